From an optimization exercise on the open Yosys and OpenROAD flow, aimed at small area, a short achievable clock period and few clock cycles per item; shortcuts taken in it are not production practice.
Only simulation tests tie the RTL to the original design; equivalence was not proved.
Order is by start time. A run may have started before the one above it ended, and the first run may already hold edits.
The series may have gaps, and a smaller design here may also do less where the tests do not look.

==> design/flow/design.v <==
`timescale 1ns/10ps
module fft_core (
    input  logic               clk,
    input  logic               rst_n,
    input  logic               in_req_i,
    output logic               in_ack_o,
    input  logic signed [15:0] in_re_i,
    input  logic signed [15:0] in_im_i,
    output logic               out_req_o,
    input  logic               out_ack_i,
    output logic signed [15:0] out_re_o,
    output logic signed [15:0] out_im_o,
    output logic [3:0]         out_idx_o,
    output logic               busy_o
);
    logic [5:0] step, nxt;
    logic fire, in_fire, out_fire;
    logic [31:0] rom_nxt, ctl;
    logic is_in, is_out, bport, set_busy, raw, mu_en, mu_ph, s_v, s_n, t_v, t_n, cm;
    logic [3:0] asel, bsel, kidx, msel; logic [1:0] tmode, osel;
    assign {is_in, is_out, asel, bsel, bport, tmode, osel, kidx, set_busy, raw, msel, mu_en, mu_ph, s_v, s_n, t_v, t_n, cm} = ctl;
    logic signed [15:0] r_re [0:15];
    logic signed [15:0] r_im [0:15];
    logic [15:0] we_a, we_b; logic mu_rd;
    assign nxt = (step == 6'd51) ? '0 : step + 1'b1;
    always_comb begin
        case (nxt)
            6'd0: rom_nxt = 32'b10000000001000000000100000000000;
            6'd1: rom_nxt = 32'b10000010001000000000100000000000;
            6'd2: rom_nxt = 32'b10000001001000000000100000000000;
            6'd3: rom_nxt = 32'b10000011001000000000100000000000;
            6'd4: rom_nxt = 32'b10000000101000000000100000000000;
            6'd5: rom_nxt = 32'b10000010101000000000100000000000;
            6'd6: rom_nxt = 32'b10000001101000000000100000000000;
            6'd7: rom_nxt = 32'b10000011101000000000100000000000;
            6'd8: rom_nxt = 32'b10000000011000000000000000000000;
            6'd9: rom_nxt = 32'b10100010011000000000000000000000;
            6'd10: rom_nxt = 32'b10010001011000000000000000000000;
            6'd11: rom_nxt = 32'b10110011011000000000000000000000;
            6'd12: rom_nxt = 32'b10001000111000000000000000000000;
            6'd13: rom_nxt = 32'b00000000100000000000000000000000;
            6'd14: rom_nxt = 32'b10101010111000000000000000000000;
            6'd15: rom_nxt = 32'b00100110110010000000000000000000;
            6'd16: rom_nxt = 32'b10011001111000000000000000000000;
            6'd17: rom_nxt = 32'b00010101110010000000000000000000;
            6'd18: rom_nxt = 32'b10111011111000000001001010000000;
            6'd19: rom_nxt = 32'b00110111110010000000000001000101;
            6'd20: rom_nxt = 32'b00010001100000000000000001101101;
            6'd21: rom_nxt = 32'b00100010100000000000000000000000;
            6'd22: rom_nxt = 32'b00110011100000000000000000000000;
            6'd23: rom_nxt = 32'b00000001000000000000011010000000;
            6'd24: rom_nxt = 32'b00000100110010000000000001000101;
            6'd25: rom_nxt = 32'b00000101010100000000011111101101;
            6'd26: rom_nxt = 32'b00100111010100000000000001001101;
            6'd27: rom_nxt = 32'b00100011000000000000001111101111;
            6'd28: rom_nxt = 32'b00101111110100000000000001001101;
            6'd29: rom_nxt = 32'b00101011100010000000010011101111;
            6'd30: rom_nxt = 32'b01000010000000100000000001000100;
            6'd31: rom_nxt = 32'b00001101110100000000010101110010;
            6'd32: rom_nxt = 32'b01000110010100100010000001000101;
            6'd33: rom_nxt = 32'b00001001100010000000010111101101;
            6'd34: rom_nxt = 32'b01001010100100100100000001010000;
            6'd35: rom_nxt = 32'b00000000000000000000011011101100;
            6'd36: rom_nxt = 32'b01001110110100100110000001010010;
            6'd37: rom_nxt = 32'b00000000000000000000000001101110;
            6'd38: rom_nxt = 32'b01010011000010101000011100000000;
            6'd39: rom_nxt = 32'b00000000000000000000000001001101;
            6'd40: rom_nxt = 32'b01010111010100101010011111101111;
            6'd41: rom_nxt = 32'b00000000000000000000000001001100;
            6'd42: rom_nxt = 32'b01011011100100101100000001111010;
            6'd43: rom_nxt = 32'b01011111110100101110000000000000;
            6'd44: rom_nxt = 32'b01100000000001010000000000000000;
            6'd45: rom_nxt = 32'b01100100000001010010000000000000;
            6'd46: rom_nxt = 32'b01101000000001010100000000000000;
            6'd47: rom_nxt = 32'b01101100000001010110000000000000;
            6'd48: rom_nxt = 32'b01110000000001011000000000000000;
            6'd49: rom_nxt = 32'b01110100000001011010000000000000;
            6'd50: rom_nxt = 32'b01111000000001011100000000000000;
            6'd51: rom_nxt = 32'b01111100000001011110000000000000;
            default: rom_nxt = 32'b10000000001000000000100000000000;
        endcase
    end
    always_comb begin
        we_a='0; we_b='0; mu_rd=1'b0;
        case (step)
            6'd0: begin we_b[0]=1'b1; end
            6'd1: begin we_b[8]=1'b1; end
            6'd2: begin we_b[4]=1'b1; end
            6'd3: begin we_b[12]=1'b1; end
            6'd4: begin we_b[2]=1'b1; end
            6'd5: begin we_b[10]=1'b1; end
            6'd6: begin we_b[6]=1'b1; end
            6'd7: begin we_b[14]=1'b1; end
            6'd8: begin we_a[0]=1'b1; we_b[1]=1'b1; end
            6'd9: begin we_a[8]=1'b1; we_b[9]=1'b1; end
            6'd10: begin we_a[4]=1'b1; we_b[5]=1'b1; end
            6'd11: begin we_a[12]=1'b1; we_b[13]=1'b1; end
            6'd12: begin we_a[2]=1'b1; we_b[3]=1'b1; end
            6'd13: begin we_a[0]=1'b1; we_b[2]=1'b1; end
            6'd14: begin we_a[10]=1'b1; we_b[11]=1'b1; end
            6'd15: begin we_a[9]=1'b1; we_b[11]=1'b1; end
            6'd16: begin we_a[6]=1'b1; we_b[7]=1'b1; end
            6'd17: begin we_a[5]=1'b1; we_b[7]=1'b1; end
            6'd18: begin we_a[14]=1'b1; we_b[15]=1'b1; mu_rd=1'b1; end
            6'd19: begin we_a[13]=1'b1; we_b[15]=1'b1; end
            6'd20: begin we_a[4]=1'b1; we_b[6]=1'b1; end
            6'd21: begin we_a[8]=1'b1; we_b[10]=1'b1; end
            6'd22: begin we_a[12]=1'b1; we_b[14]=1'b1; end
            6'd23: begin we_a[0]=1'b1; we_b[4]=1'b1; mu_rd=1'b1; end
            6'd24: begin we_a[1]=1'b1; we_b[3]=1'b1; end
            6'd25: begin we_a[1]=1'b1; we_b[5]=1'b1; mu_rd=1'b1; end
            6'd26: begin we_a[9]=1'b1; we_b[13]=1'b1; end
            6'd27: begin we_a[8]=1'b1; we_b[12]=1'b1; mu_rd=1'b1; end
            6'd28: begin we_a[11]=1'b1; we_b[15]=1'b1; end
            6'd29: begin we_a[10]=1'b1; we_b[14]=1'b1; mu_rd=1'b1; end
            6'd30: begin we_b[8]=1'b1; end
            6'd31: begin we_a[3]=1'b1; we_b[7]=1'b1; mu_rd=1'b1; end
            6'd32: begin we_b[9]=1'b1; end
            6'd33: begin we_a[2]=1'b1; we_b[6]=1'b1; mu_rd=1'b1; end
            6'd34: begin we_b[10]=1'b1; end
            6'd35: begin mu_rd=1'b1; end
            6'd36: begin we_b[11]=1'b1; end
            6'd38: begin we_b[12]=1'b1; mu_rd=1'b1; end
            6'd40: begin we_b[13]=1'b1; mu_rd=1'b1; end
            6'd42: begin we_b[14]=1'b1; end
            6'd43: begin we_b[15]=1'b1; end
            default: ;
        endcase
    end
    assign in_fire  = is_in && in_req_i && !in_ack_o && !busy_o;
    assign out_fire = is_out && !out_req_o && !out_ack_i;
    assign fire     = in_fire || out_fire || (!is_in && !is_out);
    always_ff @(posedge clk or negedge rst_n) begin
        if (!rst_n) begin
            step <= '0; ctl <= 32'b10000000001000000000100000000000;
            in_ack_o <= 1'b0; out_req_o <= 1'b0; busy_o <= 1'b0;
        end else begin
            if (fire) begin step <= nxt; ctl <= rom_nxt; end
            if (in_fire) in_ack_o <= 1'b1;
            else if (in_ack_o && !in_req_i) in_ack_o <= 1'b0;
            if (in_fire && set_busy) busy_o <= 1'b1;
            if (out_fire) out_req_o <= 1'b1;
            else if (out_req_o && out_ack_i) begin
                out_req_o <= 1'b0;
                if (out_idx_o == 4'd15) busy_o <= 1'b0;
            end
        end
    end
    logic signed [15:0] ra_re, ra_im;
    always_comb begin
        ra_re = 16'sd0; ra_im = 16'sd0;
        case (asel)
            4'd0: begin ra_re = r_re[0]; ra_im = r_im[0]; end
            4'd1: begin ra_re = r_re[1]; ra_im = r_im[1]; end
            4'd2: begin ra_re = r_re[2]; ra_im = r_im[2]; end
            4'd3: begin ra_re = r_re[3]; ra_im = r_im[3]; end
            4'd4: begin ra_re = r_re[4]; ra_im = r_im[4]; end
            4'd5: begin ra_re = r_re[5]; ra_im = r_im[5]; end
            4'd6: begin ra_re = r_re[6]; ra_im = r_im[6]; end
            4'd7: begin ra_re = r_re[7]; ra_im = r_im[7]; end
            4'd8: begin ra_re = r_re[8]; ra_im = r_im[8]; end
            4'd9: begin ra_re = r_re[9]; ra_im = r_im[9]; end
            4'd10: begin ra_re = r_re[10]; ra_im = r_im[10]; end
            4'd11: begin ra_re = r_re[11]; ra_im = r_im[11]; end
            4'd12: begin ra_re = r_re[12]; ra_im = r_im[12]; end
            4'd13: begin ra_re = r_re[13]; ra_im = r_im[13]; end
            4'd14: begin ra_re = r_re[14]; ra_im = r_im[14]; end
            4'd15: begin ra_re = r_re[15]; ra_im = r_im[15]; end
            default: ;
        endcase
    end
    logic signed [15:0] rb_re, rb_im;
    always_comb begin
        rb_re = 16'sd0; rb_im = 16'sd0;
        case (bsel)
            4'd2: begin rb_re = r_re[2]; rb_im = r_im[2]; end
            4'd3: begin rb_re = r_re[3]; rb_im = r_im[3]; end
            4'd4: begin rb_re = r_re[4]; rb_im = r_im[4]; end
            4'd6: begin rb_re = r_re[6]; rb_im = r_im[6]; end
            4'd7: begin rb_re = r_re[7]; rb_im = r_im[7]; end
            4'd8: begin rb_re = r_re[8]; rb_im = r_im[8]; end
            4'd10: begin rb_re = r_re[10]; rb_im = r_im[10]; end
            4'd11: begin rb_re = r_re[11]; rb_im = r_im[11]; end
            4'd12: begin rb_re = r_re[12]; rb_im = r_im[12]; end
            4'd14: begin rb_re = r_re[14]; rb_im = r_im[14]; end
            4'd15: begin rb_re = r_re[15]; rb_im = r_im[15]; end
            default: ;
        endcase
    end
    logic signed [15:0] rm_re, rm_im;
    always_comb begin
        rm_re = 16'sd0; rm_im = 16'sd0;
        case (msel)
            4'd5: begin rm_re = r_re[5]; rm_im = r_im[5]; end
            4'd7: begin rm_re = r_re[7]; rm_im = r_im[7]; end
            4'd9: begin rm_re = r_re[9]; rm_im = r_im[9]; end
            4'd10: begin rm_re = r_re[10]; rm_im = r_im[10]; end
            4'd11: begin rm_re = r_re[11]; rm_im = r_im[11]; end
            4'd13: begin rm_re = r_re[13]; rm_im = r_im[13]; end
            4'd14: begin rm_re = r_re[14]; rm_im = r_im[14]; end
            4'd15: begin rm_re = r_re[15]; rm_im = r_im[15]; end
            default: ;
        endcase
    end
    logic signed [16:0] t_re, t_im;    
    logic signed [16:0] tm_re, tm_im;  
    logic signed [15:0] b_re, b_im;
    assign b_re = bport ? in_re_i : rb_re;
    assign b_im = bport ? in_im_i : rb_im;
    always_comb begin
        case (tmode)
            2'd1:    begin t_re = {b_im[15], b_im}; t_im = {b_re[15], b_re}; end
            2'd2:    begin t_re = tm_re; t_im = tm_im; end
            default: begin t_re = {b_re[15], b_re}; t_im = {b_im[15], b_im}; end
        endcase
    end
    logic signed [16:0] s0_re, s1_re, s0_im, s1_im;
    assign s0_re = {ra_re[15], ra_re} + t_re;
    assign s1_re = {ra_re[15], ra_re} - t_re;
    assign s0_im = {ra_im[15], ra_im} + t_im;
    assign s1_im = {ra_im[15], ra_im} - t_im;
    logic signed [15:0] y0_re, y0_im, y1_re, y1_im;
    assign y0_re = s0_re[16:1];
    assign y1_re = raw ? in_re_i : s1_re[16:1];
    assign y0_im = (tmode == 2'd1) ? s1_im[16:1] : s0_im[16:1];
    assign y1_im = raw ? in_im_i : (tmode == 2'd1) ? s0_im[16:1] : s1_im[16:1];
    logic signed [15:0] mu_u, mu_v;
    always_ff @(posedge clk) begin
        if (fire && mu_rd) begin mu_u <= rm_re; mu_v <= rm_im; end
    end
    logic [16:0] ms, mt;
    assign ms = (s_v ? {mu_v[15], mu_v} : {mu_u[15], mu_u}) ^ {17{s_n}};
    assign mt = (t_v ? {mu_v[15], mu_v} : {mu_u[15], mu_u}) ^ {17{t_n}};
    logic [16:0] mu_fs, mu_gs, mu_ft, mu_gt;
    assign mu_fs = ms ^ 17'h10000;
    assign mu_gs = ~mu_fs;
    assign mu_ft = mt ^ 17'h10000;
    assign mu_gt = ~mu_ft;
    logic [16:0] mu_r1;
    assign mu_r1 = mu_fs;
    logic [16:0] mu_r2;
    assign mu_r2 = mu_gs;
    logic [16:0] mu_r3;
    assign mu_r3 = mu_fs;
    logic [16:0] mu_r4;
    assign mu_r4 = mu_fs ^ {17{~cm}};
    logic [16:0] mu_r5;
    assign mu_r5 = mu_fs & {17{~cm}};
    logic [16:0] mu_r6;
    assign mu_r6 = mu_gs & {17{cm}};
    logic [16:0] mu_r7;
    assign mu_r7 = mu_fs & {17{cm}};
    logic [16:0] mu_r8;
    assign mu_r8 = mu_ft;
    logic [16:0] mu_r9;
    assign mu_r9 = mu_ft & {17{cm}};
    logic [16:0] mu_r10;
    assign mu_r10 = mu_ft & {17{cm}};
    logic [30:0] mu_k;
    always_comb begin
        case ({cm, s_n, t_n})
            3'b000: mu_k = 31'd308088066;
            3'b001: mu_k = 31'd308094336;
            3'b010: mu_k = 31'd308103203;
            3'b011: mu_k = 31'd308109473;
            3'b100: mu_k = 31'd1971197952;
            3'b101: mu_k = 31'd1971209537;
            3'b110: mu_k = 31'd1971209537;
            3'b111: mu_k = 31'd1971221122;
            default: mu_k = 31'd0;
        endcase
    end
    logic mu_x1; assign mu_x1 = mu_r3[0] ^ (cm & mu_ft[0]) ^ mu_k[0];
    logic mu_x2; assign mu_x2 = (mu_r3[0] & (cm & mu_ft[0])) | (mu_k[0] & (mu_r3[0] ^ (cm & mu_ft[0])));
    logic mu_x3; assign mu_x3 = mu_r3[1] ^ (cm ? mu_ft[1] : mu_gt[0]) ^ mu_k[1];
    logic mu_x4; assign mu_x4 = (mu_r3[1] & (cm ? mu_ft[1] : mu_gt[0])) | (mu_k[1] & (mu_r3[1] ^ (cm ? mu_ft[1] : mu_gt[0])));
    logic mu_x5; assign mu_x5 = mu_r3[5] ^ mu_r5[0] ^ (cm ? mu_ft[5] : mu_gt[4]);
    logic mu_x6; assign mu_x6 = (mu_r3[5] & mu_r5[0]) | ((cm ? mu_ft[5] : mu_gt[4]) & (mu_r3[5] ^ mu_r5[0]));
    logic mu_x7; assign mu_x7 = mu_r3[6] ^ mu_r5[1] ^ mu_r7[0];
    logic mu_x8; assign mu_x8 = (mu_r3[6] & mu_r5[1]) | (mu_r7[0] & (mu_r3[6] ^ mu_r5[1]));
    logic mu_x9; assign mu_x9 = (cm ? mu_ft[6] : mu_gt[5]) ^ mu_r10[0] ^ mu_k[6];
    logic mu_x10; assign mu_x10 = ((cm ? mu_ft[6] : mu_gt[5]) & mu_r10[0]) | (mu_k[6] & ((cm ? mu_ft[6] : mu_gt[5]) ^ mu_r10[0]));
    logic mu_x11; assign mu_x11 = mu_r3[7] ^ mu_r5[2] ^ mu_r7[1];
    logic mu_x12; assign mu_x12 = (mu_r3[7] & mu_r5[2]) | (mu_r7[1] & (mu_r3[7] ^ mu_r5[2]));
    logic mu_x13; assign mu_x13 = (~cm & mu_ft[0]) ^ (cm ? mu_ft[7] : mu_gt[6]) ^ mu_r10[1];
    logic mu_x14; assign mu_x14 = ((~cm & mu_ft[0]) & (cm ? mu_ft[7] : mu_gt[6])) | (mu_r10[1] & ((~cm & mu_ft[0]) ^ (cm ? mu_ft[7] : mu_gt[6])));
    logic mu_x15; assign mu_x15 = mu_r3[8] ^ mu_r4[0] ^ mu_r5[3];
    logic mu_x16; assign mu_x16 = (mu_r3[8] & mu_r4[0]) | (mu_r5[3] & (mu_r3[8] ^ mu_r4[0]));
    logic mu_x17; assign mu_x17 = mu_r7[2] ^ (cm ? mu_ft[0] : mu_ft[1]) ^ (cm ? mu_ft[8] : mu_gt[7]);
    logic mu_x18; assign mu_x18 = (mu_r7[2] & (cm ? mu_ft[0] : mu_ft[1])) | ((cm ? mu_ft[8] : mu_gt[7]) & (mu_r7[2] ^ (cm ? mu_ft[0] : mu_ft[1])));
    logic mu_x19; assign mu_x19 = mu_r3[9] ^ mu_r4[1] ^ mu_r5[4];
    logic mu_x20; assign mu_x20 = (mu_r3[9] & mu_r4[1]) | (mu_r5[4] & (mu_r3[9] ^ mu_r4[1]));
    logic mu_x21; assign mu_x21 = mu_r7[3] ^ (cm ? mu_ft[1] : mu_ft[2]) ^ (cm ? mu_ft[9] : mu_gt[8]);
    logic mu_x22; assign mu_x22 = (mu_r7[3] & (cm ? mu_ft[1] : mu_ft[2])) | ((cm ? mu_ft[9] : mu_gt[8]) & (mu_r7[3] ^ (cm ? mu_ft[1] : mu_ft[2])));
    logic mu_x23; assign mu_x23 = mu_r2[0] ^ mu_r3[10] ^ mu_r4[2];
    logic mu_x24; assign mu_x24 = (mu_r2[0] & mu_r3[10]) | (mu_r4[2] & (mu_r2[0] ^ mu_r3[10]));
    logic mu_x25; assign mu_x25 = mu_r5[5] ^ mu_r7[4] ^ (cm & mu_gt[0]);
    logic mu_x26; assign mu_x26 = (mu_r5[5] & mu_r7[4]) | ((cm & mu_gt[0]) & (mu_r5[5] ^ mu_r7[4]));
    logic mu_x27; assign mu_x27 = (cm ? mu_ft[2] : mu_ft[3]) ^ (cm ? mu_ft[10] : mu_gt[9]) ^ mu_r10[4];
    logic mu_x28; assign mu_x28 = ((cm ? mu_ft[2] : mu_ft[3]) & (cm ? mu_ft[10] : mu_gt[9])) | (mu_r10[4] & ((cm ? mu_ft[2] : mu_ft[3]) ^ (cm ? mu_ft[10] : mu_gt[9])));
    logic mu_x29; assign mu_x29 = mu_r2[1] ^ mu_r3[11] ^ mu_r4[3];
    logic mu_x30; assign mu_x30 = (mu_r2[1] & mu_r3[11]) | (mu_r4[3] & (mu_r2[1] ^ mu_r3[11]));
    logic mu_x31; assign mu_x31 = mu_r5[6] ^ mu_r7[5] ^ (cm ? mu_gt[1] : mu_gt[0]);
    logic mu_x32; assign mu_x32 = (mu_r5[6] & mu_r7[5]) | ((cm ? mu_gt[1] : mu_gt[0]) & (mu_r5[6] ^ mu_r7[5]));
    logic mu_x33; assign mu_x33 = (cm ? mu_ft[3] : mu_ft[4]) ^ (cm ? mu_ft[11] : mu_gt[10]) ^ mu_r10[5];
    logic mu_x34; assign mu_x34 = ((cm ? mu_ft[3] : mu_ft[4]) & (cm ? mu_ft[11] : mu_gt[10])) | (mu_r10[5] & ((cm ? mu_ft[3] : mu_ft[4]) ^ (cm ? mu_ft[11] : mu_gt[10])));
    logic mu_x35; assign mu_x35 = mu_r2[2] ^ mu_r3[12] ^ mu_r4[4];
    logic mu_x36; assign mu_x36 = (mu_r2[2] & mu_r3[12]) | (mu_r4[4] & (mu_r2[2] ^ mu_r3[12]));
    logic mu_x37; assign mu_x37 = mu_r5[7] ^ mu_r6[0] ^ mu_r7[6];
    logic mu_x38; assign mu_x38 = (mu_r5[7] & mu_r6[0]) | (mu_r7[6] & (mu_r5[7] ^ mu_r6[0]));
    logic mu_x39; assign mu_x39 = (cm ? mu_gt[2] : mu_gt[1]) ^ (cm ? mu_ft[4] : mu_ft[5]) ^ (cm ? mu_ft[12] : mu_gt[11]);
    logic mu_x40; assign mu_x40 = ((cm ? mu_gt[2] : mu_gt[1]) & (cm ? mu_ft[4] : mu_ft[5])) | ((cm ? mu_ft[12] : mu_gt[11]) & ((cm ? mu_gt[2] : mu_gt[1]) ^ (cm ? mu_ft[4] : mu_ft[5])));
    logic mu_x41; assign mu_x41 = mu_r9[0] ^ mu_r10[6] ^ mu_k[12];
    logic mu_x42; assign mu_x42 = (mu_r9[0] & mu_r10[6]) | (mu_k[12] & (mu_r9[0] ^ mu_r10[6]));
    logic mu_x43; assign mu_x43 = mu_r2[3] ^ mu_r3[13] ^ mu_r4[5];
    logic mu_x44; assign mu_x44 = (mu_r2[3] & mu_r3[13]) | (mu_r4[5] & (mu_r2[3] ^ mu_r3[13]));
    logic mu_x45; assign mu_x45 = mu_r5[8] ^ mu_r6[1] ^ mu_r7[7];
    logic mu_x46; assign mu_x46 = (mu_r5[8] & mu_r6[1]) | (mu_r7[7] & (mu_r5[8] ^ mu_r6[1]));
    logic mu_x47; assign mu_x47 = mu_r8[0] ^ (cm ? mu_gt[3] : mu_gt[2]) ^ (cm ? mu_ft[5] : mu_ft[6]);
    logic mu_x48; assign mu_x48 = (mu_r8[0] & (cm ? mu_gt[3] : mu_gt[2])) | ((cm ? mu_ft[5] : mu_ft[6]) & (mu_r8[0] ^ (cm ? mu_gt[3] : mu_gt[2])));
    logic mu_x49; assign mu_x49 = (cm ? mu_ft[13] : mu_gt[12]) ^ mu_r9[1] ^ mu_r10[7];
    logic mu_x50; assign mu_x50 = ((cm ? mu_ft[13] : mu_gt[12]) & mu_r9[1]) | (mu_r10[7] & ((cm ? mu_ft[13] : mu_gt[12]) ^ mu_r9[1]));
    logic mu_x51; assign mu_x51 = mu_r1[0] ^ mu_r2[4] ^ mu_r3[14];
    logic mu_x52; assign mu_x52 = (mu_r1[0] & mu_r2[4]) | (mu_r3[14] & (mu_r1[0] ^ mu_r2[4]));
    logic mu_x53; assign mu_x53 = mu_r4[6] ^ mu_r5[9] ^ mu_r6[2];
    logic mu_x54; assign mu_x54 = (mu_r4[6] & mu_r5[9]) | (mu_r6[2] & (mu_r4[6] ^ mu_r5[9]));
    logic mu_x55; assign mu_x55 = mu_r7[8] ^ mu_r8[1] ^ (cm ? mu_gt[4] : mu_gt[3]);
    logic mu_x56; assign mu_x56 = (mu_r7[8] & mu_r8[1]) | ((cm ? mu_gt[4] : mu_gt[3]) & (mu_r7[8] ^ mu_r8[1]));
    logic mu_x57; assign mu_x57 = (cm ? mu_ft[6] : mu_ft[7]) ^ (cm ? mu_ft[14] : mu_gt[13]) ^ mu_r9[2];
    logic mu_x58; assign mu_x58 = ((cm ? mu_ft[6] : mu_ft[7]) & (cm ? mu_ft[14] : mu_gt[13])) | (mu_r9[2] & ((cm ? mu_ft[6] : mu_ft[7]) ^ (cm ? mu_ft[14] : mu_gt[13])));
    logic mu_x59; assign mu_x59 = mu_r1[1] ^ mu_r2[5] ^ mu_r3[15];
    logic mu_x60; assign mu_x60 = (mu_r1[1] & mu_r2[5]) | (mu_r3[15] & (mu_r1[1] ^ mu_r2[5]));
    logic mu_x61; assign mu_x61 = mu_r4[7] ^ mu_r5[10] ^ mu_r6[3];
    logic mu_x62; assign mu_x62 = (mu_r4[7] & mu_r5[10]) | (mu_r6[3] & (mu_r4[7] ^ mu_r5[10]));
    logic mu_x63; assign mu_x63 = mu_r7[9] ^ mu_r8[2] ^ (cm ? mu_gt[5] : mu_gt[4]);
    logic mu_x64; assign mu_x64 = (mu_r7[9] & mu_r8[2]) | ((cm ? mu_gt[5] : mu_gt[4]) & (mu_r7[9] ^ mu_r8[2]));
    logic mu_x65; assign mu_x65 = (cm ? mu_ft[7] : mu_ft[8]) ^ (cm ? mu_ft[15] : mu_gt[14]) ^ mu_r9[3];
    logic mu_x66; assign mu_x66 = ((cm ? mu_ft[7] : mu_ft[8]) & (cm ? mu_ft[15] : mu_gt[14])) | (mu_r9[3] & ((cm ? mu_ft[7] : mu_ft[8]) ^ (cm ? mu_ft[15] : mu_gt[14])));
    logic mu_x67; assign mu_x67 = mu_r1[2] ^ mu_r2[6] ^ mu_r3[16];
    logic mu_x68; assign mu_x68 = (mu_r1[2] & mu_r2[6]) | (mu_r3[16] & (mu_r1[2] ^ mu_r2[6]));
    logic mu_x69; assign mu_x69 = mu_r4[8] ^ mu_r5[11] ^ mu_r6[4];
    logic mu_x70; assign mu_x70 = (mu_r4[8] & mu_r5[11]) | (mu_r6[4] & (mu_r4[8] ^ mu_r5[11]));
    logic mu_x71; assign mu_x71 = mu_r7[10] ^ mu_r8[3] ^ (cm ? mu_gt[6] : mu_gt[5]);
    logic mu_x72; assign mu_x72 = (mu_r7[10] & mu_r8[3]) | ((cm ? mu_gt[6] : mu_gt[5]) & (mu_r7[10] ^ mu_r8[3]));
    logic mu_x73; assign mu_x73 = (cm ? mu_ft[8] : mu_ft[9]) ^ (cm ? mu_ft[16] : mu_gt[15]) ^ mu_r9[4];
    logic mu_x74; assign mu_x74 = ((cm ? mu_ft[8] : mu_ft[9]) & (cm ? mu_ft[16] : mu_gt[15])) | (mu_r9[4] & ((cm ? mu_ft[8] : mu_ft[9]) ^ (cm ? mu_ft[16] : mu_gt[15])));
    logic mu_x75; assign mu_x75 = mu_r1[3] ^ mu_r2[7] ^ mu_r4[9];
    logic mu_x76; assign mu_x76 = (mu_r1[3] & mu_r2[7]) | (mu_r4[9] & (mu_r1[3] ^ mu_r2[7]));
    logic mu_x77; assign mu_x77 = mu_r5[12] ^ mu_r6[5] ^ mu_r7[11];
    logic mu_x78; assign mu_x78 = (mu_r5[12] & mu_r6[5]) | (mu_r7[11] & (mu_r5[12] ^ mu_r6[5]));
    logic mu_x79; assign mu_x79 = mu_r8[4] ^ (cm ? mu_gt[7] : mu_gt[6]) ^ (cm ? mu_ft[9] : mu_ft[10]);
    logic mu_x80; assign mu_x80 = (mu_r8[4] & (cm ? mu_gt[7] : mu_gt[6])) | ((cm ? mu_ft[9] : mu_ft[10]) & (mu_r8[4] ^ (cm ? mu_gt[7] : mu_gt[6])));
    logic mu_x81; assign mu_x81 = (~cm & mu_gt[16]) ^ mu_r9[5] ^ mu_r10[11];
    logic mu_x82; assign mu_x82 = ((~cm & mu_gt[16]) & mu_r9[5]) | (mu_r10[11] & ((~cm & mu_gt[16]) ^ mu_r9[5]));
    logic mu_x83; assign mu_x83 = mu_r1[4] ^ mu_r2[8] ^ mu_r4[10];
    logic mu_x84; assign mu_x84 = (mu_r1[4] & mu_r2[8]) | (mu_r4[10] & (mu_r1[4] ^ mu_r2[8]));
    logic mu_x85; assign mu_x85 = mu_r5[13] ^ mu_r6[6] ^ mu_r7[12];
    logic mu_x86; assign mu_x86 = (mu_r5[13] & mu_r6[6]) | (mu_r7[12] & (mu_r5[13] ^ mu_r6[6]));
    logic mu_x87; assign mu_x87 = mu_r8[5] ^ (cm ? mu_gt[8] : mu_gt[7]) ^ (cm ? mu_ft[10] : mu_ft[11]);
    logic mu_x88; assign mu_x88 = (mu_r8[5] & (cm ? mu_gt[8] : mu_gt[7])) | ((cm ? mu_ft[10] : mu_ft[11]) & (mu_r8[5] ^ (cm ? mu_gt[8] : mu_gt[7])));
    logic mu_x89; assign mu_x89 = mu_r9[6] ^ mu_r10[12] ^ mu_k[18];
    logic mu_x90; assign mu_x90 = (mu_r9[6] & mu_r10[12]) | (mu_k[18] & (mu_r9[6] ^ mu_r10[12]));
    logic mu_x91; assign mu_x91 = mu_r1[5] ^ mu_r2[9] ^ mu_r4[11];
    logic mu_x92; assign mu_x92 = (mu_r1[5] & mu_r2[9]) | (mu_r4[11] & (mu_r1[5] ^ mu_r2[9]));
    logic mu_x93; assign mu_x93 = mu_r5[14] ^ mu_r6[7] ^ mu_r7[13];
    logic mu_x94; assign mu_x94 = (mu_r5[14] & mu_r6[7]) | (mu_r7[13] & (mu_r5[14] ^ mu_r6[7]));
    logic mu_x95; assign mu_x95 = mu_r8[6] ^ (cm ? mu_gt[9] : mu_gt[8]) ^ (cm ? mu_ft[11] : mu_ft[12]);
    logic mu_x96; assign mu_x96 = (mu_r8[6] & (cm ? mu_gt[9] : mu_gt[8])) | ((cm ? mu_ft[11] : mu_ft[12]) & (mu_r8[6] ^ (cm ? mu_gt[9] : mu_gt[8])));
    logic mu_x97; assign mu_x97 = mu_r9[7] ^ mu_r10[13] ^ mu_k[19];
    logic mu_x98; assign mu_x98 = (mu_r9[7] & mu_r10[13]) | (mu_k[19] & (mu_r9[7] ^ mu_r10[13]));
    logic mu_x99; assign mu_x99 = mu_r1[6] ^ mu_r2[10] ^ mu_r4[12];
    logic mu_x100; assign mu_x100 = (mu_r1[6] & mu_r2[10]) | (mu_r4[12] & (mu_r1[6] ^ mu_r2[10]));
    logic mu_x101; assign mu_x101 = mu_r5[15] ^ mu_r6[8] ^ mu_r7[14];
    logic mu_x102; assign mu_x102 = (mu_r5[15] & mu_r6[8]) | (mu_r7[14] & (mu_r5[15] ^ mu_r6[8]));
    logic mu_x103; assign mu_x103 = mu_r8[7] ^ (cm ? mu_gt[10] : mu_gt[9]) ^ (cm ? mu_ft[12] : mu_ft[13]);
    logic mu_x104; assign mu_x104 = (mu_r8[7] & (cm ? mu_gt[10] : mu_gt[9])) | ((cm ? mu_ft[12] : mu_ft[13]) & (mu_r8[7] ^ (cm ? mu_gt[10] : mu_gt[9])));
    logic mu_x105; assign mu_x105 = mu_r9[8] ^ mu_r10[14] ^ mu_k[20];
    logic mu_x106; assign mu_x106 = (mu_r9[8] & mu_r10[14]) | (mu_k[20] & (mu_r9[8] ^ mu_r10[14]));
    logic mu_x107; assign mu_x107 = mu_r1[7] ^ mu_r2[11] ^ mu_r4[13];
    logic mu_x108; assign mu_x108 = (mu_r1[7] & mu_r2[11]) | (mu_r4[13] & (mu_r1[7] ^ mu_r2[11]));
    logic mu_x109; assign mu_x109 = mu_r5[16] ^ mu_r6[9] ^ mu_r7[15];
    logic mu_x110; assign mu_x110 = (mu_r5[16] & mu_r6[9]) | (mu_r7[15] & (mu_r5[16] ^ mu_r6[9]));
    logic mu_x111; assign mu_x111 = mu_r8[8] ^ (cm ? mu_gt[11] : mu_gt[10]) ^ (cm ? mu_ft[13] : mu_ft[14]);
    logic mu_x112; assign mu_x112 = (mu_r8[8] & (cm ? mu_gt[11] : mu_gt[10])) | ((cm ? mu_ft[13] : mu_ft[14]) & (mu_r8[8] ^ (cm ? mu_gt[11] : mu_gt[10])));
    logic mu_x113; assign mu_x113 = mu_r9[9] ^ mu_r10[15] ^ mu_k[21];
    logic mu_x114; assign mu_x114 = (mu_r9[9] & mu_r10[15]) | (mu_k[21] & (mu_r9[9] ^ mu_r10[15]));
    logic mu_x115; assign mu_x115 = mu_r1[8] ^ mu_r2[12] ^ mu_r4[14];
    logic mu_x116; assign mu_x116 = (mu_r1[8] & mu_r2[12]) | (mu_r4[14] & (mu_r1[8] ^ mu_r2[12]));
    logic mu_x117; assign mu_x117 = mu_r6[10] ^ mu_r7[16] ^ mu_r8[9];
    logic mu_x118; assign mu_x118 = (mu_r6[10] & mu_r7[16]) | (mu_r8[9] & (mu_r6[10] ^ mu_r7[16]));
    logic mu_x119; assign mu_x119 = (cm ? mu_gt[12] : mu_gt[11]) ^ (cm ? mu_ft[14] : mu_ft[15]) ^ mu_r9[10];
    logic mu_x120; assign mu_x120 = ((cm ? mu_gt[12] : mu_gt[11]) & (cm ? mu_ft[14] : mu_ft[15])) | (mu_r9[10] & ((cm ? mu_gt[12] : mu_gt[11]) ^ (cm ? mu_ft[14] : mu_ft[15])));
    logic mu_x121; assign mu_x121 = mu_r1[9] ^ mu_r2[13] ^ mu_r4[15];
    logic mu_x122; assign mu_x122 = (mu_r1[9] & mu_r2[13]) | (mu_r4[15] & (mu_r1[9] ^ mu_r2[13]));
    logic mu_x123; assign mu_x123 = mu_r6[11] ^ mu_r8[10] ^ (cm ? mu_gt[13] : mu_gt[12]);
    logic mu_x124; assign mu_x124 = (mu_r6[11] & mu_r8[10]) | ((cm ? mu_gt[13] : mu_gt[12]) & (mu_r6[11] ^ mu_r8[10]));
    logic mu_x125; assign mu_x125 = mu_r1[10] ^ mu_r2[14] ^ mu_r4[16];
    logic mu_x126; assign mu_x126 = (mu_r1[10] & mu_r2[14]) | (mu_r4[16] & (mu_r1[10] ^ mu_r2[14]));
    logic mu_x127; assign mu_x127 = mu_r6[12] ^ mu_r8[11] ^ (cm ? mu_gt[14] : mu_gt[13]);
    logic mu_x128; assign mu_x128 = (mu_r6[12] & mu_r8[11]) | ((cm ? mu_gt[14] : mu_gt[13]) & (mu_r6[12] ^ mu_r8[11]));
    logic mu_x129; assign mu_x129 = (cm & mu_ft[16]) ^ mu_r9[12] ^ mu_k[24];
    logic mu_x130; assign mu_x130 = ((cm & mu_ft[16]) & mu_r9[12]) | (mu_k[24] & ((cm & mu_ft[16]) ^ mu_r9[12]));
    logic mu_x131; assign mu_x131 = mu_r1[11] ^ mu_r2[15] ^ mu_r6[13];
    logic mu_x132; assign mu_x132 = (mu_r1[11] & mu_r2[15]) | (mu_r6[13] & (mu_r1[11] ^ mu_r2[15]));
    logic mu_x133; assign mu_x133 = mu_r8[12] ^ (cm ? mu_gt[15] : mu_gt[14]) ^ mu_r9[13];
    logic mu_x134; assign mu_x134 = (mu_r8[12] & (cm ? mu_gt[15] : mu_gt[14])) | (mu_r9[13] & (mu_r8[12] ^ (cm ? mu_gt[15] : mu_gt[14])));
    logic mu_x135; assign mu_x135 = mu_r1[12] ^ mu_r2[16] ^ mu_r6[14];
    logic mu_x136; assign mu_x136 = (mu_r1[12] & mu_r2[16]) | (mu_r6[14] & (mu_r1[12] ^ mu_r2[16]));
    logic mu_x137; assign mu_x137 = mu_r8[13] ^ (cm ? mu_gt[16] : mu_gt[15]) ^ mu_r9[14];
    logic mu_x138; assign mu_x138 = (mu_r8[13] & (cm ? mu_gt[16] : mu_gt[15])) | (mu_r9[14] & (mu_r8[13] ^ (cm ? mu_gt[16] : mu_gt[15])));
    logic mu_x139; assign mu_x139 = mu_r1[13] ^ mu_r6[15] ^ mu_r8[14];
    logic mu_x140; assign mu_x140 = (mu_r1[13] & mu_r6[15]) | (mu_r8[14] & (mu_r1[13] ^ mu_r6[15]));
    logic mu_x141; assign mu_x141 = mu_r1[14] ^ mu_r6[16] ^ mu_r8[15];
    logic mu_x142; assign mu_x142 = (mu_r1[14] & mu_r6[16]) | (mu_r8[15] & (mu_r1[14] ^ mu_r6[16]));
    logic mu_x143; assign mu_x143 = mu_r1[15] ^ mu_r8[16] ^ mu_k[29];
    logic mu_x144; assign mu_x144 = (mu_r1[15] & mu_r8[16]) | (mu_k[29] & (mu_r1[15] ^ mu_r8[16]));
    logic mu_x145; assign mu_x145 = mu_x4 ^ mu_r3[2] ^ (cm ? mu_ft[2] : mu_gt[1]);
    logic mu_x146; assign mu_x146 = (mu_x4 & mu_r3[2]) | ((cm ? mu_ft[2] : mu_gt[1]) & (mu_x4 ^ mu_r3[2]));
    logic mu_x147; assign mu_x147 = mu_x6 ^ mu_x7 ^ mu_x9;
    logic mu_x148; assign mu_x148 = (mu_x6 & mu_x7) | (mu_x9 & (mu_x6 ^ mu_x7));
    logic mu_x149; assign mu_x149 = mu_x8 ^ mu_x10 ^ mu_x11;
    logic mu_x150; assign mu_x150 = (mu_x8 & mu_x10) | (mu_x11 & (mu_x8 ^ mu_x10));
    logic mu_x151; assign mu_x151 = mu_x12 ^ mu_x14 ^ mu_x15;
    logic mu_x152; assign mu_x152 = (mu_x12 & mu_x14) | (mu_x15 & (mu_x12 ^ mu_x14));
    logic mu_x153; assign mu_x153 = mu_x17 ^ mu_r10[2] ^ mu_k[8];
    logic mu_x154; assign mu_x154 = (mu_x17 & mu_r10[2]) | (mu_k[8] & (mu_x17 ^ mu_r10[2]));
    logic mu_x155; assign mu_x155 = mu_x16 ^ mu_x18 ^ mu_x19;
    logic mu_x156; assign mu_x156 = (mu_x16 & mu_x18) | (mu_x19 & (mu_x16 ^ mu_x18));
    logic mu_x157; assign mu_x157 = mu_x21 ^ mu_r10[3] ^ mu_k[9];
    logic mu_x158; assign mu_x158 = (mu_x21 & mu_r10[3]) | (mu_k[9] & (mu_x21 ^ mu_r10[3]));
    logic mu_x159; assign mu_x159 = mu_x20 ^ mu_x22 ^ mu_x23;
    logic mu_x160; assign mu_x160 = (mu_x20 & mu_x22) | (mu_x23 & (mu_x20 ^ mu_x22));
    logic mu_x161; assign mu_x161 = mu_x25 ^ mu_x27 ^ mu_k[10];
    logic mu_x162; assign mu_x162 = (mu_x25 & mu_x27) | (mu_k[10] & (mu_x25 ^ mu_x27));
    logic mu_x163; assign mu_x163 = mu_x24 ^ mu_x26 ^ mu_x28;
    logic mu_x164; assign mu_x164 = (mu_x24 & mu_x26) | (mu_x28 & (mu_x24 ^ mu_x26));
    logic mu_x165; assign mu_x165 = mu_x29 ^ mu_x31 ^ mu_x33;
    logic mu_x166; assign mu_x166 = (mu_x29 & mu_x31) | (mu_x33 & (mu_x29 ^ mu_x31));
    logic mu_x167; assign mu_x167 = mu_x30 ^ mu_x32 ^ mu_x34;
    logic mu_x168; assign mu_x168 = (mu_x30 & mu_x32) | (mu_x34 & (mu_x30 ^ mu_x32));
    logic mu_x169; assign mu_x169 = mu_x35 ^ mu_x37 ^ mu_x39;
    logic mu_x170; assign mu_x170 = (mu_x35 & mu_x37) | (mu_x39 & (mu_x35 ^ mu_x37));
    logic mu_x171; assign mu_x171 = mu_x36 ^ mu_x38 ^ mu_x40;
    logic mu_x172; assign mu_x172 = (mu_x36 & mu_x38) | (mu_x40 & (mu_x36 ^ mu_x38));
    logic mu_x173; assign mu_x173 = mu_x42 ^ mu_x43 ^ mu_x45;
    logic mu_x174; assign mu_x174 = (mu_x42 & mu_x43) | (mu_x45 & (mu_x42 ^ mu_x43));
    logic mu_x175; assign mu_x175 = mu_x47 ^ mu_x49 ^ mu_k[13];
    logic mu_x176; assign mu_x176 = (mu_x47 & mu_x49) | (mu_k[13] & (mu_x47 ^ mu_x49));
    logic mu_x177; assign mu_x177 = mu_x44 ^ mu_x46 ^ mu_x48;
    logic mu_x178; assign mu_x178 = (mu_x44 & mu_x46) | (mu_x48 & (mu_x44 ^ mu_x46));
    logic mu_x179; assign mu_x179 = mu_x50 ^ mu_x51 ^ mu_x53;
    logic mu_x180; assign mu_x180 = (mu_x50 & mu_x51) | (mu_x53 & (mu_x50 ^ mu_x51));
    logic mu_x181; assign mu_x181 = mu_x55 ^ mu_x57 ^ mu_r10[8];
    logic mu_x182; assign mu_x182 = (mu_x55 & mu_x57) | (mu_r10[8] & (mu_x55 ^ mu_x57));
    logic mu_x183; assign mu_x183 = mu_x52 ^ mu_x54 ^ mu_x56;
    logic mu_x184; assign mu_x184 = (mu_x52 & mu_x54) | (mu_x56 & (mu_x52 ^ mu_x54));
    logic mu_x185; assign mu_x185 = mu_x58 ^ mu_x59 ^ mu_x61;
    logic mu_x186; assign mu_x186 = (mu_x58 & mu_x59) | (mu_x61 & (mu_x58 ^ mu_x59));
    logic mu_x187; assign mu_x187 = mu_x63 ^ mu_x65 ^ mu_r10[9];
    logic mu_x188; assign mu_x188 = (mu_x63 & mu_x65) | (mu_r10[9] & (mu_x63 ^ mu_x65));
    logic mu_x189; assign mu_x189 = mu_x60 ^ mu_x62 ^ mu_x64;
    logic mu_x190; assign mu_x190 = (mu_x60 & mu_x62) | (mu_x64 & (mu_x60 ^ mu_x62));
    logic mu_x191; assign mu_x191 = mu_x66 ^ mu_x67 ^ mu_x69;
    logic mu_x192; assign mu_x192 = (mu_x66 & mu_x67) | (mu_x69 & (mu_x66 ^ mu_x67));
    logic mu_x193; assign mu_x193 = mu_x71 ^ mu_x73 ^ mu_r10[10];
    logic mu_x194; assign mu_x194 = (mu_x71 & mu_x73) | (mu_r10[10] & (mu_x71 ^ mu_x73));
    logic mu_x195; assign mu_x195 = mu_x68 ^ mu_x70 ^ mu_x72;
    logic mu_x196; assign mu_x196 = (mu_x68 & mu_x70) | (mu_x72 & (mu_x68 ^ mu_x70));
    logic mu_x197; assign mu_x197 = mu_x74 ^ mu_x75 ^ mu_x77;
    logic mu_x198; assign mu_x198 = (mu_x74 & mu_x75) | (mu_x77 & (mu_x74 ^ mu_x75));
    logic mu_x199; assign mu_x199 = mu_x79 ^ mu_x81 ^ mu_k[17];
    logic mu_x200; assign mu_x200 = (mu_x79 & mu_x81) | (mu_k[17] & (mu_x79 ^ mu_x81));
    logic mu_x201; assign mu_x201 = mu_x76 ^ mu_x78 ^ mu_x80;
    logic mu_x202; assign mu_x202 = (mu_x76 & mu_x78) | (mu_x80 & (mu_x76 ^ mu_x78));
    logic mu_x203; assign mu_x203 = mu_x82 ^ mu_x83 ^ mu_x85;
    logic mu_x204; assign mu_x204 = (mu_x82 & mu_x83) | (mu_x85 & (mu_x82 ^ mu_x83));
    logic mu_x205; assign mu_x205 = mu_x84 ^ mu_x86 ^ mu_x88;
    logic mu_x206; assign mu_x206 = (mu_x84 & mu_x86) | (mu_x88 & (mu_x84 ^ mu_x86));
    logic mu_x207; assign mu_x207 = mu_x90 ^ mu_x91 ^ mu_x93;
    logic mu_x208; assign mu_x208 = (mu_x90 & mu_x91) | (mu_x93 & (mu_x90 ^ mu_x91));
    logic mu_x209; assign mu_x209 = mu_x92 ^ mu_x94 ^ mu_x96;
    logic mu_x210; assign mu_x210 = (mu_x92 & mu_x94) | (mu_x96 & (mu_x92 ^ mu_x94));
    logic mu_x211; assign mu_x211 = mu_x98 ^ mu_x99 ^ mu_x101;
    logic mu_x212; assign mu_x212 = (mu_x98 & mu_x99) | (mu_x101 & (mu_x98 ^ mu_x99));
    logic mu_x213; assign mu_x213 = mu_x100 ^ mu_x102 ^ mu_x104;
    logic mu_x214; assign mu_x214 = (mu_x100 & mu_x102) | (mu_x104 & (mu_x100 ^ mu_x102));
    logic mu_x215; assign mu_x215 = mu_x106 ^ mu_x107 ^ mu_x109;
    logic mu_x216; assign mu_x216 = (mu_x106 & mu_x107) | (mu_x109 & (mu_x106 ^ mu_x107));
    logic mu_x217; assign mu_x217 = mu_x108 ^ mu_x110 ^ mu_x112;
    logic mu_x218; assign mu_x218 = (mu_x108 & mu_x110) | (mu_x112 & (mu_x108 ^ mu_x110));
    logic mu_x219; assign mu_x219 = mu_x114 ^ mu_x115 ^ mu_x117;
    logic mu_x220; assign mu_x220 = (mu_x114 & mu_x115) | (mu_x117 & (mu_x114 ^ mu_x115));
    logic mu_x221; assign mu_x221 = mu_x119 ^ mu_r10[16] ^ mu_k[22];
    logic mu_x222; assign mu_x222 = (mu_x119 & mu_r10[16]) | (mu_k[22] & (mu_x119 ^ mu_r10[16]));
    logic mu_x223; assign mu_x223 = mu_x116 ^ mu_x118 ^ mu_x120;
    logic mu_x224; assign mu_x224 = (mu_x116 & mu_x118) | (mu_x120 & (mu_x116 ^ mu_x118));
    logic mu_x225; assign mu_x225 = mu_x121 ^ mu_x123 ^ (cm ? mu_ft[15] : mu_ft[16]);
    logic mu_x226; assign mu_x226 = (mu_x121 & mu_x123) | ((cm ? mu_ft[15] : mu_ft[16]) & (mu_x121 ^ mu_x123));
    logic mu_x227; assign mu_x227 = mu_x122 ^ mu_x124 ^ mu_x125;
    logic mu_x228; assign mu_x228 = (mu_x122 & mu_x124) | (mu_x125 & (mu_x122 ^ mu_x124));
    logic mu_x229; assign mu_x229 = mu_x126 ^ mu_x128 ^ mu_x130;
    logic mu_x230; assign mu_x230 = (mu_x126 & mu_x128) | (mu_x130 & (mu_x126 ^ mu_x128));
    logic mu_x231; assign mu_x231 = mu_x131 ^ mu_x133 ^ mu_k[25];
    logic mu_x232; assign mu_x232 = (mu_x131 & mu_x133) | (mu_k[25] & (mu_x131 ^ mu_x133));
    logic mu_x233; assign mu_x233 = mu_x132 ^ mu_x134 ^ mu_x135;
    logic mu_x234; assign mu_x234 = (mu_x132 & mu_x134) | (mu_x135 & (mu_x132 ^ mu_x134));
    logic mu_x235; assign mu_x235 = mu_x136 ^ mu_x138 ^ mu_x139;
    logic mu_x236; assign mu_x236 = (mu_x136 & mu_x138) | (mu_x139 & (mu_x136 ^ mu_x138));
    logic mu_x237; assign mu_x237 = mu_x140 ^ mu_x141 ^ mu_r9[16];
    logic mu_x238; assign mu_x238 = (mu_x140 & mu_x141) | (mu_r9[16] & (mu_x140 ^ mu_x141));
    logic mu_x239; assign mu_x239 = mu_x144 ^ mu_r1[16] ^ mu_k[30];
    logic mu_x240; assign mu_x240 = (mu_x144 & mu_r1[16]) | (mu_k[30] & (mu_x144 ^ mu_r1[16]));
    logic mu_x241; assign mu_x241 = mu_x146 ^ mu_r3[3] ^ (cm ? mu_ft[3] : mu_gt[2]);
    logic mu_x242; assign mu_x242 = (mu_x146 & mu_r3[3]) | ((cm ? mu_ft[3] : mu_gt[2]) & (mu_x146 ^ mu_r3[3]));
    logic mu_x243; assign mu_x243 = mu_x148 ^ mu_x149 ^ mu_x13;
    logic mu_x244; assign mu_x244 = (mu_x148 & mu_x149) | (mu_x13 & (mu_x148 ^ mu_x149));
    logic mu_x245; assign mu_x245 = mu_x150 ^ mu_x151 ^ mu_x153;
    logic mu_x246; assign mu_x246 = (mu_x150 & mu_x151) | (mu_x153 & (mu_x150 ^ mu_x151));
    logic mu_x247; assign mu_x247 = mu_x152 ^ mu_x154 ^ mu_x155;
    logic mu_x248; assign mu_x248 = (mu_x152 & mu_x154) | (mu_x155 & (mu_x152 ^ mu_x154));
    logic mu_x249; assign mu_x249 = mu_x156 ^ mu_x158 ^ mu_x159;
    logic mu_x250; assign mu_x250 = (mu_x156 & mu_x158) | (mu_x159 & (mu_x156 ^ mu_x158));
    logic mu_x251; assign mu_x251 = mu_x160 ^ mu_x162 ^ mu_x163;
    logic mu_x252; assign mu_x252 = (mu_x160 & mu_x162) | (mu_x163 & (mu_x160 ^ mu_x162));
    logic mu_x253; assign mu_x253 = mu_x164 ^ mu_x166 ^ mu_x167;
    logic mu_x254; assign mu_x254 = (mu_x164 & mu_x166) | (mu_x167 & (mu_x164 ^ mu_x166));
    logic mu_x255; assign mu_x255 = mu_x168 ^ mu_x170 ^ mu_x171;
    logic mu_x256; assign mu_x256 = (mu_x168 & mu_x170) | (mu_x171 & (mu_x168 ^ mu_x170));
    logic mu_x257; assign mu_x257 = mu_x172 ^ mu_x174 ^ mu_x176;
    logic mu_x258; assign mu_x258 = (mu_x172 & mu_x174) | (mu_x176 & (mu_x172 ^ mu_x174));
    logic mu_x259; assign mu_x259 = mu_x177 ^ mu_x179 ^ mu_x181;
    logic mu_x260; assign mu_x260 = (mu_x177 & mu_x179) | (mu_x181 & (mu_x177 ^ mu_x179));
    logic mu_x261; assign mu_x261 = mu_x178 ^ mu_x180 ^ mu_x182;
    logic mu_x262; assign mu_x262 = (mu_x178 & mu_x180) | (mu_x182 & (mu_x178 ^ mu_x180));
    logic mu_x263; assign mu_x263 = mu_x183 ^ mu_x185 ^ mu_x187;
    logic mu_x264; assign mu_x264 = (mu_x183 & mu_x185) | (mu_x187 & (mu_x183 ^ mu_x185));
    logic mu_x265; assign mu_x265 = mu_x184 ^ mu_x186 ^ mu_x188;
    logic mu_x266; assign mu_x266 = (mu_x184 & mu_x186) | (mu_x188 & (mu_x184 ^ mu_x186));
    logic mu_x267; assign mu_x267 = mu_x189 ^ mu_x191 ^ mu_x193;
    logic mu_x268; assign mu_x268 = (mu_x189 & mu_x191) | (mu_x193 & (mu_x189 ^ mu_x191));
    logic mu_x269; assign mu_x269 = mu_x190 ^ mu_x192 ^ mu_x194;
    logic mu_x270; assign mu_x270 = (mu_x190 & mu_x192) | (mu_x194 & (mu_x190 ^ mu_x192));
    logic mu_x271; assign mu_x271 = mu_x195 ^ mu_x197 ^ mu_x199;
    logic mu_x272; assign mu_x272 = (mu_x195 & mu_x197) | (mu_x199 & (mu_x195 ^ mu_x197));
    logic mu_x273; assign mu_x273 = mu_x196 ^ mu_x198 ^ mu_x200;
    logic mu_x274; assign mu_x274 = (mu_x196 & mu_x198) | (mu_x200 & (mu_x196 ^ mu_x198));
    logic mu_x275; assign mu_x275 = mu_x201 ^ mu_x203 ^ mu_x87;
    logic mu_x276; assign mu_x276 = (mu_x201 & mu_x203) | (mu_x87 & (mu_x201 ^ mu_x203));
    logic mu_x277; assign mu_x277 = mu_x202 ^ mu_x204 ^ mu_x205;
    logic mu_x278; assign mu_x278 = (mu_x202 & mu_x204) | (mu_x205 & (mu_x202 ^ mu_x204));
    logic mu_x279; assign mu_x279 = mu_x207 ^ mu_x95 ^ mu_x97;
    logic mu_x280; assign mu_x280 = (mu_x207 & mu_x95) | (mu_x97 & (mu_x207 ^ mu_x95));
    logic mu_x281; assign mu_x281 = mu_x206 ^ mu_x208 ^ mu_x209;
    logic mu_x282; assign mu_x282 = (mu_x206 & mu_x208) | (mu_x209 & (mu_x206 ^ mu_x208));
    logic mu_x283; assign mu_x283 = mu_x211 ^ mu_x103 ^ mu_x105;
    logic mu_x284; assign mu_x284 = (mu_x211 & mu_x103) | (mu_x105 & (mu_x211 ^ mu_x103));
    logic mu_x285; assign mu_x285 = mu_x210 ^ mu_x212 ^ mu_x213;
    logic mu_x286; assign mu_x286 = (mu_x210 & mu_x212) | (mu_x213 & (mu_x210 ^ mu_x212));
    logic mu_x287; assign mu_x287 = mu_x215 ^ mu_x111 ^ mu_x113;
    logic mu_x288; assign mu_x288 = (mu_x215 & mu_x111) | (mu_x113 & (mu_x215 ^ mu_x111));
    logic mu_x289; assign mu_x289 = mu_x214 ^ mu_x216 ^ mu_x217;
    logic mu_x290; assign mu_x290 = (mu_x214 & mu_x216) | (mu_x217 & (mu_x214 ^ mu_x216));
    logic mu_x291; assign mu_x291 = mu_x218 ^ mu_x220 ^ mu_x222;
    logic mu_x292; assign mu_x292 = (mu_x218 & mu_x220) | (mu_x222 & (mu_x218 ^ mu_x220));
    logic mu_x293; assign mu_x293 = mu_x223 ^ mu_x225 ^ mu_r9[11];
    logic mu_x294; assign mu_x294 = (mu_x223 & mu_x225) | (mu_r9[11] & (mu_x223 ^ mu_x225));
    logic mu_x295; assign mu_x295 = mu_x224 ^ mu_x226 ^ mu_x227;
    logic mu_x296; assign mu_x296 = (mu_x224 & mu_x226) | (mu_x227 & (mu_x224 ^ mu_x226));
    logic mu_x297; assign mu_x297 = mu_x228 ^ mu_x229 ^ mu_x231;
    logic mu_x298; assign mu_x298 = (mu_x228 & mu_x229) | (mu_x231 & (mu_x228 ^ mu_x229));
    logic mu_x299; assign mu_x299 = mu_x230 ^ mu_x232 ^ mu_x233;
    logic mu_x300; assign mu_x300 = (mu_x230 & mu_x232) | (mu_x233 & (mu_x230 ^ mu_x232));
    logic mu_x301; assign mu_x301 = mu_x234 ^ mu_x235 ^ (~cm & mu_gt[16]);
    logic mu_x302; assign mu_x302 = (mu_x234 & mu_x235) | ((~cm & mu_gt[16]) & (mu_x234 ^ mu_x235));
    logic mu_x303; assign mu_x303 = mu_x236 ^ mu_x237 ^ mu_k[28];
    logic mu_x304; assign mu_x304 = (mu_x236 & mu_x237) | (mu_k[28] & (mu_x236 ^ mu_x237));
    logic mu_x305; assign mu_x305 = mu_x238 ^ mu_x142 ^ mu_x143;
    logic mu_x306; assign mu_x306 = (mu_x238 & mu_x142) | (mu_x143 & (mu_x238 ^ mu_x142));
    logic mu_x307; assign mu_x307 = mu_x242 ^ mu_r3[4] ^ (cm ? mu_ft[4] : mu_gt[3]);
    logic mu_x308; assign mu_x308 = (mu_x242 & mu_r3[4]) | ((cm ? mu_ft[4] : mu_gt[3]) & (mu_x242 ^ mu_r3[4]));
    logic mu_x309; assign mu_x309 = mu_x246 ^ mu_x247 ^ mu_x157;
    logic mu_x310; assign mu_x310 = (mu_x246 & mu_x247) | (mu_x157 & (mu_x246 ^ mu_x247));
    logic mu_x311; assign mu_x311 = mu_x248 ^ mu_x249 ^ mu_x161;
    logic mu_x312; assign mu_x312 = (mu_x248 & mu_x249) | (mu_x161 & (mu_x248 ^ mu_x249));
    logic mu_x313; assign mu_x313 = mu_x250 ^ mu_x251 ^ mu_x165;
    logic mu_x314; assign mu_x314 = (mu_x250 & mu_x251) | (mu_x165 & (mu_x250 ^ mu_x251));
    logic mu_x315; assign mu_x315 = mu_x252 ^ mu_x253 ^ mu_x169;
    logic mu_x316; assign mu_x316 = (mu_x252 & mu_x253) | (mu_x169 & (mu_x252 ^ mu_x253));
    logic mu_x317; assign mu_x317 = mu_x254 ^ mu_x255 ^ mu_x173;
    logic mu_x318; assign mu_x318 = (mu_x254 & mu_x255) | (mu_x173 & (mu_x254 ^ mu_x255));
    logic mu_x319; assign mu_x319 = mu_x256 ^ mu_x257 ^ mu_x259;
    logic mu_x320; assign mu_x320 = (mu_x256 & mu_x257) | (mu_x259 & (mu_x256 ^ mu_x257));
    logic mu_x321; assign mu_x321 = mu_x258 ^ mu_x260 ^ mu_x261;
    logic mu_x322; assign mu_x322 = (mu_x258 & mu_x260) | (mu_x261 & (mu_x258 ^ mu_x260));
    logic mu_x323; assign mu_x323 = mu_x262 ^ mu_x264 ^ mu_x265;
    logic mu_x324; assign mu_x324 = (mu_x262 & mu_x264) | (mu_x265 & (mu_x262 ^ mu_x264));
    logic mu_x325; assign mu_x325 = mu_x266 ^ mu_x268 ^ mu_x269;
    logic mu_x326; assign mu_x326 = (mu_x266 & mu_x268) | (mu_x269 & (mu_x266 ^ mu_x268));
    logic mu_x327; assign mu_x327 = mu_x270 ^ mu_x272 ^ mu_x273;
    logic mu_x328; assign mu_x328 = (mu_x270 & mu_x272) | (mu_x273 & (mu_x270 ^ mu_x272));
    logic mu_x329; assign mu_x329 = mu_x274 ^ mu_x276 ^ mu_x277;
    logic mu_x330; assign mu_x330 = (mu_x274 & mu_x276) | (mu_x277 & (mu_x274 ^ mu_x276));
    logic mu_x331; assign mu_x331 = mu_x278 ^ mu_x280 ^ mu_x281;
    logic mu_x332; assign mu_x332 = (mu_x278 & mu_x280) | (mu_x281 & (mu_x278 ^ mu_x280));
    logic mu_x333; assign mu_x333 = mu_x282 ^ mu_x284 ^ mu_x285;
    logic mu_x334; assign mu_x334 = (mu_x282 & mu_x284) | (mu_x285 & (mu_x282 ^ mu_x284));
    logic mu_x335; assign mu_x335 = mu_x286 ^ mu_x288 ^ mu_x289;
    logic mu_x336; assign mu_x336 = (mu_x286 & mu_x288) | (mu_x289 & (mu_x286 ^ mu_x288));
    logic mu_x337; assign mu_x337 = mu_x290 ^ mu_x291 ^ mu_x293;
    logic mu_x338; assign mu_x338 = (mu_x290 & mu_x291) | (mu_x293 & (mu_x290 ^ mu_x291));
    logic mu_x339; assign mu_x339 = mu_x292 ^ mu_x294 ^ mu_x295;
    logic mu_x340; assign mu_x340 = (mu_x292 & mu_x294) | (mu_x295 & (mu_x292 ^ mu_x294));
    logic mu_x341; assign mu_x341 = mu_x298 ^ mu_x299 ^ mu_x137;
    logic mu_x342; assign mu_x342 = (mu_x298 & mu_x299) | (mu_x137 & (mu_x298 ^ mu_x299));
    logic mu_x343; assign mu_x343 = mu_x300 ^ mu_x301 ^ mu_r9[15];
    logic mu_x344; assign mu_x344 = (mu_x300 & mu_x301) | (mu_r9[15] & (mu_x300 ^ mu_x301));
    logic mu_x345; assign mu_x345 = mu_x308 ^ mu_x5 ^ mu_k[5];
    logic mu_x346; assign mu_x346 = (mu_x308 & mu_x5) | (mu_k[5] & (mu_x308 ^ mu_x5));
    logic mu_x347; assign mu_x347 = mu_x312 ^ mu_x313 ^ mu_k[11];
    logic mu_x348; assign mu_x348 = (mu_x312 & mu_x313) | (mu_k[11] & (mu_x312 ^ mu_x313));
    logic mu_x349; assign mu_x349 = mu_x314 ^ mu_x315 ^ mu_x41;
    logic mu_x350; assign mu_x350 = (mu_x314 & mu_x315) | (mu_x41 & (mu_x314 ^ mu_x315));
    logic mu_x351; assign mu_x351 = mu_x316 ^ mu_x317 ^ mu_x175;
    logic mu_x352; assign mu_x352 = (mu_x316 & mu_x317) | (mu_x175 & (mu_x316 ^ mu_x317));
    logic mu_x353; assign mu_x353 = mu_x318 ^ mu_x319 ^ mu_k[14];
    logic mu_x354; assign mu_x354 = (mu_x318 & mu_x319) | (mu_k[14] & (mu_x318 ^ mu_x319));
    logic mu_x355; assign mu_x355 = mu_x320 ^ mu_x321 ^ mu_x263;
    logic mu_x356; assign mu_x356 = (mu_x320 & mu_x321) | (mu_x263 & (mu_x320 ^ mu_x321));
    logic mu_x357; assign mu_x357 = mu_x322 ^ mu_x323 ^ mu_x267;
    logic mu_x358; assign mu_x358 = (mu_x322 & mu_x323) | (mu_x267 & (mu_x322 ^ mu_x323));
    logic mu_x359; assign mu_x359 = mu_x324 ^ mu_x325 ^ mu_x271;
    logic mu_x360; assign mu_x360 = (mu_x324 & mu_x325) | (mu_x271 & (mu_x324 ^ mu_x325));
    logic mu_x361; assign mu_x361 = mu_x326 ^ mu_x327 ^ mu_x275;
    logic mu_x362; assign mu_x362 = (mu_x326 & mu_x327) | (mu_x275 & (mu_x326 ^ mu_x327));
    logic mu_x363; assign mu_x363 = mu_x328 ^ mu_x329 ^ mu_x279;
    logic mu_x364; assign mu_x364 = (mu_x328 & mu_x329) | (mu_x279 & (mu_x328 ^ mu_x329));
    logic mu_x365; assign mu_x365 = mu_x330 ^ mu_x331 ^ mu_x283;
    logic mu_x366; assign mu_x366 = (mu_x330 & mu_x331) | (mu_x283 & (mu_x330 ^ mu_x331));
    logic mu_x367; assign mu_x367 = mu_x332 ^ mu_x333 ^ mu_x287;
    logic mu_x368; assign mu_x368 = (mu_x332 & mu_x333) | (mu_x287 & (mu_x332 ^ mu_x333));
    logic mu_x369; assign mu_x369 = mu_x334 ^ mu_x335 ^ mu_x219;
    logic mu_x370; assign mu_x370 = (mu_x334 & mu_x335) | (mu_x219 & (mu_x334 ^ mu_x335));
    logic mu_x371; assign mu_x371 = mu_x338 ^ mu_x339 ^ mu_x127;
    logic mu_x372; assign mu_x372 = (mu_x338 & mu_x339) | (mu_x127 & (mu_x338 ^ mu_x339));
    logic mu_x373; assign mu_x373 = mu_x340 ^ mu_x296 ^ mu_x297;
    logic mu_x374; assign mu_x374 = (mu_x340 & mu_x296) | (mu_x297 & (mu_x340 ^ mu_x296));
    logic mu_x375; assign mu_x375 = mu_x344 ^ mu_x302 ^ mu_x303;
    logic mu_x376; assign mu_x376 = (mu_x344 & mu_x302) | (mu_x303 & (mu_x344 ^ mu_x302));
    logic mu_x377; assign mu_x377 = mu_x356 ^ mu_x357 ^ mu_k[16];
    logic mu_x378; assign mu_x378 = (mu_x356 & mu_x357) | (mu_k[16] & (mu_x356 ^ mu_x357));
    logic mu_x379; assign mu_x379 = mu_x360 ^ mu_x361 ^ mu_x89;
    logic mu_x380; assign mu_x380 = (mu_x360 & mu_x361) | (mu_x89 & (mu_x360 ^ mu_x361));
    logic mu_x381; assign mu_x381 = mu_x368 ^ mu_x369 ^ mu_x221;
    logic mu_x382; assign mu_x382 = (mu_x368 & mu_x369) | (mu_x221 & (mu_x368 ^ mu_x369));
    logic mu_x383; assign mu_x383 = mu_x370 ^ mu_x336 ^ mu_x337;
    logic mu_x384; assign mu_x384 = (mu_x370 & mu_x336) | (mu_x337 & (mu_x370 ^ mu_x336));
    logic mu_x385; assign mu_x385 = mu_x374 ^ mu_x341 ^ mu_k[26];
    logic mu_x386; assign mu_x386 = (mu_x374 & mu_x341) | (mu_k[26] & (mu_x374 ^ mu_x341));
    logic mu_x387; assign mu_x387 = mu_x376 ^ mu_x304 ^ mu_x305;
    logic mu_x388; assign mu_x388 = (mu_x376 & mu_x304) | (mu_x305 & (mu_x376 ^ mu_x304));
    logic mu_x389; assign mu_x389 = mu_x378 ^ mu_x358 ^ mu_x359;
    logic mu_x390; assign mu_x390 = (mu_x378 & mu_x358) | (mu_x359 & (mu_x378 ^ mu_x358));
    logic mu_x391; assign mu_x391 = mu_x380 ^ mu_x362 ^ mu_x363;
    logic mu_x392; assign mu_x392 = (mu_x380 & mu_x362) | (mu_x363 & (mu_x380 ^ mu_x362));
    logic mu_x393; assign mu_x393 = mu_x384 ^ mu_x371 ^ mu_x129;
    logic mu_x394; assign mu_x394 = (mu_x384 & mu_x371) | (mu_x129 & (mu_x384 ^ mu_x371));
    logic mu_x395; assign mu_x395 = mu_x386 ^ mu_x342 ^ mu_x343;
    logic mu_x396; assign mu_x396 = (mu_x386 & mu_x342) | (mu_x343 & (mu_x386 ^ mu_x342));
    logic mu_x397; assign mu_x397 = mu_x388 ^ mu_x306 ^ mu_x239;
    logic mu_x398; assign mu_x398 = (mu_x388 & mu_x306) | (mu_x239 & (mu_x388 ^ mu_x306));
    logic mu_x399; assign mu_x399 = mu_x392 ^ mu_x364 ^ mu_x365;
    logic mu_x400; assign mu_x400 = (mu_x392 & mu_x364) | (mu_x365 & (mu_x392 ^ mu_x364));
    logic mu_x401; assign mu_x401 = mu_x394 ^ mu_x372 ^ mu_x373;
    logic mu_x402; assign mu_x402 = (mu_x394 & mu_x372) | (mu_x373 & (mu_x394 ^ mu_x372));
    logic mu_x403; assign mu_x403 = mu_x400 ^ mu_x366 ^ mu_x367;
    logic mu_x404; assign mu_x404 = (mu_x400 & mu_x366) | (mu_x367 & (mu_x400 ^ mu_x366));
    logic [30:0] mu_sa, mu_sb, mu_p;
    assign mu_sa = {mu_x397, mu_x387, mu_x396, mu_x395, mu_x402, mu_x401, mu_x393, mu_x382, mu_x404, mu_x403, mu_x399, mu_x391, mu_x390, mu_x389, mu_x377, mu_x354, mu_x352, mu_x350, mu_x348, mu_x347, mu_x310, mu_x309, mu_x244, mu_x243, mu_x346, mu_x345, mu_x307, mu_x241, mu_x145, mu_x2, mu_x1};
    assign mu_sb = {1'b0, 1'b0, mu_x375, 1'b0, mu_x385, 1'b0, 1'b0, mu_x383, mu_x381, 1'b0, 1'b0, 1'b0, mu_x379, 1'b0, 1'b0, mu_x355, mu_x353, mu_x351, mu_x349, 1'b0, mu_x311, 1'b0, mu_x245, mu_k[7], mu_x147, 1'b0, 1'b0, 1'b0, 1'b0, mu_x3, 1'b0};
    assign mu_p = mu_sa + mu_sb;
    logic signed [16:0] tre_hold;
    always_ff @(posedge clk) begin
        if (fire && mu_en) begin
            if (!mu_ph) tre_hold <= mu_p[30:14];
            else begin tm_re <= tre_hold; tm_im <= mu_p[30:14]; end
        end
    end
    always_ff @(posedge clk) begin
        for (int i = 0; i < 16; i++) begin
            if (fire && we_a[i]) begin r_re[i] <= y0_re; r_im[i] <= y0_im; end
            else if (fire && we_b[i]) begin r_re[i] <= y1_re; r_im[i] <= y1_im; end
        end
    end
    always_ff @(posedge clk) begin
        if (out_fire) begin
            out_idx_o <= kidx;
            if (osel == 2'd1) begin out_re_o <= y0_re; out_im_o <= y0_im; end
            else begin out_re_o <= ra_re; out_im_o <= ra_im; end
        end
    end
endmodule
==> design/flow/run.sh <==
#!/bin/bash
# synth_recipe.tcl (not shown) runs the flow's synth.tcl, then flattens the netlist and writes it again
# the make line also repeats each setting of config.mk as NAME=value (left out here)
make -C /OpenROAD-flow-scripts/flow DESIGN_CONFIG=/design/flow/config.mk WORK_HOME=/design/flow/orfs CLKGATE_MAP_FILE= SYNTH_SCRIPT=/design/flow/synth_recipe.tcl finish
==> design/flow/config.mk <==
export PLATFORM = sky130hd
export DESIGN_NAME = fft_core
export DESIGN_NICKNAME = fft_core
export VERILOG_FILES = /design/flow/design.v
export SDC_FILE = /design/flow/constraint.sdc
export NUM_CORES = 4
export LEC_CHECK = 0
export CAP_MARGIN = 20
export CORE_MARGIN = 2
export CORE_UTILIZATION = 40
export SLEW_MARGIN = 20
export SYNTH_MEMORY_MAX_BITS = 65536
==> design/flow/constraint.sdc <==
create_clock -name core_clock -period 8.5 [get_ports {clk}]
set_input_delay 1.7000 -clock core_clock [delete_from_list [all_inputs] [get_ports {clk}]]
set_output_delay 1.7000 -clock core_clock [all_outputs]
set_load 0.01 [all_outputs]
==> metrics list, run 1 <==
- The flow ran to the end and the layout has no timing, DRC or antenna violations.
* Die area: approximately 120,000 um^2
- Antenna-violating nets left: 0
- TritonCTS created 74 clock buffers.
- Via count of the first global-routing pass: ~40,000
- Hold-fix buffers at CTS: 0
* Clock latency on the worst-skew pair: 0.67 ns
* Number of distinct library cell variants in the gate-level netlist after synthesis: approximately 100
* RSZ-0062 raised after global routing: false
* Async set-or-reset flop fraction in the synthesized netlist: 5.82%
- Area fraction of the dominant cell type after synthesis: about two fifths
- Of all cell types, the one taking the most synthesized area is edfxtp_1.
- In the routed design, unresolved DRC markers number 0.
- Once the floorplan was initialized, standard cells occupied ~40% of the core.
- Largest buffer count on any clock path: 3
- After detailed routing, the average wire length per cell comes to approximately 34 um.
- edfxtp_1 is the most common cell in the netlist.
* Start point of the critical path: ctl[1]
- Global routing finished with a remaining overflow of 0.
- In this run the core area contains between 100 and 150 standard-cell rows.
- Number of standard cells after synthesis: 4,627
- Critical path fanouts, max: 13
* Boundary pin count: 75
- The worst setup path is launched from a flop.
- Largest net degree at the start of global routing: 97
- Derived from the worst setup path, the maximum achievable clock frequency is about 130 MHz.
- Number of buffers and inverters on the critical path: 6
- Core Area: 116,000 um^2
- Syn nets: 5,011
- The die is ~350 um tall.
* Post-route clock period utilization: 92.5%
- The tree built by TritonCTS fans out to between 600 and 700 sinks.
- Critical-path top delay cell: fa_1
- Post-synthesis to final-layout area growth: 12.1%
- Detailed Routing Iterations Pass 1: 12
- Cell Chain, Critical Path: clkinvlp_4, xnor2_1, nand2b_1, inv_1, nor2_1, fa_1, inv_1, fa_1, inv_1, fa_1, fa_1, fa_1, inv_1, fa_1, fa_1, fa_1, inv_1, fa_1, nand4b_1, o21ai_1, a41oi_1, o31ai_2, a31oi_1, xor2_1
* Global router's overall resource usage: between 30 and 40%
- Before CTS, the worst setup slack after placement is ~0.19 ns.
- Routability-driven placement finished with a final weighted congestion of between 0.9 and 1.
- The wire-length estimate of the detail-placed layout is roughly 130,000 um.
* Final-layout fill cell count: 10,857
- Worst rel slew slack: a little under a fifth
* Instance count after placement with tap cells included: between 6,000 and 7,000
* Most frequent cells after synthesis: 631 x edfxtp_1, 379 x nand2_1, 364 x a22oi_1
* Total of max-cap violations: 0
- Number of antenna violations at the first check in global routing: 17
- Count of synthesis-stage warnings from yosys: 3
- For this run, the post-layout net count is a little under 5,000.
- Hold Violations, Final: 0
- Beginning of the worst register-to-register path: ctl[1]
- TritonCTS built the clock tree.
* Wire length of the first global-routing pass: between 200,000 and 300,000 um
* WL final: 209,000 um
- Register bit count reported by yosys: 670
- H-tree Lvls: 3
- For this block, the initial DRC count from the detailed router was between 7,000 and 8,000.
* Register-to-Register Setup Slack: 0.63 ns
- Mean instance size in the synthesized netlist: 10.1 um^2
- Input and output buffers added on the ports amount to 74.
- Type of the most critical hold path: flop to flop
- The max-slew violation count was 0.
- Width of the die: 345 um
* Min-delay src: tre_hold[0]
* Routed vias/inst: just under 7
* Post-synth design cell area: about 47,000 um^2
- Of the cells placed in the final design, the portion with a size suffix greater than 1 is a little under a tenth.
- After clock tree synthesis, the clock-pin slew on the worst setup and hold paths is roughly 0.06 ns.
- Count of placed standard cells in the final layout, fillers left out: roughly 6,200
- After layout, the minimum clock period comes to just under 8 ns.
- Total Negative Setup Slacks: 0 ns
- The worst setup path is of the flop to flop kind.
- Setup violations remaining at the end of the flow were counted as 0.
* Worst endpoint required time: ~8.9 ns
* Final worst clock skew: between 0.05 and 0.06 ns
- STA puts the critical path data arrival time at between 8 and 9 ns.
- The routed layout has between 40,000 and 50,000 vias.
* Synth Flop Type: edfxtp_1
* Post-layout worst setup margin: 0.634 ns
- The tree is rooted in a clkbuf_16.
- Synth area leaders: edfxtp_1 41%, fa_1 8.1%, a22oi_1 5.9%, mux2i_1 5.1%, ha_1 4.3%
* Cell repeated most along the worst path: fa_1
- Number of synthesized flops with an enable pin: 631
- Crit end category: flop
- Proportion of synthesized chip area in sequential cells: 42.8%
- Worst Max-Slew Pin Slew: 1.21 ns
- For this run, the slowest stage of the critical path takes 0.53 ns.
- In this design, the largest share of critical-path delay is due to adder cells.
## through the flow
| stage | util [%] | hold slack (ns) | area, um^2 |
|---|---|---|---|
| finish | 45.1 | 0.418 | 52200 |
| global placement | 42.8 | 0.402 | 49600 |
| global route | 45.0 | 0.429 | 52100 |
| CTS | 45.0 | 0.418 | 52100 |
| detailed placement | 42.9 | 0.405 | 49600 |
| floorplan | - | 0.400 | 46500 |
## layout make-up
| cell class | count | area (um^2) | share of cell area, % |
|---|---|---|---|
| Tap cell | 1524 | 1910 | 3.66 |
| Timing Repair Buffer | 256 | 2190 | 4.20 |
| Multi-Input combinational cell | 3210 | 24300 | 46.5 |
| Clock buffer | 91 | 1980 | 3.79 |
| Antenna cell | 7 | 17.5 | 0.0336 |
| Clock inverter | 42 | 494 | 0.948 |
| Inverter | 364 | 1370 | 2.63 |
| Sequential cell | 670 | 19900 | 38.2 |
## worst register-to-register path, delay by kind of cell, from the launching register on
| kind | cells | cell delay [ns] |
|---|---|---|
| compound gates | 4 | 1.30 |
| xor+xnor | 2 | 0.49 |
| fa+ha+maj | 9 | 4.01 |
| buf+inv | 6 | 0.82 |
| flops | 1 | 0.51 |
| simple gates | 3 | 0.51 |
## cells in the final DEF, fill, tap and decap left out, drive strengths merged, types with 30 or more instances in the layout
cell type      instances
nand2                379
inv                  360
a221oi                67
a21oi                321
clkinv                33
xnor2                 95
a31oi                 30
a21o                  43
dfrtp                 37
buf                  183
nand2b                36
clkdlybuf4s50         73
fa                   188
a22oi                364
nand4                 82
nor3                  52
clkbuf                91
o21ai                297
mux2i                242
a22o                  75
ha                   160
edfxtp               631
nor2                 344
nand3                 81
## registers in the layout, indices dropped and copies added, names as in the netlist
name and cells:
ctl 30, busy_o 1, tm_re 17, tre_hold 17
out_im_o 16, tm_im 17, step 6, mu_v 16
in_ack_o 1, out_idx_o 4, mu_u 16, r_im 256
out_req_o 1, out_re_o 16, r_re 256
## worst paths after layout
| path | to | cells past startpoint |
|---|---|---|
| worst max-delay path | tre_hold[15] | 24 |
| worst min-delay path | tm_re[0] | 0 |
| worst max register to register | tre_hold[15] | 24 |
| worst min register to register | tm_re[0] | 0 |
| max in group asynchronous | ctl[0] | 2 |
| min in group asynchronous | ctl[13] | 2 |
## routing by layer
metal,part of all wire (%),global-route usage [%]
met5,0.077,0.160
met3,15,12.6
met1,36,43.5
met2,42,50.2
met4,6.7,18.3
## cells by family (layout without fill, tap and decap cells)
kind of cell / after synthesis / count (layout) / share of synthesized area (%)
AOI/OAI and AO/OA: 1414 / 1414 / 20.5
xor gates and xnor gates: 110 / 110 / 2.07
adders and majority gates: 348 / 348 / 12.4
buffers and inverters: 747 / 753 / 6.26
DFF: 670 / 670 / 42.8
muxes: 247 / 247 / 5.37
other: 0 / 7 / 0
and+or+nand+nor: 1091 / 1091 / 10.6
## repair_timing
item	in CTS	in global routing
endpoints found under the hold margin	0	0
gates resized for setup	0	3
endpoints found under the setup margin	0	6
setup buffers	0	0
Testbench counts, summed over its fixed seeds: cycles 5,920, items 80.
Power of run 1 is left out: the tool's default activity adds up to more than one toggle a clock period on the data nets, which glitch-free logic cannot reach.
==> run 2: changes to the inputs <==
==> design/flow/design.v (replaced) <==
`timescale 1ns/10ps
module fft_core (
    input  logic               clk,
    input  logic               rst_n,
    input  logic               in_req_i,
    output logic               in_ack_o,
    input  logic signed [15:0] in_re_i,
    input  logic signed [15:0] in_im_i,
    output logic               out_req_o,
    input  logic               out_ack_i,
    output logic signed [15:0] out_re_o,
    output logic signed [15:0] out_im_o,
    output logic [3:0]         out_idx_o,
    output logic               busy_o
);
    logic [5:0] step, nxt;
    logic fire, in_fire, out_fire;
    logic [58:0] rom_nxt, ctl;
    logic is_in;
    logic is_out;
    logic [15:0] a_oh;
    logic [10:0] b_oh;
    logic bport;
    logic tw4;
    logic tmul;
    logic w4;
    logic osel;
    logic [3:0] kidx;
    logic set_busy;
    logic raw;
    logic [7:0] m_oh;
    logic mrd;
    logic r_sv;
    logic r_sn;
    logic r_tv;
    logic r_tn;
    logic b_en;
    logic b_cm;
    logic b_sn;
    logic b_tn;
    logic c_en;
    logic c_ph;
    assign {is_in, is_out, a_oh, b_oh, bport, tw4, tmul, w4, osel, kidx, set_busy, raw, m_oh, mrd, r_sv, r_sn, r_tv, r_tn, b_en, b_cm, b_sn, b_tn, c_en, c_ph} = ctl;
    logic signed [15:0] r_re [0:15];
    logic signed [15:0] r_im [0:15];
    logic [15:0] we, sel_re, sel_im;
    assign nxt = (step == 6'd52) ? '0 : step + 1'b1;
    always_comb begin
        case (nxt)
            6'd0: rom_nxt = 59'b10000000000000000000000000000100000000010000000000000000000;
            6'd1: rom_nxt = 59'b10000000000000000000000000000100000000010000000000000000000;
            6'd2: rom_nxt = 59'b10000000000000000000000000000100000000010000000000000000000;
            6'd3: rom_nxt = 59'b10000000000000000000000000000100000000010000000000000000000;
            6'd4: rom_nxt = 59'b10000000000000000000000000000100000000010000000000000000000;
            6'd5: rom_nxt = 59'b10000000000000000000000000000100000000010000000000000000000;
            6'd6: rom_nxt = 59'b10000000000000000000000000000100000000010000000000000000000;
            6'd7: rom_nxt = 59'b10000000000000000000000000000100000000010000000000000000000;
            6'd8: rom_nxt = 59'b10000000000000000100000000000100000000000000000000000000000;
            6'd9: rom_nxt = 59'b10000000010000000000000000000100000000000000000000000000000;
            6'd10: rom_nxt = 59'b10000000000001000000000000000100000000000000000000000000000;
            6'd11: rom_nxt = 59'b10000100000000000000000000000100000000000000000000000000000;
            6'd12: rom_nxt = 59'b10000000000000010000000000000100000000000000000000000000000;
            6'd13: rom_nxt = 59'b00000000000000000100000000001000000000000000000000000000000;
            6'd14: rom_nxt = 59'b10000001000000000000000000000100000000000000000000000000000;
            6'd15: rom_nxt = 59'b00000000100000000000010000000010100000000000000000000000000;
            6'd16: rom_nxt = 59'b10000000000100000000000000000100000000000000000000000000000;
            6'd17: rom_nxt = 59'b00000000000010000000000010000010100000000000000000000000000;
            6'd18: rom_nxt = 59'b10010000000000000000000000000100000000100000000110010000000;
            6'd19: rom_nxt = 59'b00001000000000000010000000000010100000000000000110110110000;
            6'd20: rom_nxt = 59'b00000000000001000000000001000000000000000000000000000111010;
            6'd21: rom_nxt = 59'b00000000010000000000001000000000000000000010000010010000011;
            6'd22: rom_nxt = 59'b00000000000000000100000000100000000000000010000010110110000;
            6'd23: rom_nxt = 59'b00000000000000001000000000010010100000001000000010110111010;
            6'd24: rom_nxt = 59'b00000000000000001000000000000001000000001000000010111111011;
            6'd25: rom_nxt = 59'b00000000100000000000000000000001000000000000001010110111110;
            6'd26: rom_nxt = 59'b00000100000000000001000000000000000000000000001010111111011;
            6'd27: rom_nxt = 59'b00000010000000000000000000000001000000000000000000000111110;
            6'd28: rom_nxt = 59'b00000000010000000000100000000000000000000000010010010000011;
            6'd29: rom_nxt = 59'b00000001000000000001000000000010100000000000010011001100000;
            6'd30: rom_nxt = 59'b01000000000000000100000100000000010000000000100010010100110;
            6'd31: rom_nxt = 59'b00000000000000100000000000000001000000000000100010110110011;
            6'd32: rom_nxt = 59'b01000000000000001000000000000001010001000001000011000111010;
            6'd33: rom_nxt = 59'b00000000000000010000000001000010100000000001000010110100011;
            6'd34: rom_nxt = 59'b01000000000000010000000000000001010010000010000011001101010;
            6'd35: rom_nxt = 59'b00000000000001000000100000000010100000000010000010111100111;
            6'd36: rom_nxt = 59'b01000000000000100000000000000001010011000100000010110101110;
            6'd37: rom_nxt = 59'b00000000000000000000000000000000000000000100000010111111011;
            6'd38: rom_nxt = 59'b01000000000001000000000000000000000100001000000010110111110;
            6'd39: rom_nxt = 59'b00000000000010000000000000000001000000001000000011101101011;
            6'd40: rom_nxt = 59'b01000000000010000000000000000000000101000000000000000101110;
            6'd41: rom_nxt = 59'b00000000000100000000000000000001000000000000000000000000011;
            6'd42: rom_nxt = 59'b01000000000100000000000000000000000110000000000000000000000;
            6'd43: rom_nxt = 59'b00000000001000000000000000000001000000000000000000000000000;
            6'd44: rom_nxt = 59'b01000000001000000000000000000000000111000000000000000000000;
            6'd45: rom_nxt = 59'b01000000010000000000000000000000001000000000000000000000000;
            6'd46: rom_nxt = 59'b01000000100000000000000000000000001001000000000000000000000;
            6'd47: rom_nxt = 59'b01000001000000000000000000000000001010000000000000000000000;
            6'd48: rom_nxt = 59'b01000010000000000000000000000000001011000000000000000000000;
            6'd49: rom_nxt = 59'b01000100000000000000000000000000001100000000000000000000000;
            6'd50: rom_nxt = 59'b01001000000000000000000000000000001101000000000000000000000;
            6'd51: rom_nxt = 59'b01010000000000000000000000000000001110000000000000000000000;
            6'd52: rom_nxt = 59'b01100000000000000000000000000000001111000000000000000000000;
            default: rom_nxt = 59'b10000000000000000000000000000100000000010000000000000000000;
        endcase
    end
    always_comb begin
        we='0; sel_re='0; sel_im='0;
        case (step)
            6'd0: begin we[0]=1'b1; sel_re[0]=1'b1; sel_im[0]=1'b1; end
            6'd1: begin we[8]=1'b1; sel_re[8]=1'b1; sel_im[8]=1'b1; end
            6'd2: begin we[4]=1'b1; sel_re[4]=1'b1; sel_im[4]=1'b1; end
            6'd3: begin we[12]=1'b1; sel_re[12]=1'b1; sel_im[12]=1'b1; end
            6'd4: begin we[2]=1'b1; sel_re[2]=1'b1; sel_im[2]=1'b1; end
            6'd5: begin we[10]=1'b1; sel_re[10]=1'b1; sel_im[10]=1'b1; end
            6'd6: begin we[6]=1'b1; sel_re[6]=1'b1; sel_im[6]=1'b1; end
            6'd7: begin we[14]=1'b1; sel_re[14]=1'b1; sel_im[14]=1'b1; end
            6'd8: begin we[0]=1'b1; we[1]=1'b1; sel_re[1]=1'b1; sel_im[1]=1'b1; end
            6'd9: begin we[8]=1'b1; we[9]=1'b1; sel_re[9]=1'b1; sel_im[9]=1'b1; end
            6'd10: begin we[4]=1'b1; we[5]=1'b1; sel_re[5]=1'b1; sel_im[5]=1'b1; end
            6'd11: begin we[12]=1'b1; we[13]=1'b1; sel_re[13]=1'b1; sel_im[13]=1'b1; end
            6'd12: begin we[2]=1'b1; we[3]=1'b1; sel_re[3]=1'b1; sel_im[3]=1'b1; end
            6'd13: begin we[0]=1'b1; we[2]=1'b1; sel_re[2]=1'b1; sel_im[2]=1'b1; end
            6'd14: begin we[10]=1'b1; we[11]=1'b1; sel_re[11]=1'b1; sel_im[11]=1'b1; end
            6'd15: begin we[9]=1'b1; sel_im[9]=1'b1; we[11]=1'b1; sel_re[11]=1'b1; end
            6'd16: begin we[6]=1'b1; we[7]=1'b1; sel_re[7]=1'b1; sel_im[7]=1'b1; end
            6'd17: begin we[5]=1'b1; sel_im[5]=1'b1; we[7]=1'b1; sel_re[7]=1'b1; end
            6'd18: begin we[14]=1'b1; we[15]=1'b1; sel_re[15]=1'b1; sel_im[15]=1'b1; end
            6'd19: begin we[13]=1'b1; sel_im[13]=1'b1; we[15]=1'b1; sel_re[15]=1'b1; end
            6'd20: begin we[4]=1'b1; we[6]=1'b1; sel_re[6]=1'b1; sel_im[6]=1'b1; end
            6'd21: begin we[8]=1'b1; we[10]=1'b1; sel_re[10]=1'b1; sel_im[10]=1'b1; end
            6'd22: begin we[0]=1'b1; we[4]=1'b1; sel_re[4]=1'b1; sel_im[4]=1'b1; end
            6'd23: begin we[1]=1'b1; sel_im[1]=1'b1; we[3]=1'b1; sel_re[3]=1'b1; end
            6'd24: begin we[1]=1'b1; we[5]=1'b1; sel_re[5]=1'b1; sel_im[5]=1'b1; end
            6'd25: begin we[9]=1'b1; we[13]=1'b1; sel_re[13]=1'b1; sel_im[13]=1'b1; end
            6'd26: begin we[12]=1'b1; we[14]=1'b1; sel_re[14]=1'b1; sel_im[14]=1'b1; end
            6'd27: begin we[11]=1'b1; we[15]=1'b1; sel_re[15]=1'b1; sel_im[15]=1'b1; end
            6'd28: begin we[8]=1'b1; we[12]=1'b1; sel_re[12]=1'b1; sel_im[12]=1'b1; end
            6'd29: begin we[10]=1'b1; sel_im[10]=1'b1; we[14]=1'b1; sel_re[14]=1'b1; end
            6'd30: begin we[8]=1'b1; sel_re[8]=1'b1; sel_im[8]=1'b1; end
            6'd31: begin we[3]=1'b1; we[7]=1'b1; sel_re[7]=1'b1; sel_im[7]=1'b1; end
            6'd32: begin we[9]=1'b1; sel_re[9]=1'b1; sel_im[9]=1'b1; end
            6'd33: begin we[2]=1'b1; sel_im[2]=1'b1; we[6]=1'b1; sel_re[6]=1'b1; end
            6'd34: begin we[10]=1'b1; sel_re[10]=1'b1; sel_im[10]=1'b1; end
            6'd35: begin we[4]=1'b1; sel_im[4]=1'b1; we[12]=1'b1; sel_re[12]=1'b1; end
            6'd36: begin we[11]=1'b1; sel_re[11]=1'b1; sel_im[11]=1'b1; end
            6'd39: begin we[5]=1'b1; we[13]=1'b1; sel_re[13]=1'b1; sel_im[13]=1'b1; end
            6'd41: begin we[6]=1'b1; we[14]=1'b1; sel_re[14]=1'b1; sel_im[14]=1'b1; end
            6'd43: begin we[7]=1'b1; we[15]=1'b1; sel_re[15]=1'b1; sel_im[15]=1'b1; end
            default: ;
        endcase
    end
    assign in_fire  = is_in && in_req_i && !in_ack_o && !busy_o;
    assign out_fire = is_out && !out_req_o && !out_ack_i;
    assign fire     = in_fire || out_fire || (!is_in && !is_out);
    always_ff @(posedge clk or negedge rst_n) begin
        if (!rst_n) begin
            step <= '0; ctl <= 59'b10000000000000000000000000000100000000010000000000000000000;
            in_ack_o <= 1'b0; out_req_o <= 1'b0; busy_o <= 1'b0;
        end else begin
            if (fire) begin step <= nxt; ctl <= rom_nxt; end
            if (in_fire) in_ack_o <= 1'b1;
            else if (in_ack_o && !in_req_i) in_ack_o <= 1'b0;
            if (in_fire && set_busy) busy_o <= 1'b1;
            if (out_fire) out_req_o <= 1'b1;
            else if (out_req_o && out_ack_i) begin
                out_req_o <= 1'b0;
                if (out_idx_o == 4'd15) busy_o <= 1'b0;
            end
        end
    end
    logic signed [15:0] ra_re, ra_im;
    always_comb begin
        ra_re = '0; ra_im = '0;
        ra_re = ra_re | (r_re[0] & {16{a_oh[0]}});
        ra_im = ra_im | (r_im[0] & {16{a_oh[0]}});
        ra_re = ra_re | (r_re[1] & {16{a_oh[1]}});
        ra_im = ra_im | (r_im[1] & {16{a_oh[1]}});
        ra_re = ra_re | (r_re[2] & {16{a_oh[2]}});
        ra_im = ra_im | (r_im[2] & {16{a_oh[2]}});
        ra_re = ra_re | (r_re[3] & {16{a_oh[3]}});
        ra_im = ra_im | (r_im[3] & {16{a_oh[3]}});
        ra_re = ra_re | (r_re[4] & {16{a_oh[4]}});
        ra_im = ra_im | (r_im[4] & {16{a_oh[4]}});
        ra_re = ra_re | (r_re[5] & {16{a_oh[5]}});
        ra_im = ra_im | (r_im[5] & {16{a_oh[5]}});
        ra_re = ra_re | (r_re[6] & {16{a_oh[6]}});
        ra_im = ra_im | (r_im[6] & {16{a_oh[6]}});
        ra_re = ra_re | (r_re[7] & {16{a_oh[7]}});
        ra_im = ra_im | (r_im[7] & {16{a_oh[7]}});
        ra_re = ra_re | (r_re[8] & {16{a_oh[8]}});
        ra_im = ra_im | (r_im[8] & {16{a_oh[8]}});
        ra_re = ra_re | (r_re[9] & {16{a_oh[9]}});
        ra_im = ra_im | (r_im[9] & {16{a_oh[9]}});
        ra_re = ra_re | (r_re[10] & {16{a_oh[10]}});
        ra_im = ra_im | (r_im[10] & {16{a_oh[10]}});
        ra_re = ra_re | (r_re[11] & {16{a_oh[11]}});
        ra_im = ra_im | (r_im[11] & {16{a_oh[11]}});
        ra_re = ra_re | (r_re[12] & {16{a_oh[12]}});
        ra_im = ra_im | (r_im[12] & {16{a_oh[12]}});
        ra_re = ra_re | (r_re[13] & {16{a_oh[13]}});
        ra_im = ra_im | (r_im[13] & {16{a_oh[13]}});
        ra_re = ra_re | (r_re[14] & {16{a_oh[14]}});
        ra_im = ra_im | (r_im[14] & {16{a_oh[14]}});
        ra_re = ra_re | (r_re[15] & {16{a_oh[15]}});
        ra_im = ra_im | (r_im[15] & {16{a_oh[15]}});
    end
    logic signed [15:0] rb_re, rb_im;
    always_comb begin
        rb_re = '0; rb_im = '0;
        rb_re = rb_re | (r_re[2] & {16{b_oh[0]}});
        rb_im = rb_im | (r_im[2] & {16{b_oh[0]}});
        rb_re = rb_re | (r_re[3] & {16{b_oh[1]}});
        rb_im = rb_im | (r_im[3] & {16{b_oh[1]}});
        rb_re = rb_re | (r_re[4] & {16{b_oh[2]}});
        rb_im = rb_im | (r_im[4] & {16{b_oh[2]}});
        rb_re = rb_re | (r_re[6] & {16{b_oh[3]}});
        rb_im = rb_im | (r_im[6] & {16{b_oh[3]}});
        rb_re = rb_re | (r_re[7] & {16{b_oh[4]}});
        rb_im = rb_im | (r_im[7] & {16{b_oh[4]}});
        rb_re = rb_re | (r_re[8] & {16{b_oh[5]}});
        rb_im = rb_im | (r_im[8] & {16{b_oh[5]}});
        rb_re = rb_re | (r_re[10] & {16{b_oh[6]}});
        rb_im = rb_im | (r_im[10] & {16{b_oh[6]}});
        rb_re = rb_re | (r_re[11] & {16{b_oh[7]}});
        rb_im = rb_im | (r_im[11] & {16{b_oh[7]}});
        rb_re = rb_re | (r_re[12] & {16{b_oh[8]}});
        rb_im = rb_im | (r_im[12] & {16{b_oh[8]}});
        rb_re = rb_re | (r_re[14] & {16{b_oh[9]}});
        rb_im = rb_im | (r_im[14] & {16{b_oh[9]}});
        rb_re = rb_re | (r_re[15] & {16{b_oh[10]}});
        rb_im = rb_im | (r_im[15] & {16{b_oh[10]}});
    end
    logic signed [15:0] rm_re, rm_im;
    always_comb begin
        rm_re = '0; rm_im = '0;
        rm_re = rm_re | (r_re[5] & {16{m_oh[0]}});
        rm_im = rm_im | (r_im[5] & {16{m_oh[0]}});
        rm_re = rm_re | (r_re[7] & {16{m_oh[1]}});
        rm_im = rm_im | (r_im[7] & {16{m_oh[1]}});
        rm_re = rm_re | (r_re[9] & {16{m_oh[2]}});
        rm_im = rm_im | (r_im[9] & {16{m_oh[2]}});
        rm_re = rm_re | (r_re[10] & {16{m_oh[3]}});
        rm_im = rm_im | (r_im[10] & {16{m_oh[3]}});
        rm_re = rm_re | (r_re[11] & {16{m_oh[4]}});
        rm_im = rm_im | (r_im[11] & {16{m_oh[4]}});
        rm_re = rm_re | (r_re[13] & {16{m_oh[5]}});
        rm_im = rm_im | (r_im[13] & {16{m_oh[5]}});
        rm_re = rm_re | (r_re[14] & {16{m_oh[6]}});
        rm_im = rm_im | (r_im[14] & {16{m_oh[6]}});
        rm_re = rm_re | (r_re[15] & {16{m_oh[7]}});
        rm_im = rm_im | (r_im[15] & {16{m_oh[7]}});
    end
    logic signed [16:0] tm_re, tm_im;    
    logic signed [15:0] b_re, b_im;
    logic signed [16:0] t_re, t_im;
    assign b_re = bport ? in_re_i : rb_re;
    assign b_im = bport ? in_im_i : rb_im;
    assign t_re = tmul ? tm_re : tw4 ? {b_im[15], b_im} : {b_re[15], b_re};
    assign t_im = tmul ? tm_im : tw4 ? {b_re[15], b_re} : {b_im[15], b_im};
    logic signed [16:0] s0_re, s1_re, s0_im, s1_im;
    assign s0_re = {ra_re[15], ra_re} + t_re;
    assign s1_re = {ra_re[15], ra_re} - t_re;
    assign s0_im = {ra_im[15], ra_im} + t_im;
    assign s1_im = {ra_im[15], ra_im} - t_im;
    logic signed [15:0] y0_re, y0_im, y1_re, y1_im;
    assign y0_re = s0_re[16:1];
    assign y0_im = s0_im[16:1];
    assign y1_re = raw ? in_re_i : s1_re[16:1];
    assign y1_im = raw ? in_im_i : s1_im[16:1];
    logic [16:0] ms, mt;
    always_ff @(posedge clk) begin
        if (fire && mrd) begin
            ms <= (r_sv ? {rm_im[15], rm_im} : {rm_re[15], rm_re}) ^ {17{r_sn}};
            mt <= (r_tv ? {rm_im[15], rm_im} : {rm_re[15], rm_re}) ^ {17{r_tn}};
        end
    end
    logic [16:0] mu_fs, mu_gs, mu_ft, mu_gt;
    assign mu_fs = ms ^ 17'h10000;
    assign mu_gs = ~mu_fs;
    assign mu_ft = mt ^ 17'h10000;
    assign mu_gt = ~mu_ft;
    logic [16:0] mu_r1;
    assign mu_r1 = mu_fs;
    logic [16:0] mu_r2;
    assign mu_r2 = mu_gs;
    logic [16:0] mu_r3;
    assign mu_r3 = mu_fs;
    logic [16:0] mu_r4;
    assign mu_r4 = mu_fs ^ {17{~b_cm}};
    logic [16:0] mu_r5;
    assign mu_r5 = mu_fs & {17{~b_cm}};
    logic [16:0] mu_r6;
    assign mu_r6 = mu_gs & {17{b_cm}};
    logic [16:0] mu_r7;
    assign mu_r7 = mu_fs & {17{b_cm}};
    logic [16:0] mu_r8;
    assign mu_r8 = mu_ft;
    logic [16:0] mu_r9;
    assign mu_r9 = mu_ft & {17{b_cm}};
    logic [16:0] mu_r10;
    assign mu_r10 = mu_ft & {17{b_cm}};
    logic [13:0] mu_klo;
    always_comb begin
        case ({b_cm, b_sn, b_tn})
            3'b000: mu_klo = 14'd3330;
            3'b001: mu_klo = 14'd9600;
            3'b010: mu_klo = 14'd2083;
            3'b011: mu_klo = 14'd8353;
            3'b100: mu_klo = 14'd6144;
            3'b101: mu_klo = 14'd1345;
            3'b110: mu_klo = 14'd1345;
            3'b111: mu_klo = 14'd12930;
            default: mu_klo = 14'd0;
        endcase
    end
    logic mu_x1; assign mu_x1 = mu_r2[0] ^ mu_r3[10];
    logic mu_x2; assign mu_x2 = mu_r2[0] & mu_r3[10];
    logic mu_x3; assign mu_x3 = mu_r2[1] ^ mu_r3[11] ^ mu_r4[3];
    logic mu_x4; assign mu_x4 = (mu_r2[1] & mu_r3[11]) | (mu_r4[3] & (mu_r2[1] ^ mu_r3[11]));
    logic mu_x5; assign mu_x5 = mu_r2[2] ^ mu_r3[12] ^ mu_r4[4];
    logic mu_x6; assign mu_x6 = (mu_r2[2] & mu_r3[12]) | (mu_r4[4] & (mu_r2[2] ^ mu_r3[12]));
    logic mu_x7; assign mu_x7 = mu_r5[7] ^ mu_r6[0] ^ mu_r7[6];
    logic mu_x8; assign mu_x8 = (mu_r5[7] & mu_r6[0]) | (mu_r7[6] & (mu_r5[7] ^ mu_r6[0]));
    logic mu_x9; assign mu_x9 = mu_r2[3] ^ mu_r3[13] ^ mu_r4[5];
    logic mu_x10; assign mu_x10 = (mu_r2[3] & mu_r3[13]) | (mu_r4[5] & (mu_r2[3] ^ mu_r3[13]));
    logic mu_x11; assign mu_x11 = mu_r5[8] ^ mu_r6[1] ^ mu_r7[7];
    logic mu_x12; assign mu_x12 = (mu_r5[8] & mu_r6[1]) | (mu_r7[7] & (mu_r5[8] ^ mu_r6[1]));
    logic mu_x13; assign mu_x13 = mu_r8[0] ^ (b_cm ? mu_gt[3] : mu_gt[2]) ^ (b_cm ? mu_ft[5] : mu_ft[6]);
    logic mu_x14; assign mu_x14 = (mu_r8[0] & (b_cm ? mu_gt[3] : mu_gt[2])) | ((b_cm ? mu_ft[5] : mu_ft[6]) & (mu_r8[0] ^ (b_cm ? mu_gt[3] : mu_gt[2])));
    logic mu_x15; assign mu_x15 = mu_r1[0] ^ mu_r2[4] ^ mu_r3[14];
    logic mu_x16; assign mu_x16 = (mu_r1[0] & mu_r2[4]) | (mu_r3[14] & (mu_r1[0] ^ mu_r2[4]));
    logic mu_x17; assign mu_x17 = mu_r4[6] ^ mu_r5[9] ^ mu_r6[2];
    logic mu_x18; assign mu_x18 = (mu_r4[6] & mu_r5[9]) | (mu_r6[2] & (mu_r4[6] ^ mu_r5[9]));
    logic mu_x19; assign mu_x19 = mu_r7[8] ^ mu_r8[1] ^ (b_cm ? mu_gt[4] : mu_gt[3]);
    logic mu_x20; assign mu_x20 = (mu_r7[8] & mu_r8[1]) | ((b_cm ? mu_gt[4] : mu_gt[3]) & (mu_r7[8] ^ mu_r8[1]));
    logic mu_x21; assign mu_x21 = (b_cm ? mu_ft[6] : mu_ft[7]) ^ (b_cm ? mu_ft[14] : mu_gt[13]);
    logic mu_x22; assign mu_x22 = (b_cm ? mu_ft[6] : mu_ft[7]) & (b_cm ? mu_ft[14] : mu_gt[13]);
    logic mu_x23; assign mu_x23 = mu_r1[1] ^ mu_r2[5] ^ mu_r3[15];
    logic mu_x24; assign mu_x24 = (mu_r1[1] & mu_r2[5]) | (mu_r3[15] & (mu_r1[1] ^ mu_r2[5]));
    logic mu_x25; assign mu_x25 = mu_r4[7] ^ mu_r5[10] ^ mu_r6[3];
    logic mu_x26; assign mu_x26 = (mu_r4[7] & mu_r5[10]) | (mu_r6[3] & (mu_r4[7] ^ mu_r5[10]));
    logic mu_x27; assign mu_x27 = mu_r7[9] ^ mu_r8[2] ^ (b_cm ? mu_gt[5] : mu_gt[4]);
    logic mu_x28; assign mu_x28 = (mu_r7[9] & mu_r8[2]) | ((b_cm ? mu_gt[5] : mu_gt[4]) & (mu_r7[9] ^ mu_r8[2]));
    logic mu_x29; assign mu_x29 = (b_cm ? mu_ft[7] : mu_ft[8]) ^ (b_cm ? mu_ft[15] : mu_gt[14]) ^ mu_r9[3];
    logic mu_x30; assign mu_x30 = ((b_cm ? mu_ft[7] : mu_ft[8]) & (b_cm ? mu_ft[15] : mu_gt[14])) | (mu_r9[3] & ((b_cm ? mu_ft[7] : mu_ft[8]) ^ (b_cm ? mu_ft[15] : mu_gt[14])));
    logic mu_x31; assign mu_x31 = mu_r1[2] ^ mu_r2[6] ^ mu_r3[16];
    logic mu_x32; assign mu_x32 = (mu_r1[2] & mu_r2[6]) | (mu_r3[16] & (mu_r1[2] ^ mu_r2[6]));
    logic mu_x33; assign mu_x33 = mu_r4[8] ^ mu_r5[11] ^ mu_r6[4];
    logic mu_x34; assign mu_x34 = (mu_r4[8] & mu_r5[11]) | (mu_r6[4] & (mu_r4[8] ^ mu_r5[11]));
    logic mu_x35; assign mu_x35 = mu_r7[10] ^ mu_r8[3] ^ (b_cm ? mu_gt[6] : mu_gt[5]);
    logic mu_x36; assign mu_x36 = (mu_r7[10] & mu_r8[3]) | ((b_cm ? mu_gt[6] : mu_gt[5]) & (mu_r7[10] ^ mu_r8[3]));
    logic mu_x37; assign mu_x37 = (b_cm ? mu_ft[8] : mu_ft[9]) ^ (b_cm ? mu_ft[16] : mu_gt[15]) ^ mu_r9[4];
    logic mu_x38; assign mu_x38 = ((b_cm ? mu_ft[8] : mu_ft[9]) & (b_cm ? mu_ft[16] : mu_gt[15])) | (mu_r9[4] & ((b_cm ? mu_ft[8] : mu_ft[9]) ^ (b_cm ? mu_ft[16] : mu_gt[15])));
    logic mu_x39; assign mu_x39 = mu_r1[3] ^ mu_r2[7] ^ mu_r4[9];
    logic mu_x40; assign mu_x40 = (mu_r1[3] & mu_r2[7]) | (mu_r4[9] & (mu_r1[3] ^ mu_r2[7]));
    logic mu_x41; assign mu_x41 = mu_r5[12] ^ mu_r6[5] ^ mu_r7[11];
    logic mu_x42; assign mu_x42 = (mu_r5[12] & mu_r6[5]) | (mu_r7[11] & (mu_r5[12] ^ mu_r6[5]));
    logic mu_x43; assign mu_x43 = mu_r8[4] ^ (b_cm ? mu_gt[7] : mu_gt[6]) ^ (b_cm ? mu_ft[9] : mu_ft[10]);
    logic mu_x44; assign mu_x44 = (mu_r8[4] & (b_cm ? mu_gt[7] : mu_gt[6])) | ((b_cm ? mu_ft[9] : mu_ft[10]) & (mu_r8[4] ^ (b_cm ? mu_gt[7] : mu_gt[6])));
    logic mu_x45; assign mu_x45 = (~b_cm & mu_gt[16]) ^ mu_r9[5];
    logic mu_x46; assign mu_x46 = (~b_cm & mu_gt[16]) & mu_r9[5];
    logic mu_x47; assign mu_x47 = mu_r1[4] ^ mu_r2[8] ^ mu_r4[10];
    logic mu_x48; assign mu_x48 = (mu_r1[4] & mu_r2[8]) | (mu_r4[10] & (mu_r1[4] ^ mu_r2[8]));
    logic mu_x49; assign mu_x49 = mu_r5[13] ^ mu_r6[6] ^ mu_r7[12];
    logic mu_x50; assign mu_x50 = (mu_r5[13] & mu_r6[6]) | (mu_r7[12] & (mu_r5[13] ^ mu_r6[6]));
    logic mu_x51; assign mu_x51 = mu_r8[5] ^ (b_cm ? mu_gt[8] : mu_gt[7]) ^ (b_cm ? mu_ft[10] : mu_ft[11]);
    logic mu_x52; assign mu_x52 = (mu_r8[5] & (b_cm ? mu_gt[8] : mu_gt[7])) | ((b_cm ? mu_ft[10] : mu_ft[11]) & (mu_r8[5] ^ (b_cm ? mu_gt[8] : mu_gt[7])));
    logic mu_x53; assign mu_x53 = mu_r1[5] ^ mu_r2[9] ^ mu_r4[11];
    logic mu_x54; assign mu_x54 = (mu_r1[5] & mu_r2[9]) | (mu_r4[11] & (mu_r1[5] ^ mu_r2[9]));
    logic mu_x55; assign mu_x55 = mu_r5[14] ^ mu_r6[7] ^ mu_r7[13];
    logic mu_x56; assign mu_x56 = (mu_r5[14] & mu_r6[7]) | (mu_r7[13] & (mu_r5[14] ^ mu_r6[7]));
    logic mu_x57; assign mu_x57 = mu_r8[6] ^ (b_cm ? mu_gt[9] : mu_gt[8]);
    logic mu_x58; assign mu_x58 = mu_r8[6] & (b_cm ? mu_gt[9] : mu_gt[8]);
    logic mu_x59; assign mu_x59 = mu_r1[6] ^ mu_r2[10] ^ mu_r4[12];
    logic mu_x60; assign mu_x60 = (mu_r1[6] & mu_r2[10]) | (mu_r4[12] & (mu_r1[6] ^ mu_r2[10]));
    logic mu_x61; assign mu_x61 = mu_r5[15] ^ mu_r6[8] ^ mu_r7[14];
    logic mu_x62; assign mu_x62 = (mu_r5[15] & mu_r6[8]) | (mu_r7[14] & (mu_r5[15] ^ mu_r6[8]));
    logic mu_x63; assign mu_x63 = mu_r8[7] ^ (b_cm ? mu_gt[10] : mu_gt[9]);
    logic mu_x64; assign mu_x64 = mu_r8[7] & (b_cm ? mu_gt[10] : mu_gt[9]);
    logic mu_x65; assign mu_x65 = mu_r1[7] ^ mu_r2[11] ^ mu_r4[13];
    logic mu_x66; assign mu_x66 = (mu_r1[7] & mu_r2[11]) | (mu_r4[13] & (mu_r1[7] ^ mu_r2[11]));
    logic mu_x67; assign mu_x67 = mu_r5[16] ^ mu_r6[9] ^ mu_r7[15];
    logic mu_x68; assign mu_x68 = (mu_r5[16] & mu_r6[9]) | (mu_r7[15] & (mu_r5[16] ^ mu_r6[9]));
    logic mu_x69; assign mu_x69 = mu_r8[8] ^ (b_cm ? mu_gt[11] : mu_gt[10]);
    logic mu_x70; assign mu_x70 = mu_r8[8] & (b_cm ? mu_gt[11] : mu_gt[10]);
    logic mu_x71; assign mu_x71 = mu_r1[8] ^ mu_r2[12] ^ mu_r4[14];
    logic mu_x72; assign mu_x72 = (mu_r1[8] & mu_r2[12]) | (mu_r4[14] & (mu_r1[8] ^ mu_r2[12]));
    logic mu_x73; assign mu_x73 = mu_r6[10] ^ mu_r7[16] ^ mu_r8[9];
    logic mu_x74; assign mu_x74 = (mu_r6[10] & mu_r7[16]) | (mu_r8[9] & (mu_r6[10] ^ mu_r7[16]));
    logic mu_x75; assign mu_x75 = mu_r1[9] ^ mu_r2[13];
    logic mu_x76; assign mu_x76 = mu_r1[9] & mu_r2[13];
    logic mu_x77; assign mu_x77 = mu_r3[7] ^ mu_r5[2];
    logic mu_x78; assign mu_x78 = mu_r3[7] & mu_r5[2];
    logic mu_x79; assign mu_x79 = mu_r3[8] ^ mu_r4[0] ^ mu_r5[3];
    logic mu_x80; assign mu_x80 = (mu_r3[8] & mu_r4[0]) | (mu_r5[3] & (mu_r3[8] ^ mu_r4[0]));
    logic mu_x81; assign mu_x81 = mu_r7[2] ^ (b_cm ? mu_ft[0] : mu_ft[1]);
    logic mu_x82; assign mu_x82 = mu_r7[2] & (b_cm ? mu_ft[0] : mu_ft[1]);
    logic mu_x83; assign mu_x83 = mu_r3[9] ^ mu_r4[1] ^ mu_r5[4];
    logic mu_x84; assign mu_x84 = (mu_r3[9] & mu_r4[1]) | (mu_r5[4] & (mu_r3[9] ^ mu_r4[1]));
    logic mu_x85; assign mu_x85 = mu_r7[3] ^ (b_cm ? mu_ft[1] : mu_ft[2]) ^ (b_cm ? mu_ft[9] : mu_gt[8]);
    logic mu_x86; assign mu_x86 = (mu_r7[3] & (b_cm ? mu_ft[1] : mu_ft[2])) | ((b_cm ? mu_ft[9] : mu_gt[8]) & (mu_r7[3] ^ (b_cm ? mu_ft[1] : mu_ft[2])));
    logic mu_x87; assign mu_x87 = mu_x1 ^ mu_r4[2] ^ mu_r5[5];
    logic mu_x88; assign mu_x88 = (mu_x1 & mu_r4[2]) | (mu_r5[5] & (mu_x1 ^ mu_r4[2]));
    logic mu_x89; assign mu_x89 = mu_r7[4] ^ (b_cm & mu_gt[0]) ^ (b_cm ? mu_ft[2] : mu_ft[3]);
    logic mu_x90; assign mu_x90 = (mu_r7[4] & (b_cm & mu_gt[0])) | ((b_cm ? mu_ft[2] : mu_ft[3]) & (mu_r7[4] ^ (b_cm & mu_gt[0])));
    logic mu_x91; assign mu_x91 = (b_cm ? mu_ft[10] : mu_gt[9]) ^ mu_r10[4];
    logic mu_x92; assign mu_x92 = (b_cm ? mu_ft[10] : mu_gt[9]) & mu_r10[4];
    logic mu_x93; assign mu_x93 = mu_x3 ^ mu_r5[6] ^ mu_r7[5];
    logic mu_x94; assign mu_x94 = (mu_x3 & mu_r5[6]) | (mu_r7[5] & (mu_x3 ^ mu_r5[6]));
    logic mu_x95; assign mu_x95 = (b_cm ? mu_gt[1] : mu_gt[0]) ^ (b_cm ? mu_ft[3] : mu_ft[4]) ^ (b_cm ? mu_ft[11] : mu_gt[10]);
    logic mu_x96; assign mu_x96 = ((b_cm ? mu_gt[1] : mu_gt[0]) & (b_cm ? mu_ft[3] : mu_ft[4])) | ((b_cm ? mu_ft[11] : mu_gt[10]) & ((b_cm ? mu_gt[1] : mu_gt[0]) ^ (b_cm ? mu_ft[3] : mu_ft[4])));
    logic mu_x97; assign mu_x97 = mu_r10[5] ^ mu_klo[11] ^ mu_x2;
    logic mu_x98; assign mu_x98 = (mu_r10[5] & mu_klo[11]) | (mu_x2 & (mu_r10[5] ^ mu_klo[11]));
    logic mu_x99; assign mu_x99 = mu_x5 ^ mu_x7 ^ (b_cm ? mu_gt[2] : mu_gt[1]);
    logic mu_x100; assign mu_x100 = (mu_x5 & mu_x7) | ((b_cm ? mu_gt[2] : mu_gt[1]) & (mu_x5 ^ mu_x7));
    logic mu_x101; assign mu_x101 = (b_cm ? mu_ft[4] : mu_ft[5]) ^ (b_cm ? mu_ft[12] : mu_gt[11]) ^ mu_r9[0];
    logic mu_x102; assign mu_x102 = ((b_cm ? mu_ft[4] : mu_ft[5]) & (b_cm ? mu_ft[12] : mu_gt[11])) | (mu_r9[0] & ((b_cm ? mu_ft[4] : mu_ft[5]) ^ (b_cm ? mu_ft[12] : mu_gt[11])));
    logic mu_x103; assign mu_x103 = mu_r10[6] ^ mu_klo[12] ^ mu_x4;
    logic mu_x104; assign mu_x104 = (mu_r10[6] & mu_klo[12]) | (mu_x4 & (mu_r10[6] ^ mu_klo[12]));
    logic mu_x105; assign mu_x105 = mu_x9 ^ mu_x11 ^ mu_x13;
    logic mu_x106; assign mu_x106 = (mu_x9 & mu_x11) | (mu_x13 & (mu_x9 ^ mu_x11));
    logic mu_x107; assign mu_x107 = (b_cm ? mu_ft[13] : mu_gt[12]) ^ mu_r9[1] ^ mu_r10[7];
    logic mu_x108; assign mu_x108 = ((b_cm ? mu_ft[13] : mu_gt[12]) & mu_r9[1]) | (mu_r10[7] & ((b_cm ? mu_ft[13] : mu_gt[12]) ^ mu_r9[1]));
    logic mu_x109; assign mu_x109 = mu_klo[13] ^ mu_x6 ^ mu_x8;
    logic mu_x110; assign mu_x110 = (mu_klo[13] & mu_x6) | (mu_x8 & (mu_klo[13] ^ mu_x6));
    logic mu_x111; assign mu_x111 = mu_x15 ^ mu_x17 ^ mu_x19;
    logic mu_x112; assign mu_x112 = (mu_x15 & mu_x17) | (mu_x19 & (mu_x15 ^ mu_x17));
    logic mu_x113; assign mu_x113 = mu_x21 ^ mu_r9[2] ^ mu_r10[8];
    logic mu_x114; assign mu_x114 = (mu_x21 & mu_r9[2]) | (mu_r10[8] & (mu_x21 ^ mu_r9[2]));
    logic mu_x115; assign mu_x115 = mu_x10 ^ mu_x12 ^ mu_x14;
    logic mu_x116; assign mu_x116 = (mu_x10 & mu_x12) | (mu_x14 & (mu_x10 ^ mu_x12));
    logic mu_x117; assign mu_x117 = mu_x23 ^ mu_x25 ^ mu_x27;
    logic mu_x118; assign mu_x118 = (mu_x23 & mu_x25) | (mu_x27 & (mu_x23 ^ mu_x25));
    logic mu_x119; assign mu_x119 = mu_x29 ^ mu_r10[9] ^ mu_x16;
    logic mu_x120; assign mu_x120 = (mu_x29 & mu_r10[9]) | (mu_x16 & (mu_x29 ^ mu_r10[9]));
    logic mu_x121; assign mu_x121 = mu_x18 ^ mu_x20 ^ mu_x22;
    logic mu_x122; assign mu_x122 = (mu_x18 & mu_x20) | (mu_x22 & (mu_x18 ^ mu_x20));
    logic mu_x123; assign mu_x123 = mu_x31 ^ mu_x33 ^ mu_x35;
    logic mu_x124; assign mu_x124 = (mu_x31 & mu_x33) | (mu_x35 & (mu_x31 ^ mu_x33));
    logic mu_x125; assign mu_x125 = mu_x37 ^ mu_r10[10] ^ mu_x24;
    logic mu_x126; assign mu_x126 = (mu_x37 & mu_r10[10]) | (mu_x24 & (mu_x37 ^ mu_r10[10]));
    logic mu_x127; assign mu_x127 = mu_x26 ^ mu_x28 ^ mu_x30;
    logic mu_x128; assign mu_x128 = (mu_x26 & mu_x28) | (mu_x30 & (mu_x26 ^ mu_x28));
    logic mu_x129; assign mu_x129 = mu_x39 ^ mu_x41 ^ mu_x43;
    logic mu_x130; assign mu_x130 = (mu_x39 & mu_x41) | (mu_x43 & (mu_x39 ^ mu_x41));
    logic mu_x131; assign mu_x131 = mu_x45 ^ mu_r10[11] ^ mu_x32;
    logic mu_x132; assign mu_x132 = (mu_x45 & mu_r10[11]) | (mu_x32 & (mu_x45 ^ mu_r10[11]));
    logic mu_x133; assign mu_x133 = mu_x34 ^ mu_x36 ^ mu_x38;
    logic mu_x134; assign mu_x134 = (mu_x34 & mu_x36) | (mu_x38 & (mu_x34 ^ mu_x36));
    logic mu_x135; assign mu_x135 = mu_x47 ^ mu_x49 ^ mu_x51;
    logic mu_x136; assign mu_x136 = (mu_x47 & mu_x49) | (mu_x51 & (mu_x47 ^ mu_x49));
    logic mu_x137; assign mu_x137 = mu_r9[6] ^ mu_r10[12] ^ mu_x40;
    logic mu_x138; assign mu_x138 = (mu_r9[6] & mu_r10[12]) | (mu_x40 & (mu_r9[6] ^ mu_r10[12]));
    logic mu_x139; assign mu_x139 = mu_x42 ^ mu_x44 ^ mu_x46;
    logic mu_x140; assign mu_x140 = (mu_x42 & mu_x44) | (mu_x46 & (mu_x42 ^ mu_x44));
    logic mu_x141; assign mu_x141 = mu_x53 ^ mu_x55 ^ mu_x57;
    logic mu_x142; assign mu_x142 = (mu_x53 & mu_x55) | (mu_x57 & (mu_x53 ^ mu_x55));
    logic mu_x143; assign mu_x143 = (b_cm ? mu_ft[11] : mu_ft[12]) ^ mu_r9[7] ^ mu_r10[13];
    logic mu_x144; assign mu_x144 = ((b_cm ? mu_ft[11] : mu_ft[12]) & mu_r9[7]) | (mu_r10[13] & ((b_cm ? mu_ft[11] : mu_ft[12]) ^ mu_r9[7]));
    logic mu_x145; assign mu_x145 = mu_x48 ^ mu_x50 ^ mu_x52;
    logic mu_x146; assign mu_x146 = (mu_x48 & mu_x50) | (mu_x52 & (mu_x48 ^ mu_x50));
    logic mu_x147; assign mu_x147 = mu_x59 ^ mu_x61 ^ mu_x63;
    logic mu_x148; assign mu_x148 = (mu_x59 & mu_x61) | (mu_x63 & (mu_x59 ^ mu_x61));
    logic mu_x149; assign mu_x149 = (b_cm ? mu_ft[12] : mu_ft[13]) ^ mu_r9[8] ^ mu_r10[14];
    logic mu_x150; assign mu_x150 = ((b_cm ? mu_ft[12] : mu_ft[13]) & mu_r9[8]) | (mu_r10[14] & ((b_cm ? mu_ft[12] : mu_ft[13]) ^ mu_r9[8]));
    logic mu_x151; assign mu_x151 = mu_x54 ^ mu_x56 ^ mu_x58;
    logic mu_x152; assign mu_x152 = (mu_x54 & mu_x56) | (mu_x58 & (mu_x54 ^ mu_x56));
    logic mu_x153; assign mu_x153 = mu_x65 ^ mu_x67 ^ mu_x69;
    logic mu_x154; assign mu_x154 = (mu_x65 & mu_x67) | (mu_x69 & (mu_x65 ^ mu_x67));
    logic mu_x155; assign mu_x155 = (b_cm ? mu_ft[13] : mu_ft[14]) ^ mu_r9[9] ^ mu_r10[15];
    logic mu_x156; assign mu_x156 = ((b_cm ? mu_ft[13] : mu_ft[14]) & mu_r9[9]) | (mu_r10[15] & ((b_cm ? mu_ft[13] : mu_ft[14]) ^ mu_r9[9]));
    logic mu_x157; assign mu_x157 = mu_x60 ^ mu_x62 ^ mu_x64;
    logic mu_x158; assign mu_x158 = (mu_x60 & mu_x62) | (mu_x64 & (mu_x60 ^ mu_x62));
    logic mu_x159; assign mu_x159 = mu_x71 ^ mu_x73 ^ (b_cm ? mu_gt[12] : mu_gt[11]);
    logic mu_x160; assign mu_x160 = (mu_x71 & mu_x73) | ((b_cm ? mu_gt[12] : mu_gt[11]) & (mu_x71 ^ mu_x73));
    logic mu_x161; assign mu_x161 = (b_cm ? mu_ft[14] : mu_ft[15]) ^ mu_r9[10] ^ mu_r10[16];
    logic mu_x162; assign mu_x162 = ((b_cm ? mu_ft[14] : mu_ft[15]) & mu_r9[10]) | (mu_r10[16] & ((b_cm ? mu_ft[14] : mu_ft[15]) ^ mu_r9[10]));
    logic mu_x163; assign mu_x163 = mu_x66 ^ mu_x68 ^ mu_x70;
    logic mu_x164; assign mu_x164 = (mu_x66 & mu_x68) | (mu_x70 & (mu_x66 ^ mu_x68));
    logic mu_x165; assign mu_x165 = mu_x75 ^ mu_r4[15] ^ mu_r6[11];
    logic mu_x166; assign mu_x166 = (mu_x75 & mu_r4[15]) | (mu_r6[11] & (mu_x75 ^ mu_r4[15]));
    logic mu_x167; assign mu_x167 = mu_r8[10] ^ (b_cm ? mu_gt[13] : mu_gt[12]) ^ (b_cm ? mu_ft[15] : mu_ft[16]);
    logic mu_x168; assign mu_x168 = (mu_r8[10] & (b_cm ? mu_gt[13] : mu_gt[12])) | ((b_cm ? mu_ft[15] : mu_ft[16]) & (mu_r8[10] ^ (b_cm ? mu_gt[13] : mu_gt[12])));
    logic mu_x169; assign mu_x169 = mu_r9[11] ^ mu_x72 ^ mu_x74;
    logic mu_x170; assign mu_x170 = (mu_r9[11] & mu_x72) | (mu_x74 & (mu_r9[11] ^ mu_x72));
    logic mu_x171; assign mu_x171 = mu_r1[10] ^ mu_r2[14] ^ mu_r4[16];
    logic mu_x172; assign mu_x172 = (mu_r1[10] & mu_r2[14]) | (mu_r4[16] & (mu_r1[10] ^ mu_r2[14]));
    logic mu_x173; assign mu_x173 = mu_r6[12] ^ mu_r8[11] ^ (b_cm ? mu_gt[14] : mu_gt[13]);
    logic mu_x174; assign mu_x174 = (mu_r6[12] & mu_r8[11]) | ((b_cm ? mu_gt[14] : mu_gt[13]) & (mu_r6[12] ^ mu_r8[11]));
    logic mu_x175; assign mu_x175 = (b_cm & mu_ft[16]) ^ mu_r9[12] ^ mu_x76;
    logic mu_x176; assign mu_x176 = ((b_cm & mu_ft[16]) & mu_r9[12]) | (mu_x76 & ((b_cm & mu_ft[16]) ^ mu_r9[12]));
    logic mu_x177; assign mu_x177 = mu_r1[11] ^ mu_r2[15] ^ mu_r6[13];
    logic mu_x178; assign mu_x178 = (mu_r1[11] & mu_r2[15]) | (mu_r6[13] & (mu_r1[11] ^ mu_r2[15]));
    logic mu_x179; assign mu_x179 = mu_r8[12] ^ (b_cm ? mu_gt[15] : mu_gt[14]);
    logic mu_x180; assign mu_x180 = mu_r8[12] & (b_cm ? mu_gt[15] : mu_gt[14]);
    logic mu_x181; assign mu_x181 = mu_r1[12] ^ mu_r2[16] ^ mu_r6[14];
    logic mu_x182; assign mu_x182 = (mu_r1[12] & mu_r2[16]) | (mu_r6[14] & (mu_r1[12] ^ mu_r2[16]));
    logic mu_x183; assign mu_x183 = mu_r3[6] ^ mu_r5[1] ^ mu_r7[0];
    logic mu_x184; assign mu_x184 = (mu_r3[6] & mu_r5[1]) | (mu_r7[0] & (mu_r3[6] ^ mu_r5[1]));
    logic mu_x185; assign mu_x185 = mu_x77 ^ mu_r7[1] ^ (~b_cm & mu_ft[0]);
    logic mu_x186; assign mu_x186 = (mu_x77 & mu_r7[1]) | ((~b_cm & mu_ft[0]) & (mu_x77 ^ mu_r7[1]));
    logic mu_x187; assign mu_x187 = (b_cm ? mu_ft[7] : mu_gt[6]) ^ mu_r10[1];
    logic mu_x188; assign mu_x188 = (b_cm ? mu_ft[7] : mu_gt[6]) & mu_r10[1];
    logic mu_x189; assign mu_x189 = mu_x79 ^ mu_x81 ^ (b_cm ? mu_ft[8] : mu_gt[7]);
    logic mu_x190; assign mu_x190 = (mu_x79 & mu_x81) | ((b_cm ? mu_ft[8] : mu_gt[7]) & (mu_x79 ^ mu_x81));
    logic mu_x191; assign mu_x191 = mu_r10[2] ^ mu_klo[8] ^ mu_x78;
    logic mu_x192; assign mu_x192 = (mu_r10[2] & mu_klo[8]) | (mu_x78 & (mu_r10[2] ^ mu_klo[8]));
    logic mu_x193; assign mu_x193 = mu_x83 ^ mu_x85 ^ mu_r10[3];
    logic mu_x194; assign mu_x194 = (mu_x83 & mu_x85) | (mu_r10[3] & (mu_x83 ^ mu_x85));
    logic mu_x195; assign mu_x195 = mu_klo[9] ^ mu_x80 ^ mu_x82;
    logic mu_x196; assign mu_x196 = (mu_klo[9] & mu_x80) | (mu_x82 & (mu_klo[9] ^ mu_x80));
    logic mu_x197; assign mu_x197 = mu_x87 ^ mu_x89 ^ mu_x91;
    logic mu_x198; assign mu_x198 = (mu_x87 & mu_x89) | (mu_x91 & (mu_x87 ^ mu_x89));
    logic mu_x199; assign mu_x199 = mu_klo[10] ^ mu_x84 ^ mu_x86;
    logic mu_x200; assign mu_x200 = (mu_klo[10] & mu_x84) | (mu_x86 & (mu_klo[10] ^ mu_x84));
    logic mu_x201; assign mu_x201 = mu_x93 ^ mu_x95 ^ mu_x97;
    logic mu_x202; assign mu_x202 = (mu_x93 & mu_x95) | (mu_x97 & (mu_x93 ^ mu_x95));
    logic mu_x203; assign mu_x203 = mu_x88 ^ mu_x90 ^ mu_x92;
    logic mu_x204; assign mu_x204 = (mu_x88 & mu_x90) | (mu_x92 & (mu_x88 ^ mu_x90));
    logic mu_x205; assign mu_x205 = mu_x99 ^ mu_x101 ^ mu_x103;
    logic mu_x206; assign mu_x206 = (mu_x99 & mu_x101) | (mu_x103 & (mu_x99 ^ mu_x101));
    logic mu_x207; assign mu_x207 = mu_x94 ^ mu_x96 ^ mu_x98;
    logic mu_x208; assign mu_x208 = (mu_x94 & mu_x96) | (mu_x98 & (mu_x94 ^ mu_x96));
    logic mu_x209; assign mu_x209 = mu_x105 ^ mu_x107 ^ mu_x109;
    logic mu_x210; assign mu_x210 = (mu_x105 & mu_x107) | (mu_x109 & (mu_x105 ^ mu_x107));
    logic mu_x211; assign mu_x211 = mu_x100 ^ mu_x102 ^ mu_x104;
    logic mu_x212; assign mu_x212 = (mu_x100 & mu_x102) | (mu_x104 & (mu_x100 ^ mu_x102));
    logic mu_x213; assign mu_x213 = mu_x111 ^ mu_x113 ^ mu_x115;
    logic mu_x214; assign mu_x214 = (mu_x111 & mu_x113) | (mu_x115 & (mu_x111 ^ mu_x113));
    logic mu_x215; assign mu_x215 = mu_x106 ^ mu_x108 ^ mu_x110;
    logic mu_x216; assign mu_x216 = (mu_x106 & mu_x108) | (mu_x110 & (mu_x106 ^ mu_x108));
    logic mu_x217; assign mu_x217 = mu_x117 ^ mu_x119 ^ mu_x121;
    logic mu_x218; assign mu_x218 = (mu_x117 & mu_x119) | (mu_x121 & (mu_x117 ^ mu_x119));
    logic mu_x219; assign mu_x219 = mu_x112 ^ mu_x114 ^ mu_x116;
    logic mu_x220; assign mu_x220 = (mu_x112 & mu_x114) | (mu_x116 & (mu_x112 ^ mu_x114));
    logic mu_x221; assign mu_x221 = mu_x123 ^ mu_x125 ^ mu_x127;
    logic mu_x222; assign mu_x222 = (mu_x123 & mu_x125) | (mu_x127 & (mu_x123 ^ mu_x125));
    logic mu_x223; assign mu_x223 = mu_x118 ^ mu_x120 ^ mu_x122;
    logic mu_x224; assign mu_x224 = (mu_x118 & mu_x120) | (mu_x122 & (mu_x118 ^ mu_x120));
    logic mu_x225; assign mu_x225 = mu_x129 ^ mu_x131 ^ mu_x133;
    logic mu_x226; assign mu_x226 = (mu_x129 & mu_x131) | (mu_x133 & (mu_x129 ^ mu_x131));
    logic mu_x227; assign mu_x227 = mu_x124 ^ mu_x126 ^ mu_x128;
    logic mu_x228; assign mu_x228 = (mu_x124 & mu_x126) | (mu_x128 & (mu_x124 ^ mu_x126));
    logic mu_x229; assign mu_x229 = mu_x135 ^ mu_x137 ^ mu_x139;
    logic mu_x230; assign mu_x230 = (mu_x135 & mu_x137) | (mu_x139 & (mu_x135 ^ mu_x137));
    logic mu_x231; assign mu_x231 = mu_x130 ^ mu_x132 ^ mu_x134;
    logic mu_x232; assign mu_x232 = (mu_x130 & mu_x132) | (mu_x134 & (mu_x130 ^ mu_x132));
    logic mu_x233; assign mu_x233 = mu_x141 ^ mu_x143 ^ mu_x145;
    logic mu_x234; assign mu_x234 = (mu_x141 & mu_x143) | (mu_x145 & (mu_x141 ^ mu_x143));
    logic mu_x235; assign mu_x235 = mu_x136 ^ mu_x138 ^ mu_x140;
    logic mu_x236; assign mu_x236 = (mu_x136 & mu_x138) | (mu_x140 & (mu_x136 ^ mu_x138));
    logic mu_x237; assign mu_x237 = mu_x147 ^ mu_x149 ^ mu_x151;
    logic mu_x238; assign mu_x238 = (mu_x147 & mu_x149) | (mu_x151 & (mu_x147 ^ mu_x149));
    logic mu_x239; assign mu_x239 = mu_x142 ^ mu_x144 ^ mu_x146;
    logic mu_x240; assign mu_x240 = (mu_x142 & mu_x144) | (mu_x146 & (mu_x142 ^ mu_x144));
    logic mu_x241; assign mu_x241 = mu_x153 ^ mu_x155 ^ mu_x157;
    logic mu_x242; assign mu_x242 = (mu_x153 & mu_x155) | (mu_x157 & (mu_x153 ^ mu_x155));
    logic mu_x243; assign mu_x243 = mu_x148 ^ mu_x150 ^ mu_x152;
    logic mu_x244; assign mu_x244 = (mu_x148 & mu_x150) | (mu_x152 & (mu_x148 ^ mu_x150));
    logic mu_x245; assign mu_x245 = mu_x159 ^ mu_x161 ^ mu_x163;
    logic mu_x246; assign mu_x246 = (mu_x159 & mu_x161) | (mu_x163 & (mu_x159 ^ mu_x161));
    logic mu_x247; assign mu_x247 = mu_x154 ^ mu_x156 ^ mu_x158;
    logic mu_x248; assign mu_x248 = (mu_x154 & mu_x156) | (mu_x158 & (mu_x154 ^ mu_x156));
    logic mu_x249; assign mu_x249 = mu_x165 ^ mu_x167 ^ mu_x169;
    logic mu_x250; assign mu_x250 = (mu_x165 & mu_x167) | (mu_x169 & (mu_x165 ^ mu_x167));
    logic mu_x251; assign mu_x251 = mu_x160 ^ mu_x162 ^ mu_x164;
    logic mu_x252; assign mu_x252 = (mu_x160 & mu_x162) | (mu_x164 & (mu_x160 ^ mu_x162));
    logic mu_x253; assign mu_x253 = mu_x171 ^ mu_x173 ^ mu_x175;
    logic mu_x254; assign mu_x254 = (mu_x171 & mu_x173) | (mu_x175 & (mu_x171 ^ mu_x173));
    logic mu_x255; assign mu_x255 = mu_x166 ^ mu_x168 ^ mu_x170;
    logic mu_x256; assign mu_x256 = (mu_x166 & mu_x168) | (mu_x170 & (mu_x166 ^ mu_x168));
    logic mu_x257; assign mu_x257 = mu_x177 ^ mu_x179 ^ mu_r9[13];
    logic mu_x258; assign mu_x258 = (mu_x177 & mu_x179) | (mu_r9[13] & (mu_x177 ^ mu_x179));
    logic mu_x259; assign mu_x259 = mu_x172 ^ mu_x174 ^ mu_x176;
    logic mu_x260; assign mu_x260 = (mu_x172 & mu_x174) | (mu_x176 & (mu_x172 ^ mu_x174));
    logic mu_x261; assign mu_x261 = mu_x181 ^ mu_r8[13] ^ (b_cm ? mu_gt[16] : mu_gt[15]);
    logic mu_x262; assign mu_x262 = (mu_x181 & mu_r8[13]) | ((b_cm ? mu_gt[16] : mu_gt[15]) & (mu_x181 ^ mu_r8[13]));
    logic mu_x263; assign mu_x263 = mu_r9[14] ^ mu_x178 ^ mu_x180;
    logic mu_x264; assign mu_x264 = (mu_r9[14] & mu_x178) | (mu_x180 & (mu_r9[14] ^ mu_x178));
    logic mu_x265; assign mu_x265 = mu_r1[13] ^ mu_r6[15] ^ mu_r8[14];
    logic mu_x266; assign mu_x266 = (mu_r1[13] & mu_r6[15]) | (mu_r8[14] & (mu_r1[13] ^ mu_r6[15]));
    logic mu_x267; assign mu_x267 = (~b_cm & mu_gt[16]) ^ mu_r9[15] ^ mu_x182;
    logic mu_x268; assign mu_x268 = ((~b_cm & mu_gt[16]) & mu_r9[15]) | (mu_x182 & ((~b_cm & mu_gt[16]) ^ mu_r9[15]));
    logic mu_x269; assign mu_x269 = mu_r1[14] ^ mu_r6[16] ^ mu_r8[15];
    logic mu_x270; assign mu_x270 = (mu_r1[14] & mu_r6[16]) | (mu_r8[15] & (mu_r1[14] ^ mu_r6[16]));
    logic mu_x271; assign mu_x271 = mu_r3[5] ^ mu_r5[0];
    logic mu_x272; assign mu_x272 = mu_r3[5] & mu_r5[0];
    logic mu_x273; assign mu_x273 = mu_x183 ^ (b_cm ? mu_ft[6] : mu_gt[5]) ^ mu_r10[0];
    logic mu_x274; assign mu_x274 = (mu_x183 & (b_cm ? mu_ft[6] : mu_gt[5])) | (mu_r10[0] & (mu_x183 ^ (b_cm ? mu_ft[6] : mu_gt[5])));
    logic mu_x275; assign mu_x275 = mu_x185 ^ mu_x187 ^ mu_klo[7];
    logic mu_x276; assign mu_x276 = (mu_x185 & mu_x187) | (mu_klo[7] & (mu_x185 ^ mu_x187));
    logic mu_x277; assign mu_x277 = mu_x189 ^ mu_x191 ^ mu_x186;
    logic mu_x278; assign mu_x278 = (mu_x189 & mu_x191) | (mu_x186 & (mu_x189 ^ mu_x191));
    logic mu_x279; assign mu_x279 = mu_x193 ^ mu_x195 ^ mu_x190;
    logic mu_x280; assign mu_x280 = (mu_x193 & mu_x195) | (mu_x190 & (mu_x193 ^ mu_x195));
    logic mu_x281; assign mu_x281 = mu_x197 ^ mu_x199 ^ mu_x194;
    logic mu_x282; assign mu_x282 = (mu_x197 & mu_x199) | (mu_x194 & (mu_x197 ^ mu_x199));
    logic mu_x283; assign mu_x283 = mu_x201 ^ mu_x203 ^ mu_x198;
    logic mu_x284; assign mu_x284 = (mu_x201 & mu_x203) | (mu_x198 & (mu_x201 ^ mu_x203));
    logic mu_x285; assign mu_x285 = mu_x205 ^ mu_x207 ^ mu_x202;
    logic mu_x286; assign mu_x286 = (mu_x205 & mu_x207) | (mu_x202 & (mu_x205 ^ mu_x207));
    logic mu_x287; assign mu_x287 = mu_x209 ^ mu_x211 ^ mu_x206;
    logic mu_x288; assign mu_x288 = (mu_x209 & mu_x211) | (mu_x206 & (mu_x209 ^ mu_x211));
    logic mu_x289; assign mu_x289 = mu_x213 ^ mu_x215 ^ mu_x210;
    logic mu_x290; assign mu_x290 = (mu_x213 & mu_x215) | (mu_x210 & (mu_x213 ^ mu_x215));
    logic mu_x291; assign mu_x291 = mu_x217 ^ mu_x219 ^ mu_x214;
    logic mu_x292; assign mu_x292 = (mu_x217 & mu_x219) | (mu_x214 & (mu_x217 ^ mu_x219));
    logic mu_x293; assign mu_x293 = mu_x221 ^ mu_x223 ^ mu_x218;
    logic mu_x294; assign mu_x294 = (mu_x221 & mu_x223) | (mu_x218 & (mu_x221 ^ mu_x223));
    logic mu_x295; assign mu_x295 = mu_x225 ^ mu_x227 ^ mu_x222;
    logic mu_x296; assign mu_x296 = (mu_x225 & mu_x227) | (mu_x222 & (mu_x225 ^ mu_x227));
    logic mu_x297; assign mu_x297 = mu_x229 ^ mu_x231 ^ mu_x226;
    logic mu_x298; assign mu_x298 = (mu_x229 & mu_x231) | (mu_x226 & (mu_x229 ^ mu_x231));
    logic mu_x299; assign mu_x299 = mu_x233 ^ mu_x235 ^ mu_x230;
    logic mu_x300; assign mu_x300 = (mu_x233 & mu_x235) | (mu_x230 & (mu_x233 ^ mu_x235));
    logic mu_x301; assign mu_x301 = mu_x237 ^ mu_x239 ^ mu_x234;
    logic mu_x302; assign mu_x302 = (mu_x237 & mu_x239) | (mu_x234 & (mu_x237 ^ mu_x239));
    logic mu_x303; assign mu_x303 = mu_x241 ^ mu_x243 ^ mu_x238;
    logic mu_x304; assign mu_x304 = (mu_x241 & mu_x243) | (mu_x238 & (mu_x241 ^ mu_x243));
    logic mu_x305; assign mu_x305 = mu_x245 ^ mu_x247 ^ mu_x242;
    logic mu_x306; assign mu_x306 = (mu_x245 & mu_x247) | (mu_x242 & (mu_x245 ^ mu_x247));
    logic mu_x307; assign mu_x307 = mu_x249 ^ mu_x251 ^ mu_x246;
    logic mu_x308; assign mu_x308 = (mu_x249 & mu_x251) | (mu_x246 & (mu_x249 ^ mu_x251));
    logic mu_x309; assign mu_x309 = mu_x253 ^ mu_x255 ^ mu_x250;
    logic mu_x310; assign mu_x310 = (mu_x253 & mu_x255) | (mu_x250 & (mu_x253 ^ mu_x255));
    logic mu_x311; assign mu_x311 = mu_x257 ^ mu_x259 ^ mu_x254;
    logic mu_x312; assign mu_x312 = (mu_x257 & mu_x259) | (mu_x254 & (mu_x257 ^ mu_x259));
    logic mu_x313; assign mu_x313 = mu_x261 ^ mu_x263 ^ mu_x258;
    logic mu_x314; assign mu_x314 = (mu_x261 & mu_x263) | (mu_x258 & (mu_x261 ^ mu_x263));
    logic mu_x315; assign mu_x315 = mu_x265 ^ mu_x267 ^ mu_x262;
    logic mu_x316; assign mu_x316 = (mu_x265 & mu_x267) | (mu_x262 & (mu_x265 ^ mu_x267));
    logic mu_x317; assign mu_x317 = mu_x269 ^ mu_r9[16] ^ mu_x266;
    logic mu_x318; assign mu_x318 = (mu_x269 & mu_r9[16]) | (mu_x266 & (mu_x269 ^ mu_r9[16]));
    logic mu_x319; assign mu_x319 = mu_r1[15] ^ mu_r8[16];
    logic mu_x320; assign mu_x320 = mu_r1[15] & mu_r8[16];
    logic mu_x321; assign mu_x321 = mu_r3[0] ^ (b_cm & mu_ft[0]);
    logic mu_x322; assign mu_x322 = mu_r3[0] & (b_cm & mu_ft[0]);
    logic mu_x323; assign mu_x323 = mu_r3[1] ^ (b_cm ? mu_ft[1] : mu_gt[0]) ^ mu_klo[1];
    logic mu_x324; assign mu_x324 = (mu_r3[1] & (b_cm ? mu_ft[1] : mu_gt[0])) | (mu_klo[1] & (mu_r3[1] ^ (b_cm ? mu_ft[1] : mu_gt[0])));
    logic mu_x325; assign mu_x325 = mu_r3[2] ^ (b_cm ? mu_ft[2] : mu_gt[1]);
    logic mu_x326; assign mu_x326 = mu_r3[2] & (b_cm ? mu_ft[2] : mu_gt[1]);
    logic mu_x327; assign mu_x327 = mu_r3[3] ^ (b_cm ? mu_ft[3] : mu_gt[2]);
    logic mu_x328; assign mu_x328 = mu_r3[3] & (b_cm ? mu_ft[3] : mu_gt[2]);
    logic mu_x329; assign mu_x329 = mu_r3[4] ^ (b_cm ? mu_ft[4] : mu_gt[3]);
    logic mu_x330; assign mu_x330 = mu_r3[4] & (b_cm ? mu_ft[4] : mu_gt[3]);
    logic mu_x331; assign mu_x331 = mu_x271 ^ (b_cm ? mu_ft[5] : mu_gt[4]) ^ mu_klo[5];
    logic mu_x332; assign mu_x332 = (mu_x271 & (b_cm ? mu_ft[5] : mu_gt[4])) | (mu_klo[5] & (mu_x271 ^ (b_cm ? mu_ft[5] : mu_gt[4])));
    logic mu_x333; assign mu_x333 = mu_x273 ^ mu_klo[6] ^ mu_x272;
    logic mu_x334; assign mu_x334 = (mu_x273 & mu_klo[6]) | (mu_x272 & (mu_x273 ^ mu_klo[6]));
    logic mu_x335; assign mu_x335 = mu_x275 ^ mu_x184 ^ mu_x274;
    logic mu_x336; assign mu_x336 = (mu_x275 & mu_x184) | (mu_x274 & (mu_x275 ^ mu_x184));
    logic mu_x337; assign mu_x337 = mu_x277 ^ mu_x188 ^ mu_x276;
    logic mu_x338; assign mu_x338 = (mu_x277 & mu_x188) | (mu_x276 & (mu_x277 ^ mu_x188));
    logic mu_x339; assign mu_x339 = mu_x279 ^ mu_x192 ^ mu_x278;
    logic mu_x340; assign mu_x340 = (mu_x279 & mu_x192) | (mu_x278 & (mu_x279 ^ mu_x192));
    logic mu_x341; assign mu_x341 = mu_x281 ^ mu_x196 ^ mu_x280;
    logic mu_x342; assign mu_x342 = (mu_x281 & mu_x196) | (mu_x280 & (mu_x281 ^ mu_x196));
    logic mu_x343; assign mu_x343 = mu_x283 ^ mu_x200 ^ mu_x282;
    logic mu_x344; assign mu_x344 = (mu_x283 & mu_x200) | (mu_x282 & (mu_x283 ^ mu_x200));
    logic mu_x345; assign mu_x345 = mu_x285 ^ mu_x204 ^ mu_x284;
    logic mu_x346; assign mu_x346 = (mu_x285 & mu_x204) | (mu_x284 & (mu_x285 ^ mu_x204));
    logic mu_x347; assign mu_x347 = mu_x287 ^ mu_x208 ^ mu_x286;
    logic mu_x348; assign mu_x348 = (mu_x287 & mu_x208) | (mu_x286 & (mu_x287 ^ mu_x208));
    logic mu_x349; assign mu_x349 = mu_x289 ^ mu_x212 ^ mu_x288;
    logic mu_x350; assign mu_x350 = (mu_x289 & mu_x212) | (mu_x288 & (mu_x289 ^ mu_x212));
    logic mu_x351; assign mu_x351 = mu_x291 ^ mu_x216 ^ mu_x290;
    logic mu_x352; assign mu_x352 = (mu_x291 & mu_x216) | (mu_x290 & (mu_x291 ^ mu_x216));
    logic mu_x353; assign mu_x353 = mu_x293 ^ mu_x220 ^ mu_x292;
    logic mu_x354; assign mu_x354 = (mu_x293 & mu_x220) | (mu_x292 & (mu_x293 ^ mu_x220));
    logic mu_x355; assign mu_x355 = mu_x295 ^ mu_x224 ^ mu_x294;
    logic mu_x356; assign mu_x356 = (mu_x295 & mu_x224) | (mu_x294 & (mu_x295 ^ mu_x224));
    logic mu_x357; assign mu_x357 = mu_x297 ^ mu_x228 ^ mu_x296;
    logic mu_x358; assign mu_x358 = (mu_x297 & mu_x228) | (mu_x296 & (mu_x297 ^ mu_x228));
    logic mu_x359; assign mu_x359 = mu_x299 ^ mu_x232 ^ mu_x298;
    logic mu_x360; assign mu_x360 = (mu_x299 & mu_x232) | (mu_x298 & (mu_x299 ^ mu_x232));
    logic mu_x361; assign mu_x361 = mu_x301 ^ mu_x236 ^ mu_x300;
    logic mu_x362; assign mu_x362 = (mu_x301 & mu_x236) | (mu_x300 & (mu_x301 ^ mu_x236));
    logic mu_x363; assign mu_x363 = mu_x303 ^ mu_x240 ^ mu_x302;
    logic mu_x364; assign mu_x364 = (mu_x303 & mu_x240) | (mu_x302 & (mu_x303 ^ mu_x240));
    logic mu_x365; assign mu_x365 = mu_x305 ^ mu_x244 ^ mu_x304;
    logic mu_x366; assign mu_x366 = (mu_x305 & mu_x244) | (mu_x304 & (mu_x305 ^ mu_x244));
    logic mu_x367; assign mu_x367 = mu_x307 ^ mu_x248 ^ mu_x306;
    logic mu_x368; assign mu_x368 = (mu_x307 & mu_x248) | (mu_x306 & (mu_x307 ^ mu_x248));
    logic mu_x369; assign mu_x369 = mu_x309 ^ mu_x252 ^ mu_x308;
    logic mu_x370; assign mu_x370 = (mu_x309 & mu_x252) | (mu_x308 & (mu_x309 ^ mu_x252));
    logic mu_x371; assign mu_x371 = mu_x311 ^ mu_x256 ^ mu_x310;
    logic mu_x372; assign mu_x372 = (mu_x311 & mu_x256) | (mu_x310 & (mu_x311 ^ mu_x256));
    logic mu_x373; assign mu_x373 = mu_x313 ^ mu_x260 ^ mu_x312;
    logic mu_x374; assign mu_x374 = (mu_x313 & mu_x260) | (mu_x312 & (mu_x313 ^ mu_x260));
    logic mu_x375; assign mu_x375 = mu_x315 ^ mu_x264 ^ mu_x314;
    logic mu_x376; assign mu_x376 = (mu_x315 & mu_x264) | (mu_x314 & (mu_x315 ^ mu_x264));
    logic mu_x377; assign mu_x377 = mu_x317 ^ mu_x268 ^ mu_x316;
    logic mu_x378; assign mu_x378 = (mu_x317 & mu_x268) | (mu_x316 & (mu_x317 ^ mu_x268));
    logic mu_x379; assign mu_x379 = mu_x319 ^ mu_x270 ^ mu_x318;
    logic mu_x380; assign mu_x380 = (mu_x319 & mu_x270) | (mu_x318 & (mu_x319 ^ mu_x270));
    logic mu_x381; assign mu_x381 = mu_r1[16] ^ mu_x320;
    logic mu_x382; assign mu_x382 = mu_r1[16] & mu_x320;
    logic [30:0] mu_sa, mu_sb;
    assign mu_sa = {mu_x381, mu_x379, mu_x377, mu_x375, mu_x373, mu_x371, mu_x369, mu_x367, mu_x365, mu_x363, mu_x361, mu_x359, mu_x357, mu_x355, mu_x353, mu_x351, mu_x349, mu_x347, mu_x345, mu_x343, mu_x341, mu_x339, mu_x337, mu_x335, mu_x333, mu_x331, mu_x329, mu_x327, mu_x325, mu_x323, mu_x321};
    assign mu_sb = {mu_x380, mu_x378, mu_x376, mu_x374, mu_x372, mu_x370, mu_x368, mu_x366, mu_x364, mu_x362, mu_x360, mu_x358, mu_x356, mu_x354, mu_x352, mu_x350, mu_x348, mu_x346, mu_x344, mu_x342, mu_x340, mu_x338, mu_x336, mu_x334, mu_x332, mu_x330, mu_x328, mu_x326, mu_x324, mu_x322, mu_klo[0]};
    logic [14:0] mu_lo;
    assign mu_lo = {1'b0, mu_sa[13:0]} + {1'b0, mu_sb[13:0]};
    logic [16:0] cs_a, cs_b; logic cs_c; logic [2:0] cs_k;
    always_ff @(posedge clk) begin
        if (fire && b_en) begin
            cs_a <= mu_sa[30:14]; cs_b <= mu_sb[30:14]; cs_c <= mu_lo[14]; cs_k <= {b_cm, b_sn, b_tn};
        end
    end
    logic [16:0] k_hi;
    always_comb begin
        case (cs_k)
            3'b000: k_hi = 17'd18804;
            3'b001: k_hi = 17'd18804;
            3'b010: k_hi = 17'd18805;
            3'b011: k_hi = 17'd18805;
            3'b100: k_hi = 17'd120312;
            3'b101: k_hi = 17'd120313;
            3'b110: k_hi = 17'd120313;
            3'b111: k_hi = 17'd120313;
            default: k_hi = 17'd0;
        endcase
    end
    logic [16:0] mu_t;
    assign mu_t = cs_a + cs_b + k_hi + {16'd0, cs_c};
    logic signed [16:0] tre_hold;
    always_ff @(posedge clk) begin
        if (fire && c_en) begin
            if (!c_ph) tre_hold <= mu_t;
            else begin tm_re <= tre_hold; tm_im <= mu_t; end
        end
    end
    always_ff @(posedge clk) begin
        for (int i = 0; i < 16; i++) begin
            if (fire && we[i]) begin
                r_re[i] <= sel_re[i] ? y1_re : y0_re;
                r_im[i] <= sel_im[i] ? y1_im : y0_im;
            end
        end
    end
    always_ff @(posedge clk) begin
        if (out_fire) begin
            out_idx_o <= kidx;
            if (osel) begin out_re_o <= y0_re; out_im_o <= w4 ? s1_im[16:1] : y0_im; end
            else begin out_re_o <= ra_re; out_im_o <= ra_im; end
        end
    end
endmodule
--- a/design/flow/config.mk
+++ b/design/flow/config.mk
@@ -7,6 +7,7 @@
 export LEC_CHECK = 0
 export CAP_MARGIN = 20
 export CORE_MARGIN = 2
-export CORE_UTILIZATION = 40
+export CORE_UTILIZATION = 30
+export SETUP_SLACK_MARGIN = 4.0
 export SLEW_MARGIN = 20
 export SYNTH_MEMORY_MAX_BITS = 65536
==> metrics list, run 2 <==
* Number of pins exceeding their max-slew limit in the final report: 0 (unchanged)
* Final number of setup-violating endpoints: 0 (unchanged)
* Mean instance size in the synthesized netlist: 10.2 um^2 (+1.8%)
- Final Net Count: 5,304 (+6.9%)
* Number of buffers and inverters on the critical path: 4 (-2)
- Via count of the first global-routing pass: 41,724 (+5.2%)
- Worst Max-Slew Pin Slew: 1.29 ns (+0.0716 ns)
- Dominant cell by count in the synthesized netlist: edfxtp_1
* Cell class contributing the biggest share of worst-path delay: compound AO/OA/AOI/OAI gates
* Logic depth of the worst path, buffers included: 19 (-21%)
* Fraction of final layout cells with drive strength greater than 1: 17.4% (+8.2 points)
* Start point of the critical path: ctl[36]
* Die area: 168,000 um^2 (+41%)
* Crit Path Category: flop to flop
* Count of placed standard cells in the final layout, fillers left out: 7,159 (+16%)
- Port buffer count: 74 (unchanged)
- The width of the chip is 409 um (+19%).
- Synth area leaders: edfxtp_1 41%, fa_1 7.2%, mux2i_1 5.3%, a22oi_1 5.1%, ha_1 4.7%
- Antenna-violating nets left: 0 (unchanged)
* Final Wtd Congestion: 0.972 (-2.1%)
- The worst hold path belongs to the class flop to flop.
* Critical-path top delay cell: dfrtp_4
- The setup skew after layout was 0.0605 ns (+0.00887 ns).
- The via total after detailed routing came to 44,962 (+8.1%).
* Hold Violations, Final: 0 (unchanged)
- Signal arrival time at the worst endpoint: 5.04 ns (-3.21 ns)
- Beginning of the worst register-to-register path: ctl[36]
* Worst setup path endpoint: r_re[4][12]
* H-tree Lvls: 3 (unchanged)
- Number of antenna violations at the first check in global routing: 10 (-7)
- Synth Flop Type: edfxtp_1
- The TritonCTS buffer count came to 85 (+15%).
* First-iteration detailed-routing DRC count: 8,952 (+16%)
- The timing-limited maximum frequency came to 219 MHz (+72%).
- The estimated wirelength of the detail-placed design was 140,000 um (+4.4%).
- Register-to-Register Setup Slack: 3.93 ns (+3.29 ns)
- The relative slew slack came to 14.3% (-4.8 points).
- The flow ran to the end and the layout has no timing, DRC or antenna violations.
* Register bit count reported by yosys: 738 (+10%)
- Critical path fanouts, max: 14 (+1)
* Wire length of the first global-routing pass: 317,000 um (+8.0%)
* Proportion of synthesized chip area in sequential cells: 44.2% (+1.4 points)
- The utilization after layout came to 36.6% (-8.4 points).
* Cell Chain, Critical Path: buf_12, a22oi_1, nand4_1, o22ai_2, nor2_1, o21ai_1, nand2_2, ha_4, or2_4, or3_1, a2111o_1, a311oi_4, buf_4, o31ai_4, xnor2_2, mux2i_4, buf_6, buf_16, mux2i_1
* Boundary pin count: 75 (unchanged)
* Final-layout fill cell count: 15,964 (+47%)
- Largest area contributor in the netlist: edfxtp_1
- The total number of placement rows was 148 (+18%).
* Number of cells on the worst reg-to-reg path: 19 (-21%)
* Clock latency on the worst-skew pair: 0.76 ns (+0.09 ns)
- The remaining design rule violation count is 0 (unchanged).
- Area after DPL: 52,900 um^2 (+6.7%)
* Global router's overall resource usage: 26.3% (-7.7 points)
- The worst register-to-register path ends at r_re[4][12].
- Most frequent cells after synthesis: 669 x edfxtp_1, 464 x nand2_1, 359 x inv_1
- Number of standard cells after synthesis: 4,815 (+4.1%)
* Leading cell type in the layout, fill and taps excluded: edfxtp_1
- Setup repair after global routing could not meet its margin everywhere.
* Largest net degree at the start of global routing: 68 (-30%)
- Instance count after placement with tap cells included: 6,819 (+13%)
- TritonCTS built the clock tree.
- The tree is rooted in a clkbuf_16.
- Leading cell types in the layout, fill and taps excluded: 669 x edfxtp_1, 436 x nand2_1, 346 x inv_1
- The total clock sinks is 738 (+10%).
- Global-route congestion overflow total: 0 (unchanged)
* Post-route clock period utilization: 53.8% (-39 points)
* Effective utilization at floorplan: 30.3% (-9.9 points)
* Floorplan die height: 409 um (+19%)
- Largest buffer count on any clock path: 3 (unchanged)
- Syn nets: 5,213 (+4.0%)
- The final instance area was 59,700 um^2 (+14%).
- Worst endpoint required time: 8.96 ns (+0.07 ns)
- The final period demand of the worst path is 4.57 ns (-3.29 ns).
* Register clock-pin slew on the reported worst setup and hold paths: 0.07 ns (about the same)
- The combined flip-flop and latch cell area was 21,900 um^2 (+9.9%).
- Total Negative Setup Slacks: 0 ns (unchanged)
- The largest registers in the layout are r_im: 256 flops, r_re: 256 flops, ctl: 57 flops.
- Post-synthesis to final-layout area growth: 21.1%
- The share of the synthesized area in the top cell type was 40.7% (about the same).
- The max-capacitance violation count was 0 (unchanged).
- The total wire length after detailed routing is 232,000 um (+11%).
* Number of synthesized flops with an enable pin: 669 (+6.0%)
- Core Area: 163,000 um^2 (+41%)
- The first-pass iteration count of the detailed router came to 10 (-2).
- Drt wl/cell: 32.3 um (-4.7%)
- The share of flip-flops with an asynchronous set or reset after synthesis came to 8.94% (+3.1 points).
* Routed vias/inst: 6.28 (-6.9%)
- The distinct cell type count of the synthesized netlist is 94 (-9.6%).
- The number of warning messages in the yosys log came to 3 (unchanged).
- Crit path launch type: flop
- Total area of multi-input combinational cells: 27,100 um^2 (+11%)
- The delay of the slowest critical-path stage is 0.62 ns (+0.09 ns).
* Post-synth design cell area: 49,300 um^2 (+6.0%)
- STA classifies the critical path endpoint as a flop.
-- run 2: cell types whose count changed in the layout (fill, tap and decap cells not counted), moves of 37 or more --
cell,previous run,this run
a21oi_1,314,244
a221oi_1,65,106
edfxtp_1,631,669
nand3_1,81,44
buf_12,7,48
a22oi_1,364,325
nand2_1,374,436
-- run 2: repair_timing --
item	4_1_cts	5_1_grt
hold buffers	0	0
setup buffers	85	71
endpoints found under the setup margin	493	373
pin swaps	56	95
gates resized for setup	309	209
cloned	10	9
-- run 2: cell families after synthesis --
family                   share of synthesized area [%]
AO/OA/AOI/OAI                                     20.2
AND/OR/NAND/NOR                                   10.2
flip-flops                                        44.2
buffers and inverters                             5.81
adder cells (fa/ha/maj)                           11.9
multiplexers                                      5.65
XOR/XNOR                                          2.06
-- run 2: routing by layer --
| layer | vias to the layer above | routed length [um] | track usage [%] |
|---|---|---|---|
| met2 | 4164 | 93300 | 37.4 |
| met5 | - | 267 | 0.546 |
| met1 | 21606 | 81200 | 33.1 |
| met3 | 1185 | 38200 | 11.3 |
| met4 | 18 | 18600 | 15.2 |
| li1 | 17989 | - | - |
-- run 2: layout make-up --
| cell class | count | area share (%) |
|---|---|---|
| Multi-Input combinational cell | 3347 | 45.3 |
| Sequential cell | 738 | 36.7 |
| Timing Repair Buffer | 370 | 6.54 |
| Tap cell | 2175 | 4.56 |
| Clock buffer | 104 | 3.70 |
| Inverter | 364 | 2.33 |
| Clock inverter | 54 | 0.857 |
| Antenna cell | 7 | 0.0293 |
-- run 2: per-stage QoR --
stage	setup slack [ns]	hold WS, ns
after floorplan	3.70	0.400
after global placement	1.88	0.401
after detailed placement	1.89	0.405
after CTS	3.95	0.416
after global routing	3.88	0.430
final	3.93	0.416
-- run 2: worst min path at each step --
stage / start / end / slack (ns) / cells after the start
after floorplan: tre_hold[0] / tm_re[0] / 0.40 / 0
after global placement: tre_hold[12] / tm_re[12] / 0.40 / 0
after detailed placement: tre_hold[7] / tm_re[7] / 0.40 / 0
after CTS: tre_hold[8] / tm_re[8] / 0.42 / 0
after global routing: tre_hold[8] / tm_re[8] / 0.43 / 0
final: tre_hold[8] / tm_re[8] / 0.42 / 0
Testbench counts for the RTL of run 2, summed over its fixed seeds: cycles 5,920, items 80.
Power of run 2 is not shown: the default activity estimate is doubtful for this run.
==> run 3: changes to the inputs <==
--- a/design/flow/design.v
+++ b/design/flow/design.v
@@ -15,19 +15,19 @@
 );
     logic [5:0] step, nxt;
     logic fire, in_fire, out_fire;
-    logic [58:0] rom_nxt, ctl;
+    logic [60:0] rom_nxt, ctl;
     logic is_in;
     logic is_out;
     logic [15:0] a_oh;
-    logic [10:0] b_oh;
+    logic aport;
+    logic [6:0] b0_oh;
+    logic [6:0] b4_oh;
     logic bport;
-    logic tw4;
     logic tmul;
     logic w4;
     logic osel;
     logic [3:0] kidx;
     logic set_busy;
-    logic raw;
     logic [7:0] m_oh;
     logic mrd;
     logic r_sv;
@@ -40,80 +40,80 @@
     logic b_tn;
     logic c_en;
     logic c_ph;
-    assign {is_in, is_out, a_oh, b_oh, bport, tw4, tmul, w4, osel, kidx, set_busy, raw, m_oh, mrd, r_sv, r_sn, r_tv, r_tn, b_en, b_cm, b_sn, b_tn, c_en, c_ph} = ctl;
+    assign {is_in, is_out, a_oh, aport, b0_oh, b4_oh, bport, tmul, w4, osel, kidx, set_busy, m_oh, mrd, r_sv, r_sn, r_tv, r_tn, b_en, b_cm, b_sn, b_tn, c_en, c_ph} = ctl;
     logic signed [15:0] r_re [0:15];
     logic signed [15:0] r_im [0:15];
     logic [15:0] we, sel_re, sel_im;
     assign nxt = (step == 6'd52) ? '0 : step + 1'b1;
     always_comb begin
         case (nxt)
-            6'd0: rom_nxt = 59'b10000000000000000000000000000100000000010000000000000000000;
-            6'd1: rom_nxt = 59'b10000000000000000000000000000100000000010000000000000000000;
-            6'd2: rom_nxt = 59'b10000000000000000000000000000100000000010000000000000000000;
-            6'd3: rom_nxt = 59'b10000000000000000000000000000100000000010000000000000000000;
-            6'd4: rom_nxt = 59'b10000000000000000000000000000100000000010000000000000000000;
-            6'd5: rom_nxt = 59'b10000000000000000000000000000100000000010000000000000000000;
-            6'd6: rom_nxt = 59'b10000000000000000000000000000100000000010000000000000000000;
-            6'd7: rom_nxt = 59'b10000000000000000000000000000100000000010000000000000000000;
-            6'd8: rom_nxt = 59'b10000000000000000100000000000100000000000000000000000000000;
-            6'd9: rom_nxt = 59'b10000000010000000000000000000100000000000000000000000000000;
-            6'd10: rom_nxt = 59'b10000000000001000000000000000100000000000000000000000000000;
-            6'd11: rom_nxt = 59'b10000100000000000000000000000100000000000000000000000000000;
-            6'd12: rom_nxt = 59'b10000000000000010000000000000100000000000000000000000000000;
-            6'd13: rom_nxt = 59'b00000000000000000100000000001000000000000000000000000000000;
-            6'd14: rom_nxt = 59'b10000001000000000000000000000100000000000000000000000000000;
-            6'd15: rom_nxt = 59'b00000000100000000000010000000010100000000000000000000000000;
-            6'd16: rom_nxt = 59'b10000000000100000000000000000100000000000000000000000000000;
-            6'd17: rom_nxt = 59'b00000000000010000000000010000010100000000000000000000000000;
-            6'd18: rom_nxt = 59'b10010000000000000000000000000100000000100000000110010000000;
-            6'd19: rom_nxt = 59'b00001000000000000010000000000010100000000000000110110110000;
-            6'd20: rom_nxt = 59'b00000000000001000000000001000000000000000000000000000111010;
-            6'd21: rom_nxt = 59'b00000000010000000000001000000000000000000010000010010000011;
-            6'd22: rom_nxt = 59'b00000000000000000100000000100000000000000010000010110110000;
-            6'd23: rom_nxt = 59'b00000000000000001000000000010010100000001000000010110111010;
-            6'd24: rom_nxt = 59'b00000000000000001000000000000001000000001000000010111111011;
-            6'd25: rom_nxt = 59'b00000000100000000000000000000001000000000000001010110111110;
-            6'd26: rom_nxt = 59'b00000100000000000001000000000000000000000000001010111111011;
-            6'd27: rom_nxt = 59'b00000010000000000000000000000001000000000000000000000111110;
-            6'd28: rom_nxt = 59'b00000000010000000000100000000000000000000000010010010000011;
-            6'd29: rom_nxt = 59'b00000001000000000001000000000010100000000000010011001100000;
-            6'd30: rom_nxt = 59'b01000000000000000100000100000000010000000000100010010100110;
-            6'd31: rom_nxt = 59'b00000000000000100000000000000001000000000000100010110110011;
-            6'd32: rom_nxt = 59'b01000000000000001000000000000001010001000001000011000111010;
-            6'd33: rom_nxt = 59'b00000000000000010000000001000010100000000001000010110100011;
-            6'd34: rom_nxt = 59'b01000000000000010000000000000001010010000010000011001101010;
-            6'd35: rom_nxt = 59'b00000000000001000000100000000010100000000010000010111100111;
-            6'd36: rom_nxt = 59'b01000000000000100000000000000001010011000100000010110101110;
-            6'd37: rom_nxt = 59'b00000000000000000000000000000000000000000100000010111111011;
-            6'd38: rom_nxt = 59'b01000000000001000000000000000000000100001000000010110111110;
-            6'd39: rom_nxt = 59'b00000000000010000000000000000001000000001000000011101101011;
-            6'd40: rom_nxt = 59'b01000000000010000000000000000000000101000000000000000101110;
-            6'd41: rom_nxt = 59'b00000000000100000000000000000001000000000000000000000000011;
-            6'd42: rom_nxt = 59'b01000000000100000000000000000000000110000000000000000000000;
-            6'd43: rom_nxt = 59'b00000000001000000000000000000001000000000000000000000000000;
-            6'd44: rom_nxt = 59'b01000000001000000000000000000000000111000000000000000000000;
-            6'd45: rom_nxt = 59'b01000000010000000000000000000000001000000000000000000000000;
-            6'd46: rom_nxt = 59'b01000000100000000000000000000000001001000000000000000000000;
-            6'd47: rom_nxt = 59'b01000001000000000000000000000000001010000000000000000000000;
-            6'd48: rom_nxt = 59'b01000010000000000000000000000000001011000000000000000000000;
-            6'd49: rom_nxt = 59'b01000100000000000000000000000000001100000000000000000000000;
-            6'd50: rom_nxt = 59'b01001000000000000000000000000000001101000000000000000000000;
-            6'd51: rom_nxt = 59'b01010000000000000000000000000000001110000000000000000000000;
-            6'd52: rom_nxt = 59'b01100000000000000000000000000000001111000000000000000000000;
-            default: rom_nxt = 59'b10000000000000000000000000000100000000010000000000000000000;
+            6'd0: rom_nxt = 61'b1000000000000000001000000000000001000000000000000000000000000;
+            6'd1: rom_nxt = 61'b1000000000000000001000000000000001000000000000000000000000000;
+            6'd2: rom_nxt = 61'b1000000000000000001000000000000001000000000000000000000000000;
+            6'd3: rom_nxt = 61'b1000000000000000001000000000000001000000000000000000000000000;
+            6'd4: rom_nxt = 61'b1000000000000000001000000000000001000000000000000000000000000;
+            6'd5: rom_nxt = 61'b1000000000000000001000000000000001000000000000000000000000000;
+            6'd6: rom_nxt = 61'b1000000000000000001000000000000001000000000000000000000000000;
+            6'd7: rom_nxt = 61'b1000000000000000001000000000000001000000000000000000000000000;
+            6'd8: rom_nxt = 61'b1000000000000000010000000000000001000000000000000000000000000;
+            6'd9: rom_nxt = 61'b1000000001000000000000000000000001000000000000000000000000000;
+            6'd10: rom_nxt = 61'b1000000000000100000000000000000001000000000000000000000000000;
+            6'd11: rom_nxt = 61'b1000010000000000000000000000000001000000000000000000000000000;
+            6'd12: rom_nxt = 61'b1000000000000001000000000000000001000000000000000000000000000;
+            6'd13: rom_nxt = 61'b0000000000000000010000000100000000000000000000000000000000000;
+            6'd14: rom_nxt = 61'b1000000100000000000000000000000001000000000000000000000000000;
+            6'd15: rom_nxt = 61'b0000000010000000000000000000010000010000000000000000000000000;
+            6'd16: rom_nxt = 61'b1000000000010000000000000000000001000000000000000000000000000;
+            6'd17: rom_nxt = 61'b0000000000001000000000000000001000010000000000000000000000000;
+            6'd18: rom_nxt = 61'b1001000000000000000000000000000001000000010000000110010000000;
+            6'd19: rom_nxt = 61'b0000100000000000000000000010000000010000000000000110110110000;
+            6'd20: rom_nxt = 61'b0000000000000100000000010000000000000000000000000000000111010;
+            6'd21: rom_nxt = 61'b0000000001000000000001000000000000000000000010000010010000011;
+            6'd22: rom_nxt = 61'b0000000000000000010000001000000000000000000010000010110110000;
+            6'd23: rom_nxt = 61'b0000000000000000100000000000000010010000001000000010110111010;
+            6'd24: rom_nxt = 61'b0000000000000000100000000000000000100000001000000010111111011;
+            6'd25: rom_nxt = 61'b0000000010000000000000000000000000100000000000001010110111110;
+            6'd26: rom_nxt = 61'b0000010000000000000100000000000000000000000000001010111111011;
+            6'd27: rom_nxt = 61'b0000001000000000000000000000000000100000000000000000000111110;
+            6'd28: rom_nxt = 61'b0000000001000000000010000000000000000000000000010010010000011;
+            6'd29: rom_nxt = 61'b0000000100000000000000000001000000010000000000010011001100000;
+            6'd30: rom_nxt = 61'b0100000000000000010000100000000000001000000000100010010100110;
+            6'd31: rom_nxt = 61'b0000000000000010000000000000000000100000000000100010110110011;
+            6'd32: rom_nxt = 61'b0100000000000000100000000000000000101000100001000011000111010;
+            6'd33: rom_nxt = 61'b0000000000000001000000000000000100010000000001000010110100011;
+            6'd34: rom_nxt = 61'b0100000000000001000000000000000000101001000010000011001101010;
+            6'd35: rom_nxt = 61'b0000000000000100000000000000100000010000000010000010111100111;
+            6'd36: rom_nxt = 61'b0100000000000010000000000000000000101001100100000010110101110;
+            6'd37: rom_nxt = 61'b0000000000000000000000000000000000000000000100000010111111011;
+            6'd38: rom_nxt = 61'b0100000000000100000000000000000000000010001000000010110111110;
+            6'd39: rom_nxt = 61'b0000000000001000000000000000000000100000001000000011101101011;
+            6'd40: rom_nxt = 61'b0100000000001000000000000000000000000010100000000000000101110;
+            6'd41: rom_nxt = 61'b0000000000010000000000000000000000100000000000000000000000011;
+            6'd42: rom_nxt = 61'b0100000000010000000000000000000000000011000000000000000000000;
+            6'd43: rom_nxt = 61'b0000000000100000000000000000000000100000000000000000000000000;
+            6'd44: rom_nxt = 61'b0100000000100000000000000000000000000011100000000000000000000;
+            6'd45: rom_nxt = 61'b0100000001000000000000000000000000000100000000000000000000000;
+            6'd46: rom_nxt = 61'b0100000010000000000000000000000000000100100000000000000000000;
+            6'd47: rom_nxt = 61'b0100000100000000000000000000000000000101000000000000000000000;
+            6'd48: rom_nxt = 61'b0100001000000000000000000000000000000101100000000000000000000;
+            6'd49: rom_nxt = 61'b0100010000000000000000000000000000000110000000000000000000000;
+            6'd50: rom_nxt = 61'b0100100000000000000000000000000000000110100000000000000000000;
+            6'd51: rom_nxt = 61'b0101000000000000000000000000000000000111000000000000000000000;
+            6'd52: rom_nxt = 61'b0110000000000000000000000000000000000111100000000000000000000;
+            default: rom_nxt = 61'b1000000000000000001000000000000001000000000000000000000000000;
         endcase
     end
     always_comb begin
         we='0; sel_re='0; sel_im='0;
         case (step)
-            6'd0: begin we[0]=1'b1; sel_re[0]=1'b1; sel_im[0]=1'b1; end
-            6'd1: begin we[8]=1'b1; sel_re[8]=1'b1; sel_im[8]=1'b1; end
-            6'd2: begin we[4]=1'b1; sel_re[4]=1'b1; sel_im[4]=1'b1; end
-            6'd3: begin we[12]=1'b1; sel_re[12]=1'b1; sel_im[12]=1'b1; end
-            6'd4: begin we[2]=1'b1; sel_re[2]=1'b1; sel_im[2]=1'b1; end
-            6'd5: begin we[10]=1'b1; sel_re[10]=1'b1; sel_im[10]=1'b1; end
-            6'd6: begin we[6]=1'b1; sel_re[6]=1'b1; sel_im[6]=1'b1; end
-            6'd7: begin we[14]=1'b1; sel_re[14]=1'b1; sel_im[14]=1'b1; end
+            6'd0: begin we[0]=1'b1; end
+            6'd1: begin we[8]=1'b1; end
+            6'd2: begin we[4]=1'b1; end
+            6'd3: begin we[12]=1'b1; end
+            6'd4: begin we[2]=1'b1; end
+            6'd5: begin we[10]=1'b1; end
+            6'd6: begin we[6]=1'b1; end
+            6'd7: begin we[14]=1'b1; end
             6'd8: begin we[0]=1'b1; we[1]=1'b1; sel_re[1]=1'b1; sel_im[1]=1'b1; end
             6'd9: begin we[8]=1'b1; we[9]=1'b1; sel_re[9]=1'b1; sel_im[9]=1'b1; end
             6'd10: begin we[4]=1'b1; we[5]=1'b1; sel_re[5]=1'b1; sel_im[5]=1'b1; end
@@ -154,7 +154,7 @@
     assign fire     = in_fire || out_fire || (!is_in && !is_out);
     always_ff @(posedge clk or negedge rst_n) begin
         if (!rst_n) begin
-            step <= '0; ctl <= 59'b10000000000000000000000000000100000000010000000000000000000;
+            step <= '0; ctl <= 61'b1000000000000000001000000000000001000000000000000000000000000;
             in_ack_o <= 1'b0; out_req_o <= 1'b0; busy_o <= 1'b0;
         end else begin
             if (fire) begin step <= nxt; ctl <= rom_nxt; end
@@ -168,95 +168,53 @@
             end
         end
     end
-    logic signed [15:0] ra_re, ra_im;
-    always_comb begin
-        ra_re = '0; ra_im = '0;
-        ra_re = ra_re | (r_re[0] & {16{a_oh[0]}});
-        ra_im = ra_im | (r_im[0] & {16{a_oh[0]}});
-        ra_re = ra_re | (r_re[1] & {16{a_oh[1]}});
-        ra_im = ra_im | (r_im[1] & {16{a_oh[1]}});
-        ra_re = ra_re | (r_re[2] & {16{a_oh[2]}});
-        ra_im = ra_im | (r_im[2] & {16{a_oh[2]}});
-        ra_re = ra_re | (r_re[3] & {16{a_oh[3]}});
-        ra_im = ra_im | (r_im[3] & {16{a_oh[3]}});
-        ra_re = ra_re | (r_re[4] & {16{a_oh[4]}});
-        ra_im = ra_im | (r_im[4] & {16{a_oh[4]}});
-        ra_re = ra_re | (r_re[5] & {16{a_oh[5]}});
-        ra_im = ra_im | (r_im[5] & {16{a_oh[5]}});
-        ra_re = ra_re | (r_re[6] & {16{a_oh[6]}});
-        ra_im = ra_im | (r_im[6] & {16{a_oh[6]}});
-        ra_re = ra_re | (r_re[7] & {16{a_oh[7]}});
-        ra_im = ra_im | (r_im[7] & {16{a_oh[7]}});
-        ra_re = ra_re | (r_re[8] & {16{a_oh[8]}});
-        ra_im = ra_im | (r_im[8] & {16{a_oh[8]}});
-        ra_re = ra_re | (r_re[9] & {16{a_oh[9]}});
-        ra_im = ra_im | (r_im[9] & {16{a_oh[9]}});
-        ra_re = ra_re | (r_re[10] & {16{a_oh[10]}});
-        ra_im = ra_im | (r_im[10] & {16{a_oh[10]}});
-        ra_re = ra_re | (r_re[11] & {16{a_oh[11]}});
-        ra_im = ra_im | (r_im[11] & {16{a_oh[11]}});
-        ra_re = ra_re | (r_re[12] & {16{a_oh[12]}});
-        ra_im = ra_im | (r_im[12] & {16{a_oh[12]}});
-        ra_re = ra_re | (r_re[13] & {16{a_oh[13]}});
-        ra_im = ra_im | (r_im[13] & {16{a_oh[13]}});
-        ra_re = ra_re | (r_re[14] & {16{a_oh[14]}});
-        ra_im = ra_im | (r_im[14] & {16{a_oh[14]}});
-        ra_re = ra_re | (r_re[15] & {16{a_oh[15]}});
-        ra_im = ra_im | (r_im[15] & {16{a_oh[15]}});
-    end
-    logic signed [15:0] rb_re, rb_im;
-    always_comb begin
-        rb_re = '0; rb_im = '0;
-        rb_re = rb_re | (r_re[2] & {16{b_oh[0]}});
-        rb_im = rb_im | (r_im[2] & {16{b_oh[0]}});
-        rb_re = rb_re | (r_re[3] & {16{b_oh[1]}});
-        rb_im = rb_im | (r_im[3] & {16{b_oh[1]}});
-        rb_re = rb_re | (r_re[4] & {16{b_oh[2]}});
-        rb_im = rb_im | (r_im[4] & {16{b_oh[2]}});
-        rb_re = rb_re | (r_re[6] & {16{b_oh[3]}});
-        rb_im = rb_im | (r_im[6] & {16{b_oh[3]}});
-        rb_re = rb_re | (r_re[7] & {16{b_oh[4]}});
-        rb_im = rb_im | (r_im[7] & {16{b_oh[4]}});
-        rb_re = rb_re | (r_re[8] & {16{b_oh[5]}});
-        rb_im = rb_im | (r_im[8] & {16{b_oh[5]}});
-        rb_re = rb_re | (r_re[10] & {16{b_oh[6]}});
-        rb_im = rb_im | (r_im[10] & {16{b_oh[6]}});
-        rb_re = rb_re | (r_re[11] & {16{b_oh[7]}});
-        rb_im = rb_im | (r_im[11] & {16{b_oh[7]}});
-        rb_re = rb_re | (r_re[12] & {16{b_oh[8]}});
-        rb_im = rb_im | (r_im[12] & {16{b_oh[8]}});
-        rb_re = rb_re | (r_re[14] & {16{b_oh[9]}});
-        rb_im = rb_im | (r_im[14] & {16{b_oh[9]}});
-        rb_re = rb_re | (r_re[15] & {16{b_oh[10]}});
-        rb_im = rb_im | (r_im[15] & {16{b_oh[10]}});
-    end
-    logic signed [15:0] rm_re, rm_im;
+    logic signed [15:0] ra_re, ra_im, rm_re, rm_im;
+    logic signed [16:0] t_re, t_im;    
+    logic signed [16:0] tm_re, tm_im;  
     always_comb begin
+        ra_re = in_re_i & {16{aport}}; ra_im = in_im_i & {16{aport}};
+        ra_re = ra_re | (r_re[0] & {16{a_oh[0]}}); ra_im = ra_im | (r_im[0] & {16{a_oh[0]}});
+        ra_re = ra_re | (r_re[1] & {16{a_oh[1]}}); ra_im = ra_im | (r_im[1] & {16{a_oh[1]}});
+        ra_re = ra_re | (r_re[2] & {16{a_oh[2]}}); ra_im = ra_im | (r_im[2] & {16{a_oh[2]}});
+        ra_re = ra_re | (r_re[3] & {16{a_oh[3]}}); ra_im = ra_im | (r_im[3] & {16{a_oh[3]}});
+        ra_re = ra_re | (r_re[4] & {16{a_oh[4]}}); ra_im = ra_im | (r_im[4] & {16{a_oh[4]}});
+        ra_re = ra_re | (r_re[5] & {16{a_oh[5]}}); ra_im = ra_im | (r_im[5] & {16{a_oh[5]}});
+        ra_re = ra_re | (r_re[6] & {16{a_oh[6]}}); ra_im = ra_im | (r_im[6] & {16{a_oh[6]}});
+        ra_re = ra_re | (r_re[7] & {16{a_oh[7]}}); ra_im = ra_im | (r_im[7] & {16{a_oh[7]}});
+        ra_re = ra_re | (r_re[8] & {16{a_oh[8]}}); ra_im = ra_im | (r_im[8] & {16{a_oh[8]}});
+        ra_re = ra_re | (r_re[9] & {16{a_oh[9]}}); ra_im = ra_im | (r_im[9] & {16{a_oh[9]}});
+        ra_re = ra_re | (r_re[10] & {16{a_oh[10]}}); ra_im = ra_im | (r_im[10] & {16{a_oh[10]}});
+        ra_re = ra_re | (r_re[11] & {16{a_oh[11]}}); ra_im = ra_im | (r_im[11] & {16{a_oh[11]}});
+        ra_re = ra_re | (r_re[12] & {16{a_oh[12]}}); ra_im = ra_im | (r_im[12] & {16{a_oh[12]}});
+        ra_re = ra_re | (r_re[13] & {16{a_oh[13]}}); ra_im = ra_im | (r_im[13] & {16{a_oh[13]}});
+        ra_re = ra_re | (r_re[14] & {16{a_oh[14]}}); ra_im = ra_im | (r_im[14] & {16{a_oh[14]}});
+        ra_re = ra_re | (r_re[15] & {16{a_oh[15]}}); ra_im = ra_im | (r_im[15] & {16{a_oh[15]}});
+        t_re = ({in_re_i[15], in_re_i} & {17{bport}}) | (tm_re & {17{tmul}});
+        t_im = ({in_im_i[15], in_im_i} & {17{bport}}) | (tm_im & {17{tmul}});
+        t_re = t_re | ({r_re[2][15], r_re[2]} & {17{b0_oh[0]}}); t_im = t_im | ({r_im[2][15], r_im[2]} & {17{b0_oh[0]}});
+        t_re = t_re | ({r_re[4][15], r_re[4]} & {17{b0_oh[1]}}); t_im = t_im | ({r_im[4][15], r_im[4]} & {17{b0_oh[1]}});
+        t_re = t_re | ({r_re[6][15], r_re[6]} & {17{b0_oh[2]}}); t_im = t_im | ({r_im[6][15], r_im[6]} & {17{b0_oh[2]}});
+        t_re = t_re | ({r_re[8][15], r_re[8]} & {17{b0_oh[3]}}); t_im = t_im | ({r_im[8][15], r_im[8]} & {17{b0_oh[3]}});
+        t_re = t_re | ({r_re[10][15], r_re[10]} & {17{b0_oh[4]}}); t_im = t_im | ({r_im[10][15], r_im[10]} & {17{b0_oh[4]}});
+        t_re = t_re | ({r_re[12][15], r_re[12]} & {17{b0_oh[5]}}); t_im = t_im | ({r_im[12][15], r_im[12]} & {17{b0_oh[5]}});
+        t_re = t_re | ({r_re[14][15], r_re[14]} & {17{b0_oh[6]}}); t_im = t_im | ({r_im[14][15], r_im[14]} & {17{b0_oh[6]}});
+        t_re = t_re | ({r_im[3][15], r_im[3]} & {17{b4_oh[0]}}); t_im = t_im | ({r_re[3][15], r_re[3]} & {17{b4_oh[0]}});
+        t_re = t_re | ({r_im[6][15], r_im[6]} & {17{b4_oh[1]}}); t_im = t_im | ({r_re[6][15], r_re[6]} & {17{b4_oh[1]}});
+        t_re = t_re | ({r_im[7][15], r_im[7]} & {17{b4_oh[2]}}); t_im = t_im | ({r_re[7][15], r_re[7]} & {17{b4_oh[2]}});
+        t_re = t_re | ({r_im[11][15], r_im[11]} & {17{b4_oh[3]}}); t_im = t_im | ({r_re[11][15], r_re[11]} & {17{b4_oh[3]}});
+        t_re = t_re | ({r_im[12][15], r_im[12]} & {17{b4_oh[4]}}); t_im = t_im | ({r_re[12][15], r_re[12]} & {17{b4_oh[4]}});
+        t_re = t_re | ({r_im[14][15], r_im[14]} & {17{b4_oh[5]}}); t_im = t_im | ({r_re[14][15], r_re[14]} & {17{b4_oh[5]}});
+        t_re = t_re | ({r_im[15][15], r_im[15]} & {17{b4_oh[6]}}); t_im = t_im | ({r_re[15][15], r_re[15]} & {17{b4_oh[6]}});
         rm_re = '0; rm_im = '0;
-        rm_re = rm_re | (r_re[5] & {16{m_oh[0]}});
-        rm_im = rm_im | (r_im[5] & {16{m_oh[0]}});
-        rm_re = rm_re | (r_re[7] & {16{m_oh[1]}});
-        rm_im = rm_im | (r_im[7] & {16{m_oh[1]}});
-        rm_re = rm_re | (r_re[9] & {16{m_oh[2]}});
-        rm_im = rm_im | (r_im[9] & {16{m_oh[2]}});
-        rm_re = rm_re | (r_re[10] & {16{m_oh[3]}});
-        rm_im = rm_im | (r_im[10] & {16{m_oh[3]}});
-        rm_re = rm_re | (r_re[11] & {16{m_oh[4]}});
-        rm_im = rm_im | (r_im[11] & {16{m_oh[4]}});
-        rm_re = rm_re | (r_re[13] & {16{m_oh[5]}});
-        rm_im = rm_im | (r_im[13] & {16{m_oh[5]}});
-        rm_re = rm_re | (r_re[14] & {16{m_oh[6]}});
-        rm_im = rm_im | (r_im[14] & {16{m_oh[6]}});
-        rm_re = rm_re | (r_re[15] & {16{m_oh[7]}});
-        rm_im = rm_im | (r_im[15] & {16{m_oh[7]}});
+        rm_re = rm_re | (r_re[5] & {16{m_oh[0]}}); rm_im = rm_im | (r_im[5] & {16{m_oh[0]}});
+        rm_re = rm_re | (r_re[7] & {16{m_oh[1]}}); rm_im = rm_im | (r_im[7] & {16{m_oh[1]}});
+        rm_re = rm_re | (r_re[9] & {16{m_oh[2]}}); rm_im = rm_im | (r_im[9] & {16{m_oh[2]}});
+        rm_re = rm_re | (r_re[10] & {16{m_oh[3]}}); rm_im = rm_im | (r_im[10] & {16{m_oh[3]}});
+        rm_re = rm_re | (r_re[11] & {16{m_oh[4]}}); rm_im = rm_im | (r_im[11] & {16{m_oh[4]}});
+        rm_re = rm_re | (r_re[13] & {16{m_oh[5]}}); rm_im = rm_im | (r_im[13] & {16{m_oh[5]}});
+        rm_re = rm_re | (r_re[14] & {16{m_oh[6]}}); rm_im = rm_im | (r_im[14] & {16{m_oh[6]}});
+        rm_re = rm_re | (r_re[15] & {16{m_oh[7]}}); rm_im = rm_im | (r_im[15] & {16{m_oh[7]}});
     end
-    logic signed [16:0] tm_re, tm_im;    
-    logic signed [15:0] b_re, b_im;
-    logic signed [16:0] t_re, t_im;
-    assign b_re = bport ? in_re_i : rb_re;
-    assign b_im = bport ? in_im_i : rb_im;
-    assign t_re = tmul ? tm_re : tw4 ? {b_im[15], b_im} : {b_re[15], b_re};
-    assign t_im = tmul ? tm_im : tw4 ? {b_re[15], b_re} : {b_im[15], b_im};
     logic signed [16:0] s0_re, s1_re, s0_im, s1_im;
     assign s0_re = {ra_re[15], ra_re} + t_re;
     assign s1_re = {ra_re[15], ra_re} - t_re;
@@ -265,8 +223,8 @@
     logic signed [15:0] y0_re, y0_im, y1_re, y1_im;
     assign y0_re = s0_re[16:1];
     assign y0_im = s0_im[16:1];
-    assign y1_re = raw ? in_re_i : s1_re[16:1];
-    assign y1_im = raw ? in_im_i : s1_im[16:1];
+    assign y1_re = s1_re[16:1];
+    assign y1_im = s1_im[16:1];
     logic [16:0] ms, mt;
     always_ff @(posedge clk) begin
         if (fire && mrd) begin
@@ -698,14 +656,14 @@
     logic [30:0] mu_sa, mu_sb;
     assign mu_sa = {mu_x381, mu_x379, mu_x377, mu_x375, mu_x373, mu_x371, mu_x369, mu_x367, mu_x365, mu_x363, mu_x361, mu_x359, mu_x357, mu_x355, mu_x353, mu_x351, mu_x349, mu_x347, mu_x345, mu_x343, mu_x341, mu_x339, mu_x337, mu_x335, mu_x333, mu_x331, mu_x329, mu_x327, mu_x325, mu_x323, mu_x321};
     assign mu_sb = {mu_x380, mu_x378, mu_x376, mu_x374, mu_x372, mu_x370, mu_x368, mu_x366, mu_x364, mu_x362, mu_x360, mu_x358, mu_x356, mu_x354, mu_x352, mu_x350, mu_x348, mu_x346, mu_x344, mu_x342, mu_x340, mu_x338, mu_x336, mu_x334, mu_x332, mu_x330, mu_x328, mu_x326, mu_x324, mu_x322, mu_klo[0]};
-    logic [14:0] mu_lo;
-    assign mu_lo = {1'b0, mu_sa[13:0]} + {1'b0, mu_sb[13:0]};
-    logic [16:0] cs_a, cs_b; logic cs_c; logic [2:0] cs_k;
+    logic [30:0] cs_a, cs_b; logic [2:0] cs_k;
     always_ff @(posedge clk) begin
         if (fire && b_en) begin
-            cs_a <= mu_sa[30:14]; cs_b <= mu_sb[30:14]; cs_c <= mu_lo[14]; cs_k <= {b_cm, b_sn, b_tn};
+            cs_a <= mu_sa; cs_b <= mu_sb; cs_k <= {b_cm, b_sn, b_tn};
         end
     end
+    logic [14:0] mu_lo;
+    assign mu_lo = {1'b0, cs_a[13:0]} + {1'b0, cs_b[13:0]};
     logic [16:0] k_hi;
     always_comb begin
         case (cs_k)
@@ -721,7 +679,7 @@
         endcase
     end
     logic [16:0] mu_t;
-    assign mu_t = cs_a + cs_b + k_hi + {16'd0, cs_c};
+    assign mu_t = cs_a[30:14] + cs_b[30:14] + k_hi + {16'd0, mu_lo[14]};
     logic signed [16:0] tre_hold;
     always_ff @(posedge clk) begin
         if (fire && c_en) begin
==> metrics list, run 3 <==
* WL final: 245,000 um (+5.7%)
- The via count of the first global-routing pass was 42,773 (+2.5%).
- The number of antenna violations at the first check in global routing was 12 (+2).
- The most used flip-flop cell after synthesis is edfxtp_1.
- The maximum number of pins on one net before global-route repair is 74 (+8.8%).
- The total number of placement rows is 148 (unchanged).
* Period minus WS final: 4.72 ns (+0.143 ns)
- Setup repair after global routing could not meet its margin everywhere.
- The first-pass iteration count of the detailed router was 13 (+3).
* Post-synthesis to final-layout area growth: 18.9%
* Number of synthesized flops with an enable pin: 696 (+4.0%)
- The distinct cell type count of the synthesized netlist is 96 (+2.1%).
- Routed vias: 45,670 (+1.6%)
- Fraction of the mapped netlist area in adder cells: 11.9% (about the same)
* Fraction of final layout cells with drive strength greater than 1: 15.2% (-2.2 points)
- Clock latency on the worst-skew pair: 0.75 ns (about the same)
* Worst hold margin: 0.419 ns (+0.00313 ns)
- Syn nets: 5,279 (+1.3%)
* Width of the die: 409 um (about the same)
* Total of max-cap violations: 0 (unchanged)
- Final Net Count: 5,326 (+0.41%)
* Leading cell type in the layout, fill and taps excluded: edfxtp_1
- Dominant cell by count in the synthesized netlist: edfxtp_1
- Cell class contributing the biggest share of worst-path delay: compound AO/OA/AOI/OAI gates
- Number of cells on the worst reg-to-reg path: 18 (-1)
* Number of standard cells after synthesis: 4,881 (+1.4%)
- The area share of xor/xnor cells in the synthesized design was 2.48% (+0.42 points).
* CTS tree: built
- DRC viols: 0 (unchanged)
* # clock sinks: 768 (+4.1%)
- Total Negative Setup Slacks: 0 ns (unchanged)
- After synthesis, the largest family of logic cells by area is compound AO/OA/AOI/OAI gates.
* Post-synth design cell area: 49,300 um^2 (about the same)
- Crit Path Category: flop to flop
- The violation count after the first detailed-routing iteration is 9,355 (+4.5%).
- Antenna-violating nets left: 0 (unchanged)
- The combined global-route utilization of all metal layers came to 28.1% (+1.8 points).
- The timing-limited maximum frequency is 212 MHz (-3.0%).
- The required time reported for the critical path endpoint was 8.94 ns (-0.02 ns).
- Share of synthesized cell area in and, or, nand and nor gates: 11.1% (+0.96 points)
- Multiplexer share of the synthesized area: 1.84% (-3.8 points)
- Floorplan die height: 409 um (about the same)
- Root Buffer: clkbuf_16
- The final-report setup violation count was 0 (unchanged).
- The remaining global-route overflow came to 0 (unchanged).
* Final Wtd Congestion: 1.05 (+8.0%)
- The setup skew after layout was 0.0378 ns (-0.0227 ns).
* Worst rel slew slack: 12.3% (-1.9 points)
- Drt wl/cell: 34.1 um (+5.3%)
- The arrival time of the worst setup path came to 5.15 ns (+0.11 ns).
- The clock transition at the registers of the reported paths was 0.06 ns (about the same).
- Routed vias/inst: 6.35 (+1.2%)
- Die area: 168,000 um^2 (about the same)
- Async set-or-reset flop fraction in the synthesized netlist: 8.98% (+0.041 points)
- The sequential-to-total area share from yosys stat is 46.0% (+1.8 points).
- The worst setup path is launched from a flop.
- Boundary pin count: 75 (unchanged)
* Effective utilization at floorplan: 30.3% (about the same)
* Cell Chain, Critical Path: buf_6, a222oi_1, nand4_1, nor2_2, inv_1, fa_2, nand2b_1, a21oi_2, nor2_2, o21ba_4, o31ai_4, a221o_1, a221oi_4, a21oi_4, o211ai_1, buf_4, buf_8, mux2i_1
- Mean instance size in the synthesized netlist: 10.1 um^2 (-1.4%)
- Cell repeated most along the worst path: nor2_2
- edfxtp_1 takes more of the synthesized area than any other cell.
- Number of buffers and inverters on the critical path: 4 (unchanged)
* Largest regs: r_im: 256 flops, r_re: 256 flops, ctl: 60 flops
- Hold Violations, Final: 0 (unchanged)
- Leading cell types in the layout, fill and taps excluded: 696 x edfxtp_1, 524 x a22oi_1, 507 x nand2_1
- Largest buffer count on any clock path: 3 (unchanged)
- Hold Path Stages: 0 (unchanged)
- The max-slew violation count was 0 (unchanged).
- Core Area: 163,000 um^2 (unchanged)
* Num CTS Buffers: 87 (+2.4%)
- Most frequent cells after synthesis: 696 x edfxtp_1, 536 x a22oi_1, 514 x nand2_1
- Type of the most critical hold path: flop to flop
- Logic depth of the worst path, buffers included: 18 (-1)
* Worst Max-Slew Pin Slew: 1.32 ns (+0.0291 ns)
- Compound-Gate Fraction of Synth Area: 20.8% (+0.59 points)
- The number of port buffers is 74 (unchanged).
- Post-route clock period utilization: 55.5% (+1.7 points)
- Synth area leaders: edfxtp_1 42%, a22oi_1 8.2%, fa_1 7.2%, ha_1 4.7%, nand2_1 3.9%
* Critical path fanouts, max: 16 (+2)
- H-tree Lvls: 3 (unchanged)
- Wire length of the first global-routing pass: 334,000 um (+5.5%)
- The slowest stage of the critical path belongs to the cell dfrtp_2.
* Register bit count reported by yosys: 768 (+4.1%)
- Crit end category: flop
- Run status: complete, no violations
- Count of synthesis-stage warnings from yosys: 3 (unchanged)
* Biggest cell delay along the critical path: 0.64 ns (+0.02 ns)
- Area fraction of the dominant cell type after synthesis: 42.4% (+1.7 points)
* Detailed placement HPWL: 157,000 um (+12%)
[run 3: layout make-up]
class                      count  area (um^2)
antenna                       13         32.5
multi-input combinational   3371        25800
tap                         2175         2720
inverter                     373         1410
clock buffer                 105         2270
clock inverter                57          646
fill                       16121       104000
sequential                   768        22700
timing repair buffer         327         3070
[run 3: what timing repair did]
item,4_1_cts,5_1_grt
gates resized for setup,256,125
hold buffers,0,0
setup endpoints to repair,596,435
pin swaps,91,52
setup buffers,69,30
cloned,5,3
[run 3: stage by stage]
stage               instances  setup slack (ns)  area, um^2  util (%)
CTS                      7143              3.87       57700      35.4
global placement         6906              1.90       53100      32.6
finish                   7189              3.78       58600      36.0
global route             7176              3.70       58600      36.0
floorplan                4881              3.50       49900         -
detailed placement       6907              1.85       53100      32.6
[run 3: worst paths after layout]
path / startpoint / end / slack, ns
worst max-delay path: ctl[50] / r_re[11][15] / 3.78
worst min-delay path: tre_hold[9] / tm_re[9] / 0.42
worst max register to register: ctl[50] / r_re[11][15] / 3.78
worst min register to register: tre_hold[9] / tm_re[9] / 0.42
max in group asynchronous: rst_n / ctl[45] / 6.68
min in group asynchronous: rst_n / step[5] / 1.10
[run 3: cell families (layout without fill, tap and decap cells)]
| group | count (synthesis) | count (layout) |
|---|---|---|
| compound gates | 1543 | 1546 |
| simple gates | 1236 | 1237 |
| flops | 768 | 768 |
| buf+inv | 746 | 862 |
| fa+ha+maj | 362 | 362 |
| xor+xnor | 136 | 136 |
| mux | 90 | 90 |
| other cells | 0 | 13 |
[run 3: worst register-to-register path: cells and delay by family, from the launching register on]
kind / cells / cell delay (ns)
compound gates: 8 / 1.86
fa+ha+maj: 1 / 0.42
buf+inv: 4 / 0.79
flops: 1 / 0.64
mux: 1 / 0.08
simple gates: 4 / 0.64
[run 3: routing by layer]
metal / GRT usage [%] / part of all wire (%) / up-vias
met5: 0 / 0.099 / -
met3: 12.5 / 17 / 1323
li1: - / - / 17994
met4: 18.9 / 9.1 / 12
met1: 35.3 / 35 / 21932
met2: 38.6 / 39 / 4409
Testbench counts for the RTL of run 3, summed over its fixed seeds: cycles 5,920, items 80.
Power of run 3 is not shown: default switching activity piles up to over one toggle a cycle in this logic, so the estimate is an artifact.
==> run 4: changes to the inputs <==
==> design/flow/design.v: back to that of run 2 <==
--- a/design/flow/config.mk
+++ b/design/flow/config.mk
@@ -11,3 +11,4 @@
 export SETUP_SLACK_MARGIN = 4.0
 export SLEW_MARGIN = 20
 export SYNTH_MEMORY_MAX_BITS = 65536
+export TNS_END_PERCENT = 5
==> metrics list, run 4 <==
- Die area: 168,000 um^2 (about the same)
- Maximum clock frequency: 214 MHz (+1.2%)
- The number of flops mapped to enable cells by yosys was 669 (-3.9%).
* Synth Flop Type: edfxtp_1
- The compound-gate portion of the synthesized area came to 20.2% (-0.59 points).
* Async set-or-reset flop fraction in the synthesized netlist: 8.94% (-0.041 points)
- Count of placed standard cells in the final layout, fillers left out: 7,137 (-0.72%)
* Total Negative Setup Slacks: 0 ns (unchanged)
- The number of warning messages in the yosys log was 3 (unchanged).
* Fraction of final layout cells with drive strength greater than 1: 15.4% (+0.22 points)
- Boundary pin count: 75 (unchanged)
- The number of register bits inferred by synthesis came to 738 (-3.9%).
* Leading cell type in the layout, fill and taps excluded: edfxtp_1
- Detailed placement HPWL: 141,000 um (-9.9%)
* Antenna-violating nets left: 0 (unchanged)
* Clock latency on the worst-skew pair: 0.75 ns (about the same)
* Largest net degree at the start of global routing: 67 (-9.5%)
- CTS placed an instance of clkbuf_16 at the clock tree root.
* Synth area leaders: edfxtp_1 41%, fa_1 7.2%, mux2i_1 5.3%, a22oi_1 5.1%, ha_1 4.7%
* Num CTS Buffers: 85 (-2.3%)
- In the final layout, the registers with the most flip-flops are r_im: 256 flops, r_re: 256 flops, ctl: 57 flops.
* Syn nets: 5,213 (-1.3%)
* Global router's overall resource usage: 26.5% (-1.6 points)
* Via count of the first global-routing pass: 42,400 (-0.87%)
- Final-layout fill cell count: 16,107 (-0.087%)
- STA classifies the critical path startpoint as a flop.
* Mean instance size in the synthesized netlist: 10.2 um^2 (+1.4%)
- DRC viols: 0 (unchanged)
- TritonCTS built the clock tree.
- The first-pass iteration count of the detailed router was 10 (-3).
- Number of antenna violations at the first check in global routing: 13 (+1)
- First-iteration detailed-routing DRC count: 8,455 (-9.6%)
- The relative slew slack came to 17.2% (+4.9 points).
- Hold Violations, Final: 0 (unchanged)
- Instance count after placement with tap cells included: 6,827 (-1.2%)
- Row Count: 148 (unchanged)
- The required time reported for the critical path endpoint was 8.97 ns (+0.03 ns).
- Multiplexer share of the synthesized area: 5.65% (+3.8 points)
- Routed vias: 44,453 (-2.7%)
- Worst Max-Slew Pin Slew: 1.24 ns (-0.0775 ns)
- The initial core utilization came to 30.3% (about the same).
- The arrival time of the worst setup path is 5.14 ns (about the same).
- The worst setup path is of the flop to flop kind.
* Largest area contributor in the netlist: edfxtp_1
- Total of max-cap violations: 0 (unchanged)
* Post-route clock period utilization: 54.9% (-0.65 points)
* Leading cell types in the layout, fill and taps excluded: 669 x edfxtp_1, 453 x nand2_1, 350 x inv_1
- Share of synthesized cell area in and, or, nand and nor gates: 10.2% (-0.96 points)
- The first-pass GRT wire length is 319,000 um (-4.6%).
- The synthesized area is 49,300 um^2 (about the same).
- RSZ-0062 raised after global routing: true
- The width of the chip came to 409 um (about the same).
* WL final: 230,000 um (-6.0%)
- Run status: complete, no violations
* Number of pins exceeding their max-slew limit in the final report: 0 (unchanged)
- Register clock-pin slew on the reported worst setup and hold paths: 0.07 ns (about the same)
- Drt wl/cell: 32.3 um (-5.3%)
* Number of distinct library cell variants in the gate-level netlist after synthesis: 94 (-2.1%)
- Final Wtd Congestion: 0.971 (-7.6%)
- Period minus WS final: 4.66 ns (-0.0555 ns)
* Post-synthesis to final-layout area growth: 19.6%
* # clock sinks: 738 (-3.9%)
- The remaining global-route overflow was 0 (unchanged).
* Final worst clock skew: 0.0528 ns (+0.0150 ns)
- Routed vias/inst: 6.23 (-2.0%)
- Critical path fanouts, max: 8 (-8)
- The adder-cell area share of the yosys netlist is 11.9% (about the same).
- Core Area: 163,000 um^2 (unchanged)
- Largest buffer count on any clock path: 3 (unchanged)
* Most frequent cells after synthesis: 669 x edfxtp_1, 464 x nand2_1, 359 x inv_1
* Port buffer count: 74 (unchanged)
- Final number of setup-violating endpoints: 0 (unchanged)
- Post-synthesis share of cell area spent on xor and xnor gates: 2.06% (-0.42 points)
* Area fraction of the dominant cell type after synthesis: 40.7% (-1.7 points)
- Combinational family with the most area after synthesis: compound AO/OA/AOI/OAI gates
- Floorplan die height: 409 um (about the same)
- Crit end category: flop
- Proportion of synthesized chip area in sequential cells: 44.2% (-1.8 points)
- The final-stage net count is 5,285 (-0.77%).
- In the post-synthesis netlist, the cell with the most instances is edfxtp_1.
- Number of standard cells after synthesis: 4,815 (-1.4%)
* Type of the most critical hold path: flop to flop
- H-tree Lvls: 3 (unchanged)
[run 4: metrics by stage]
step                util, %  setup WS [ns]  hold slack [ns]  instance area (um^2)
floorplan                 -           3.62            0.400                 49500
global placement       32.4           1.81            0.401                 52800
detailed placement     32.4           1.76            0.406                 52800
CTS                    35.8           3.82            0.415                 58400
global route           36.2           3.77            0.425                 59000
finish                 36.2           3.84            0.417                 59000
[run 4: cells by family after synthesis]
family                     after synthesis
buffers and inverters                  736
AOI/OAI and AO/OA                     1464
and+or+nand+nor                       1125
muxes                                  276
adders and majority gates              362
xor gates and xnor gates               114
DFF                                    738
[run 4: timing repair]
action                                  CTS  global route
hold buffers                              0             0
pin swaps                                61            56
endpoints found under the setup margin  527           410
resized for setup                       319            89
setup buffers                           119            19
gates cloned                              8             2
[run 4: layer usage]
layer	track usage [%]	wire, um
met5	0.345	188
met2	37.9	92600
met3	11.2	37000
met1	32.8	81300
met4	16.3	19100
[run 4: worst paths after layout]
| path | slack, ns | startpoint | to | cells past startpoint |
|---|---|---|---|---|
| min in group asynchronous | 1.07 | rst_n | ctl[23] | 1 |
| setup reg to reg | 3.84 | ctl[39] | r_re[15][12] | 16 |
| setup / recovery | 3.84 | ctl[39] | r_re[15][12] | 16 |
| hold / removal | 0.42 | tre_hold[3] | tm_re[3] | 0 |
| max in group asynchronous | 6.69 | rst_n | ctl[4] | 1 |
| hold reg to reg | 0.42 | tre_hold[3] | tm_re[3] | 0 |
[run 4: final cells by class]
type                            count  area [um^2]  area share (%)
Multi-Input combinational cell   3346        26500            44.9
Sequential cell                   738        21900            37.2
Timing Repair Buffer              352         3640            6.17
Tap cell                         2175         2720            4.61
Clock buffer                       97         2240            3.81
Inverter                          364         1380            2.34
Clock inverter                     57          596            1.01
Antenna cell                        8         20.0          0.0339
[run 4: critical path: stages, from the launching register on]
cell,delay (ns)
dfrtp_4,0.55
buf_12,0.17
a22oi_1,0.17
nand4_1,0.28
nor4_4,0.51
a2111oi_4,0.09
a21o_2,0.30
ha_4,0.30
or3_1,0.38
a2111o_1,0.37
a311oi_4,0.31
buf_6,0.17
o31ai_2,0.09
xnor2_2,0.17
mux2i_4,0.17
bufbuf_16,0.29
mux2i_1,0.07
Testbench counts for the RTL of run 4, summed over its fixed seeds: cycles 5,920, items 80.
Power of run 4 is not shown: the default activity estimate is doubtful for this run.
==> run 5: changes to the inputs <==
--- a/design/flow/config.mk
+++ b/design/flow/config.mk
@@ -8,7 +8,8 @@
 export CAP_MARGIN = 20
 export CORE_MARGIN = 2
 export CORE_UTILIZATION = 30
+export CTS_BUF_LIST = sky130_fd_sc_hd__clkbuf_8
+export CTS_CLUSTER_SIZE = 20
 export SETUP_SLACK_MARGIN = 4.0
 export SLEW_MARGIN = 20
 export SYNTH_MEMORY_MAX_BITS = 65536
-export TNS_END_PERCENT = 5
==> metrics list, run 5 <==
- Largest buffer count on any clock path: 3 (unchanged)
* Worst Max-Slew Pin Slew: 1.24 ns (+0.000992 ns)
* Via count of the first global-routing pass: 42,360 (-0.094%)
- Detailed placement HPWL: 140,000 um (-1.2%)
* Synth area leaders: edfxtp_1 41%, fa_1 7.2%, mux2i_1 5.3%, a22oi_1 5.1%, ha_1 4.7%
- The share of flip-flops with an asynchronous set or reset after synthesis was 8.94% (unchanged).
- The maximum number of pins on one net before global-route repair was 68 (+1.5%).
- Wire length of the first global-routing pass: 318,000 um (-0.40%)
- Crit end category: flop
- The critical path is of the input pin to flop type.
- The required time reported for the critical path endpoint was 9.16 ns (+0.19 ns).
- The vertical die dimension came to 409 um (unchanged).
- The total wire length after detailed routing is 233,000 um (+1.3%).
* Effective utilization at floorplan: 30.3% (unchanged)
* Hold-fix buffers at CTS: 0 (unchanged)
- DRC viols: 0 (unchanged)
- Critical path fanouts, max: 6 (-2)
- Worst rel slew slack: 17.4% (+0.24 points)
- The startpoint identified for the worst register-to-register timing path is ctl[38].
- CTS placed an instance of clkbuf_8 at the clock tree root.
* RSZ-0062 raised after global routing: true
- Largest area contributor in the netlist: edfxtp_1
- Leading cell types in the layout, fill and taps excluded: 669 x edfxtp_1, 434 x nand2_1, 382 x inv_1
- The number of hold violations in the final report came to 0 (unchanged).
- The final-stage net count is 5,365 (+1.5%).
- Number of synthesized flops with an enable pin: 669 (unchanged)
- Clock latency on the worst-skew pair: 0.93 ns (+0.18 ns)
- Routed vias/inst: 6.25 (+0.41%)
- Final Wtd Congestion: 0.972 (+0.15%)
- Number of antenna violations at the first check in global routing: 13 (unchanged)
* # clock sinks: 738 (unchanged)
- The number of cells on the worst reg-to-reg path came to 19 (+3).
* Count of synthesis-stage warnings from yosys: 3 (unchanged)
- The post-route fraction of the period consumed by the critical path is 53.5% (-1.3 points).
* Number of pins exceeding their max-slew limit in the final report: 0 (unchanged)
- The delay of the slowest critical-path stage was 0.42 ns (-0.13 ns).
* Mean instance size in the synthesized netlist: 10.2 um^2 (unchanged)
- Hold Path Stages: 0 (unchanged)
- The count of placed standard cells in the final layout, fillers left out was 7,265 (+1.8%).
- Register bit count reported by yosys: 738 (unchanged)
* Register-to-Register Setup Slack: 3.95 ns (+0.11 ns)
- The proportion of layout cells with a drive suffix above 1 came to 17.8% (+2.3 points).
- The count of boundary I/O pins was 75 (unchanged).
- The final period demand of the worst path was 4.55 ns (-0.112 ns).
- The combined global-route utilization of all metal layers came to 26.4% (-0.056 points).
- In this run the most critical hold path is launched from tre_hold[1].
- The post-place setup slack came to 1.89 ns (+0.132 ns).
- The synthesized netlist net count was 5,213 (unchanged).
* H-tree Lvls: 4 (+1)
- Number of distinct library cell variants in the gate-level netlist after synthesis: 94 (unchanged)
- The remaining global-route overflow came to 0 (unchanged).
- Instance count after placement with tap cells included: 6,819 (-0.12%)
- Type of the most critical hold path: flop to flop
* Routed vias: 45,438 (+2.2%)
- Post-synth design cell area: 49,300 um^2 (unchanged)
* Total Negative Setup Slacks: 0 ns (unchanged)
* First-iteration detailed-routing DRC count: 9,576 (+13%)
- The sequential-to-total area share from yosys stat was 44.2% (unchanged).
- Critical-path top delay cell: a2111oi_4
- TritonCTS built the clock tree.
* Antenna-violating nets left: 0 (unchanged)
- Area fraction of the dominant cell type after synthesis: 40.7% (unchanged)
* Core Area: 163,000 um^2 (unchanged)
- Port buffer count: 74 (unchanged)
- The arrival time of the worst setup path is 5.21 ns (+0.07 ns).
- The worst setup margin is 3.95 ns (+0.112 ns).
* Largest regs: r_im: 256 flops, r_re: 256 flops, ctl: 57 flops
- The max-capacitance violation count came to 0 (unchanged).
* Most frequent cells after synthesis: 669 x edfxtp_1, 464 x nand2_1, 359 x inv_1
- Row Count: 148 (unchanged)
- The setup skew after layout was 0.0739 ns (+0.0211 ns).
- By instance count, the leading cell after synthesis is edfxtp_1.
- The timing-limited maximum frequency came to 220 MHz (+2.4%).
* Die area: 168,000 um^2 (unchanged)
* Start point of the critical path: in_im_i[4]
* Leading cell type in the layout, fill and taps excluded: edfxtp_1
* Run status: complete, no violations
* Detailed Routing Iterations Pass 1: 10 (unchanged)
* Num CTS Buffers: 138 (+62%)
* Post-synthesis to final-layout area growth: 21.1%
- STA classifies the critical path startpoint as an input pin.
- Synth Flop Type: edfxtp_1
* Width of the die: 409 um (unchanged)
* Cell Chain, Critical Path: clkdlybuf4s15_2, mux2i_2, a2111oi_4, a21o_2, ha_4, or2_4, or3_1, a2111o_1, a311oi_4, buf_6, nor2_4, xor2_2, mux2i_4, clkbuf_16, mux2i_1
- Final number of setup-violating endpoints: 0 (unchanged)
* Drt wl/cell: 32.1 um (-0.48%)
- The clock transition at the registers of the reported paths is 0.07 ns (about the same).
- The gate count after technology mapping was 4,815 (unchanged).
-- run 5: logic make-up after synthesis --
kind of cell | synth area share (%)
AO/OA/AOI/OAI | 20.2
AND/OR/NAND/NOR | 10.2
multiplexers | 5.65
adder cells (fa/ha/maj) | 11.9
buffers and inverters | 5.81
XOR/XNOR | 2.06
flip-flops | 44.2
-- run 5: per-layer routing --
| metal | track usage, % | share of wire [%] | up-vias | wire, um |
|---|---|---|---|---|
| met4 | 16.2 | 8.3 | 8 | 19300 |
| met5 | 0 | 0.040 | - | 94 |
| met2 | 37.1 | 40 | 4262 | 93200 |
| met3 | 12.1 | 16 | 1269 | 38200 |
| li1 | - | - | 18136 | - |
| met1 | 32.8 | 35 | 21763 | 82500 |
-- run 5: final timing paths --
| path | endpoint |
|---|---|
| setup / recovery | r_re[5][10] |
| hold / removal | tm_re[1] |
| setup reg to reg | r_im[0][13] |
| hold reg to reg | tm_re[1] |
| max in group asynchronous | ctl[4] |
| min in group asynchronous | ctl[14] |
-- run 5: critical path: cells and delay by family --
family,cells,cell delay [ns]
compound gates,4,1.39
xor+xnor,1,0.17
fa+ha+maj,1,0.24
buf+inv,3,0.65
mux,3,0.48
simple gates,3,0.58
-- run 5: timing repair --
action	4_1_cts	5_1_grt
setup endpoints to repair	488	371
resized for setup	235	205
setup buffers	80	85
cloned	6	12
endpoints found under the hold margin	0	0
pin swaps	33	54
-- run 5: cell type report --
class / count / area, um^2
fillers: 16030 / 103000
multi-input cells: 3348 / 26900
flip-flops and latches: 738 / 21900
repair buffers: 377 / 4050
well taps: 2175 / 2720
clock buffers: 143 / 1970
inverters: 364 / 1400
clock inverters: 108 / 791
diodes: 12 / 30.0
-- run 5: stage by stage --
stage	utilization (%)	hold WS (ns)	cell area (um^2)
2_1_floorplan	-	0.400	49900
3_3_place_gp	32.5	0.401	52900
3_5_place_dp	32.5	0.405	52900
4_1_cts	35.4	0.393	57700
5_1_grt	36.6	0.411	59700
6_report	36.7	0.398	59700
Power of run 5 is not shown: the default activity estimate is doubtful for this run.

## what the ideal ports hide
Ports are ideal in the flow. The routed layouts listed here were re-timed in OpenROAD.
Step 1 sets driving cells, clkbuf_16 on the clock port and buf_2 on the other inputs (assumed; they add their load-dependent delay and slew).
Step 2, shift: input delay + t, output delay - t, t = (earliest + latest rising clock arrival at the registers) / 2. This alone moves slack from input paths to output paths.
a / b / c = ideal ports / drivers / drivers and shift; a / b = the first two.
| run | shift t [ns] | slack for setup (ns) | worst hold slack (ns) | latest minus earliest clock arrival (ns) |
|---|---|---|---|---|
| run 1 | 0.715 | 0.634 / 0.634 / 0.634 | 0.418 / 0.418 / 0.418 | 0.052 / 0.052 |
| run 2 | 0.812 | 3.925 / 3.878 / 3.066 | 0.416 / 0.416 / 0.416 | 0.061 / 0.061 |
| run 3 | 0.814 | 3.782 / 3.782 / 3.040 | 0.419 / 0.419 / 0.419 | 0.038 / 0.039 |
| run 4 | 0.807 | 3.837 / 3.837 / 3.082 | 0.417 / 0.417 / 0.417 | 0.055 / 0.055 |
| run 5 | 0.966 | 3.949 / 3.880 / 2.914 | 0.398 / 0.398 / 0.398 | 0.074 / 0.074 |
After both steps setup and hold are still met in every run listed. For run 5, which loses most, drivers alone change the setup slack by -0.069 ns; drivers and shift together by -1.035 ns.
